Context: an optimization exercise on an open-source flow, tuned for small area. The choices shown serve that exercise and are no tape-out recipe.
The RTL was checked by simulation tests, not by an equivalence proof against the original design.
Runs are listed by start time; runs that overlapped did not see each other's results, and the first one shown may already differ from the original design.
Some runs may be left out. An edit can pass the tests and still lose a function that they never use. The flow treats the clock pin as an ideal source, which a real chip does not have.

### constraint.sdc
create_clock -name core_clock -period 10.0 [get_ports {clk}]
set_input_delay 2.0000 -clock core_clock [delete_from_list [all_inputs] [get_ports {clk}]]
set_output_delay 2.0000 -clock core_clock [all_outputs]
set_load 0.01 [all_outputs]
### run.sh
#!/bin/bash
# synth_recipe.tcl (not shown) runs the flow's synth.tcl, then flattens the netlist and writes it again
# the make line also repeats each setting of config.mk as NAME=value (left out here)
make -C /OpenROAD-flow-scripts/flow DESIGN_CONFIG=/design/flow/config.mk WORK_HOME=/design/flow/orfs CLKGATE_MAP_FILE= SYNTH_SCRIPT=/design/flow/synth_recipe.tcl finish
### design.v
package gf_pkg;
	parameter int ALPHA = 1;
	parameter int WIN_S = 2 * ALPHA + 1;
	parameter int FRAME_ROWS = 10;
	parameter int FRAME_COLS = 12;
	parameter int ROW_BITS = $clog2(FRAME_ROWS);
	parameter int COL_BITS = $clog2(FRAME_COLS);
	parameter int EPS_TERM = 50;  
	parameter int LSUM_W = 8 + $clog2(WIN_S * FRAME_COLS);
	parameter int LSUM2_W = 16 + $clog2(WIN_S * FRAME_COLS);
	parameter int WSUM_W = 8 + $clog2(WIN_S * WIN_S);
	parameter int WSUM2_W = 16 + $clog2(WIN_S * WIN_S);
	parameter int NUM_W = 2 * WSUM2_W + 2;
	typedef logic [7:0] pix_t;
	typedef logic [15:0] prod_t;
	typedef logic [ROW_BITS-1:0] row_t;
	typedef logic [COL_BITS-1:0] col_t;
	typedef logic [LSUM_W-1:0] lsum_t;
	typedef logic [LSUM2_W-1:0] lsum2_t;
	typedef logic [WSUM_W-1:0] wsum_t;
	typedef logic [WSUM2_W-1:0] wsum2_t;
	typedef logic signed [NUM_W-1:0] num_t;
endpackage
`timescale 1ns/1ns
module pixel_product_stage
(
	input  logic  clk,
	input  logic  rst_n,
	input  logic  in_valid,
	input  gf_pkg::pix_t  pix_i,
	input  gf_pkg::pix_t  pix_p,
	input  gf_pkg::pix_t  old_i,
	input  gf_pkg::pix_t  old_p,
	output logic  prod_valid,
	output gf_pkg::pix_t  new_i,
	output gf_pkg::pix_t  new_p,
	output gf_pkg::pix_t  gone_i,
	output gf_pkg::pix_t  gone_p,
	output gf_pkg::prod_t new_ii,
	output gf_pkg::prod_t new_ip,
	output gf_pkg::prod_t gone_ii,
	output gf_pkg::prod_t gone_ip
);
	always_ff @(posedge clk or negedge rst_n) begin
		if (!rst_n)
			prod_valid <= 1'b0;
		else
			prod_valid <= in_valid;
	end
	always_ff @(posedge clk) begin
		new_i <= pix_i;
		new_p <= pix_p;
		gone_i <= old_i;  
		gone_p <= old_p;
		new_ii <= pix_i * pix_i;
		new_ip <= pix_i * pix_p;
		gone_ii <= old_i * old_i;
		gone_ip <= old_i * old_p;
	end
endmodule
`timescale 1ns/1ns
module banked_line_buffer
#(
	parameter int DATA_W = gf_pkg::LSUM_W
) (
	input  logic              clk,
	input  logic              rst_n,
	input  logic              wen,
	input  gf_pkg::col_t              waddr,
	input  gf_pkg::col_t              raddr_a,
	input  gf_pkg::col_t              raddr_b,
	input  logic [DATA_W-1:0] wdata,
	output logic [DATA_W-1:0] rdata_a,
	output logic [DATA_W-1:0] rdata_b
);
	localparam int BANK_WORDS = (gf_pkg::FRAME_COLS + 1) / 2;
	logic [DATA_W-1:0] bank_mem [2][BANK_WORDS];
	logic [DATA_W-1:0] bank_q [2];
	logic [gf_pkg::COL_BITS-2:0] bank_raddr [2];
	logic a_odd_q;  
	always_comb begin
		for (int b = 0; b < 2; b++) begin
			if (raddr_a[0] == b[0])
				bank_raddr[b] = raddr_a[gf_pkg::COL_BITS-1:1];
			else
				bank_raddr[b] = raddr_b[gf_pkg::COL_BITS-1:1];
		end
	end
	always_ff @(posedge clk or negedge rst_n) begin
		if (!rst_n) begin
			for (int b = 0; b < 2; b++) begin
				for (int w = 0; w < BANK_WORDS; w++)
					bank_mem[b][w] <= '0;
				bank_q[b] <= '0;
			end
			a_odd_q <= 1'b0;
		end else begin
			if (wen)
				bank_mem[waddr[0]][waddr[gf_pkg::COL_BITS-1:1]] <= wdata;
			for (int b = 0; b < 2; b++)
				bank_q[b] <= bank_mem[b][bank_raddr[b]];
			a_odd_q <= raddr_a[0];
		end
	end
	assign rdata_a = a_odd_q ? bank_q[1] : bank_q[0];
	assign rdata_b = a_odd_q ? bank_q[0] : bank_q[1];
endmodule
`timescale 1ns/1ns
module box_sum_engine
#(
	parameter int DATA_W = 8,
	parameter int LINE_W = gf_pkg::LSUM_W
) (
	input  logic                                  clk,
	input  logic                                  rst_n,
	input  logic                                  in_valid,
	input  logic [DATA_W-1:0]                     add_val,  
	input  logic [DATA_W-1:0]                     sub_val,  
	input  logic [LINE_W-1:0]                     line_rd_a,
	input  logic [LINE_W-1:0]                     line_rd_b,
	output logic                                  line_wen,
	output gf_pkg::col_t                                  line_waddr,
	output gf_pkg::col_t                                  line_raddr_a,
	output gf_pkg::col_t                                  line_raddr_b,
	output logic [LINE_W-1:0]                     line_wdata,
	output logic [DATA_W+$clog2(gf_pkg::WIN_S*gf_pkg::WIN_S)-1:0] win_sum,
	output logic                                  win_valid
);
	localparam int SUM_W = DATA_W + $clog2(gf_pkg::WIN_S * gf_pkg::WIN_S);
	gf_pkg::row_t row;
	gf_pkg::col_t col, col_nxt, rd_col;
	logic last_col;
	logic full_win;
	logic [1:0] full_pipe;
	logic [LINE_W-1:0] ii_cur;  
	logic [LINE_W-1:0] above_prev;  
	logic [LINE_W-1:0] left_q, diff_q;
	logic [LINE_W-1:0] ii_next, left_term, up_term, up_left_term, left_val;
	logic [DATA_W-1:0] gone_val;
	assign last_col = (col == gf_pkg::col_t'(gf_pkg::FRAME_COLS - 1));
	assign col_nxt = last_col ? '0 : col + 1'b1;
	assign rd_col = in_valid ? col_nxt : col;
	assign line_raddr_a = rd_col;
	assign line_raddr_b = (rd_col >= gf_pkg::col_t'(gf_pkg::WIN_S)) ? rd_col - gf_pkg::col_t'(gf_pkg::WIN_S)
		: rd_col + gf_pkg::col_t'(gf_pkg::WIN_S);
	assign left_term = (col == '0) ? '0 : ii_cur;
	assign up_term = (row == '0) ? '0 : line_rd_a;
	assign up_left_term = (row == '0 || col == '0) ? '0 : above_prev;
	assign gone_val = (row < gf_pkg::WIN_S) ? '0 : sub_val;
	assign left_val = (col < gf_pkg::WIN_S) ? '0 : line_rd_b;
	assign ii_next = left_term + up_term - up_left_term + add_val - gone_val;
	assign line_wen = in_valid;
	assign line_waddr = col;
	assign line_wdata = ii_next;
	assign full_win = in_valid && row >= gf_pkg::WIN_S - 1 && col >= gf_pkg::WIN_S - 1;
	always_ff @(posedge clk or negedge rst_n) begin
		if (!rst_n) begin
			row <= '0;
			col <= '0;
			full_pipe <= 2'b00;
			win_valid <= 1'b0;
		end else begin
			if (in_valid) begin
				col <= col_nxt;
				if (last_col)
					row <= (row == gf_pkg::row_t'(gf_pkg::FRAME_ROWS - 1)) ? '0 : row + 1'b1;
			end
			full_pipe <= {full_pipe[0], full_win};
			win_valid <= full_pipe[1];
		end
	end
	always_ff @(posedge clk) begin
		if (in_valid) begin
			ii_cur <= ii_next;
			above_prev <= line_rd_a;
			left_q <= left_val;  
		end
		diff_q <= ii_cur - left_q;
		win_sum <= SUM_W'(diff_q);  
	end
endmodule
`timescale 1ns/1ns
module moment_numerator
(
	input  logic   clk,
	input  logic   rst_n,
	input  logic   win_valid,
	input  gf_pkg::wsum_t  sum_i,
	input  gf_pkg::wsum_t  sum_p,
	input  gf_pkg::wsum2_t sum_ii,
	input  gf_pkg::wsum2_t sum_ip,
	output logic   out_valid,
	output gf_pkg::wsum_t  out_sum_i,
	output gf_pkg::wsum_t  out_sum_p,
	output gf_pkg::num_t   var_num,
	output gf_pkg::num_t   cov_num
);
	localparam gf_pkg::num_t AREA = gf_pkg::num_t'(gf_pkg::WIN_S * gf_pkg::WIN_S);  
	gf_pkg::num_t ext_i, ext_p, ext_ii, ext_ip;
	gf_pkg::num_t var_nxt, cov_nxt;
	assign ext_i = gf_pkg::num_t'(sum_i);
	assign ext_p = gf_pkg::num_t'(sum_p);
	assign ext_ii = gf_pkg::num_t'(sum_ii);
	assign ext_ip = gf_pkg::num_t'(sum_ip);
	assign var_nxt = AREA * ext_ii - ext_i * ext_i + gf_pkg::num_t'(gf_pkg::EPS_TERM);
	assign cov_nxt = AREA * ext_ip - ext_i * ext_p;
	always_ff @(posedge clk or negedge rst_n) begin
		if (!rst_n)
			out_valid <= 1'b0;
		else
			out_valid <= win_valid;
	end
	always_ff @(posedge clk) begin
		out_sum_i <= sum_i;
		out_sum_p <= sum_p;
		var_num <= var_nxt;
		cov_num <= cov_nxt;
	end
endmodule
`timescale 1ns/1ns
module guided_stats_top
(
	input  logic  clk,
	input  logic  rst_n,
	input  logic  in_valid,
	input  gf_pkg::pix_t  pix_i,
	input  gf_pkg::pix_t  pix_p,
	input  gf_pkg::pix_t  old_i,
	input  gf_pkg::pix_t  old_p,
	output logic  out_valid,
	output gf_pkg::wsum_t sum_i,
	output gf_pkg::wsum_t sum_p,
	output gf_pkg::num_t  var_num,
	output gf_pkg::num_t  cov_num
);
	logic prod_valid, win_valid;
	gf_pkg::pix_t new_i, new_p, gone_i, gone_p;
	gf_pkg::prod_t new_ii, new_ip, gone_ii, gone_ip;
	gf_pkg::wsum_t win_i, win_p;
	gf_pkg::wsum2_t win_ii, win_ip;
	logic i_wen, p_wen, ii_wen, ip_wen;
	gf_pkg::col_t i_waddr, i_raddr_a, i_raddr_b;
	gf_pkg::col_t p_waddr, p_raddr_a, p_raddr_b;
	gf_pkg::col_t ii_waddr, ii_raddr_a, ii_raddr_b;
	gf_pkg::col_t ip_waddr, ip_raddr_a, ip_raddr_b;
	gf_pkg::lsum_t i_wdata, i_rd_a, i_rd_b;
	gf_pkg::lsum_t p_wdata, p_rd_a, p_rd_b;
	gf_pkg::lsum2_t ii_wdata, ii_rd_a, ii_rd_b;
	gf_pkg::lsum2_t ip_wdata, ip_rd_a, ip_rd_b;
	pixel_product_stage product_stage (
		.clk(clk), .rst_n(rst_n), .in_valid(in_valid),
		.pix_i(pix_i), .pix_p(pix_p), .old_i(old_i), .old_p(old_p),
		.prod_valid(prod_valid), .new_i(new_i), .new_p(new_p), .gone_i(gone_i), .gone_p(gone_p),
		.new_ii(new_ii), .new_ip(new_ip), .gone_ii(gone_ii), .gone_ip(gone_ip)
	);
	box_sum_engine #(.DATA_W(8), .LINE_W(gf_pkg::LSUM_W)) engine_i (
		.clk(clk), .rst_n(rst_n), .in_valid(prod_valid), .add_val(new_i), .sub_val(gone_i),
		.line_rd_a(i_rd_a), .line_rd_b(i_rd_b), .line_wen(i_wen), .line_waddr(i_waddr),
		.line_raddr_a(i_raddr_a), .line_raddr_b(i_raddr_b), .line_wdata(i_wdata),
		.win_sum(win_i), .win_valid(win_valid)
	);
	box_sum_engine #(.DATA_W(8), .LINE_W(gf_pkg::LSUM_W)) engine_p (
		.clk(clk), .rst_n(rst_n), .in_valid(prod_valid), .add_val(new_p), .sub_val(gone_p),
		.line_rd_a(p_rd_a), .line_rd_b(p_rd_b), .line_wen(p_wen), .line_waddr(p_waddr),
		.line_raddr_a(p_raddr_a), .line_raddr_b(p_raddr_b), .line_wdata(p_wdata),
		.win_sum(win_p), .win_valid()
	);
	box_sum_engine #(.DATA_W(16), .LINE_W(gf_pkg::LSUM2_W)) engine_ii (
		.clk(clk), .rst_n(rst_n), .in_valid(prod_valid), .add_val(new_ii), .sub_val(gone_ii),
		.line_rd_a(ii_rd_a), .line_rd_b(ii_rd_b), .line_wen(ii_wen), .line_waddr(ii_waddr),
		.line_raddr_a(ii_raddr_a), .line_raddr_b(ii_raddr_b), .line_wdata(ii_wdata),
		.win_sum(win_ii), .win_valid()
	);
	box_sum_engine #(.DATA_W(16), .LINE_W(gf_pkg::LSUM2_W)) engine_ip (
		.clk(clk), .rst_n(rst_n), .in_valid(prod_valid), .add_val(new_ip), .sub_val(gone_ip),
		.line_rd_a(ip_rd_a), .line_rd_b(ip_rd_b), .line_wen(ip_wen), .line_waddr(ip_waddr),
		.line_raddr_a(ip_raddr_a), .line_raddr_b(ip_raddr_b), .line_wdata(ip_wdata),
		.win_sum(win_ip), .win_valid()
	);
	banked_line_buffer #(.DATA_W(gf_pkg::LSUM_W)) line_i (
		.clk(clk), .rst_n(rst_n), .wen(i_wen), .waddr(i_waddr), .raddr_a(i_raddr_a),
		.raddr_b(i_raddr_b), .wdata(i_wdata), .rdata_a(i_rd_a), .rdata_b(i_rd_b)
	);
	banked_line_buffer #(.DATA_W(gf_pkg::LSUM_W)) line_p (
		.clk(clk), .rst_n(rst_n), .wen(p_wen), .waddr(p_waddr), .raddr_a(p_raddr_a),
		.raddr_b(p_raddr_b), .wdata(p_wdata), .rdata_a(p_rd_a), .rdata_b(p_rd_b)
	);
	banked_line_buffer #(.DATA_W(gf_pkg::LSUM2_W)) line_ii (
		.clk(clk), .rst_n(rst_n), .wen(ii_wen), .waddr(ii_waddr), .raddr_a(ii_raddr_a),
		.raddr_b(ii_raddr_b), .wdata(ii_wdata), .rdata_a(ii_rd_a), .rdata_b(ii_rd_b)
	);
	banked_line_buffer #(.DATA_W(gf_pkg::LSUM2_W)) line_ip (
		.clk(clk), .rst_n(rst_n), .wen(ip_wen), .waddr(ip_waddr), .raddr_a(ip_raddr_a),
		.raddr_b(ip_raddr_b), .wdata(ip_wdata), .rdata_a(ip_rd_a), .rdata_b(ip_rd_b)
	);
	moment_numerator numerator (
		.clk(clk), .rst_n(rst_n), .win_valid(win_valid),
		.sum_i(win_i), .sum_p(win_p), .sum_ii(win_ii), .sum_ip(win_ip),
		.out_valid(out_valid), .out_sum_i(sum_i), .out_sum_p(sum_p),
		.var_num(var_num), .cov_num(cov_num)
	);
endmodule
### config.mk
export PLATFORM = sky130hd
export DESIGN_NAME = guided_stats_top
export DESIGN_NICKNAME = guided_stats_top
export VERILOG_FILES = /design/flow/design.v
export SDC_FILE = /design/flow/constraint.sdc
export NUM_CORES = 4
export LEC_CHECK = 0
export CAP_MARGIN = 20
export CORE_MARGIN = 2
export CORE_UTILIZATION = 40
export SLEW_MARGIN = 20
==> results.txt, run 1 <==
Slowest cell on crit path - dfxtp_1
Post-synthesis compound-gate area fraction - 14.2%
Post-layout min period - 8.33 ns
Synth async-reset ratio - 64.3%
CTS H-tree lvls - 4
Tcrit/Tclk final - 83.3%
Max clock buf depth - 3
Mapped cell area - 89,800 sq um
WP data arrival - 9.04 ns
Nets - 10,400
Core area - 223,000 sq um
Post-Synthesis Cells - 9,426
Final wirelength - 260,000 um
Fmax - 0.120 GHz
Routability cong. - 0.890
Hold WS - 0.320 ns
DRC viols - 0
Simple-gate share of the synthesized area - 14.6%
Max incr delay on CP - 0.93 ns
Per-cell routed wire length - 20.8 um
Num rows - 173
Most area-consuming cells after synthesis - dfrtp_1 26%, fa_1 10%, ha_1 7.9%
Seq/Total Area, Yosys - 39.7%
Hold Path Class - reg -> reg
First-pass GRT wire length - 407,000 um
Worst setup EP type - register
Synth area leader - dfrtp_1
Root Buffer - clkbuf_16
Startpoint type of the worst setup path - register
Vias per cell - 5.49
Chip width - 478 um
Setup Skew - 0.0397 ns
Largest family of logic cells by synthesized area - adder cells
CTS tree - built
CTS Buf Count - 162
Utilization after layout - 44.8%
Post-CTS setup repair buffer count - 0
Unrepaired setup endpoints after global routing - no
Mux share of post-synthesis cell area - 4.99%
Share of layout cells above drive strength 1 - 8.08%
Total track usage - 22.7%
Final setup viols - 0
Max Slew Vio Count - 0
Top Ports - 144
Post-synth EDFFs - 192
CTS Sinks - 1,450
Worst slack at placement - 1.84 ns
# resized after CTS - 0
Filler cell count - 21,100
Max cap viols - 0
Routed via count - 68,500
Vias in the first global route - 68,500
DRT iter0 DRCs - 5,779
Largest net degree at the start of global routing - 165
Mean area per synthesized cell - 9.52 sq um
Top cell by count, worst path - inv_1
Yosys warns - 12
Worst Path Max Fanout - 23
Adder-cell share of the synthesized area - 18.3%
Initial core utilization - 40.3%
Primary FF master, synth - dfrtp_1
Area Growth Syn to Fin - 11.1%
Seq cells post-synth - 1,450
Detail Route Antenna Nets - 0
Crit Path Category - reg -> reg
Aggregate global routing overflow - 0
Hpwl dp - 180,000 um
Worst-Margin Slew - 1.23 ns
Final worst slack - 1.67 ns
Total negative slack - 0 ns
CTS Hold Bufs - 0
Status - timing/DRC/antenna clean
Initial antenna violation count - 31
WP data required - 10.70 ns
Xor-xnor portion of the synthesized cell area - 2.76%
Clk slew on worst S/H paths - 0.06 ns
Die H - 478 um
Slew headroom - 17.7%
PortBufs - 143
Final Hold Vio Count - 0
Clock Latency Late Sink - 0.85 ns
Synth cell types - 121
1st-pass router iterations - 7
Yosys top cell area share - 26.0%
Die Footprint - 228,000 sq um
per-stage QoR:
| step | cells | cell area [sq um] |
|---|---|---|
| floorplan | 9426 | 89800 |
| global placement | 12200 | 93900 |
| detailed placement | 12200 | 94000 |
| CTS | 12500 | 99600 |
| global route | 12500 | 99800 |
| finish | 12500 | 99800 |
per-layer routing:
metal	up-vias	GRT usage, %	wire length (um)
met5	-	0	13
met4	2	9.43	10500
met3	523	3.31	16700
met2	2315	36.6	120000
met1	33800	30.5	113000
li1	31800	-	-
path summary, 6_finish.rpt:
path / from / endpoint / slack [ns] / cells past startpoint
worst max register to register: engine_i.win_sum[4]$_DFF_P_ / numerator.var_num[24]$_DFF_P_ / 1.67 / 28
max in group asynchronous: rst_n / engine_ip.col[0]$_DFF_PN0_ / 6.80 / 3
worst min-delay path: engine_p.diff_q[1]$_DFF_P_ / engine_p.win_sum[1]$_DFF_P_ / 0.32 / 0
worst max-delay path: engine_i.win_sum[4]$_DFF_P_ / numerator.var_num[24]$_DFF_P_ / 1.67 / 28
worst min register to register: engine_p.diff_q[1]$_DFF_P_ / engine_p.win_sum[1]$_DFF_P_ / 0.32 / 0
min in group asynchronous: rst_n / line_i.bank_mem[8][1]$_DFFE_PN0P_ / 1.18 / 1
registers in the layout, summed over array words and instances (netlist names), 24 cells and up:
name               flops
line_ii.bank_q        40
line_i.bank_mem      144
numerator.var_num     41
line_p.bank_mem      144
line_i.bank_q         24
line_ip.bank_mem     240
numerator.cov_num     40
line_p.bank_q         24
line_ii.bank_mem     240
line_ip.bank_q        40
cells by family after synthesis:
group,Yosys count
other,1
buffers and inverters,1265
multiplexers,395
AND/OR/NAND/NOR,2933
adder cells (fa/ha/maj),1032
AO/OA/AOI/OAI,2067
XOR/XNOR,283
flip-flops,1450
Yosys cell counts (16+ instances only):
| cell type | n |
|---|---|
| nand2_1 | 1561 |
| dfrtp_1 | 933 |
| o21ai_0 | 890 |
| inv_1 | 740 |
| ha_1 | 564 |
| fa_1 | 466 |
| nor2_1 | 465 |
| a21oi_1 | 405 |
| clkbuf_1 | 376 |
| dfxtp_1 | 325 |
| and2_1 | 296 |
| mux2_2 | 225 |
| xnor2_1 | 203 |
| edfxtp_1 | 192 |
| nand3_1 | 186 |
| mux2i_1 | 145 |
| nor2b_1 | 101 |
| nor3_1 | 100 |
| a21o_1 | 88 |
| xor2_1 | 80 |
| buf_2 | 78 |
| and3_1 | 62 |
| a31oi_1 | 60 |
| o21a_1 | 54 |
| a211oi_1 | 52 |
| a221oi_1 | 51 |
| a22oi_1 | 50 |
| o211ai_1 | 41 |
| o22ai_1 | 36 |
| nand2b_1 | 34 |
| buf_1 | 28 |
| o21bai_1 | 28 |
| a21boi_0 | 27 |
| nand4_1 | 23 |
| a22o_1 | 19 |
| buf_4 | 19 |
| o2111ai_1 | 18 |
| mux4_2 | 16 |
| or2_2 | 16 |
| or3_1 | 16 |
final cells by class:
class                      instances  area (sq um)  share of cell area, %
multi-input combinational       6711         49400                   49.5
sequential                      1450         35600                   35.7
clock buffer                     241          4870                   4.88
tap                             2975          3720                   3.73
inverter                         752          2820                   2.83
timing repair buffer             277          2530                   2.54
clock inverter                    58           717                  0.719
antenna                           18          45.0                 0.0452
cell usage in the layout (no fill, tap or decap), types with 225 or more instances in the layout:
cell type  instances
nand2_1         1555
dfrtp_1          930
o21ai_0          889
inv_1            740
ha_1             562
fa_1             466
nor2_1           463
a21oi_1          404
dfxtp_1          324
and2_1           296
mux2_2           225
critical path: cells and delay by family (launching register included):
kind	cells	cell delay (ns)
adder cells (fa/ha/maj)	8	3.41
AO/OA/AOI/OAI	7	1.91
AND/OR/NAND/NOR	5	1.02
flip-flops	1	0.93
buffers and inverters	6	0.59
XOR/XNOR	2	0.35
Power of run 1 is left out: the tool's default activity adds up to more than one toggle a clock period on the data nets, which glitch-free logic cannot reach.
==> inputs of run 2 (changes only) <==
==> design.v (replaced) <==
`timescale 1ns/1ns
module guided_stats_top
(
	input  logic        clk,
	input  logic        rst_n,
	input  logic        in_valid,
	input  logic [7:0]  pix_i,
	input  logic [7:0]  pix_p,
	input  logic [7:0]  old_i,
	input  logic [7:0]  old_p,
	output logic        out_valid,
	output logic [11:0] sum_i,
	output logic [11:0] sum_p,
	output logic [41:0] var_num,
	output logic [41:0] cov_num
);
	logic [3:0] row, col;
	logic last_col, full_win;
	assign last_col = (col == 4'd11);
	assign full_win = (row >= 4'd2) && (col >= 4'd2);
	always_ff @(posedge clk or negedge rst_n) begin
		if (!rst_n) begin
			row <= '0;
			col <= '0;
			out_valid <= 1'b0;
		end else begin
			if (in_valid) begin
				col <= last_col ? 4'd0 : col + 4'd1;
				if (last_col)
					row <= (row == 4'd9) ? 4'd0 : row + 4'd1;
			end
			out_valid <= in_valid && full_win;
		end
	end
	logic [7:0] lb_i [24];
	logic [7:0] lb_p [24];
	always_ff @(posedge clk) begin
		if (in_valid) begin
			lb_i[0] <= pix_i;
			lb_p[0] <= pix_p;
			for (int k = 1; k < 24; k++) begin
				lb_i[k] <= lb_i[k-1];
				lb_p[k] <= lb_p[k-1];
			end
		end
	end
	logic [7:0] i1, i2, p1, p2;
	logic [9:0] vs_i, vs_p;
	logic [17:0] vs_ii, vs_ip;
	assign i1 = lb_i[11];
	assign i2 = lb_i[23];
	assign p1 = lb_p[11];
	assign p2 = lb_p[23];
	assign vs_i = 10'(pix_i) + 10'(i1) + 10'(i2);
	assign vs_p = 10'(pix_p) + 10'(p1) + 10'(p2);
	assign vs_ii = 18'(pix_i * pix_i) + 18'(i1 * i1) + 18'(i2 * i2);
	assign vs_ip = 18'(pix_i * pix_p) + 18'(i1 * p1) + 18'(i2 * p2);
	logic [9:0] h1_i, h2_i, h1_p, h2_p;
	logic [17:0] h1_ii, h2_ii, h1_ip, h2_ip;
	always_ff @(posedge clk) begin
		if (in_valid) begin
			h1_i <= vs_i;   h2_i <= h1_i;
			h1_p <= vs_p;   h2_p <= h1_p;
			h1_ii <= vs_ii; h2_ii <= h1_ii;
			h1_ip <= vs_ip; h2_ip <= h1_ip;
		end
	end
	logic [11:0] w_i, w_p;
	logic [19:0] w_ii, w_ip;
	always_ff @(posedge clk) begin
		w_i <= 12'(vs_i) + 12'(h1_i) + 12'(h2_i);
		w_p <= 12'(vs_p) + 12'(h1_p) + 12'(h2_p);
		w_ii <= 20'(vs_ii) + 20'(h1_ii) + 20'(h2_ii);
		w_ip <= 20'(vs_ip) + 20'(h1_ip) + 20'(h2_ip);
	end
	logic [21:0] var_s, cov_s;
	assign var_s = 22'(w_ii) * 22'd9 - 22'(w_i) * 22'(w_i) + 22'd50;
	assign cov_s = 22'(w_ip) * 22'd9 - 22'(w_i) * 22'(w_p);
	assign sum_i = w_i;
	assign sum_p = w_p;
	assign var_num = {20'd0, var_s};
	assign cov_num = {{20{cov_s[21]}}, cov_s};
endmodule
==> run 2 against run 1 <==
Still clean on timing, DRC and antenna. Sequential cell count shrank 883. Synthesized area shrank 50%. First-iteration DRC count shrank 79%. Synthesized cell count shrank 59%. Core utilization grew 0.64 points. Fmax shrank 13%. Die area shrank 49%. Count of clock-buffer cells in the layout shrank 167. Non-clock buffer count shrank 4. Cell count shrank 55%.
==> results.txt, run 2 <==
Seq cells post-synth - 567 (was 1,450)
Initial core utilization - 40.3% (about the same)
Met2 GRT Util - 25.2% (was 36.6%)
Final wirelength - 85,700 um (was 260,000 um)
Worst-Margin Slew - 1.01 ns (was 1.23 ns)
Yosys warns - 3 (was 12)
Hpwl dp - 67,200 um (was 180,000 um)
WP data arrival - 10.19 ns (was 9.04 ns)
1st-pass router iterations - 8 (was 7)
Clock Latency Late Sink - 0.63 ns (was 0.85 ns)
Vias in the first global route - 27,100 (was 68,500)
Setup Skew - 0.0105 ns (was 0.0397 ns)
Mean area per synthesized cell - 11.7 sq um (was 9.52 sq um)
Most frequent cells in the layout - 1,039 x inv_1, 626 x fa_1, 494 x edfxtp_1, 404 x ha_1, 340 x and2_1 (was 1,555 x nand2_1, 930 x dfrtp_1, 889 x o21ai_0, 740 x inv_1, 562 x ha_1)
Nets - 5,183 (was 10,400)
Primary FF master, synth - edfxtp_1 (was dfrtp_1)
Routed via count - 25,800 (was 68,500)
Most area-consuming cells after synthesis - edfxtp_1 33%, fa_1 28%, ha_1 11% (was dfrtp_1 26%, fa_1 10%, ha_1 7.9%)
Initial antenna violation count - 4 (was 31)
Per-cell routed wire length - 15.1 um (was 20.8 um)
Max incr delay on CP - 0.51 ns (was 0.93 ns)
Max Slew Vio Count - 0 (unchanged)
Cell Area, Placed - 49,100 sq um (was 94,000 sq um)
CTS Buf Count - 60 (was 162)
Slowest cell on crit path - clkdlybuf4s50_1 (was dfxtp_1)
Final instance area - 51,000 sq um (was 99,800 sq um)
N_diodes - 0 (was 18)
CTS tree - built (unchanged)
Unrepaired setup endpoints after global routing - yes (was no)
Area Growth Syn to Fin - 12.8% (was 11.1%)
Status - timing/DRC/antenna clean (unchanged)
CTS Sinks - 567 (was 1,450)
Hold Path Class - reg -> reg (unchanged)
Max cap viols - 0 (unchanged)
Startpoint type of the worst setup path - primary input (was register)
List of most frequent post-synthesis cells - 1,039 x inv_1, 626 x fa_1, 494 x edfxtp_1, 404 x ha_1, 340 x and2_1 (was 1,561 x nand2_1, 933 x dfrtp_1, 890 x o21ai_0, 740 x inv_1, 564 x ha_1)
Post-synth EDFFs - 494 (was 192)
Die Footprint - 116,000 sq um (was 228,000 sq um)
DRC viols - 0 (unchanged)
Fmax - 0.104 GHz (was 0.120 GHz)
Share of layout cells above drive strength 1 - 6.94% (was 8.08%)
Post-layout min period - 9.63 ns (was 8.33 ns)
Mapped cell area - 45,200 sq um (was 89,800 sq um)
Vias per cell - 4.55 (was 5.49)
Aggregate global routing overflow - 0 (unchanged)
Slew headroom - 32.6% (was 17.7%)
Most common cell in the netlist - inv_1 (was nand2_1)
Commonest non-fill, non-tap cell in the layout - inv_1 (was nand2_1)
Top Ports - 144 (unchanged)
Synth async-reset ratio - 1.59% (was 64.3%)
Seq/Total Area, Yosys - 36.1% (was 39.7%)
Yosys top cell area share - 32.8% (was 26.0%)
Gr busiest metal - met2 (unchanged)
Hold WS - 0.409 ns (was 0.320 ns)
Utilization after layout - 45.4% (was 44.8%)
Core area - 112,000 sq um (was 223,000 sq um)
Final setup viols - 0 (unchanged)
Final Hold Vio Count - 0 (unchanged)
Num rows - 123 (was 173)
Detail Route Antenna Nets - 0 (unchanged)
Chip width - 340 um (was 478 um)
Grt met1 use - 21.7% (was 30.5%)
Post-Synthesis Cells - 3,870 (was 9,426)
First-pass GRT wire length - 141,000 um (was 407,000 um)
Die H - 340 um (was 478 um)
Routability cong. - 0.812 (was 0.890)
Max clock buf depth - 3 (unchanged)
Root Buffer - clkbuf_16 (unchanged)
Biggest regs - lb_i: 192 flops, lb_p: 192 flops (was line_ii.bank_mem: 240 flops, line_ip.bank_mem: 240 flops)
Crit Path Category - in -> reg (was reg -> reg)
Total track usage - 15.2% (was 22.7%)
CTS H-tree lvls - 2 (was 4)
Tcrit/Tclk final - 96.3% (was 83.3%)
WP data required - 10.56 ns (was 10.70 ns)
Worst Path Max Fanout - 13 (was 23)
PortBufs - 107 (was 143)
Synth area leader - edfxtp_1 (was dfrtp_1)
Synth cell types - 73 (was 121)
Largest net degree at the start of global routing - 163 (was 165)
DRT iter0 DRCs - 1,191 (was 5,779)
Worst setup EP type - register (unchanged)
Clk slew on worst S/H paths - 0.06 ns (about the same)
Top cell by count, worst path - fa_1 (was inv_1)
Grt met3 use - 1.63% (was 3.31%)
[run 2: cell types whose count changed after synthesis, moves of 302 or more]
cell and change:
o21ai_0 -843, nand2_1 -1384, a21oi_1 -314, dfrtp_1 -924
clkbuf_1 -310, edfxtp_1 +302, nor2_1 -388
[run 2: metrics by stage]
step / worst slack [ns] / std cells / setup TNS, ns
2_1_floorplan: 0.589 / 3889 / 0
3_3_place_gp: -0.281 / 5556 / -1.70
3_5_place_dp: -0.331 / 5556 / -2.24
4_1_cts: 0.276 / 5666 / 0
5_1_grt: -0.00963 / 5666 / -0.0185
6_report: 0.365 / 5666 / 0
[run 2: critical path, delay by kind of cell]
| kind | cells | cell delay [ns] |
|---|---|---|
| fa+ha+maj | 10 | 4.49 |
| buf+inv | 9 | 1.50 |
| xor+xnor | 2 | 0.31 |
| compound gates | 6 | 1.33 |
| simple gates | 3 | 0.55 |
[run 2: path summary, 6_finish.rpt]
path | start | endpoint | slack [ns] | cells after the start
worst max-delay path | pix_i[3] | w_ip[18]$_DFF_P_ | 0.37 | 30
worst min-delay path | lb_p[21][3]$_DFFE_PP_ | lb_p[22][3]$_DFFE_PP_ | 0.41 | 0
worst max register to register | lb_i[23][6]$_DFFE_PP_ | w_ii[18]$_DFF_P_ | 1.62 | 29
worst min register to register | lb_p[21][3]$_DFFE_PP_ | lb_p[22][3]$_DFFE_PP_ | 0.41 | 0
max in group asynchronous | rst_n | col[1]$_DFFE_PN0P_ | 8.05 | 1
min in group asynchronous | rst_n | row[3]$_DFFE_PN0P_ | 1.66 | 1
[run 2: cells by family after synthesis]
| kind of cell | share of synthesized area [%] |
|---|---|
| buffers and inverters | 9.83 |
| adder cells (fa/ha/maj) | 38.9 |
| AND/OR/NAND/NOR | 8.17 |
| flip-flops | 36.1 |
| AO/OA/AOI/OAI | 4.23 |
| XOR/XNOR | 2.69 |
| multiplexers | 0.0912 |
| other | 0.00829 |
[run 2: area by class of cell]
type | instances | area, sq um
clock buffers | 74 | 1560
multi-input cells | 2177 | 24500
repair buffers | 273 | 2410
fillers | 10400 | 61300
well taps | 1500 | 1880
inverters | 1039 | 3900
clock inverters | 36 | 388
flip-flops and latches | 567 | 16300
[run 2: per-layer routing]
layer  part of all wire [%]  vias to the layer above  routed length [um]
met5                      0                        -                   0
met4                    1.9                        0                1620
met3                    3.2                       97                2760
met2                     47                      359               40400
met1                     48                    13000               40900
li1                       -                    12400                   -
[run 2: repair_timing]
| action | 4_1_cts | 5_1_grt |
|---|---|---|
| endpoints found under the hold margin | 0 | 0 |
| setup endpoints to repair | 0 | 25 |
| setup buffers | 0 | 0 |
| hold buffers | 0 | 0 |
| resized for setup | 0 | 5 |
Power of run 2 is left out for the same reason.
==> run 3: too many edits to list; what changed since run 2 <==
design.v: 83 -> 2354 lines; modules unchanged: 0
  guided_stats_top: edited, 82 -> 2353 lines, shown in part
==> module guided_stats_top, changes in run 3, first 65 of 2362 lines <==
@@ -15,5 +15,5 @@
 );
 	logic [3:0] row, col;
-	logic last_col, full_win;
+	logic last_col, full_win, win_q;
 	assign last_col = (col == 4'd11);
 	assign full_win = (row >= 4'd2) && (col >= 4'd2);
@@ -22,4 +22,5 @@
 			row <= '0;
 			col <= '0;
+			win_q <= 1'b0;
 			out_valid <= 1'b0;
 		end else begin
@@ -29,14 +30,15 @@
 					row <= (row == 4'd9) ? 4'd0 : row + 4'd1;
 			end
-			out_valid <= in_valid && full_win;
+			win_q <= in_valid && full_win;
+			out_valid <= win_q;
 		end
 	end
-	logic [7:0] lb_i [24];
-	logic [7:0] lb_p [24];
+	logic [7:0] lb_i [25];
+	logic [7:0] lb_p [25];
 	always_ff @(posedge clk) begin
 		if (in_valid) begin
 			lb_i[0] <= pix_i;
 			lb_p[0] <= pix_p;
-			for (int k = 1; k < 24; k++) begin
+			for (int k = 1; k < 25; k++) begin
 				lb_i[k] <= lb_i[k-1];
 				lb_p[k] <= lb_p[k-1];
@@ -44,17 +46,2291 @@
 		end
 	end
-	logic [7:0] i1, i2, p1, p2;
-	logic [9:0] vs_i, vs_p;
-	logic [17:0] vs_ii, vs_ip;
-	assign i1 = lb_i[11];
-	assign i2 = lb_i[23];
-	assign p1 = lb_p[11];
-	assign p2 = lb_p[23];
-	assign vs_i = 10'(pix_i) + 10'(i1) + 10'(i2);
-	assign vs_p = 10'(pix_p) + 10'(p1) + 10'(p2);
-	assign vs_ii = 18'(pix_i * pix_i) + 18'(i1 * i1) + 18'(i2 * i2);
-	assign vs_ip = 18'(pix_i * pix_p) + 18'(i1 * p1) + 18'(i2 * p2);
-	logic [9:0] h1_i, h2_i, h1_p, h2_p;
-	logic [17:0] h1_ii, h2_ii, h1_ip, h2_ip;
+	logic [7:0] i0, i1, i2, p0, p1, p2;
+	assign i0 = lb_i[0];
+	assign i1 = lb_i[12];
+	assign i2 = lb_i[24];
+	assign p0 = lb_p[0];
+	assign p1 = lb_p[12];
+	assign p2 = lb_p[24];
+	logic [9:0] vs_i, vs_p, h1_i, h2_i, h1_p, h2_p;
+	logic [17:0] vs_ii, vs_ip, h1_ii, h2_ii, h1_ip, h2_ip;
+	logic [11:0] wn_i, wn_p, w_i, w_p;
+	logic [19:0] wn_ii, wn_ip, w_ii, w_ip;
+	logic [20:0] var_s;
+	logic [21:0] cov_s;
+	logic s_1;
+	logic c_2;
+	logic s_3;
==> run 3 against run 2 <==
Still clean on timing, DRC and antenna. Sequential cell count is 16 higher. Worst hold slack worse by 0.061 ns. Core utilization is 0.18 points lower. Fmax is 2.9% lower. Count of clock-buffer cells in the layout is 4 higher. Synthesized area is 13% lower. First-iteration DRC count is 6.9% lower. Sequential share of layout area is 6.3 points higher. Register-to-register slack better by 0.04 ns. Non-clock buffer count is 118 lower. Critical path depth is 6 lower. Cell area is 14% lower. Largest cell class unchanged.
==> results.txt, run 3 <==
Fmax - 0.101 GHz (was 0.104 GHz)
Clk slew on worst S/H paths - 0.06 ns (about the same)
Initial antenna violation count - 1 (was 4)
Max clock buf depth - 3 (unchanged)
Area Growth Syn to Fin - 11.7% (was 12.8%)
Top cell by count, worst path - fa_2 (was fa_1)
Biggest regs - lb_i: 200 flops, lb_p: 200 flops (was lb_i: 192 flops, lb_p: 192 flops)
Mean area per synthesized cell - 12.2 sq um (was 11.7 sq um)
Share of layout cells above drive strength 1 - 5.64% (was 6.94%)
Slowest cell on crit path - fa_1 (was clkdlybuf4s50_1)
Primary FF master, synth - edfxtp_1 (unchanged)
Num rows - 114 (was 123)
Initial core utilization - 40.5% (was 40.3%)
Yosys top cell area share - 39.0% (was 32.8%)
WP data arrival - 7.92 ns (was 10.19 ns)
First-pass GRT wire length - 125,000 um (was 141,000 um)
1st-pass router iterations - 6 (was 8)
CTS H-tree lvls - 2 (unchanged)
Seq/Total Area, Yosys - 42.9% (was 36.1%)
Clock Latency Late Sink - 0.65 ns (was 0.63 ns)
List of most frequent post-synthesis cells - 803 x inv_1, 540 x fa_1, 510 x edfxtp_1, 334 x and2_1, 207 x nand2_1 (was 1,039 x inv_1, 626 x fa_1, 494 x edfxtp_1, 404 x ha_1, 340 x and2_1)
Setup Skew - 0.0391 ns (was 0.0105 ns)
Crit Path Category - reg -> out (was in -> reg)
CP bufs+invs - 3 (was 9)
Largest net degree at the start of global routing - 183 (was 163)
Yosys warns - 3 (unchanged)
Max incr delay on CP - 0.47 ns (was 0.51 ns)
Final instance area - 43,900 sq um (was 51,000 sq um)
Seq cells post-synth - 583 (was 567)
Final wirelength - 77,100 um (was 85,700 um)
PortBufs - 105 (was 107)
Detail Route Antenna Nets - 0 (unchanged)
Total negative slack - 0 ns (unchanged)
Hold WS - 0.348 ns (was 0.409 ns)
Cell Area, Placed - 41,800 sq um (was 49,100 sq um)
Most common cell in the netlist - inv_1 (unchanged)
Commonest non-fill, non-tap cell in the layout - inv_1 (unchanged)
Startpoint type of the worst setup path - register (was primary input)
Post-Synthesis Cells - 3,229 (was 3,870)
Worst Path Max Fanout - 2 (was 13)
CTS Buf Count - 61 (was 60)
Core area - 97,000 sq um (was 112,000 sq um)
Most frequent cells in the layout - 801 x inv_1, 526 x fa_1, 510 x edfxtp_1, 332 x and2_1, 207 x nand2_1 (was 1,039 x inv_1, 626 x fa_1, 494 x edfxtp_1, 404 x ha_1, 340 x and2_1)
Post-CTS setup repair buffer count - 0 (unchanged)
Max cap viols - 0 (unchanged)
Post-synth EDFFs - 510 (was 494)
Chip width - 317 um (was 340 um)
Mapped cell area - 39,300 sq um (was 45,200 sq um)
DRT iter0 DRCs - 1,109 (was 1,191)
Worst setup EP type - output pin (was register)
Routability cong. - 0.843 (was 0.812)
Aggregate global routing overflow - 0 (unchanged)
Unrepaired setup endpoints after global routing - yes (unchanged)
Most area-consuming cells after synthesis - edfxtp_1 39%, fa_1 28%, inv_1 7.7% (was edfxtp_1 33%, fa_1 28%, ha_1 11%)
Routed via count - 21,600 (was 25,800)
Synth area leader - edfxtp_1 (unchanged)
WP data required - 8.00 ns (was 10.56 ns)
Synth async-reset ratio - 1.72% (was 1.59%)
Tcrit/Tclk final - 99.2% (was 96.3%)
Synth cell types - 70 (was 73)
Max Slew Vio Count - 0 (unchanged)
DRC viols - 0 (unchanged)
Top Ports - 144 (unchanged)
Die Footprint - 101,000 sq um (was 116,000 sq um)
CTS tree - built (unchanged)
Hpwl dp - 55,800 um (was 67,200 um)
Vias per cell - 4.61 (was 4.55)
Total track usage - 15.9% (was 15.2%)
Status - timing/DRC/antenna clean (unchanged)
Final setup viols - 0 (unchanged)
Crit path max-delay family - adder cells (unchanged)
Slew headroom - 31.3% (was 32.6%)
Nets - 4,049 (was 5,183)
Final Hold Vio Count - 0 (unchanged)
Vias in the first global route - 22,900 (was 27,100)
Critical path, cell by cell - inv_1 -> ha_1 -> fa_1 -> inv_1 -> fa_1 -> fa_2 -> fa_2 -> fa_2 -> fa_2 -> fa_2 -> fa_2 -> fa_2 -> fa_2 -> fa_2 -> fa_2 -> fa_2 -> fa_2 -> fa_2 -> fa_2 -> xor2_2 -> xnor2_1 -> xnor2_1 -> xnor2_1 -> buf_2
Die H - 317 um (was 340 um)
Hold Path Class - reg -> reg (unchanged)
Root Buffer - clkbuf_16 (unchanged)
Per-cell routed wire length - 16.5 um (was 15.1 um)
Filler cell count - 8,938 (was 10,400)
CTS Sinks - 583 (was 567)
Worst-Margin Slew - 1.03 ns (was 1.01 ns)
Post-layout min period - 9.92 ns (was 9.63 ns)
[run 3: cell types whose count changed after synthesis, sizes merged, moves of 6 or more]
cell	previous run	this run
a21o	38	24
a21oi	92	49
buf	40	46
edfxtp	494	510
fa	626	540
ha	404	121
inv	1039	803
nand2	177	207
nor2	77	69
o21a	22	16
o21ai	51	40
xnor2	107	97
[run 3: worst register-to-register path, delay by kind of cell, from the launching register on]
kind / cells / cell delay (ns)
XOR/XNOR: 1 / 0.27
flip-flops: 1 / 0.96
AO/OA/AOI/OAI: 7 / 1.42
AND/OR/NAND/NOR: 2 / 0.37
buffers and inverters: 7 / 0.45
adder cells (fa/ha/maj): 12 / 4.75
[run 3: kinds of logic after synthesis]
| family | share of synthesized area [%] |
|---|---|
| compound gates | 3.85 |
| xor+xnor | 2.83 |
| fa+ha+maj | 31.4 |
| buf+inv | 9.22 |
| flops | 42.9 |
| mux | 0.105 |
| other cells | 0.00955 |
| simple gates | 9.74 |
[run 3: cell type report]
| class | instances | area [sq um] | area share, % |
|---|---|---|---|
| Tap cell | 1276 | 1600 | 3.64 |
| Sequential cell | 583 | 16800 | 38.4 |
| Inverter | 803 | 3010 | 6.87 |
| Multi-Input combinational cell | 1749 | 19000 | 43.2 |
| Timing Repair Buffer | 155 | 1450 | 3.30 |
| Antenna cell | 1 | 2.50 | 0.00570 |
| Clock buffer | 78 | 1630 | 3.72 |
| Clock inverter | 35 | 389 | 0.887 |
[run 3: metrics by stage]
stage	util, %	worst slack, ns	instances
floorplan	-	0.124	3250
global placement	43.1	-0.375	4566
detailed placement	43.1	-0.419	4566
CTS	45.2	0.0172	4679
global route	45.2	-0.221	4679
finish	45.2	0.0753	4680
[run 3: layer usage]
layer | up-vias | routed length (um) | track usage, % | share of wire, %
met4 | 0 | 1490 | 3.65 | 1.9
li1 | 10100 | - | - | -
met1 | 10900 | 36600 | 22.8 | 47
met3 | 97 | 3300 | 2.04 | 4.3
met2 | 422 | 35700 | 25.9 | 46
met5 | - | 0 | 0 | 0
[run 3: worst paths after layout]
path / start / endpoint / slack, ns / cells past startpoint
worst min-delay path: win_q$_DFF_PN0_ / out_valid$_DFF_PN0_ / 0.35 / 0
worst max register to register: lb_i[0][2]$_DFFE_PP_ / w_ip[19]$_DFF_P_ / 1.66 / 29
worst min register to register: win_q$_DFF_PN0_ / out_valid$_DFF_PN0_ / 0.35 / 0
min in group asynchronous: rst_n / col[2]$_DFFE_PN0P_ / 1.69 / 1
worst max-delay path: w_ii[1]$_DFF_P_ / var_num[20] / 0.08 / 24
max in group asynchronous: rst_n / row[0]$_DFFE_PN0P_ / 8.00 / 1
[run 3: timing repair]
| action | CTS | global route |
|---|---|---|
| resized for setup | 22 | 12 |
| pin swaps | 3 | 2 |
| hold endpoints to repair | 0 | 0 |
| hold buffers | 0 | 0 |
| setup endpoints to repair | 3 | 3 |
Power of run 3 is left out for the same reason.
==> inputs of run 4 (changes only) <==
--- a/config.mk
+++ b/config.mk
@@ -9,3 +9,4 @@
 export CORE_MARGIN = 2
 export CORE_UTILIZATION = 40
+export CTS_BUF_LIST = sky130_fd_sc_hd__clkbuf_4
 export SLEW_MARGIN = 20
==> run 4 against run 3 <==
The layout now fails its checks (negative setup slack). Count of clock-buffer cells in the layout rose by 130. Via count increased by 2.7%. Clock skew grew 0.024 ns. Fmax down 3.1%. Non-clock buffer count up 5. Register-to-register slack barely moved. Synthesized area did not move. Cell area shrank 0.12%.
==> results.txt, run 4 <==
Status - finished with violations (was timing/DRC/antenna clean)
Failing Checks - negative setup slack
Mapped cell area - 39,300 sq um (unchanged)
Routed via count - 22,100 (was 21,600)
Post-Synthesis Cells - 3,229 (unchanged)
Cell Area, Placed - 41,800 sq um (unchanged)
Filler cell count - 9,037 (was 8,938)
Top Ports - 144 (unchanged)
Startpoint type of the worst setup path - register (unchanged)
Area Growth Syn to Fin - 11.6% (was 11.7%)
Tcrit/Tclk final - 102% (was 99.2%)
WP data required - 8.00 ns (about the same)
Synth async-reset ratio - 1.72% (unchanged)
Storage element area - 16,800 sq um (about the same)
CTS Sinks - 583 (unchanged)
WP data arrival - 8.24 ns (was 7.92 ns)
First-pass GRT wire length - 127,000 um (was 125,000 um)
Worst flop-to-flop path startpoint - lb_i[0][2]$_DFFE_PP_ (unchanged)
Slowest cell on crit path - fa_1 (unchanged)
DRT iter0 DRCs - 1,024 (was 1,109)
Detail Route Antenna Nets - 0 (unchanged)
Seq/Total Area, Yosys - 42.9% (unchanged)
Worst slack at placement - -0.419 ns (unchanged)
Max cap viols - 0 (unchanged)
Share of layout cells above drive strength 1 - 9.64% (was 5.64%)
Hold wc startpoint - win_q$_DFF_PN0_ (unchanged)
Most common cell in the netlist - inv_1 (unchanged)
Setup Skew - 0.0634 ns (was 0.0391 ns)
Post-layout min period - 10.24 ns (was 9.92 ns)
Final instance area - 43,800 sq um (was 43,900 sq um)
Multi-input combinational cell area - 19,000 sq um (about the same)
Vias in the first global route - 23,800 (was 22,900)
Num rows - 114 (unchanged)
Final worst slack - -0.239 ns (was 0.0753 ns)
Max incr delay on CP - 0.52 ns (was 0.47 ns)
Fmax - 0.0977 GHz (was 0.101 GHz)
Critical path, cell by cell - and2_4 -> fa_1 -> fa_1 -> inv_2 -> fa_2 -> fa_2 -> fa_2 -> fa_2 -> fa_2 -> fa_2 -> fa_2 -> fa_2 -> fa_2 -> fa_2 -> fa_2 -> fa_2 -> fa_2 -> fa_2 -> xor2_2 -> xnor2_1 -> xnor2_1 -> xnor2_1 -> buf_2 (was inv_1 -> ha_1 -> fa_1 -> inv_1 -> fa_1 -> fa_2 -> fa_2 -> fa_2 -> fa_2 -> fa_2 -> fa_2 -> fa_2 -> fa_2 -> fa_2 -> fa_2 -> fa_2 -> fa_2 -> fa_2 -> fa_2 -> xor2_2 -> xnor2_1 -> xnor2_1 -> xnor2_1 -> buf_2)
Reg2reg path depth - 29 (unchanged)
Max clock buf depth - 3 (unchanged)
Post-synth EDFFs - 510 (unchanged)
Per-cell routed wire length - 16.1 um (was 16.5 um)
Utilization after layout - 45.2% (about the same)
Synth cell types - 70 (unchanged)
Reg2reg setup slack - 1.65 ns (was 1.66 ns)
Die H - 317 um (unchanged)
Hold Path Class - reg -> reg (unchanged)
Die Footprint - 101,000 sq um (unchanged)
Hold Crit Depth - 0 (unchanged)
CTS H-tree lvls - 4 (was 2)
Top cell by count, worst path - fa_2 (unchanged)
Nets - 4,147 (was 4,049)
Seq cells post-synth - 583 (unchanged)
Reg2reg end - w_ip[19]$_DFF_P_ (unchanged)
DRC viols - 0 (unchanged)
Hpwl dp - 55,800 um (unchanged)
Synth area leader - edfxtp_1 (unchanged)
Vias per cell - 4.58 (was 4.61)
Most area-consuming cells after synthesis - edfxtp_1 39%, fa_1 28%, inv_1 7.7% (unchanged)
Worst Path Max Fanout - 5 (was 2)
Worst-Margin Slew - 1.03 ns (about the same)
Clock Latency Late Sink - 0.98 ns (was 0.65 ns)
Clk slew on worst S/H paths - 0.06 ns (about the same)
Core area - 97,000 sq um (unchanged)
Worst Hold End - out_valid$_DFF_PN0_ (unchanged)
Yosys warns - 3 (unchanged)
Aggregate global routing overflow - 0 (unchanged)
CTS Buf Count - 154 (was 61)
Final setup viols - 2 (was 0)
Routability cong. - 0.843 (unchanged)
CTS tree - built (unchanged)
1st-pass router iterations - 5 (was 6)
Most frequent cells in the layout - 802 x inv_1, 525 x fa_1, 510 x edfxtp_1, 332 x and2_1, 208 x clkbuf_4 (was 801 x inv_1, 526 x fa_1, 510 x edfxtp_1, 332 x and2_1, 207 x nand2_1)
Total negative slack - -0.290 ns (was 0 ns)
Max Slew Vio Count - 0 (unchanged)
Root Buffer - clkbuf_4 (was clkbuf_16)
Largest net degree at the start of global routing - 183 (unchanged)
Final Hold Vio Count - 0 (unchanged)
Crit Path Category - reg -> out (unchanged)
Worst setup EP type - output pin (unchanged)
Mean area per synthesized cell - 12.2 sq um (unchanged)
Final wirelength - 78,000 um (was 77,100 um)
Initial core utilization - 40.5% (unchanged)
PortBufs - 105 (unchanged)
Biggest regs - lb_i: 200 flops, lb_p: 200 flops (unchanged)
Chip width - 317 um (unchanged)
CTS Hold Bufs - 0 (unchanged)
Yosys top cell area share - 39.0% (unchanged)
Primary FF master, synth - edfxtp_1 (unchanged)
Slew headroom - 31.6% (was 31.3%)
Commonest non-fill, non-tap cell in the layout - inv_1 (unchanged)
Total track usage - 16.3% (was 15.9%)
List of most frequent post-synthesis cells - 803 x inv_1, 540 x fa_1, 510 x edfxtp_1, 334 x and2_1, 207 x nand2_1 (unchanged)
Unrepaired setup endpoints after global routing - yes (unchanged)
Initial antenna violation count - 2 (was 1)
[run 4: cell counts after synthesis]
Identical to the previous run, type by type.
[run 4: logic make-up after synthesis]
group                      after synthesis  share of synthesized area, %
AOI/OAI and AO/OA                      213                          3.85
xor gates and xnor gates               127                          2.83
adders and majority gates              661                          31.4
buffers and inverters                  918                          9.22
DFF                                    583                          42.9
muxes                                    4                         0.105
other                                    1                       0.00955
and+or+nand+nor                        722                          9.74
[run 4: worst max path at each step]
stage / start / to / slack (ns) / cells past startpoint
after CTS: w_i[5]$_DFF_P_ / var_num[20] / -0.40 / 23
after global placement: w_i[3]$_DFF_P_ / var_num[20] / -0.37 / 23
after floorplan: w_i[1]$_DFF_P_ / var_num[20] / 0.12 / 24
after global routing: w_i[3]$_DFF_P_ / var_num[20] / -0.64 / 23
final: w_i[3]$_DFF_P_ / var_num[20] / -0.24 / 23
after detailed placement: w_i[4]$_DFF_P_ / var_num[20] / -0.42 / 24
[run 4: per-stage QoR]
stage / hold slack, ns / instances
floorplan: 0.331 / 3250
CTS: 0.363 / 4832
global route: 0.368 / 4836
detailed placement: 0.337 / 4566
finish: 0.358 / 4838
global placement: 0.334 / 4566
[run 4: worst max-delay path, delay by kind of cell, from the launching register on]
family                   cells  cell delay, ns
XOR/XNOR                     4            0.62
flip-flops                   1            0.36
adder cells (fa/ha/maj)     16            5.99
buffers and inverters        2            0.19
AND/OR/NAND/NOR              1            0.14
[run 4: final cells by class]
class,instances,share of cell area (%)
Multi-Input combinational cell,1749,43.3
Antenna cell,4,0.0228
Inverter,803,6.88
Tap cell,1276,3.64
Clock inverter,55,0.811
Timing Repair Buffer,160,3.39
Clock buffer,208,3.56
Sequential cell,583,38.4
[run 4: what timing repair did]
| action | CTS | global route |
|---|---|---|
| setup endpoints to repair | 5 | 4 |
| gates cloned | 0 | 0 |
| pin swaps | 5 | 2 |
| gates resized for setup | 31 | 9 |
| setup buffers | 3 | 3 |
[run 4: metal layers]
layer  vias to the layer above  global-route usage, %  share of wire, %
li1                      10400                      -                 -
met1                     11100                   22.4                46
met2                       519                   26.0                46
met3                       128                   3.20               5.0
met4                         0                   5.62               2.1
met5                         -                      0                 0
Power of run 4 is left out for the same reason.
==> inputs of run 5 (changes only) <==
--- a/config.mk
+++ b/config.mk
@@ -9,4 +9,4 @@
 export CORE_MARGIN = 2
 export CORE_UTILIZATION = 40
-export CTS_BUF_LIST = sky130_fd_sc_hd__clkbuf_4
+export CTS_BUF_LIST = sky130_fd_sc_hd__clkbuf_8
 export SLEW_MARGIN = 20
==> run 5 against run 4 <==
Still fails the layout checks on negative setup slack. Cell area fell by 0.16%. Die area did not move. Sequential share of layout area rose by 0.061 points. Worst hold slack got worse by 0.0077 ns. Worst setup slack improved by 0.22 ns. Critical endpoint unchanged.
==> results.txt, run 5 <==
Seq cells post-synth - 583 (unchanged)
CTS Buf Count - 97 (was 154)
Max Slew Vio Count - 0 (unchanged)
Synth async-reset ratio - 1.72% (unchanged)
Post-Synthesis Cells - 3,229 (unchanged)
Die Footprint - 101,000 sq um (unchanged)
Clk slew on worst S/H paths - 0.06 ns (about the same)
CTS Hold Bufs - 0 (unchanged)
Most common cell in the netlist - inv_1 (unchanged)
Largest net degree at the start of global routing - 183 (unchanged)
Final worst slack - -0.0145 ns (was -0.239 ns)
1st-pass router iterations - 5 (unchanged)
Detail Route Antenna Nets - 0 (unchanged)
Final cell count without fillers - 4,749 (was 4,838)
DRC viols - 0 (unchanged)
Tcrit/Tclk final - 100% (was 102%)
Most frequent cells in the layout - 843 x inv_1, 526 x fa_1, 510 x edfxtp_1, 332 x and2_1, 207 x nand2_1 (was 802 x inv_1, 525 x fa_1, 510 x edfxtp_1, 332 x and2_1, 208 x clkbuf_4)
Per-cell routed wire length - 16.4 um (was 16.1 um)
First-pass GRT wire length - 126,000 um (was 127,000 um)
Worst setup EP type - output pin (unchanged)
Total track usage - 16.1% (was 16.3%)
Post-synth EDFFs - 510 (unchanged)
Reg2reg path depth - 30 (was 29)
Top Ports - 144 (unchanged)
Worst-Margin Slew - 1.05 ns (was 1.03 ns)
Status - finished with violations (unchanged)
Num rows - 114 (unchanged)
Routed via count - 21,800 (was 22,100)
Hold WS - 0.350 ns (was 0.358 ns)
Final wirelength - 77,800 um (was 78,000 um)
Crit Path Category - reg -> out (unchanged)
Initial antenna violation count - 2 (unchanged)
Mean area per synthesized cell - 12.2 sq um (unchanged)
Yosys top cell area share - 39.0% (unchanged)
Area Growth Syn to Fin - 11.4% (was 11.6%)
Final Hold Vio Count - 0 (unchanged)
Seq/Total Area, Yosys - 42.9% (unchanged)
Core area - 97,000 sq um (unchanged)
Worst Hold End - out_valid$_DFF_PN0_ (unchanged)
Hold Crit Depth - 0 (unchanged)
Routability cong. - 0.843 (unchanged)
Hpwl dp - 55,800 um (unchanged)
Most area-consuming cells after synthesis - edfxtp_1 39%, fa_1 28%, inv_1 7.7% (unchanged)
CTS H-tree lvls - 3 (was 4)
Max cap viols - 0 (unchanged)
CTS Sinks - 583 (unchanged)
Startpoint type of the worst setup path - register (unchanged)
PortBufs - 105 (unchanged)
WP data required - 8.00 ns (about the same)
Initial core utilization - 40.5% (unchanged)
Synth cell types - 70 (unchanged)
Placed cells - 4,566 (unchanged)
Final setup viols - 1 (was 2)
Share of layout cells above drive strength 1 - 6.51% (was 9.64%)
Hold wc startpoint - win_q$_DFF_PN0_ (unchanged)
Reg2reg setup slack - 1.71 ns (was 1.65 ns)
Failing Checks - negative setup slack (unchanged)
Worst Path Max Fanout - 4 (was 5)
Vias per cell - 4.58 (about the same)
Yosys warns - 3 (unchanged)
Vias in the first global route - 23,300 (was 23,800)
Biggest regs - lb_i: 200 flops, lb_p: 200 flops (unchanged)
Reg2reg end - w_ip[19]$_DFF_P_ (unchanged)
Hold Path Class - reg -> reg (unchanged)
Worst flop-to-flop path startpoint - lb_i[0][2]$_DFFE_PP_ (unchanged)
Clock Latency Late Sink - 0.72 ns (was 0.98 ns)
Setup Skew - 0.0399 ns (was 0.0634 ns)
Slew headroom - 30.3% (was 31.6%)
CTS tree - built (unchanged)
Post-layout min period - 10.01 ns (was 10.24 ns)
Fmax - 0.0999 GHz (was 0.0977 GHz)
Primary FF master, synth - edfxtp_1 (unchanged)
Mapped cell area - 39,300 sq um (unchanged)
Commonest non-fill, non-tap cell in the layout - inv_1 (unchanged)
Aggregate global routing overflow - 0 (unchanged)
Chip width - 317 um (unchanged)
Root Buffer - clkbuf_8 (was clkbuf_4)
List of most frequent post-synthesis cells - 803 x inv_1, 540 x fa_1, 510 x edfxtp_1, 334 x and2_1, 207 x nand2_1 (unchanged)
WP data arrival - 8.01 ns (was 8.24 ns)
Synth area leader - edfxtp_1 (unchanged)
Max clock buf depth - 3 (unchanged)
Unrepaired setup endpoints after global routing - yes (unchanged)
DRT iter0 DRCs - 1,116 (was 1,024)
Die H - 317 um (unchanged)
Nets - 4,087 (was 4,147)
## run 5: worst max path at each step
stage,from,to,cells after the start
6_report,w_i[3]$_DFF_P_,var_num[20],23
5_1_grt,w_i[3]$_DFF_P_,var_num[20],23
4_1_cts,w_i[3]$_DFF_P_,var_num[20],23
3_5_place_dp,w_i[4]$_DFF_P_,var_num[20],24
3_3_place_gp,w_i[3]$_DFF_P_,var_num[20],23
2_1_floorplan,w_i[1]$_DFF_P_,var_num[20],24
## run 5: what timing repair did
item / 4_1_cts / 5_1_grt
setup buffers: 0 / 3
endpoints found under the hold margin: 0 / 0
pin swaps: 5 / 2
setup endpoints to repair: 4 / 3
gates resized for setup: 30 / 5
## run 5: routing by layer
metal,track usage [%],routed length [um],up-vias
li1,-,-,10200
met1,22.7,36800,11000
met2,26.0,36000,437
met3,2.33,3500,113
met4,4.64,1550,0
met5,0,0,-
## run 5: logic make-up (layout without fill, tap and decap cells)
family                   count (synthesis)  count (layout)  share of synthesized area (%)
AO/OA/AOI/OAI                          213             213                           3.85
XOR/XNOR                               127             127                           2.83
adder cells (fa/ha/maj)                661             661                           31.4
buffers and inverters                  918            1138                           9.22
flip-flops                             583             583                           42.9
multiplexers                             4               4                          0.105
other                                    1              25                        0.00955
AND/OR/NAND/NOR                        722             722                           9.74
## run 5: final cells by class
class	instances	area, sq um
fillers	9000	53200
multi-input cells	1749	19000
flip-flops and latches	583	16800
inverters	803	3010
well taps	1276	1600
repair buffers	157	1470
clock buffers	100	1380
clock inverters	78	494
diodes	3	7.51
## run 5: stage by stage
stage	worst slack [ns]	TNS [ns]	area, sq um	util [%]
2_1_floorplan	0.124	0	39300	-
3_3_place_gp	-0.375	-0.453	41800	43.1
3_5_place_dp	-0.419	-0.506	41800	43.1
4_1_cts	-0.0957	-0.0957	43700	45.1
5_1_grt	-0.309	-0.309	43800	45.1
6_report	-0.0145	-0.0145	43800	45.1
## run 5: worst max-delay path, stage by stage, from the launching register on
cell     delay, ns
dfxtp_4       0.36
and2_4        0.14
fa_1          0.47
fa_1          0.51
inv_2         0.04
fa_2          0.35
fa_2          0.35
fa_2          0.36
fa_2          0.39
fa_2          0.35
fa_2          0.36
fa_2          0.37
fa_2          0.35
fa_2          0.35
fa_2          0.35
fa_2          0.35
fa_2          0.37
fa_2          0.35
fa_2          0.36
xor2_2        0.15
xnor2_1       0.17
xnor2_1       0.16
xnor2_1       0.15
buf_2         0.16
Power of run 5 is left out for the same reason.
==> inputs of run 6 (changes only) <==
==> flow/run.sh (new file) <==
#!/bin/bash
# Own layout flow: the standard flow, except that synthesis runs Yosys's synth without its
# early ABC pass (-noabc), so the explicit full-adder trees of the RTL reach extract_fa intact,
# and the ports are buffered with buf_1 cells.
set -euo pipefail
work=$(pwd)
sed 's/yosys synth -nofsm -noshare/yosys synth -nofsm -noshare -noabc/' synth_recipe.tcl > "$work/flow_synth.tcl"
grep -q -- '-noabc' "$work/flow_synth.tcl"
bash standard.sh SYNTH_SCRIPT="$work/flow_synth.tcl" synth > "$work/synth.log" 2>&1
bash standard.sh BUFFER_PORTS_ARGS="-buffer_cell sky130_fd_sc_hd__buf_1" > "$work/layout.log" 2>&1
==> standard.sh (new file) <==
#!/bin/bash
# synth_recipe.tcl (not shown) runs the flow's synth.tcl, then flattens the netlist and writes it again
# the make line also repeats each setting of config.mk as NAME=value (left out here)
make -C /OpenROAD-flow-scripts/flow DESIGN_CONFIG=/design/flow/config.mk WORK_HOME=/design/flow/orfs CLKGATE_MAP_FILE= SYNTH_SCRIPT=/design/flow/synth_recipe.tcl "${@:-finish}"
--- a/config.mk
+++ b/config.mk
@@ -9,4 +9,3 @@
 export CORE_MARGIN = 2
 export CORE_UTILIZATION = 40
-export CTS_BUF_LIST = sky130_fd_sc_hd__clkbuf_8
 export SLEW_MARGIN = 20
removed: run.sh
==> run 6 against run 5 <==
The run now finishes clean. Non-clock buffer count decreased by 3. Via count is 10% lower. Cell area decreased by 5.9%. Core utilization shrank 0.31 points. Cell count down 15%. Synthesized area is 5.1% lower. Fmax grew 1.7%. First-iteration DRC count up 4.8%. Global-route usage increased by 0.25 points. Register-to-register slack worse by 0.15 ns. Synthesized cell count decreased by 19%. Sequential share of layout area up 2.4 points. Critical endpoint unchanged.
==> results.txt, run 6 <==
Final Hold Vio Count - 0 (unchanged)
Seq/Total Area, Yosys - 45.2% (was 42.9%)
Max clock buf depth - 3 (unchanged)
Per-cell routed wire length - 18.7 um (was 16.4 um)
Final cell count without fillers - 4,028 (was 4,749)
WP data required - 8.00 ns (about the same)
Final setup viols - 0 (was 1)
Synth async-reset ratio - 1.72% (unchanged)
Setup Skew - 0.0170 ns (was 0.0399 ns)
Die H - 309 um (was 317 um)
Area Growth Syn to Fin - 10.6% (was 11.4%)
First-pass GRT wire length - 122,000 um (was 126,000 um)
CP bufs+invs - 2 (unchanged)
Tcrit/Tclk final - 98.5% (was 100%)
Top Ports - 144 (unchanged)
Synth cell types - 69 (was 70)
Most frequent cells in the layout - 526 x fa_1, 510 x edfxtp_1, 480 x and2_1, 236 x inv_1, 124 x ha_1 (was 843 x inv_1, 526 x fa_1, 510 x edfxtp_1, 332 x and2_1, 207 x nand2_1)
Biggest regs - lb_i: 200 flops, lb_p: 200 flops (unchanged)
Worst-Margin Slew - 1.04 ns (was 1.05 ns)
PortBufs - 105 (unchanged)
Post-Synthesis Cells - 2,604 (was 3,229)
Mapped cell area - 37,300 sq um (was 39,300 sq um)
Slew headroom - 30.5% (was 30.3%)
Max Used Layer - met4 (unchanged)
Max cap viols - 0 (unchanged)
Max incr delay on CP - 0.53 ns (was 0.51 ns)
Slowest cell on crit path - fa_1 (unchanged)
Crit Path Category - reg -> out (unchanged)
Reg2reg setup slack - 1.56 ns (was 1.71 ns)
Total track usage - 16.4% (was 16.1%)
Routability cong. - 0.856 (was 0.843)
Post-layout min period - 9.85 ns (was 10.01 ns)
Simple-gate share of the synthesized area - 10.6% (was 9.74%)
Initial antenna violation count - 2 (unchanged)
Crit path max-delay family - adder cells (unchanged)
Placed cells - 3,913 (was 4,566)
Most common cell in the netlist - fa_1 (was inv_1)
CTS H-tree lvls - 2 (was 3)
Final worst slack - 0.155 ns (was -0.0145 ns)
Seq cells post-synth - 583 (unchanged)
Yosys warns - 3 (unchanged)
M1 WL - 34,100 um (was 36,800 um)
CTS Buf Count - 60 (was 97)
Aggregate global routing overflow - 0 (unchanged)
Fmax - 0.102 GHz (was 0.0999 GHz)
Detail Route Antenna Nets - 0 (unchanged)
List of most frequent post-synthesis cells - 541 x fa_1, 510 x edfxtp_1, 482 x and2_1, 236 x inv_1, 124 x ha_1 (was 803 x inv_1, 540 x fa_1, 510 x edfxtp_1, 334 x and2_1, 207 x nand2_1)
WP data arrival - 7.85 ns (was 8.01 ns)
Initial core utilization - 40.5% (about the same)
Routed wl met2 - 35,600 um (was 36,000 um)
Root Buffer - clkbuf_16 (was clkbuf_8)
DRC viols - 0 (unchanged)
Commonest non-fill, non-tap cell in the layout - fa_1 (was inv_1)
Top cell by count, worst path - fa_2 (unchanged)
Xor-xnor portion of the synthesized cell area - 2.89% (was 2.83%)
Die Footprint - 95,600 sq um (was 101,000 sq um)
Vias per cell - 4.87 (was 4.58)
Post-synth EDFFs - 510 (unchanged)
Hpwl dp - 55,000 um (was 55,800 um)
DRT iter0 DRCs - 1,170 (was 1,116)
Primary FF master, synth - edfxtp_1 (unchanged)
Mean area per synthesized cell - 14.3 sq um (was 12.2 sq um)
Clock Latency Late Sink - 0.63 ns (was 0.72 ns)
Worst Path Max Fanout - 2 (was 4)
WL met3 - 3730 um (was 3500 um)
Clk slew on worst S/H paths - 0.06 ns (about the same)
Total negative slack - 0 ns (was -0.0145 ns)
Share of layout cells above drive strength 1 - 6.97% (was 6.51%)
Worst setup EP type - output pin (unchanged)
Num rows - 111 (was 114)
Critical path, cell by cell - and2_4 -> fa_1 -> inv_1 -> fa_1 -> fa_2 -> fa_2 -> fa_2 -> fa_2 -> fa_2 -> fa_2 -> fa_2 -> fa_2 -> fa_2 -> fa_2 -> fa_2 -> fa_2 -> fa_2 -> fa_2 -> xor2_1 -> xnor2_1 -> xnor2_1 -> xnor2_1 -> buf_2 (was and2_4 -> fa_1 -> fa_1 -> inv_2 -> fa_2 -> fa_2 -> fa_2 -> fa_2 -> fa_2 -> fa_2 -> fa_2 -> fa_2 -> fa_2 -> fa_2 -> fa_2 -> fa_2 -> fa_2 -> fa_2 -> xor2_2 -> xnor2_1 -> xnor2_1 -> xnor2_1 -> buf_2)
Hold Path Class - reg -> reg (unchanged)
CTS Sinks - 583 (unchanged)
Post-synthesis compound-gate area fraction - 4.03% (was 3.85%)
Nets - 3,432 (was 4,087)
Status - timing/DRC/antenna clean (was finished with violations)
Worst slack at placement - -0.159 ns (was -0.419 ns)
Mux share of post-synthesis cell area - 0.0873% (was 0.105%)
Largest family of logic cells by synthesized area - adder cells (unchanged)
CTS Hold Bufs - 0 (unchanged)
Yosys top cell area share - 41.1% (was 39.0%)
CTS tree - built (unchanged)
1st-pass router iterations - 5 (unchanged)
Largest net degree at the start of global routing - 146 (was 183)
Final wirelength - 75,500 um (was 77,800 um)
Vias in the first global route - 21,900 (was 23,300)
Filler cell count - 8,164 (was 9,000)
Adder-cell share of the synthesized area - 33.2% (was 31.4%)
Max Slew Vio Count - 0 (unchanged)
Core area - 91,900 sq um (was 97,000 sq um)
Unrepaired setup endpoints after global routing - yes (unchanged)
Most area-consuming cells after synthesis - edfxtp_1 41%, fa_1 29%, and2_1 8.1% (was edfxtp_1 39%, fa_1 28%, inv_1 7.7%)
Routed via count - 19,600 (was 21,800)
Synth area leader - edfxtp_1 (unchanged)
Chip width - 309 um (was 317 um)
Startpoint type of the worst setup path - register (unchanged)
Post-CTS setup repair buffer count - 0 (unchanged)
[run 6: logic make-up (layout without fill, tap and decap cells)]
family | after synthesis | after routing
AO/OA/AOI/OAI | 212 | 212
buffers and inverters | 345 | 502
multiplexers | 3 | 3
flip-flops | 583 | 583
adder cells (fa/ha/maj) | 665 | 665
XOR/XNOR | 123 | 123
AND/OR/NAND/NOR | 672 | 672
other | 1 | 25
[run 6: worst paths after layout]
path,from,endpoint,cells after the start
max reg2reg,lb_i[24][1]$_DFFE_PP_,w_ip[16]$_DFF_P_,23
max in group asynchronous,rst_n,col[3]$_DFFE_PN0P_,1
min,win_q$_DFF_PN0_,out_valid$_DFF_PN0_,0
max,w_ii[0]$_DFF_P_,var_num[20],23
min in group asynchronous,rst_n,win_q$_DFF_PN0_,1
min reg2reg,win_q$_DFF_PN0_,out_valid$_DFF_PN0_,0
[run 6: timing repair]
action	in CTS	in global routing
pin swaps	16	3
gates cloned	0	0
resized for setup	11	4
setup endpoints to repair	3	1
[run 6: area by class of cell]
cell class | count | area (sq um) | area share (%)
Multi-Input combinational cell | 1697 | 19100 | 46.3
Sequential cell | 583 | 16800 | 40.9
Clock buffer | 72 | 1610 | 3.91
Tap cell | 1243 | 1560 | 3.78
Inverter | 236 | 886 | 2.15
Timing Repair Buffer | 154 | 779 | 1.89
Clock inverter | 40 | 439 | 1.07
Antenna cell | 3 | 7.51 | 0.0182
[run 6: through the flow]
step | util (%) | hold WS, ns | area (sq um)
6_report | 44.8 | 0.350 | 41200
5_1_grt | 44.8 | 0.366 | 41200
4_1_cts | 44.8 | 0.353 | 41200
3_5_place_dp | 42.5 | 0.340 | 39100
3_3_place_gp | 42.5 | 0.335 | 39100
2_1_floorplan | - | 0.331 | 37300
[run 6: metal layers]
metal / vias to the layer above / track usage [%]
li1: 8816 / -
met5: - / 0
met1: 10100 / 22.8
met4: 0 / 4.94
met3: 150 / 2.45
met2: 497 / 26.7
Power of run 6 is left out for the same reason.
--- run 7: outline of the changes from run 6 ---
design.v: 2354 -> 2352 lines; modules unchanged: 0
  guided_stats_top: edited, 2353 -> 2351 lines, shown in part
==> module guided_stats_top, changes in run 7, first 59 of 1082 lines <==
@@ -15,5 +15,5 @@
 );
 	logic [3:0] row, col;
-	logic last_col, full_win, win_q;
+	logic last_col, full_win;
 	assign last_col = (col == 4'd11);
 	assign full_win = (row >= 4'd2) && (col >= 4'd2);
@@ -22,5 +22,4 @@
 			row <= '0;
 			col <= '0;
-			win_q <= 1'b0;
 			out_valid <= 1'b0;
 		end else begin
@@ -30,15 +29,14 @@
 					row <= (row == 4'd9) ? 4'd0 : row + 4'd1;
 			end
-			win_q <= in_valid && full_win;
-			out_valid <= win_q;
+			out_valid <= in_valid && full_win;
 		end
 	end
-	logic [7:0] lb_i [25];
-	logic [7:0] lb_p [25];
+	logic [7:0] lb_i [24];
+	logic [7:0] lb_p [24];
 	always_ff @(posedge clk) begin
 		if (in_valid) begin
 			lb_i[0] <= pix_i;
 			lb_p[0] <= pix_p;
-			for (int k = 1; k < 25; k++) begin
+			for (int k = 1; k < 24; k++) begin
 				lb_i[k] <= lb_i[k-1];
 				lb_p[k] <= lb_p[k-1];
@@ -47,10 +45,10 @@
 	end
 	logic [7:0] i0, i1, i2, p0, p1, p2;
-	assign i0 = lb_i[0];
-	assign i1 = lb_i[12];
-	assign i2 = lb_i[24];
-	assign p0 = lb_p[0];
-	assign p1 = lb_p[12];
-	assign p2 = lb_p[24];
+	assign i0 = pix_i;
+	assign i1 = lb_i[11];
+	assign i2 = lb_i[23];
+	assign p0 = pix_p;
+	assign p1 = lb_p[11];
+	assign p2 = lb_p[23];
 	logic [9:0] vs_i, vs_p, h1_i, h2_i, h1_p, h2_p;
 	logic [17:0] vs_ii, vs_ip, h1_ii, h2_ii, h1_ip, h2_ip;
@@ -1191,479 +1189,479 @@
 	logic s_1131;
 	logic c_1132;
-	assign s_1 = i0[0] ^ i1[0] ^ i2[0];
-	assign c_2 = (i0[0] & i1[0]) | (i0[0] & i2[0]) | (i1[0] & i2[0]);
-	assign s_3 = i0[1] ^ i1[1] ^ i2[1];
-	assign c_4 = (i0[1] & i1[1]) | (i0[1] & i2[1]) | (i1[1] & i2[1]);
-	assign s_5 = (i0[0] & i0[1]) ^ (i1[0] & i1[1]) ^ (i2[0] & i2[1]);
-	assign c_6 = ((i0[0] & i0[1]) & (i1[0] & i1[1])) | ((i0[0] & i0[1]) & (i2[0] & i2[1])) | ((i1[0] & i1[1]) & (i2[0] & i2[1]));
==> flow/run.sh (replaced) <==
#!/bin/bash
# Own layout flow: the standard flow (standard.sh) with three changes:
#  - synthesis runs Yosys's synth without its early ABC pass (-noabc), so the explicit
#    full-adder trees of the RTL reach extract_fa as written;
#  - flow/polarity.py then re-picks the polarity of full adders and 2-input gates in the
#    synthesized netlist to drop inverters (registers and ports untouched);
#  - the ports are buffered with buf_1 cells.
set -euo pipefail
work=$(pwd)
res="$work/orfs/results/${FLOW_PLATFORM:-sky130hd}/guided_stats_top/base"
sed 's/yosys synth -nofsm -noshare/yosys synth -nofsm -noshare -noabc/' synth_recipe.tcl > "$work/flow_synth.tcl"
grep -q -- '-noabc' "$work/flow_synth.tcl"
bash standard.sh SYNTH_SCRIPT="$work/flow_synth.tcl" synth > "$work/synth.log" 2>&1
cp "$res/1_2_yosys.v" "$work/yosys_netlist.v"
python3 "$work/flow/polarity.py" "$work/yosys_netlist.v" "$res/1_2_yosys.v" > "$work/polarity.log" 2>&1
rm -f "$res/1_synth.odb"
bash standard.sh BUFFER_PORTS_ARGS="-buffer_cell sky130_fd_sc_hd__buf_1" > "$work/layout.log" 2>&1
==> flow/polarity.py (new file) <==
#!/usr/bin/env python3
"""Inverter clean-up on a flat Yosys netlist of sky130hd cells.

A full adder is self-dual: FA(~a, ~b, ~c) = (~sum, ~cout), so any full adder may be "flipped"
(all inputs and outputs taken in the other polarity) without changing its cell. A 2-input
AND/NAND/OR/NOR gate may take its output in the other polarity and/or both inputs in the other
polarity by becoming another of the four (De Morgan), and XOR2/XNOR2 may swap for each other.
This script chooses those polarities (simulated annealing) to need as little inverter and gate
area as it can, removes every inverter of the netlist and adds back one inverter per signal
whose complement is still needed. Registers, ports and every other cell are left as they are.

usage: polarity.py IN.v OUT.v
"""
import math
import random
import re
import sys

P = "sky130_fd_sc_hd__"
INV = 3.7536
AREA = {"and2_1": 6.256, "nand2_1": 3.7536, "or2_1": 6.256, "nor2_1": 3.7536,
        "xor2_1": 8.7584, "xnor2_1": 8.7584}
# (input polarity, output polarity) -> cell, relative to the original cell's function
GATE = {
    "and2_1": {(0, 0): "and2_1", (0, 1): "nand2_1", (1, 0): "nor2_1", (1, 1): "or2_1"},
    "nand2_1": {(0, 0): "nand2_1", (0, 1): "and2_1", (1, 0): "or2_1", (1, 1): "nor2_1"},
    "or2_1": {(0, 0): "or2_1", (0, 1): "nor2_1", (1, 0): "nand2_1", (1, 1): "and2_1"},
    "nor2_1": {(0, 0): "nor2_1", (0, 1): "or2_1", (1, 0): "and2_1", (1, 1): "nand2_1"},
    "xor2_1": {(0, 0): "xor2_1", (0, 1): "xnor2_1"},
    "xnor2_1": {(0, 0): "xnor2_1", (0, 1): "xor2_1"},
}
OUT_PINS = {"X", "Y", "Q", "Q_N", "SUM", "COUT", "HI", "LO"}


def norm(s):
    return " ".join(s.split())


def out(net):
    return net + " " if net.startswith("\\") else net


def is_const(net):
    return re.match(r"^\d*'[bh]", net) is not None


def main():
    src, dst = sys.argv[1], sys.argv[2]
    text = open(src).read()
    m = re.search(r"^module\s.*?;\n", text, re.S | re.M)
    head_end = m.end()
    end = text.rindex("endmodule")
    body = text[head_end:end]

    cell_re = re.compile(r"^\s*(" + P + r"\w+)\s+(\S+)\s*\((.*?)\);\s*$", re.S | re.M)
    pin_re = re.compile(r"\.(\w+)\(([^()]*)\)")
    assign_re = re.compile(r"^\s*assign\s+(.*?)\s*=\s*(.*?);\s*$", re.M)

    cells = []  # [type, name, [(pin, net)]]
    for cm in cell_re.finditer(body):
        pins = [(p, norm(n)) for p, n in pin_re.findall(cm.group(3))]
        cells.append([cm.group(1)[len(P):], cm.group(2), pins])
    assigns = [(norm(a), norm(b)) for a, b in assign_re.findall(body)]
    others = assign_re.sub("", cell_re.sub("", body))
    decl_lines = [l for l in others.split("\n") if l.strip()]

    ports = set()
    for l in decl_lines:
        mm = re.match(r"\s*output\s+(?:\[(\d+):(\d+)\]\s*)?(\S+);", l)
        if mm:
            if mm.group(1):
                for i in range(int(mm.group(2)), int(mm.group(1)) + 1):
                    ports.add(f"{mm.group(3)}[{i}]")
            else:
                ports.add(mm.group(3))

    invs = {ci for ci, c in enumerate(cells) if c[0] == "inv_1"}
    inv_in = {}
    for ci in invs:
        d = dict(cells[ci][2])
        inv_in[d["Y"]] = d["A"]

    def root(net):
        par = 0
        while net in inv_in:
            net = inv_in[net]
            par ^= 1
        return net, par

    driver = {}
    for ci, (t, n, pins) in enumerate(cells):
        for p, net in pins:
            if p in OUT_PINS:
                driver[net] = ci

    # variables
    nv = 0
    out_var = {}   # cell -> var of its output polarity (fa flip / gate output)
    in_var = {}    # cell -> var of its input polarity (fa flip / gate inputs)
    gate_cells = []
    for ci, (t, n, pins) in enumerate(cells):
        drives_port = any(p in OUT_PINS and net in ports for p, net in pins)
        if t == "fa_1":
            if drives_port:
                continue
            out_var[ci] = in_var[ci] = nv
            nv += 1
        elif t in GATE:
            gate_cells.append(ci)
            if not drives_port:
                out_var[ci] = nv
                nv += 1
            if (1, 0) in GATE[t] and not any(is_const(net) for p, net in pins if p not in OUT_PINS):
                in_var[ci] = nv
                nv += 1
    val = [0] * nv

    loads = {}  # root -> list of (var or -1, parity)
    def add_load(net, var):
        if is_const(net):
            return
        r, par = root(net)
        loads.setdefault(r, []).append((var, par))
    for ci, (t, n, pins) in enumerate(cells):
        if ci in invs:
            continue
        for p, net in pins:
            if p not in OUT_PINS:
                add_load(net, in_var.get(ci, -1))
    for lhs, rhs in assigns:
        add_load(rhs, -1)
    port_inv = [dict(cells[ci][2])["Y"] for ci in invs if dict(cells[ci][2])["Y"] in ports]
    for y in port_inv:
        add_load(y, -1)

    def phys(r):
        ci = driver.get(r)
        if ci is None or ci not in out_var:
            return 0
        return val[out_var[ci]]

    def root_cost(r):
        ph = phys(r)
        for var, par in loads.get(r, ()):
            if par ^ (val[var] if var >= 0 else 0) != ph:
                return INV
        return 0.0

    def gate_cost(ci):
        t = cells[ci][0]
        iv = val[in_var[ci]] if ci in in_var else 0
        ov = val[out_var[ci]] if ci in out_var else 0
        return AREA[GATE[t][(iv, ov)]]

    # what each variable touches
    var_roots = [set() for _ in range(nv)]
    var_gates = [set() for _ in range(nv)]
    for r, ls in loads.items():
        for var, par in ls:
            if var >= 0:
                var_roots[var].add(r)
    for ci, v in out_var.items():
        for p, net in cells[ci][2]:
            if p in OUT_PINS:
                var_roots[v].add(net)
    for ci in gate_cells:
        for v in (in_var.get(ci), out_var.get(ci)):
            if v is not None:
                var_gates[v].add(ci)
    var_roots = [list(s) for s in var_roots]
    var_gates = [list(s) for s in var_gates]

    all_roots = set(loads)
    for v in range(nv):
        all_roots.update(var_roots[v])

    def total():
        return sum(root_cost(r) for r in all_roots) + sum(gate_cost(ci) for ci in gate_cells)

    def local(v):
        return sum(root_cost(r) for r in var_roots[v]) + sum(gate_cost(ci) for ci in var_gates[v])

    start = total()
    cur = start
    best, best_val = cur, list(val)
    rng = random.Random(12345)
    iters = int(sys.argv[3]) * max(nv, 1) if len(sys.argv) > 3 else 300 * max(nv, 1)
    T0, T1 = 3.0, 0.05
    for k in range(iters if nv else 0):
        T = T0 * (T1 / T0) ** (k / iters)
        v = rng.randrange(nv)
        before = local(v)
        val[v] ^= 1
        d = local(v) - before
        if d <= 0 or rng.random() < math.exp(-d / T):
            cur += d
            if cur < best - 1e-9:
                best, best_val = cur, list(val)
        else:
            val[v] ^= 1
    val[:] = best_val
    # greedy polish
    improved = True
    while improved:
        improved = False
        for v in range(nv):
            before = local(v)
            val[v] ^= 1
            if local(v) < before - 1e-9:
                improved = True
            else:
                val[v] ^= 1
    best = total()
    print(f"polarity: {len(invs)} inverters before; area of inverters and 2-input gates "
          f"{start:.1f} -> {best:.1f}", file=sys.stderr)

    # rewrite
    newnets, new_cells, neg = [], [], {}
    def net_for(r, q):
        if q == phys(r):
            return r
        if r not in neg:
            k = len(neg) + 1
            nm = f"_pol{k}_"
            newnets.append(nm)
            neg[r] = nm
            new_cells.append(["inv_1", f"_polinv{k}_", [("A", r), ("Y", nm)]])
        return neg[r]

    def conn(net, flip):
        if is_const(net):
            if not flip:
                return net
            v = net.split("'")[1][1:]
            assert v in ("0", "1"), net
            return "1'b" + ("0" if v == "1" else "1")
        r, par = root(net)
        return net_for(r, par ^ flip)

    out_cells = []
    for ci, (t, n, pins) in enumerate(cells):
        if ci in invs:
            continue
        flip = val[in_var[ci]] if ci in in_var else 0
        newpins = [(p, net) if p in OUT_PINS else (p, conn(net, flip)) for p, net in pins]
        tt = t
        if t in GATE:
            ov = val[out_var[ci]] if ci in out_var else 0
            tt = GATE[t][(flip, ov)]
            op = "Y" if tt.startswith(("nand", "nor", "xnor")) else "X"
            newpins = [(op if p in ("X", "Y") else p, net) for p, net in newpins]
        out_cells.append([tt, n, newpins])
    new_assigns = [(lhs, conn(rhs, 0)) for lhs, rhs in assigns]
    for y in port_inv:
        r, par = root(y)
        new_assigns.append((y, net_for(r, par)))
    out_cells += new_cells

    lines = [text[:head_end]] + decl_lines + [f"  wire {nm};" for nm in newnets]
    for t, n, pins in out_cells:
        pl = ",\n".join(f"    .{p}({out(net)})" for p, net in pins)
        lines.append(f"  {P}{t} {n} (\n{pl}\n  );")
    for lhs, rhs in new_assigns:
        lines.append(f"  assign {out(lhs)} = {out(rhs)};")
    lines.append("endmodule\n")
    open(dst, "w").write("\n".join(lines))
    print(f"polarity: {len(neg)} inverters after", file=sys.stderr)


main()
==> run 7 against run 6 <==
Synthesized area fell by 4.6%. Clock skew rose by 0.016 ns. Cell area fell by 5.0%. Die area fell by 4.6%. Worst hold slack improved by 0.061 ns. Fmax rose by 1.1%. Critical path depth fell by 2. Via count fell by 0.77%.
==> results.txt, run 7 <==
Status - timing/DRC/antenna clean (unchanged)
Top Ports - 144 (unchanged)
First-pass GRT wire length - 117,000 um (was 122,000 um)
Hold Path Class - reg -> reg (unchanged)
Post-layout min period - 9.74 ns (was 9.85 ns)
Nets - 3,384 (was 3,432)
Total track usage - 16.4% (about the same)
Mean area per synthesized cell - 14.0 sq um (was 14.3 sq um)
Core area - 88,200 sq um (was 91,900 sq um)
DRC viols - 0 (unchanged)
Initial antenna violation count - 0 (was 2)
Post-Synthesis Cells - 2,545 (was 2,604)
Die H - 302 um (was 309 um)
Mapped cell area - 35,500 sq um (was 37,300 sq um)
Final wirelength - 73,100 um (was 75,500 um)
Root Buffer - clkbuf_16 (unchanged)
Share of layout cells above drive strength 1 - 6.47% (was 6.97%)
Aggregate global routing overflow - 0 (unchanged)
Routability cong. - 0.850 (was 0.856)
Max clock buf depth - 3 (unchanged)
Max cap viols - 0 (unchanged)
WP data required - 8.00 ns (about the same)
Largest net degree at the start of global routing - 154 (was 146)
Worst setup EP type - output pin (unchanged)
PortBufs - 105 (unchanged)
Grt met1 use - 23.1% (was 22.8%)
Initial core utilization - 40.3% (was 40.5%)
Num rows - 109 (was 111)
DRT iter0 DRCs - 1,264 (was 1,170)
Vias in the first global route - 21,200 (was 21,900)
Area Growth Syn to Fin - 10.2% (was 10.6%)
Total negative slack - 0 ns (unchanged)
Fmax - 0.103 GHz (was 0.102 GHz)
Commonest non-fill, non-tap cell in the layout - fa_1 (unchanged)
WP data arrival - 7.74 ns (was 7.85 ns)
Most frequent cells in the layout - 532 x fa_1, 494 x edfxtp_1, 324 x nor2_1, 244 x nand2_1, 163 x inv_1 (was 526 x fa_1, 510 x edfxtp_1, 480 x and2_1, 236 x inv_1, 124 x ha_1)
N_diodes - 0 (was 3)
Filler cell count - 7,774 (was 8,164)
Worst-Margin Slew - 0.886 ns (was 1.04 ns)
Clk slew on worst S/H paths - 0.06 ns (about the same)
CTS tree - built (unchanged)
Detail Route Antenna Nets - 0 (unchanged)
Crit Path Category - reg -> out (unchanged)
Biggest regs - lb_i: 192 flops, lb_p: 192 flops (was lb_i: 200 flops, lb_p: 200 flops)
CTS H-tree lvls - 2 (unchanged)
CTS Buf Count - 55 (was 60)
Max Slew Vio Count - 0 (unchanged)
Final setup viols - 0 (unchanged)
Grt met3 use - 1.92% (was 2.45%)
Routed via count - 19,400 (was 19,600)
Chip width - 302 um (was 309 um)
Die Footprint - 91,200 sq um (was 95,600 sq um)
Setup Skew - 0.0328 ns (was 0.0170 ns)
Worst Path Max Fanout - 3 (was 2)
Yosys warns - 3 (unchanged)
Met2 GRT Util - 26.9% (was 26.7%)
Tcrit/Tclk final - 97.4% (was 98.5%)
CTS Sinks - 566 (was 583)
Gr busiest metal - met2 (unchanged)
Slew headroom - 40.9% (was 30.5%)
Hpwl dp - 56,800 um (was 55,000 um)
Clock Latency Late Sink - 0.63 ns (about the same)
Per-cell routed wire length - 18.8 um (was 18.7 um)
Final Hold Vio Count - 0 (unchanged)
Startpoint type of the worst setup path - register (unchanged)
1st-pass router iterations - 5 (unchanged)
Vias per cell - 5.01 (was 4.87)
==> run 7: repair_timing <==
action                                  in CTS  in global routing
hold buffers                                 0                  0
setup buffers                                1                  2
endpoints found under the setup margin       3                  2
resized for setup                           21                 12
pin swaps                                   12                 23
==> run 7: area by class of cell <==
class | count | area [sq um] | share of cell area [%]
multi-input combinational | 1728 | 18100 | 46.4
inverter | 164 | 616 | 1.57
sequential | 566 | 16300 | 41.7
tap | 1165 | 1460 | 3.72
clock inverter | 24 | 235 | 0.601
timing repair buffer | 162 | 863 | 2.21
clock buffer | 76 | 1490 | 3.79
==> run 7: critical path: stages, from the launching register on <==
cell and delay, ns:
dfxtp_4 0.37, nand2_1 0.08, fa_1 0.56, fa_1 0.43, fa_2 0.36, fa_2 0.37, fa_2 0.35, fa_2 0.37
fa_2 0.35, fa_2 0.39, fa_2 0.39, fa_2 0.38, fa_2 0.35, fa_2 0.35, fa_2 0.35, fa_2 0.35
fa_2 0.35, fa_2 0.36, xnor2_2 0.14, xnor2_1 0.19, xnor2_1 0.13, buf_2 0.15
==> run 7: per-layer routing <==
layer	vias to the layer above	wire length [um]	share of wire (%)
met5	-	0	0
met4	0	1830	2.5
met3	125	2850	3.9
met2	491	34600	47
met1	10100	33800	46
li1	8750	-	-
==> run 7: final timing paths <==
| kind | from | to | slack [ns] | cells after the start |
|---|---|---|---|---|
| worst min-delay path | lb_i[5][4]$_DFFE_PP_ | lb_i[6][4]$_DFFE_PP_ | 0.41 | 0 |
| worst max-delay path | w_ii[0]$_DFF_P_ | var_num[20] | 0.26 | 21 |
| worst min register to register | lb_i[5][4]$_DFFE_PP_ | lb_i[6][4]$_DFFE_PP_ | 0.41 | 0 |
| max in group asynchronous | rst_n | col[2]$_DFFE_PN0P_ | 8.36 | 1 |
| min in group asynchronous | rst_n | row[2]$_DFFE_PN0P_ | 1.32 | 1 |
| worst max register to register | lb_i[11][1]$_DFFE_PP_ | w_ip[17]$_DFF_P_ | 0.66 | 25 |
==> run 7: metrics by stage <==
stage               setup WS (ns)  instances  hold WS [ns]  instance area, sq um  utilization (%)
floorplan                 0.00916       2566         0.400                 35600                -
detailed placement         -0.297       3783         0.405                 37300             42.3
global placement           -0.309       3783         0.400                 37300             42.3
finish                      0.258       3885         0.411                 39100             44.4
CTS                        0.0267       3884         0.413                 39100             44.3
global route              -0.0169       3885         0.419                 39100             44.4
Power of run 7 is left out for the same reason.
==> inputs of run 8 (changes only) <==
--- a/config.mk
+++ b/config.mk
@@ -9,3 +9,6 @@
 export CORE_MARGIN = 2
 export CORE_UTILIZATION = 40
+export CTS_BUF_LIST = sky130_fd_sc_hd__clkbuf_16
+export CTS_CLUSTER_DIAMETER = 100
+export CTS_CLUSTER_SIZE = 30
 export SLEW_MARGIN = 20
==> run 8 against run 7 <==
Wire length decreased by 0.84%. Still clean on timing, DRC and antenna. Count of clock-buffer cells in the layout decreased by 51. Global-route usage decreased by 0.26 points. Register-to-register slack improved by 0.04 ns. Clock skew decreased by 0.0094 ns. Die area unchanged. Sequential cell count unchanged. Cell count decreased by 1.4%. Fmax increased by 0.28%.
==> results.txt, run 8 <==
Status - timing/DRC/antenna clean (unchanged)
WP data arrival - 7.71 ns (was 7.74 ns)
Aggregate global routing overflow - 0 (unchanged)
1st-pass router iterations - 5 (unchanged)
First-pass GRT wire length - 116,000 um (was 117,000 um)
Slew headroom - 41.2% (was 40.9%)
PortBufs - 105 (unchanged)
Mapped cell area - 35,500 sq um (unchanged)
Reg2reg setup slack - 0.70 ns (was 0.66 ns)
WP data required - 8.00 ns (about the same)
N_diodes - 0 (unchanged)
Max clock buf depth - 3 (unchanged)
Worst flop-to-flop path startpoint - lb_i[11][1]$_DFFE_PP_ (unchanged)
Worst slack at placement - -0.297 ns (unchanged)
Crit Path Category - reg -> out (unchanged)
Startpoint type of the worst setup path - register (unchanged)
Per-cell routed wire length - 18.9 um (was 18.8 um)
DRC viols - 0 (unchanged)
Routability cong. - 0.850 (unchanged)
Worst setup EP type - output pin (unchanged)
Top cell by count, worst path - fa_2 (unchanged)
Chip width - 302 um (unchanged)
Most frequent cells in the layout - 532 x fa_1, 494 x edfxtp_1, 324 x nor2_1, 246 x nand2_1, 176 x inv_1 (was 532 x fa_1, 494 x edfxtp_1, 324 x nor2_1, 244 x nand2_1, 163 x inv_1)
Routed wl met2 - 34,500 um (was 34,600 um)
Area Growth Syn to Fin - 7.55% (was 10.2%)
Biggest regs - lb_i: 192 flops, lb_p: 192 flops (unchanged)
WL met3 - 2580 um (was 2850 um)
Nets - 3,355 (was 3,384)
Hold WS - 0.418 ns (was 0.411 ns)
Max Used Layer - met4 (unchanged)
Num rows - 109 (unchanged)
Setup Skew - 0.0233 ns (was 0.0328 ns)
Share of layout cells above drive strength 1 - 4.95% (was 6.47%)
Initial antenna violation count - 0 (unchanged)
Clock Latency Late Sink - 0.60 ns (was 0.63 ns)
CTS H-tree lvls - 1 (was 2)
Critical path, cell by cell - nand2_1 -> fa_1 -> fa_1 -> fa_2 -> fa_2 -> fa_2 -> fa_2 -> fa_2 -> fa_2 -> fa_2 -> fa_2 -> fa_2 -> fa_2 -> fa_2 -> fa_2 -> fa_2 -> fa_2 -> xnor2_2 -> xnor2_1 -> xnor2_1 -> buf_2 (unchanged)
Mean area per synthesized cell - 14.0 sq um (unchanged)
Filler cell count - 7,851 (was 7,774)
Die H - 302 um (unchanged)
Yosys warns - 3 (unchanged)
CTS Hold Bufs - 0 (unchanged)
M1 WL - 34,000 um (was 33,800 um)
Post-layout min period - 9.71 ns (was 9.74 ns)
CTS Sinks - 566 (unchanged)
Final setup viols - 0 (unchanged)
CTS tree - built (unchanged)
Final wirelength - 72,500 um (was 73,100 um)
Clk slew on worst S/H paths - 0.11 ns (was 0.06 ns)
Root Buffer - clkbuf_16 (unchanged)
Max incr delay on CP - 0.56 ns (about the same)
Commonest non-fill, non-tap cell in the layout - fa_1 (unchanged)
Critical path launch point - w_i[3]$_DFF_P_ (was w_ii[0]$_DFF_P_)
DRT iter0 DRCs - 1,351 (was 1,264)
Worst Path Max Fanout - 4 (was 3)
Reg2reg path depth - 25 (unchanged)
CTS Buf Count - 25 (was 55)
Vias per cell - 5.02 (was 5.01)
Max cap viols - 0 (unchanged)
Final instance area - 38,200 sq um (was 39,100 sq um)
Hpwl dp - 56,800 um (unchanged)
Hold Path Class - reg -> reg (unchanged)
Vias in the first global route - 20,900 (was 21,200)
Post-Synthesis Cells - 2,545 (unchanged)
Max Slew Vio Count - 0 (unchanged)
Tcrit/Tclk final - 97.1% (was 97.4%)
Final Hold Vio Count - 0 (unchanged)
Unrepaired setup endpoints after global routing - no
Routed via count - 19,300 (was 19,400)
Detail Route Antenna Nets - 0 (unchanged)
Reg2reg end - w_ip[17]$_DFF_P_ (unchanged)
Final worst slack - 0.285 ns (was 0.258 ns)
Largest net degree at the start of global routing - 154 (unchanged)
Cell Area, Placed - 37,300 sq um (unchanged)
Die Footprint - 91,200 sq um (unchanged)
Worst-Margin Slew - 0.883 ns (was 0.886 ns)
Core area - 88,200 sq um (unchanged)
CP Capture Point - var_num[20] (unchanged)
Top Ports - 144 (unchanged)
Slowest cell on crit path - fa_1 (unchanged)
Total track usage - 16.1% (was 16.4%)
Fmax - 0.103 GHz (about the same)
Initial core utilization - 40.3% (unchanged)
run 8: worst min-delay path by stage:
stage | slack, ns | start | depth (start not counted) | end
global placement | 0.40 | lb_i[17][0]$_DFFE_PP_ | 0 | lb_i[18][0]$_DFFE_PP_
global route | 0.43 | lb_i[1][2]$_DFFE_PP_ | 0 | lb_i[2][2]$_DFFE_PP_
detailed placement | 0.40 | lb_i[9][1]$_DFFE_PP_ | 0 | lb_i[10][1]$_DFFE_PP_
floorplan | 0.40 | lb_i[9][0]$_DFFE_PP_ | 0 | lb_i[10][0]$_DFFE_PP_
finish | 0.42 | lb_i[1][2]$_DFFE_PP_ | 0 | lb_i[2][2]$_DFFE_PP_
CTS | 0.42 | lb_i[1][2]$_DFFE_PP_ | 0 | lb_i[2][2]$_DFFE_PP_
run 8: layer usage:
metal | GRT usage (%) | vias up
met1 | 23.1 | 10100
met4 | 3.84 | 0
li1 | - | 8662
met2 | 26.8 | 430
met3 | 1.44 | 92
met5 | 0 | -
run 8: final cells by class:
class | count | area, sq um | share of cell area [%]
Clock inverter | 21 | 164 | 0.429
Sequential cell | 566 | 16300 | 42.8
Tap cell | 1165 | 1460 | 3.81
Inverter | 164 | 616 | 1.61
Timing Repair Buffer | 163 | 867 | 2.27
Multi-Input combinational cell | 1728 | 18100 | 47.5
Clock buffer | 25 | 626 | 1.64
run 8: what timing repair did:
action	CTS	global route
setup buffers	1	2
gates resized for setup	19	9
pin swaps	6	22
setup endpoints to repair	3	2
run 8: through the flow:
step | setup TNS (ns) | util (%) | std cells
3_3_place_gp | -0.493 | 42.3 | 3783
5_1_grt | 0 | 43.3 | 3832
3_5_place_dp | -0.489 | 42.3 | 3783
6_report | 0 | 43.3 | 3832
4_1_cts | 0 | 43.3 | 3830
2_1_floorplan | 0 | - | 2566
run 8: worst max-delay path: cells and delay by family (launching register included):
kind	cells	cell delay [ns]
adders and majority gates	16	6.06
DFF	1	0.38
xor gates and xnor gates	3	0.46
buffers and inverters	1	0.15
and+or+nand+nor	1	0.08
Power of run 8 is left out for the same reason.
## Run 9: large edit since run 8, in outline
design.v: 2352 -> 2841 lines; modules unchanged: 0
  guided_stats_top: edited, 2351 -> 2840 lines, shown in part
==> module guided_stats_top, changes in run 9, first 111 of 2770 lines <==
@@ -1189,1146 +1189,1635 @@
 	logic s_1131;
 	logic c_1132;
+	logic s_1133;
+	logic c_1134;
+	logic s_1135;
+	logic c_1136;
+	logic s_1137;
+	logic c_1138;
+	logic s_1139;
+	logic c_1140;
+	logic s_1141;
+	logic c_1142;
+	logic s_1143;
+	logic c_1144;
+	logic s_1145;
+	logic c_1146;
+	logic s_1147;
+	logic c_1148;
+	logic s_1149;
+	logic c_1150;
+	logic s_1151;
+	logic c_1152;
+	logic s_1153;
+	logic c_1154;
+	logic s_1155;
+	logic c_1156;
+	logic s_1157;
+	logic c_1158;
+	logic s_1159;
+	logic c_1160;
+	logic s_1161;
+	logic c_1162;
+	logic s_1163;
+	logic c_1164;
+	logic s_1165;
+	logic c_1166;
+	logic s_1167;
+	logic c_1168;
+	logic s_1169;
+	logic c_1170;
+	logic s_1171;
+	logic c_1172;
+	logic s_1173;
+	logic c_1174;
+	logic s_1175;
+	logic c_1176;
+	logic s_1177;
+	logic c_1178;
+	logic s_1179;
+	logic c_1180;
+	logic s_1181;
+	logic c_1182;
+	logic s_1183;
+	logic c_1184;
+	logic s_1185;
+	logic c_1186;
+	logic s_1187;
+	logic c_1188;
+	logic s_1189;
+	logic c_1190;
+	logic s_1191;
+	logic c_1192;
+	logic s_1193;
+	logic c_1194;
+	logic s_1195;
+	logic c_1196;
+	logic s_1197;
+	logic c_1198;
+	logic s_1199;
+	logic c_1200;
+	logic s_1201;
+	logic c_1202;
+	logic s_1203;
+	logic c_1204;
+	logic s_1205;
+	logic c_1206;
+	logic s_1207;
+	logic c_1208;
+	logic s_1209;
+	logic c_1210;
+	logic s_1211;
+	logic c_1212;
+	logic s_1213;
+	logic c_1214;
+	logic s_1215;
+	logic c_1216;
+	logic s_1217;
+	logic c_1218;
+	logic s_1219;
+	logic c_1220;
+	logic s_1221;
+	logic c_1222;
+	logic s_1223;
+	logic c_1224;
+	logic s_1225;
+	logic c_1226;
+	logic s_1227;
+	logic c_1228;
+	logic s_1229;
+	logic c_1230;
+	logic s_1231;
+	logic c_1232;
+	logic s_1233;
+	logic c_1234;
+	logic s_1235;
+	logic c_1236;
+	logic s_1237;
+	logic c_1238;
+	logic s_1239;
+	logic c_1240;
--- a/flow/run.sh
+++ b/flow/run.sh
@@ -5,5 +5,6 @@
 #  - flow/polarity.py then re-picks the polarity of full adders and 2-input gates in the
 #    synthesized netlist to drop inverters (registers and ports untouched);
-#  - the ports are buffered with buf_1 cells.
+#  - the ports are buffered with buf_1 cells, and the buffers synthesis added are removed
+#    before placement (the resizer adds back those it needs).
 set -euo pipefail
 work=$(pwd)
@@ -15,3 +16,3 @@
 python3 "$work/flow/polarity.py" "$work/yosys_netlist.v" "$res/1_2_yosys.v" > "$work/polarity.log" 2>&1
 rm -f "$res/1_synth.odb"
-bash standard.sh BUFFER_PORTS_ARGS="-buffer_cell sky130_fd_sc_hd__buf_1" > "$work/layout.log" 2>&1
+bash standard.sh BUFFER_PORTS_ARGS="-buffer_cell sky130_fd_sc_hd__buf_1" REMOVE_ABC_BUFFERS=1 > "$work/layout.log" 2>&1
--- a/config.mk
+++ b/config.mk
@@ -9,6 +9,3 @@
 export CORE_MARGIN = 2
 export CORE_UTILIZATION = 40
-export CTS_BUF_LIST = sky130_fd_sc_hd__clkbuf_16
-export CTS_CLUSTER_DIAMETER = 100
-export CTS_CLUSTER_SIZE = 30
 export SLEW_MARGIN = 20
==> run 9 against run 8 <==
Via count is 10% lower. Cell count is 7.4% lower. First-iteration DRC count is 17% lower. Synthesized area is 4.1% lower. Die area is 4.1% lower. Critical path type unchanged.
==> results.txt, run 9 <==
Final wirelength - 70,500 um (was 72,500 um)
CP Capture Point - var_num[20] (unchanged)
Worst setup EP type - output pin (unchanged)
Fmax - 0.105 GHz (was 0.103 GHz)
Filler cell count - 7,565 (was 7,851)
Biggest regs - lb_i: 192 flops, lb_p: 192 flops (unchanged)
Reg2reg end - w_ip[18]$_DFF_P_ (was w_ip[17]$_DFF_P_)
Per-cell routed wire length - 19.9 um (was 18.9 um)
Max Slew Vio Count - 0 (unchanged)
Total track usage - 16.7% (was 16.1%)
Reg2reg path depth - 22 (was 25)
Unrepaired setup endpoints after global routing - no (unchanged)
N_diodes - 0 (unchanged)
Initial core utilization - 40.2% (was 40.3%)
Vias in the first global route - 19,200 (was 20,900)
Share of layout cells above drive strength 1 - 6.91% (was 4.95%)
Placed cells - 3,437 (was 3,783)
Slew headroom - 37.9% (was 41.2%)
Core area - 84,700 sq um (was 88,200 sq um)
Clock Latency Late Sink - 0.63 ns (was 0.60 ns)
Top Ports - 144 (unchanged)
Vias per cell - 4.86 (was 5.02)
Detail Route Antenna Nets - 0 (unchanged)
Routed via count - 17,200 (was 19,300)
Critical path launch point - w_i[1]$_DFF_P_ (was w_i[3]$_DFF_P_)
Root Buffer - clkbuf_16 (unchanged)
Final cell count without fillers - 3,547 (was 3,832)
Worst-Margin Slew - 0.930 ns (was 0.883 ns)
Slowest cell on crit path - dfxtp_2 (was fa_1)
Max incr delay on CP - 0.56 ns (about the same)
Status - timing/DRC/antenna clean (unchanged)
Max clock buf depth - 3 (unchanged)
CTS Hold Bufs - 0 (unchanged)
Yosys warns - 3 (unchanged)
Commonest non-fill, non-tap cell in the layout - fa_1 (unchanged)
1st-pass router iterations - 5 (unchanged)
Utilization after layout - 44.5% (was 43.3%)
Clk slew on worst S/H paths - 0.06 ns (was 0.11 ns)
Initial antenna violation count - 1 (was 0)
DRT iter0 DRCs - 1,122 (was 1,351)
Worst Path Max Fanout - 14 (was 4)
Final worst slack - 0.510 ns (was 0.285 ns)
Area Growth Syn to Fin - 10.7% (was 7.55%)
Reg2reg setup slack - 1.27 ns (was 0.70 ns)
Top cell by count, worst path - fa_1 (was fa_2)
Aggregate global routing overflow - 0 (unchanged)
CTS Buf Count - 58 (was 25)
Largest net degree at the start of global routing - 176 (was 154)
Worst slack at placement - -0.0758 ns (was -0.297 ns)
WP data required - 8.00 ns (about the same)
Most frequent cells in the layout - 600 x fa_1, 494 x edfxtp_1, 319 x nor2_1, 191 x nand2_1, 160 x inv_1 (was 532 x fa_1, 494 x edfxtp_1, 324 x nor2_1, 246 x nand2_1, 176 x inv_1)
Startpoint type of the worst setup path - register (unchanged)
Final setup viols - 0 (unchanged)
PortBufs - 105 (unchanged)
Hold Path Class - reg -> reg (unchanged)
Tcrit/Tclk final - 94.9% (was 97.1%)
Num rows - 107 (was 109)
Post-layout min period - 9.49 ns (was 9.71 ns)
# resized after CTS - 0 (was 19)
DRC viols - 0 (unchanged)
Post-Synthesis Cells - 2,227 (was 2,545)
Die H - 296 um (was 302 um)
CTS tree - built (unchanged)
WP data arrival - 7.49 ns (was 7.71 ns)
Max cap viols - 0 (unchanged)
Chip width - 296 um (was 302 um)
Hpwl dp - 54,400 um (was 56,800 um)
Mean area per synthesized cell - 15.3 sq um (was 14.0 sq um)
Routability cong. - 0.910 (was 0.850)
Die Footprint - 87,500 sq um (was 91,200 sq um)
Final Hold Vio Count - 0 (unchanged)
Setup Skew - 0.0280 ns (was 0.0233 ns)
CTS Sinks - 566 (unchanged)
First-pass GRT wire length - 110,000 um (was 116,000 um)
Mapped cell area - 34,100 sq um (was 35,500 sq um)
Post-CTS setup repair buffer count - 0 (was 1)
Critical path, cell by cell - inv_1 -> ha_1 -> fa_1 -> fa_1 -> fa_1 -> fa_1 -> fa_1 -> fa_1 -> fa_1 -> fa_1 -> fa_1 -> fa_1 -> fa_1 -> fa_1 -> a21o_1 -> a211oi_1 -> nor2_1 -> o22ai_1 -> xnor2_1 -> buf_1 (was nand2_1 -> fa_1 -> fa_1 -> fa_2 -> fa_2 -> fa_2 -> fa_2 -> fa_2 -> fa_2 -> fa_2 -> fa_2 -> fa_2 -> fa_2 -> fa_2 -> fa_2 -> fa_2 -> fa_2 -> xnor2_2 -> xnor2_1 -> xnor2_1 -> buf_2)
Nets - 3,092 (was 3,355)
CTS H-tree lvls - 2 (was 1)
Worst flop-to-flop path startpoint - lb_i[11][0]$_DFFE_PP_ (was lb_i[11][1]$_DFFE_PP_)
Crit Path Category - reg -> out (unchanged)
-- run 9: critical path, delay by kind of cell, from the launching register on --
kind	cells	cell delay (ns)
flops	1	0.56
buf+inv	2	0.26
xor+xnor	1	0.13
compound gates	3	0.67
simple gates	1	0.10
fa+ha+maj	13	5.14
-- run 9: how the worst min path moves through the flow --
stage	start	end	slack, ns	depth (start not counted)
3_3_place_gp	lb_p[10][4]$_DFFE_PP_	lb_p[11][4]$_DFFE_PP_	0.40	0
4_1_cts	lb_p[1][7]$_DFFE_PP_	lb_p[2][7]$_DFFE_PP_	0.39	0
6_report	lb_p[1][7]$_DFFE_PP_	lb_p[2][7]$_DFFE_PP_	0.40	0
5_1_grt	lb_p[8][2]$_DFFE_PP_	lb_p[9][2]$_DFFE_PP_	0.40	0
3_5_place_dp	lb_i[10][2]$_DFFE_PP_	lb_i[11][2]$_DFFE_PP_	0.40	0
2_1_floorplan	lb_i[9][0]$_DFFE_PP_	lb_i[10][0]$_DFFE_PP_	0.40	0
-- run 9: metal layers --
metal / GRT usage [%] / share of wire [%] / vias to the layer above
met5: 0 / 0.018 / -
met1: 22.9 / 43 / 9167
met4: 4.67 / 2.5 / 2
met3: 3.60 / 6.4 / 103
met2: 27.1 / 48 / 531
li1: - / - / 7429
-- run 9: metrics by stage --
stage | TNS, ns | hold WS (ns) | instance area, sq um
finish | 0 | 0.396 | 37700
global route | 0 | 0.403 | 37700
CTS | 0 | 0.392 | 37700
detailed placement | -0.120 | 0.405 | 35800
global placement | 0 | 0.400 | 35800
floorplan | -7.75 | 0.400 | 33400
-- run 9: final cells by class --
| type | count | area [sq um] | share of cell area (%) |
|---|---|---|---|
| sequential | 566 | 16300 | 43.3 |
| clock inverter | 38 | 355 | 0.943 |
| timing repair buffer | 169 | 916 | 2.43 |
| tap | 1144 | 1430 | 3.80 |
| inverter | 160 | 601 | 1.59 |
| multi-input combinational | 1398 | 16500 | 43.8 |
| clock buffer | 72 | 1560 | 4.13 |
Power of run 9 is left out for the same reason.
==> inputs of run 10 (changes only) <==
--- a/flow/run.sh
+++ b/flow/run.sh
@@ -1,4 +1,4 @@
 #!/bin/bash
-# Own layout flow: the standard flow (standard.sh) with three changes:
+# Own layout flow: the standard flow (standard.sh) with these changes:
 #  - synthesis runs Yosys's synth without its early ABC pass (-noabc), so the explicit
 #    full-adder trees of the RTL reach extract_fa as written;
@@ -6,5 +6,6 @@
 #    synthesized netlist to drop inverters (registers and ports untouched);
 #  - the ports are buffered with buf_1 cells, and the buffers synthesis added are removed
-#    before placement (the resizer adds back those it needs).
+#    before placement (the resizer adds back those it needs);
+#  - the clock tree uses larger sink clusters (fewer clock buffers) and no dummy loads.
 set -euo pipefail
 work=$(pwd)
@@ -16,3 +17,4 @@
 python3 "$work/flow/polarity.py" "$work/yosys_netlist.v" "$res/1_2_yosys.v" > "$work/polarity.log" 2>&1
 rm -f "$res/1_synth.odb"
-bash standard.sh BUFFER_PORTS_ARGS="-buffer_cell sky130_fd_sc_hd__buf_1" REMOVE_ABC_BUFFERS=1 > "$work/layout.log" 2>&1
+bash standard.sh BUFFER_PORTS_ARGS="-buffer_cell sky130_fd_sc_hd__buf_1" REMOVE_ABC_BUFFERS=1 \
+  CTS_ARGS="-sink_clustering_enable -repair_clock_nets -sink_clustering_size 30 -sink_clustering_max_diameter 100 -buf_list sky130_fd_sc_hd__clkbuf_16 -dont_use_dummy_load" > "$work/layout.log" 2>&1
==> run 10 against run 9 <==
Clock skew is 0.031 ns higher. Sequential cell count unchanged. Via count fell by 1.6%. Die area stayed put. Synthesized cell count did not move. Core utilization decreased by 1.5 points. Wire length shrank 1.1%. Worst hold slack worse by 0.034 ns. Synthesized area unchanged. Non-clock buffer count unchanged. First-iteration DRC count increased by 0.89%. Cell area shrank 3.4%. Critical endpoint is now w_ip[18]$_DFF_P_. Largest cell class unchanged. Highest routed layer unchanged.
==> results.txt, run 10 <==
Final wirelength - 69,700 um (was 70,500 um)
Worst setup EP type - register (was output pin)
WP data required - 10.49 ns (was 8.00 ns)
Status - timing/DRC/antenna clean (unchanged)
Die Footprint - 87,500 sq um (unchanged)
Max Slew Vio Count - 0 (unchanged)
PortBufs - 105 (unchanged)
Worst flop-to-flop path startpoint - lb_i[11][0]$_DFFE_PP_ (unchanged)
Detail Route Antenna Nets - 0 (unchanged)
Final Hold Vio Count - 0 (unchanged)
Final setup viols - 0 (unchanged)
Slowest cell on crit path - buf_1 (was dfxtp_2)
N_diodes - 0 (unchanged)
Clock Latency Late Sink - 0.58 ns (was 0.63 ns)
Aggregate global routing overflow - 0 (unchanged)
Nets - 3,059 (was 3,092)
Core area - 84,700 sq um (unchanged)
Final cell count without fillers - 3,462 (was 3,547)
Routed via count - 17,000 (was 17,200)
Worst-Margin Slew - 0.931 ns (was 0.930 ns)
First-pass GRT wire length - 109,000 um (was 110,000 um)
Root Buffer - clkbuf_16 (unchanged)
Mean area per synthesized cell - 15.3 sq um (unchanged)
Hold Path Class - reg -> reg (unchanged)
Post-Synthesis Cells - 2,227 (unchanged)
Hpwl dp - 54,400 um (unchanged)
Yosys warns - 3 (unchanged)
CTS H-tree lvls - 1 (was 2)
Hold wc startpoint - lb_p[22][1]$_DFFE_PP_ (was lb_p[1][7]$_DFFE_PP_)
Total track usage - 16.4% (was 16.7%)
Fmax - 0.105 GHz (about the same)
Top Ports - 144 (unchanged)
Commonest non-fill, non-tap cell in the layout - fa_1 (unchanged)
Mapped cell area - 34,100 sq um (unchanged)
DRT iter0 DRCs - 1,132 (was 1,122)
Top cell by count, worst path - fa_1 (unchanged)
Routability cong. - 0.910 (unchanged)
Largest net degree at the start of global routing - 176 (unchanged)
Critical path, cell by cell - buf_1 -> inv_1 -> nor2_1 -> fa_1 -> fa_1 -> fa_1 -> fa_1 -> fa_1 -> fa_1 -> fa_1 -> fa_1 -> ha_1 -> fa_1 -> fa_1 -> fa_1 -> fa_1 -> fa_1 -> a21o_1 -> a211oi_2 -> nor2_1 -> o41ai_2 -> xnor2_1 (was inv_1 -> ha_1 -> fa_1 -> fa_1 -> fa_1 -> fa_1 -> fa_1 -> fa_1 -> fa_1 -> fa_1 -> fa_1 -> fa_1 -> fa_1 -> fa_1 -> a21o_1 -> a211oi_1 -> nor2_1 -> o22ai_1 -> xnor2_1 -> buf_1)
CTS Hold Bufs - 0 (unchanged)
Hold Crit Depth - 0 (unchanged)
CTS Sinks - 566 (unchanged)
Chip width - 296 um (unchanged)
Vias in the first global route - 18,800 (was 19,200)
Tcrit/Tclk final - 94.8% (was 94.9%)
Area Growth Syn to Fin - 6.90% (was 10.7%)
Reg2reg setup slack - 1.30 ns (was 1.27 ns)
CTS tree - built (unchanged)
DRC viols - 0 (unchanged)
Filler cell count - 7,654 (was 7,565)
CTS Buf Count - 25 (was 58)
Reg2reg path depth - 22 (unchanged)
Setup Skew - 0.0593 ns (was 0.0280 ns)
Share of layout cells above drive strength 1 - 4.44% (was 6.91%)
Reg2reg end - w_ip[18]$_DFF_P_ (unchanged)
1st-pass router iterations - 5 (unchanged)
Die H - 296 um (unchanged)
Num rows - 107 (unchanged)
WP data arrival - 9.98 ns (was 7.49 ns)
Biggest regs - lb_i: 192 flops, lb_p: 192 flops (unchanged)
Unrepaired setup endpoints after global routing - no (unchanged)
Max clock buf depth - 3 (unchanged)
Max incr delay on CP - 0.55 ns (was 0.56 ns)
Startpoint type of the worst setup path - primary input (was register)
Most frequent cells in the layout - 600 x fa_1, 494 x edfxtp_1, 319 x nor2_1, 191 x nand2_1, 160 x inv_1 (unchanged)
Slew headroom - 37.9% (about the same)
Initial core utilization - 40.2% (unchanged)
Placed cells - 3,437 (unchanged)
Vias per cell - 4.90 (was 4.86)
Max cap viols - 0 (unchanged)
Worst Path Max Fanout - 5 (was 14)
Per-cell routed wire length - 20.1 um (was 19.9 um)
Initial antenna violation count - 1 (unchanged)
Crit Path Category - in -> reg (was reg -> out)
Post-layout min period - 9.48 ns (was 9.49 ns)
Worst Hold End - lb_p[23][1]$_DFFE_PP_ (was lb_p[2][7]$_DFFE_PP_)
Clk slew on worst S/H paths - 0.10 ns (was 0.06 ns)
[run 10: changes by cell type in the layout (fill, tap and decap cells not counted), moves of 3 or more]
cell	previous run	this run
bufinv_16	3	0
clkbuf_1	10	0
clkbuf_16	59	25
clkbuf_8	3	0
clkinv_1	12	0
clkinv_2	10	0
clkinv_4	3	0
clkinvlp_4	3	0
[run 10: what timing repair did]
| item | 4_1_cts | 5_1_grt |
|---|---|---|
| hold endpoints to repair | 0 | 0 |
| setup buffers | 0 | 0 |
| setup endpoints to repair | 0 | 1 |
| resized for setup | 0 | 1 |
[run 10: layout make-up]
class,instances,area [sq um],area share [%]
Clock buffer,25,626,1.72
Inverter,160,601,1.65
Multi-Input combinational cell,1398,16500,45.4
Sequential cell,566,16300,44.8
Tap cell,1144,1430,3.93
Timing Repair Buffer,169,916,2.52
[run 10: per-stage QoR]
stage	util (%)	setup slack, ns	cell area (sq um)	hold WS, ns	TNS, ns
global placement	42.2	0.0214	35800	0.400	0
global route	43.0	0.166	36400	0.368	0
CTS	43.0	0.185	36400	0.356	0
finish	43.0	0.518	36400	0.362	0
floorplan	-	-0.369	33400	0.400	-7.75
detailed placement	42.2	-0.0758	35800	0.405	-0.120
[run 10: worst max-delay path, delay by kind of cell]
family	cells	cell delay (ns)
adder cells (fa/ha/maj)	14	6.01
AND/OR/NAND/NOR	2	0.29
AO/OA/AOI/OAI	3	0.69
XOR/XNOR	1	0.17
buffers and inverters	2	0.79
[run 10: worst max path at each step]
stage / from / end / slack [ns] / depth (start not counted)
global route: w_ii[0]$_DFF_P_ / var_num[20] / 0.17 / 21
CTS: w_i[1]$_DFF_P_ / var_num[20] / 0.19 / 20
global placement: pix_i[1] / w_ii[18]$_DFF_P_ / 0.02 / 23
detailed placement: pix_i[1] / w_ip[18]$_DFF_P_ / -0.08 / 22
floorplan: w_ii[0]$_DFF_P_ / cov_num[21] / -0.37 / 18
finish: pix_i[1] / w_ip[18]$_DFF_P_ / 0.52 / 22
[run 10: routing by layer]
layer  global-route usage, %  vias up  routed length, um
met5                       0        -                 13
met4                    3.81        2               1630
met3                    2.65       90               3940
met2                    27.1      482              33500
met1                    23.0     9078              30700
li1                        -     7304                  -
Power of run 10 is left out for the same reason.
==> inputs of run 11 (changes only) <==
--- a/flow/run.sh
+++ b/flow/run.sh
@@ -18,3 +18,3 @@
 rm -f "$res/1_synth.odb"
 bash standard.sh BUFFER_PORTS_ARGS="-buffer_cell sky130_fd_sc_hd__buf_1" REMOVE_ABC_BUFFERS=1 \
-  CTS_ARGS="-sink_clustering_enable -repair_clock_nets -sink_clustering_size 30 -sink_clustering_max_diameter 100 -buf_list sky130_fd_sc_hd__clkbuf_16 -dont_use_dummy_load" > "$work/layout.log" 2>&1
+  CTS_ARGS="-sink_clustering_enable -repair_clock_nets -sink_clustering_size 36 -sink_clustering_max_diameter 120 -buf_list sky130_fd_sc_hd__clkbuf_16 -dont_use_dummy_load" > "$work/layout.log" 2>&1
==> run 11 against run 10 <==
First-iteration DRC count down 1.4%. Sequential share of layout area up 0.15 points. Wire length down 0.48%. Cell area down 0.34%. Worst hold slack better by 0.025 ns. Fmax down 0.18%. Core utilization down 0.15 points. Worst setup slack worse by 0.017 ns. Synthesized area unchanged. Non-clock buffer count unchanged. Cell count down 0.14%.
==> results.txt, run 11 <==
Status - timing/DRC/antenna clean (unchanged)
Max clock buf depth - 3 (unchanged)
Critical path, cell by cell - buf_1 -> inv_1 -> nor2_1 -> fa_1 -> fa_1 -> fa_1 -> fa_1 -> fa_1 -> fa_1 -> fa_1 -> fa_1 -> ha_1 -> fa_1 -> fa_1 -> fa_1 -> fa_1 -> fa_1 -> a21o_1 -> a211oi_2 -> nor2_1 -> o41ai_2 -> xnor2_1 (unchanged)
N_diodes - 0 (unchanged)
Most frequent cells in the layout - 600 x fa_1, 494 x edfxtp_1, 319 x nor2_1, 191 x nand2_1, 160 x inv_1 (unchanged)
Routed via count - 16,900 (was 17,000)
Clock Latency Late Sink - 0.57 ns (was 0.58 ns)
Mapped cell area - 34,100 sq um (unchanged)
Share of layout cells above drive strength 1 - 4.24% (was 4.44%)
Die Footprint - 87,500 sq um (unchanged)
Core area - 84,700 sq um (unchanged)
Top Ports - 144 (unchanged)
Worst-Margin Slew - 0.939 ns (was 0.931 ns)
Clk slew on worst S/H paths - 0.12 ns (was 0.10 ns)
Unrepaired setup endpoints after global routing - no (unchanged)
Initial core utilization - 40.2% (unchanged)
Detail Route Antenna Nets - 0 (unchanged)
Vias per cell - 4.89 (was 4.90)
Setup Skew - 0.0337 ns (was 0.0593 ns)
Post-layout min period - 9.50 ns (was 9.48 ns)
Total track usage - 16.4% (about the same)
Largest net degree at the start of global routing - 176 (unchanged)
Reg2reg path depth - 22 (unchanged)
DRT iter0 DRCs - 1,116 (was 1,132)
Reg2reg setup slack - 1.28 ns (was 1.30 ns)
Worst setup EP type - register (unchanged)
Biggest regs - lb_i: 192 flops, lb_p: 192 flops (unchanged)
Slowest cell on crit path - buf_1 (unchanged)
Post-Synthesis Cells - 2,227 (unchanged)
Hold Path Class - reg -> reg (unchanged)
Hold Crit Depth - 0 (unchanged)
Reg2reg end - w_ip[18]$_DFF_P_ (unchanged)
Yosys warns - 3 (unchanged)
Final Hold Vio Count - 0 (unchanged)
Filler cell count - 7,671 (was 7,654)
Die H - 296 um (unchanged)
Root Buffer - clkbuf_16 (unchanged)
Tcrit/Tclk final - 95.0% (was 94.8%)
DRC viols - 0 (unchanged)
Multi-input combinational cell area - 16,500 sq um (unchanged)
Final setup viols - 0 (unchanged)
PortBufs - 105 (unchanged)
Top cell by count, worst path - fa_1 (unchanged)
Max incr delay on CP - 0.57 ns (was 0.55 ns)
Nets - 3,054 (was 3,059)
Initial antenna violation count - 1 (unchanged)
Worst flop-to-flop path startpoint - lb_i[11][0]$_DFFE_PP_ (unchanged)
Worst Hold End - lb_i[1][0]$_DFFE_PP_ (was lb_p[23][1]$_DFFE_PP_)
Commonest non-fill, non-tap cell in the layout - fa_1 (unchanged)
Fmax - 0.105 GHz (about the same)
Slew headroom - 37.3% (was 37.9%)
CTS Hold Bufs - 0 (unchanged)
CTS Buf Count - 20 (was 25)
Total negative slack - 0 ns (unchanged)
1st-pass router iterations - 5 (unchanged)
Area Growth Syn to Fin - 6.53% (was 6.90%)
CTS tree - built (unchanged)
Hpwl dp - 54,400 um (unchanged)
Final wirelength - 69,400 um (was 69,700 um)
WP data arrival - 10.00 ns (was 9.98 ns)
Per-cell routed wire length - 20.1 um (about the same)
Chip width - 296 um (unchanged)
Storage element area - 16,300 sq um (unchanged)
Aggregate global routing overflow - 0 (unchanged)
Startpoint type of the worst setup path - primary input (unchanged)
CTS Sinks - 566 (unchanged)
Max cap viols - 0 (unchanged)
CTS H-tree lvls - 1 (unchanged)
Mean area per synthesized cell - 15.3 sq um (unchanged)
Hold wc startpoint - lb_i[0][0]$_DFFE_PP_ (was lb_p[22][1]$_DFFE_PP_)
WP data required - 10.50 ns (was 10.49 ns)
First-pass GRT wire length - 109,000 um (about the same)
Crit Path Category - in -> reg (unchanged)
Max Slew Vio Count - 0 (unchanged)
Routability cong. - 0.910 (unchanged)
Worst Path Max Fanout - 5 (unchanged)
Vias in the first global route - 18,700 (was 18,800)
Num rows - 107 (unchanged)
[run 11: critical path: cells and delay by family]
family / cells / cell delay, ns
fa+ha+maj: 14 / 6.01
buf+inv: 2 / 0.81
compound gates: 3 / 0.70
xor+xnor: 1 / 0.16
simple gates: 2 / 0.29
[run 11: metrics by stage]
step	util [%]	hold WS, ns	setup slack (ns)	instances	cell area [sq um]
2_1_floorplan	-	0.400	-0.369	2124	33400
3_3_place_gp	42.2	0.400	0.0214	3437	35800
3_5_place_dp	42.2	0.405	-0.0758	3437	35800
4_1_cts	42.8	0.398	0.194	3457	36300
5_1_grt	42.8	0.402	0.175	3457	36300
6_report	42.8	0.387	0.501	3457	36300
[run 11: layer usage]
layer	vias to the layer above	global-route usage [%]	wire, um
met1	9027	22.7	30100
li1	7291	-	-
met3	96	2.83	4200
met2	478	26.9	33300
met4	2	4.14	1800
met5	-	0	13
[run 11: final cells by class]
type	count	share of cell area, %
well taps	1144	3.94
inverters	160	1.66
clock buffers	20	1.38
multi-input cells	1398	45.5
repair buffers	169	2.52
flip-flops and latches	566	45.0
[run 11: repair_timing]
item	in CTS	in global routing
setup buffers	0	0
endpoints found under the setup margin	0	1
hold endpoints to repair	0	0
resized for setup	0	1
[run 11: worst max path at each step]
stage	slack, ns	end	from	cells after the start
after floorplan	-0.37	cov_num[21]	w_ii[0]$_DFF_P_	18
after global placement	0.02	w_ii[18]$_DFF_P_	pix_i[1]	23
after detailed placement	-0.08	w_ip[18]$_DFF_P_	pix_i[1]	22
after CTS	0.19	var_num[20]	w_i[1]$_DFF_P_	20
after global routing	0.18	var_num[20]	w_ii[0]$_DFF_P_	21
final	0.50	w_ip[18]$_DFF_P_	pix_i[1]	22
Power of run 11 is left out for the same reason.
==> inputs of run 12 (changes only) <==
--- a/flow/run.sh
+++ b/flow/run.sh
@@ -18,3 +18,3 @@
 rm -f "$res/1_synth.odb"
 bash standard.sh BUFFER_PORTS_ARGS="-buffer_cell sky130_fd_sc_hd__buf_1" REMOVE_ABC_BUFFERS=1 \
-  CTS_ARGS="-sink_clustering_enable -repair_clock_nets -sink_clustering_size 36 -sink_clustering_max_diameter 120 -buf_list sky130_fd_sc_hd__clkbuf_16 -dont_use_dummy_load" > "$work/layout.log" 2>&1
+  CTS_ARGS="-sink_clustering_enable -repair_clock_nets -sink_clustering_size 30 -sink_clustering_max_diameter 100 -buf_list sky130_fd_sc_hd__clkbuf_16 -dont_use_dummy_load" > "$work/layout.log" 2>&1
--- a/flow/polarity.py
+++ b/flow/polarity.py
@@ -8,5 +8,6 @@
 This script chooses those polarities (simulated annealing) to need as little inverter and gate
 area as it can, removes every inverter of the netlist and adds back one inverter per signal
-whose complement is still needed. Registers, ports and every other cell are left as they are.
+whose complement is still needed. Plain buffers are dropped too (the layout's resizer adds back
+those it needs). Registers, ports and every other cell are left as they are.
 
 usage: polarity.py IN.v OUT.v
@@ -75,15 +76,18 @@
                 ports.add(mm.group(3))
 
-    invs = {ci for ci, c in enumerate(cells) if c[0] == "inv_1"}
+    # inverters and plain buffers are removed; the resizer adds back the buffers it needs
+    invs = {ci for ci, c in enumerate(cells)
+            if c[0] == "inv_1" or re.match(r"(clk)?buf_\d+$", c[0])}
     inv_in = {}
     for ci in invs:
         d = dict(cells[ci][2])
-        inv_in[d["Y"]] = d["A"]
+        y = d.get("Y", d.get("X"))
+        inv_in[y] = (d["A"], 1 if "Y" in d else 0)
 
     def root(net):
         par = 0
         while net in inv_in:
-            net = inv_in[net]
-            par ^= 1
+            net, p = inv_in[net]
+            par ^= p
         return net, par
 
@@ -130,5 +134,8 @@
     for lhs, rhs in assigns:
         add_load(rhs, -1)
-    port_inv = [dict(cells[ci][2])["Y"] for ci in invs if dict(cells[ci][2])["Y"] in ports]
+    def outnet(ci):
+        d = dict(cells[ci][2])
+        return d.get("Y", d.get("X"))
+    port_inv = [outnet(ci) for ci in invs if outnet(ci) in ports]
     for y in port_inv:
         add_load(y, -1)
@@ -212,5 +219,5 @@
                 val[v] ^= 1
     best = total()
-    print(f"polarity: {len(invs)} inverters before; area of inverters and 2-input gates "
+    print(f"polarity: {len(invs)} inverters and buffers before; area of inverters and 2-input gates "
           f"{start:.1f} -> {best:.1f}", file=sys.stderr)
 
==> run 12 against run 11 <==
Cell area shrank 0.20%. Wire length decreased by 1.8%. Sequential share of layout area up 0.088 points. Global-route usage is 0.25 points higher. Clock skew rose by 0.055 ns. Register-to-register slack got worse by 0.07 ns. Core utilization increased by 1.3 points. Synthesized cell count decreased by 6.9%. Worst setup slack got worse by 0.14 ns. Critical path type is now reg -> out. Largest cell class unchanged.
==> results.txt, run 12 <==
Hpwl dp - 52,300 um (was 54,400 um)
Num rows - 105 (was 107)
CTS Hold Bufs - 0 (unchanged)
Max cap viols - 0 (unchanged)
# resized after CTS - 0 (unchanged)
PortBufs - 105 (unchanged)
Core area - 82,100 sq um (was 84,700 sq um)
Grt met1 use - 23.7% (was 22.7%)
Worst slack at placement - 0.0143 ns (was -0.0758 ns)
Per-cell routed wire length - 20.3 um (was 20.1 um)
CTS tree - built (unchanged)
Slew headroom - 28.5% (was 37.3%)
Initial antenna violation count - 2 (was 1)
Commonest non-fill, non-tap cell in the layout - fa_1 (unchanged)
Utilization after layout - 44.1% (was 42.8%)
Hold Path Class - reg -> reg (unchanged)
Setup Skew - 0.0888 ns (was 0.0337 ns)
Grt met3 use - 2.06% (was 2.83%)
Vias per cell - 4.98 (was 4.89)
Final setup viols - 0 (unchanged)
Top Ports - 144 (unchanged)
Post-CTS setup repair buffer count - 0 (unchanged)
Mean area per synthesized cell - 16.0 sq um (was 15.3 sq um)
DRT iter0 DRCs - 1,118 (was 1,116)
Startpoint type of the worst setup path - register (was primary input)
Clock Latency Late Sink - 0.62 ns (was 0.57 ns)
Filler cell count - 7,242 (was 7,671)
Clk slew on worst S/H paths - 0.11 ns (was 0.12 ns)
Final worst slack - 0.365 ns (was 0.501 ns)
Root Buffer - clkbuf_16 (unchanged)
Largest net degree at the start of global routing - 194 (was 176)
Worst Path Max Fanout - 9 (was 5)
Aggregate global routing overflow - 0 (unchanged)
Post-Synthesis Cells - 2,073 (was 2,227)
Area Growth Syn to Fin - 8.96% (was 6.53%)
Biggest regs - lb_i: 192 flops, lb_p: 192 flops (unchanged)
Most frequent cells in the layout - 600 x fa_1, 494 x edfxtp_1, 340 x nor2_1, 175 x nand2_1, 130 x inv_1 (was 600 x fa_1, 494 x edfxtp_1, 319 x nor2_1, 191 x nand2_1, 160 x inv_1)
CTS Sinks - 566 (unchanged)
Fmax - 0.104 GHz (was 0.105 GHz)
Routability cong. - 0.856 (was 0.910)
Hold WS - 0.367 ns (was 0.387 ns)
CTS Buf Count - 26 (was 20)
Met2 GRT Util - 27.1% (was 26.9%)
Gr busiest metal - met2 (unchanged)
Total track usage - 16.6% (was 16.4%)
Detail Route Antenna Nets - 0 (unchanged)
First-pass GRT wire length - 109,000 um (about the same)
Initial core utilization - 40.5% (was 40.2%)
Worst-Margin Slew - 1.07 ns (was 0.939 ns)
Tcrit/Tclk final - 96.3% (was 95.0%)
WP data required - 8.00 ns (was 10.50 ns)
Die Footprint - 85,400 sq um (was 87,500 sq um)
Nets - 3,029 (was 3,054)
1st-pass router iterations - 6 (was 5)
Chip width - 292 um (was 296 um)
Die H - 292 um (was 296 um)
Routed via count - 16,700 (was 16,900)
Max Slew Vio Count - 0 (unchanged)
Max clock buf depth - 3 (unchanged)
Status - timing/DRC/antenna clean (unchanged)
Yosys warns - 3 (unchanged)
Worst setup EP type - output pin (was register)
Unrepaired setup endpoints after global routing - no (unchanged)
Share of layout cells above drive strength 1 - 4.46% (was 4.24%)
Final Hold Vio Count - 0 (unchanged)
Final wirelength - 68,100 um (was 69,400 um)
Crit Path Category - reg -> out (was in -> reg)
Post-layout min period - 9.63 ns (was 9.50 ns)
WP data arrival - 7.63 ns (was 10.00 ns)
CTS H-tree lvls - 1 (unchanged)
Final cell count without fillers - 3,359 (was 3,457)
Placed cells - 3,332 (was 3,437)
Mapped cell area - 33,200 sq um (was 34,100 sq um)
DRC viols - 0 (unchanged)
Vias in the first global route - 19,000 (was 18,700)
run 12: area by class of cell:
| type | count | area, sq um | share of cell area, % |
|---|---|---|---|
| clock buffers | 26 | 651 | 1.80 |
| repair buffers | 168 | 908 | 2.51 |
| inverters | 130 | 488 | 1.35 |
| well taps | 1070 | 1340 | 3.70 |
| diodes | 1 | 2.50 | 0.00691 |
| multi-input cells | 1398 | 16500 | 45.6 |
| flip-flops and latches | 566 | 16300 | 45.1 |
run 12: path summary, 6_finish.rpt:
path	from	end	slack, ns	cells after the start
max in group asynchronous	rst_n	col[3]$_DFFE_PN0P_	8.29	1
max reg2reg	lb_i[11][1]$_DFFE_PP_	w_ip[18]$_DFF_P_	1.21	27
min in group asynchronous	rst_n	out_valid$_DFF_PN0_	1.35	1
min	lb_p[16][7]$_DFFE_PP_	lb_p[17][7]$_DFFE_PP_	0.37	0
min reg2reg	lb_p[16][7]$_DFFE_PP_	lb_p[17][7]$_DFFE_PP_	0.37	0
max	w_ii[0]$_DFF_P_	var_num[20]	0.37	21
run 12: routing by layer:
| metal | vias up | part of all wire (%) |
|---|---|---|
| met5 | - | 0 |
| li1 | 7241 | - |
| met4 | 0 | 3.1 |
| met1 | 8948 | 45 |
| met2 | 439 | 48 |
| met3 | 95 | 4.4 |
run 12: critical path: stages, from the launching register on:
cell and delay, ns:
dfxtp_1 0.40, inv_1 0.23, ha_1 0.25, or2_1 0.22, fa_1 0.41, fa_1 0.39, fa_1 0.41, fa_1 0.40
fa_1 0.39, fa_1 0.40, fa_1 0.39, fa_1 0.39, fa_1 0.39, fa_1 0.39, fa_1 0.43, fa_1 0.43
a21o_1 0.21, a211oi_1 0.24, nor2_1 0.10, o22ai_1 0.23, xnor2_1 0.15, buf_1 0.17
run 12: metrics by stage:
stage               instance area (sq um)  TNS (ns)
finish                              36200         0
global route                        36200         0
CTS                                 36200         0
detailed placement                  35600         0
global placement                    35600         0
floorplan                           33300     -3.60
Power of run 12 is left out for the same reason.
==> inputs of run 13 (changes only) <==
--- a/config.mk
+++ b/config.mk
@@ -8,4 +8,4 @@
 export CAP_MARGIN = 20
 export CORE_MARGIN = 2
-export CORE_UTILIZATION = 40
+export CORE_UTILIZATION = 65
 export SLEW_MARGIN = 20
==> run 13 against run 12 <==
Non-clock buffer count is 2 lower. Worst hold slack worse by 0.010 ns. Still clean. Critical path depth is 1 higher. Wire length is 6.8% lower. Worst setup slack worse by 0.015 ns. Sequential share of layout area is 0.70 points higher.
==> results.txt, run 13 <==
Status - timing/DRC/antenna clean (unchanged)
PortBufs - 105 (unchanged)
Yosys warns - 3 (unchanged)
Routed via count - 16,700 (about the same)
Final Hold Vio Count - 0 (unchanged)
Unrepaired setup endpoints after global routing - no (unchanged)
Clock Latency Late Sink - 0.60 ns (was 0.62 ns)
WP data arrival - 7.65 ns (was 7.63 ns)
Max Slew Vio Count - 0 (unchanged)
Utilization after layout - 70.9% (was 44.1%)
CTS Hold Bufs - 0 (unchanged)
Final cell count without fillers - 2,956 (was 3,359)
Chip width - 230 um (was 292 um)
Initial antenna violation count - 1 (was 2)
Total track usage - 25.9% (was 16.6%)
Die Footprint - 53,000 sq um (was 85,400 sq um)
Mean area per synthesized cell - 16.0 sq um (unchanged)
Mapped cell area - 33,200 sq um (unchanged)
Startpoint type of the worst setup path - register (unchanged)
Post-layout min period - 9.65 ns (was 9.63 ns)
Largest net degree at the start of global routing - 183 (was 194)
Biggest regs - lb_i: 192 flops, lb_p: 192 flops (unchanged)
Tcrit/Tclk final - 96.5% (was 96.3%)
Area Growth Syn to Fin - 7.31% (was 8.96%)
Worst Path Max Fanout - 17 (was 9)
First-pass GRT wire length - 104,000 um (was 109,000 um)
Crit Path Category - reg -> out (unchanged)
Hold Path Class - reg -> reg (unchanged)
Final setup viols - 0 (unchanged)
CTS Buf Count - 24 (was 26)
Detail Route Antenna Nets - 0 (unchanged)
Fmax - 0.104 GHz (about the same)
Most frequent cells in the layout - 600 x fa_1, 494 x edfxtp_1, 340 x nor2_1, 175 x nand2_1, 130 x inv_1 (unchanged)
Total negative slack - 0 ns (unchanged)
Root Buffer - clkbuf_16 (unchanged)
Hold WS - 0.357 ns (was 0.367 ns)
Post-Synthesis Cells - 2,073 (unchanged)
Share of layout cells above drive strength 1 - 4.33% (was 4.46%)
Final wirelength - 63,500 um (was 68,100 um)
Vias per cell - 5.64 (was 4.98)
WP data required - 8.00 ns (about the same)
Clk slew on worst S/H paths - 0.10 ns (was 0.11 ns)
CTS Sinks - 566 (unchanged)
Max clock buf depth - 3 (unchanged)
Initial core utilization - 66.1% (was 40.5%)
Nets - 3,025 (was 3,029)
Num rows - 82 (was 105)
Die H - 230 um (was 292 um)
Max cap viols - 0 (unchanged)
Top Ports - 144 (unchanged)
Placed cells - 2,932 (was 3,332)
Routability cong. - 0.908 (was 0.856)
Per-cell routed wire length - 21.5 um (was 20.3 um)
Worst setup EP type - output pin (unchanged)
Aggregate global routing overflow - 0 (unchanged)
Setup Skew - 0.0764 ns (was 0.0888 ns)
Worst-Margin Slew - 0.963 ns (was 1.07 ns)
CTS H-tree lvls - 1 (unchanged)
Post-CTS setup repair buffer count - 0 (unchanged)
Commonest non-fill, non-tap cell in the layout - fa_1 (unchanged)
1st-pass router iterations - 7 (was 6)
DRT iter0 DRCs - 1,126 (was 1,118)
Core area - 50,300 sq um (was 82,100 sq um)
# resized after CTS - 0 (unchanged)
DRC viols - 0 (unchanged)
Slew headroom - 35.8% (was 28.5%)
Hpwl dp - 48,600 um (was 52,300 um)
N_diodes - 0 (was 1)
Vias in the first global route - 18,700 (was 19,000)
Filler cell count - 3,340 (was 7,242)
CTS tree - built (unchanged)
run 13: cell types whose count changed in the layout (fill, tap and decap cells not counted), sizes merged:
cell | previous run | this run
buf | 167 | 165
clkbuf | 27 | 25
diode | 1 | 0
run 13: path summary, 6_finish.rpt:
kind	from	end	slack, ns	cells past startpoint
min	lb_p[16][5]$_DFFE_PP_	lb_p[17][5]$_DFFE_PP_	0.36	0
min reg2reg	lb_p[16][5]$_DFFE_PP_	lb_p[17][5]$_DFFE_PP_	0.36	0
max reg2reg	lb_i[11][1]$_DFFE_PP_	w_ip[18]$_DFF_P_	1.26	26
max in group asynchronous	rst_n	col[2]$_DFFE_PN0P_	8.29	1
max	w_i[1]$_DFF_P_	var_num[20]	0.35	22
min in group asynchronous	rst_n	row[1]$_DFFE_PN0P_	1.37	1
run 13: worst max-delay path, cell delays in order, from the launching register on:
cell and delay [ns]:
dfxtp_1 0.33, buf_6 0.19, inv_1 0.06, buf_4 0.18
ha_1 0.34, fa_1 0.45, fa_1 0.39, fa_1 0.40
fa_1 0.40, fa_1 0.40, fa_1 0.40, fa_1 0.40
fa_1 0.40, fa_1 0.39, fa_1 0.39, fa_1 0.43
fa_1 0.43, a21o_1 0.22, a211oi_1 0.25, nor2_1 0.11
o22ai_1 0.24, xnor2_1 0.14, buf_1 0.16
run 13: cell type report:
cell class,instances,area (sq um),share of cell area (%)
clock buffers,24,601,1.68
inverters,130,488,1.37
multi-input cells,1398,16500,46.3
flip-flops and latches,566,16300,45.8
well taps,672,841,2.36
repair buffers,166,901,2.53
run 13: per-layer routing:
layer  vias to the layer above  global-route usage [%]  wire length [um]
met1                      8823                    37.4             26700
met5                         -                       0                 9
met2                       522                    41.6             30700
met3                        95                    4.37              3920
met4                         2                    7.88              2250
li1                       7241                       -                 -
run 13: per-stage QoR:
step,setup WS [ns],cell area [sq um]
floorplan,-0.172,33300
global placement,0.269,35000
detailed placement,0.137,35000
CTS,0.283,35600
global route,0.00113,35700
finish,0.351,35700
Power of run 13 is left out for the same reason.
==> inputs of run 14 (changes only) <==
--- a/flow/run.sh
+++ b/flow/run.sh
@@ -18,3 +18,3 @@
 rm -f "$res/1_synth.odb"
 bash standard.sh BUFFER_PORTS_ARGS="-buffer_cell sky130_fd_sc_hd__buf_1" REMOVE_ABC_BUFFERS=1 \
-  CTS_ARGS="-sink_clustering_enable -repair_clock_nets -sink_clustering_size 30 -sink_clustering_max_diameter 100 -buf_list sky130_fd_sc_hd__clkbuf_16 -dont_use_dummy_load" > "$work/layout.log" 2>&1
+  CTS_ARGS="-sink_clustering_enable -repair_clock_nets -sink_clustering_size 16 -sink_clustering_max_diameter 80 -buf_list sky130_fd_sc_hd__clkbuf_8 -dont_use_dummy_load" > "$work/layout.log" 2>&1
==> run 14 against run 13 <==
Global-route usage grew 0.37 points. Non-clock buffer count grew 2. Cell area is essentially flat. First-iteration DRC count shrank 0.89%. Synthesized cell count is the same. Sequential share of layout area is essentially flat. Synthesized area is the same. Die area is the same. Worst hold slack gained 0.013 ns. Count of clock-buffer cells in the layout grew 19. Register-to-register slack lost 0.06 ns. Fmax is essentially flat. Highest routed layer is now met4.
==> results.txt, run 14 <==
PortBufs - 105 (unchanged)
CTS tree - built (unchanged)
Crit Path Category - reg -> out (unchanged)
Final instance area - 35,700 sq um (about the same)
First-pass GRT wire length - 105,000 um (was 104,000 um)
Top Ports - 144 (unchanged)
Setup Skew - 0.131 ns (was 0.0764 ns)
Slowest cell on crit path - fa_1 (unchanged)
Mapped cell area - 33,200 sq um (unchanged)
Post-Synthesis Cells - 2,073 (unchanged)
Chip width - 230 um (unchanged)
Largest net degree at the start of global routing - 183 (unchanged)
Most frequent cells in the layout - 600 x fa_1, 494 x edfxtp_1, 340 x nor2_1, 175 x nand2_1, 129 x inv_1 (was 600 x fa_1, 494 x edfxtp_1, 340 x nor2_1, 175 x nand2_1, 130 x inv_1)
Reg2reg setup slack - 1.20 ns (was 1.26 ns)
Startpoint type of the worst setup path - register (unchanged)
Yosys warns - 3 (unchanged)
Hold Path Class - reg -> reg (unchanged)
Clock Latency Late Sink - 0.65 ns (was 0.60 ns)
Storage element area - 16,300 sq um (unchanged)
Top cell by count, worst path - fa_1 (unchanged)
Initial antenna violation count - 0 (was 1)
Crit path max-delay family - adder cells (unchanged)
Die Footprint - 53,000 sq um (unchanged)
Biggest regs - lb_i: 192 flops, lb_p: 192 flops (unchanged)
CTS Sinks - 566 (unchanged)
Routed via count - 16,800 (was 16,700)
CTS H-tree lvls - 2 (was 1)
Commonest non-fill, non-tap cell in the layout - fa_1 (unchanged)
Max incr delay on CP - 0.45 ns (about the same)
Max Slew Vio Count - 0 (unchanged)
Aggregate global routing overflow - 0 (unchanged)
Share of layout cells above drive strength 1 - 5.29% (was 4.33%)
Fmax - 0.104 GHz (about the same)
Hpwl dp - 48,600 um (unchanged)
Initial core utilization - 66.1% (unchanged)
Nets - 3,046 (was 3,025)
CTS Buf Count - 43 (was 24)
Multi-input combinational cell area - 16,500 sq um (about the same)
Worst Hold End - lb_i[2][1]$_DFFE_PP_ (was lb_p[17][5]$_DFFE_PP_)
Worst Path Max Fanout - 17 (unchanged)
Detail Route Antenna Nets - 0 (unchanged)
Final wirelength - 63,900 um (was 63,500 um)
Root Buffer - clkbuf_8 (was clkbuf_16)
Final worst slack - 0.352 ns (was 0.351 ns)
Max clock buf depth - 3 (unchanged)
N_diodes - 0 (unchanged)
Final setup viols - 0 (unchanged)
Tcrit/Tclk final - 96.5% (about the same)
CP bufs+invs - 4 (unchanged)
CTS Hold Bufs - 0 (unchanged)
Vias per cell - 5.63 (was 5.64)
Area Growth Syn to Fin - 7.38% (was 7.31%)
Worst-Margin Slew - 0.942 ns (was 0.963 ns)
Hold wc startpoint - lb_i[1][1]$_DFFE_PP_ (was lb_p[16][5]$_DFFE_PP_)
Final Hold Vio Count - 0 (unchanged)
WP data arrival - 7.65 ns (about the same)
Reg2reg path depth - 22 (was 26)
Status - timing/DRC/antenna clean (unchanged)
Slew headroom - 37.2% (was 35.8%)
Core area - 50,300 sq um (unchanged)
Worst flop-to-flop path startpoint - lb_i[11][1]$_DFFE_PP_ (unchanged)
1st-pass router iterations - 5 (was 7)
Mean area per synthesized cell - 16.0 sq um (unchanged)
Critical path, cell by cell - buf_8 -> inv_1 -> buf_4 -> ha_1 -> fa_1 -> fa_1 -> fa_1 -> fa_1 -> fa_1 -> fa_1 -> fa_1 -> fa_1 -> fa_1 -> fa_1 -> fa_1 -> fa_1 -> a21o_1 -> a211oi_1 -> nor2_1 -> o22ai_2 -> xnor2_1 -> buf_1 (was buf_6 -> inv_1 -> buf_4 -> ha_1 -> fa_1 -> fa_1 -> fa_1 -> fa_1 -> fa_1 -> fa_1 -> fa_1 -> fa_1 -> fa_1 -> fa_1 -> fa_1 -> fa_1 -> a21o_1 -> a211oi_1 -> nor2_1 -> o22ai_1 -> xnor2_1 -> buf_1)
Hold Crit Depth - 0 (unchanged)
Worst slack at placement - 0.137 ns (unchanged)
DRC viols - 0 (unchanged)
DRT iter0 DRCs - 1,116 (was 1,126)
Vias in the first global route - 18,800 (was 18,700)
WP data required - 8.00 ns (about the same)
Worst setup EP type - output pin (unchanged)
Post-layout min period - 9.65 ns (about the same)
Reg2reg end - w_ip[18]$_DFF_P_ (unchanged)
Routability cong. - 0.908 (unchanged)
Cell Area, Placed - 35,000 sq um (unchanged)
Die H - 230 um (unchanged)
Per-cell routed wire length - 21.5 um (about the same)
Total track usage - 26.3% (was 25.9%)
Num rows - 82 (unchanged)
Clk slew on worst S/H paths - 0.10 ns (about the same)
Max cap viols - 0 (unchanged)
Filler cell count - 3,331 (was 3,340)
run 14: how the worst max path moves through the flow:
stage / start / end / slack (ns) / cells past startpoint
6_report: w_i[1]$_DFF_P_ / var_num[20] / 0.35 / 22
5_1_grt: w_i[1]$_DFF_P_ / var_num[20] / -0.01 / 22
4_1_cts: w_ii[0]$_DFF_P_ / var_num[20] / 0.24 / 21
3_5_place_dp: pix_i[0] / w_ii[18]$_DFF_P_ / 0.14 / 23
3_3_place_gp: pix_i[0] / w_ii[18]$_DFF_P_ / 0.27 / 23
2_1_floorplan: w_ii[0]$_DFF_P_ / cov_num[21] / -0.17 / 18
run 14: through the flow:
step / setup TNS (ns) / hold WS, ns / cells / utilization [%]
5_1_grt: -0.0133 / 0.372 / 2977 / 71.0
3_5_place_dp: 0 / 0.405 / 2932 / 69.7
2_1_floorplan: -3.60 / 0.400 / 2094 / -
4_1_cts: 0 / 0.357 / 2975 / 70.9
3_3_place_gp: 0 / 0.400 / 2932 / 69.7
6_report: 0 / 0.370 / 2977 / 71.0
run 14: per-layer routing:
metal | vias to the layer above | GRT usage [%] | share of wire [%]
met5 | - | 0 | 0
met2 | 560 | 42.1 | 49
met3 | 92 | 4.74 | 6.3
li1 | 7273 | - | -
met4 | 0 | 6.73 | 2.6
met1 | 8841 | 38.3 | 42
run 14: what timing repair did:
item | CTS | global route
setup buffers | 0 | 2
endpoints found under the setup margin | 0 | 2
resized for setup | 0 | 5
run 14: layout make-up:
cell class | count | share of cell area [%]
Tap cell | 672 | 2.36
Clock buffer | 43 | 1.66
Inverter | 130 | 1.38
Sequential cell | 566 | 45.7
Multi-Input combinational cell | 1398 | 46.3
Timing Repair Buffer | 168 | 2.59
Power of run 14 is left out for the same reason.
==> inputs of run 15 (changes only) <==
--- a/flow/run.sh
+++ b/flow/run.sh
@@ -18,3 +18,3 @@
 rm -f "$res/1_synth.odb"
 bash standard.sh BUFFER_PORTS_ARGS="-buffer_cell sky130_fd_sc_hd__buf_1" REMOVE_ABC_BUFFERS=1 \
-  CTS_ARGS="-sink_clustering_enable -repair_clock_nets -sink_clustering_size 16 -sink_clustering_max_diameter 80 -buf_list sky130_fd_sc_hd__clkbuf_8 -dont_use_dummy_load" > "$work/layout.log" 2>&1
+  CTS_ARGS="-sink_clustering_enable -repair_clock_nets -sink_clustering_size 30 -sink_clustering_max_diameter 100 -buf_list sky130_fd_sc_hd__clkbuf_16 -dont_use_dummy_load" > "$work/layout.log" 2>&1
--- a/config.mk
+++ b/config.mk
@@ -9,3 +9,4 @@
 export CORE_MARGIN = 2
 export CORE_UTILIZATION = 65
+export PLACE_DENSITY = 0.8
 export SLEW_MARGIN = 20
==> run 15 against run 14 <==
Die area unchanged. First-iteration DRC count up 39%. Worst hold slack improved by 0.034 ns. Fmax shrank 0.67%. Sequential cell count is the same. Via count grew 1.9%. Non-clock buffer count fell by 9. Cell area is 0.26% lower. Worst setup slack worse by 0.065 ns. Critical path type unchanged. Critical endpoint unchanged.
==> results.txt, run 15 <==
CTS H-tree lvls - 1 (was 2)
Clk slew on worst S/H paths - 0.12 ns (was 0.10 ns)
Vias in the first global route - 19,100 (was 18,800)
Top Ports - 144 (unchanged)
Worst setup EP type - output pin (unchanged)
CTS Hold Bufs - 0 (unchanged)
Most frequent cells in the layout - 600 x fa_1, 494 x edfxtp_1, 340 x nor2_1, 175 x nand2_1, 129 x inv_1 (unchanged)
PortBufs - 105 (unchanged)
Root Buffer - clkbuf_16 (was clkbuf_8)
Worst-Margin Slew - 1.05 ns (was 0.942 ns)
Utilization after layout - 70.8% (was 71.0%)
Final worst slack - 0.287 ns (was 0.352 ns)
Initial core utilization - 66.1% (unchanged)
Setup Skew - 0.0740 ns (was 0.131 ns)
Max clock buf depth - 3 (unchanged)
Total track usage - 25.9% (was 26.3%)
First-pass GRT wire length - 104,000 um (was 105,000 um)
Commonest non-fill, non-tap cell in the layout - fa_1 (unchanged)
Hpwl dp - 49,000 um (was 48,600 um)
Unrepaired setup endpoints after global routing - no
Area Growth Syn to Fin - 7.10% (was 7.38%)
CTS Buf Count - 24 (was 43)
Mapped cell area - 33,200 sq um (unchanged)
Crit Path Category - reg -> out (unchanged)
Routability cong. - 0.894 (was 0.908)
CTS Sinks - 566 (unchanged)
Hold Path Class - reg -> reg (unchanged)
Worst slack at placement - 0.125 ns (was 0.137 ns)
Chip width - 230 um (unchanged)
Nets - 3,018 (was 3,046)
Core area - 50,300 sq um (unchanged)
Slew headroom - 30.2% (was 37.2%)
Post-layout min period - 9.71 ns (was 9.65 ns)
Num rows - 82 (unchanged)
Initial antenna violation count - 1 (was 0)
Final cell count without fillers - 2,949 (was 2,977)
Startpoint type of the worst setup path - register (unchanged)
Worst Path Max Fanout - 9 (was 17)
Max Slew Vio Count - 0 (unchanged)
Mean area per synthesized cell - 16.0 sq um (unchanged)
Post-Synthesis Cells - 2,073 (unchanged)
Detail Route Antenna Nets - 0 (unchanged)
Tcrit/Tclk final - 97.1% (was 96.5%)
Final Hold Vio Count - 0 (unchanged)
N_diodes - 0 (unchanged)
Status - timing/DRC/antenna clean (unchanged)
Max cap viols - 0 (unchanged)
DRT iter0 DRCs - 1,553 (was 1,116)
WP data arrival - 7.71 ns (was 7.65 ns)
Clock Latency Late Sink - 0.59 ns (was 0.65 ns)
Die Footprint - 53,000 sq um (unchanged)
Vias per cell - 5.79 (was 5.63)
1st-pass router iterations - 6 (was 5)
Biggest regs - lb_i: 192 flops, lb_p: 192 flops (unchanged)
Final wirelength - 64,300 um (was 63,900 um)
Placed cells - 2,925 (was 2,932)
Routed via count - 17,100 (was 16,800)
CTS tree - built (unchanged)
Per-cell routed wire length - 21.8 um (was 21.5 um)
WP data required - 8.00 ns (about the same)
Largest net degree at the start of global routing - 206 (was 183)
DRC viols - 0 (unchanged)
Fmax - 0.103 GHz (was 0.104 GHz)
Share of layout cells above drive strength 1 - 4.13% (was 5.29%)
Aggregate global routing overflow - 0 (unchanged)
Yosys warns - 3 (unchanged)
Final setup viols - 0 (unchanged)
Die H - 230 um (unchanged)
run 15: layout make-up:
type	instances	area, sq um
inverter	130	492
sequential	566	16300
fill	3256	14700
clock buffer	24	601
multi-input combinational	1398	16500
timing repair buffer	159	828
tap	672	841
run 15: layer usage:
metal	GRT usage, %	up-vias	wire length [um]
met1	37.2	9048	26400
li1	-	7223	-
met2	42.5	659	31600
met4	7.76	0	2150
met5	0	-	0
met3	3.36	148	4050
run 15: worst paths after layout:
kind                                       start                    end  slack (ns)  cells after the start
max in group asynchronous                  rst_n     row[0]$_DFFE_PN0P_        8.28                      1
hold reg to reg            lb_p[19][7]$_DFFE_PP_  lb_p[20][7]$_DFFE_PP_        0.40                      0
setup reg to reg           lb_i[11][1]$_DFFE_PP_       w_ip[18]$_DFF_P_        1.10                     26
hold / removal             lb_p[19][7]$_DFFE_PP_  lb_p[20][7]$_DFFE_PP_        0.40                      0
setup / recovery                 w_ii[0]$_DFF_P_            var_num[20]        0.29                     21
min in group asynchronous                  rst_n     col[0]$_DFFE_PN0P_        1.35                      1
run 15: per-stage QoR:
stage / TNS, ns / hold slack (ns) / instance area, sq um
6_report: 0 / 0.403 / 35600
5_1_grt: 0 / 0.413 / 35600
4_1_cts: 0 / 0.409 / 35600
3_5_place_dp: 0 / 0.405 / 35000
3_3_place_gp: 0 / 0.401 / 35000
2_1_floorplan: -3.60 / 0.400 / 33300
run 15: worst max-delay path, cell delays in order, from the launching register on:
cell	delay, ns
dfxtp_2	0.45
clkinvlp_4	0.26
ha_1	0.28
or2_1	0.23
fa_1	0.41
fa_1	0.40
fa_1	0.40
fa_1	0.40
fa_1	0.39
fa_1	0.41
fa_1	0.39
fa_1	0.39
fa_1	0.39
fa_1	0.40
fa_1	0.43
fa_1	0.44
a21o_1	0.22
a211oi_1	0.26
nor2_1	0.11
o22ai_1	0.20
xnor2_1	0.14
buf_1	0.16
run 15: repair_timing:
item / CTS / global route
resized for setup: 0 / 2
endpoints found under the setup margin: 0 / 1
setup buffers: 0 / 0
Power of run 15 is left out for the same reason.
--- run 16: outline of the changes from run 15 ---
design.v: 2841 -> 2939 lines; modules unchanged: 0
  guided_stats_top: edited, 2840 -> 2938 lines, shown in part
==> module guided_stats_top, changes in run 16, first 59 of 2940 lines <==
@@ -18,8 +18,10 @@
 	assign last_col = (col == 4'd11);
 	assign full_win = (row >= 4'd2) && (col >= 4'd2);
+	logic win_q, beat_q;
 	always_ff @(posedge clk or negedge rst_n) begin
 		if (!rst_n) begin
 			row <= '0;
 			col <= '0;
+			win_q <= 1'b0;
 			out_valid <= 1'b0;
 		end else begin
@@ -29,14 +31,17 @@
 					row <= (row == 4'd9) ? 4'd0 : row + 4'd1;
 			end
-			out_valid <= in_valid && full_win;
+			win_q <= in_valid && full_win;
+			out_valid <= win_q;
 		end
 	end
-	logic [7:0] lb_i [24];
-	logic [7:0] lb_p [24];
+	always_ff @(posedge clk)
+		beat_q <= in_valid;
+	logic [7:0] lb_i [25];
+	logic [7:0] lb_p [25];
 	always_ff @(posedge clk) begin
 		if (in_valid) begin
 			lb_i[0] <= pix_i;
 			lb_p[0] <= pix_p;
-			for (int k = 1; k < 24; k++) begin
+			for (int k = 1; k < 25; k++) begin
 				lb_i[k] <= lb_i[k-1];
 				lb_p[k] <= lb_p[k-1];
@@ -45,10 +50,10 @@
 	end
 	logic [7:0] i0, i1, i2, p0, p1, p2;
-	assign i0 = pix_i;
-	assign i1 = lb_i[11];
-	assign i2 = lb_i[23];
-	assign p0 = pix_p;
-	assign p1 = lb_p[11];
-	assign p2 = lb_p[23];
+	assign i0 = lb_i[0];
+	assign i1 = lb_i[12];
+	assign i2 = lb_i[24];
+	assign p0 = lb_p[0];
+	assign p1 = lb_p[12];
+	assign p2 = lb_p[24];
 	logic [9:0] vs_i, vs_p, h1_i, h2_i, h1_p, h2_p;
 	logic [17:0] vs_ii, vs_ip, h1_ii, h2_ii, h1_ip, h2_ip;
@@ -1381,108 +1386,144 @@
 	logic s_1323;
 	logic c_1324;
-	assign s_1 = i1[0] ^ i2[0] ^ i0[0];
-	assign c_2 = (i1[0] & i2[0]) | (i1[0] & i0[0]) | (i2[0] & i0[0]);
-	assign s_3 = i1[1] ^ i2[1] ^ (i1[0] & i1[1]);
-	assign c_4 = (i1[1] & i2[1]) | (i1[1] & (i1[0] & i1[1])) | (i2[1] & (i1[0] & i1[1]));
-	assign s_5 = (i2[0] & i2[1]) ^ i0[1] ^ (i0[0] & i0[1]);
-	assign c_6 = ((i2[0] & i2[1]) & i0[1]) | ((i2[0] & i2[1]) & (i0[0] & i0[1])) | (i0[1] & (i0[0] & i0[1]));
==> run 16 against run 15 <==
Worst hold slack worse by 0.046 ns. Cell count down 1.3%. Core utilization down 0.37 points. Largest cell class is now registers.
==> results.txt, run 16 <==
Initial antenna violation count - 0 (was 1)
Routability cong. - 0.965 (was 0.894)
Filler cell count - 3,292 (was 3,256)
WP data required - 8.00 ns (about the same)
Max incr delay on CP - 0.52 ns (was 0.45 ns)
Nets - 2,972 (was 3,018)
Crit Path Category - reg -> out (unchanged)
Worst setup EP type - output pin (unchanged)
WP data arrival - 7.59 ns (was 7.71 ns)
Slew headroom - 29.3% (was 30.2%)
1st-pass router iterations - 5 (was 6)
PortBufs - 105 (unchanged)
Clk slew on worst S/H paths - 0.10 ns (was 0.12 ns)
CTS H-tree lvls - 1 (unchanged)
Status - timing/DRC/antenna clean (unchanged)
Top Ports - 144 (unchanged)
Initial core utilization - 65.6% (was 66.1%)
Worst Path Max Fanout - 13 (was 9)
Per-cell routed wire length - 22.1 um (was 21.8 um)
Commonest non-fill, non-tap cell in the layout - fa_1 (unchanged)
Num rows - 82 (unchanged)
Chip width - 229 um (was 230 um)
Largest net degree at the start of global routing - 212 (was 206)
Vias in the first global route - 18,800 (was 19,100)
Total track usage - 26.3% (was 25.9%)
Max clock buf depth - 3 (unchanged)
CTS Buf Count - 25 (was 24)
Vias per cell - 5.72 (was 5.79)
Post-CTS setup repair buffer count - 0 (unchanged)
Setup Skew - 0.0697 ns (was 0.0740 ns)
Clock Latency Late Sink - 0.61 ns (was 0.59 ns)
Routed via count - 16,600 (was 17,100)
Top cell by count, worst path - fa_1 (unchanged)
N_diodes - 0 (unchanged)
Hold Path Class - reg -> reg (unchanged)
Yosys warns - 3 (unchanged)
Most frequent cells in the layout - 607 x fa_1, 455 x edfxtp_1, 334 x nor2_1, 170 x nand2_1, 126 x inv_1 (was 600 x fa_1, 494 x edfxtp_1, 340 x nor2_1, 175 x nand2_1, 129 x inv_1)
CTS Sinks - 584 (was 566)
Core area - 50,000 sq um (was 50,300 sq um)
CTS Hold Bufs - 0 (unchanged)
Startpoint type of the worst setup path - register (unchanged)
Detail Route Antenna Nets - 0 (unchanged)
Area Growth Syn to Fin - 7.33% (was 7.10%)
Fmax - 0.104 GHz (was 0.103 GHz)
Storage element area - 16,300 sq um (about the same)
Worst-Margin Slew - 1.06 ns (was 1.05 ns)
Final wirelength - 64,200 um (was 64,300 um)
Max Slew Vio Count - 0 (unchanged)
Slowest cell on crit path - dfxtp_1 (was dfxtp_2)
Share of layout cells above drive strength 1 - 3.89% (was 4.13%)
Post-layout min period - 9.59 ns (was 9.71 ns)
DRT iter0 DRCs - 1,330 (was 1,553)
Final setup viols - 0 (unchanged)
Final Hold Vio Count - 0 (unchanged)
Tcrit/Tclk final - 95.9% (was 97.1%)
Total negative slack - 0 ns (unchanged)
Mean area per synthesized cell - 16.2 sq um (was 16.0 sq um)
Max cap viols - 0 (unchanged)
Critical path, cell by cell - buf_4 -> inv_1 -> ha_1 -> fa_1 -> fa_1 -> fa_1 -> fa_1 -> fa_1 -> fa_1 -> fa_1 -> fa_1 -> fa_1 -> fa_1 -> fa_1 -> a21o_1 -> a211oi_1 -> nor2_1 -> o22ai_1 -> xnor2_1 -> buf_1 (was clkinvlp_4 -> ha_1 -> or2_1 -> fa_1 -> fa_1 -> fa_1 -> fa_1 -> fa_1 -> fa_1 -> fa_1 -> fa_1 -> fa_1 -> fa_1 -> fa_1 -> fa_1 -> a21o_1 -> a211oi_1 -> nor2_1 -> o22ai_1 -> xnor2_1 -> buf_1)
Die Footprint - 52,300 sq um (was 53,000 sq um)
Root Buffer - clkbuf_16 (unchanged)
Unrepaired setup endpoints after global routing - no (unchanged)
DRC viols - 0 (unchanged)
Mapped cell area - 32,800 sq um (was 33,200 sq um)
Hpwl dp - 48,800 um (was 49,000 um)
# resized after CTS - 0 (unchanged)
Biggest regs - lb_i: 200 flops, lb_p: 200 flops (was lb_i: 192 flops, lb_p: 192 flops)
Multi-input combinational cell area - 16,100 sq um (was 16,500 sq um)
Utilization after layout - 70.4% (was 70.8%)
CTS tree - built (unchanged)
First-pass GRT wire length - 104,000 um (about the same)
Die H - 229 um (was 230 um)
Aggregate global routing overflow - 0 (unchanged)
Post-Synthesis Cells - 2,029 (was 2,073)
==> run 16: changes by cell type in the layout (fill, tap and decap cells not counted), moves of 7 or more <==
cell      previous run  this run
xnor2_1             36        29
fa_1               600       607
dfxtp_1             62       118
ha_1               104        90
edfxtp_1           494       455
a21oi_1             21        14
o21ai_0             16         8
==> run 16: metal layers <==
layer / routed length (um) / share of wire [%] / global-route usage, %
met1: 26400 / 41 / 37.3
met5: 0 / 0 / 0.276
met4: 3660 / 5.7 / 13.4
met2: 30200 / 47 / 41.1
met3: 3950 / 6.2 / 3.58
==> run 16: metrics by stage <==
stage / area [sq um] / std cells / setup WS [ns] / hold slack (ns)
after floorplan: 32900 / 2050 / -0.547 / 0.331
after global placement: 34600 / 2885 / 0.677 / 0.333
after detailed placement: 34600 / 2885 / 0.600 / 0.337
after CTS: 35200 / 2910 / 0.383 / 0.361
after global routing: 35200 / 2910 / 0.0904 / 0.383
final: 35200 / 2910 / 0.409 / 0.357
==> run 16: critical path: cells and delay by family (launching register included) <==
| kind | cells | cell delay (ns) |
|---|---|---|
| flops | 1 | 0.52 |
| buf+inv | 3 | 0.67 |
| xor+xnor | 1 | 0.14 |
| simple gates | 1 | 0.10 |
| fa+ha+maj | 12 | 4.90 |
| compound gates | 3 | 0.71 |
==> run 16: cell type report <==
cell class | count | share of cell area [%]
multi-input combinational | 1340 | 45.7
timing repair buffer | 163 | 2.44
inverter | 126 | 1.34
tap | 672 | 2.39
clock buffer | 25 | 1.78
sequential | 584 | 46.3
==> run 16: final timing paths <==
| kind | to | slack, ns | depth (start not counted) | start |
|---|---|---|---|---|
| worst max-delay path | var_num[20] | 0.41 | 20 | w_i[2]$_DFF_P_ |
| worst min-delay path | out_valid$_DFF_PN0_ | 0.36 | 0 | win_q$_DFF_PN0_ |
| worst max register to register | w_ip[18]$_DFF_P_ | 0.56 | 24 | lb_p[0][1]$_DFFE_PP_ |
| worst min register to register | out_valid$_DFF_PN0_ | 0.36 | 0 | win_q$_DFF_PN0_ |
| max in group asynchronous | col[3]$_DFFE_PN0P_ | 8.27 | 1 | rst_n |
| min in group asynchronous | win_q$_DFF_PN0_ | 1.34 | 1 | rst_n |
Power of run 16 is left out for the same reason.
--- run 17: outline of the changes from run 16 ---
design.v: 2939 -> 2969 lines; modules unchanged: 0
  guided_stats_top: edited, 2938 -> 2968 lines, shown in part
==> module guided_stats_top, changes in run 17, first 38 of 1786 lines <==
@@ -1422,4 +1422,16 @@
 	logic s_1359;
 	logic c_1360;
+	logic s_1361;
+	logic c_1362;
+	logic s_1363;
+	logic c_1364;
+	logic s_1365;
+	logic c_1366;
+	logic s_1367;
+	logic c_1368;
+	logic s_1369;
+	logic c_1370;
+	logic s_1371;
+	logic c_1372;
 	assign s_1 = i0[0] ^ i1[0] ^ i2[0];
 	assign c_2 = (i0[0] & i1[0]) | (i0[0] & i2[0]) | (i1[0] & i2[0]);
@@ -2014,904 +2026,922 @@
 	assign c_560 = (s_519 & c_530) | (s_519 & c_558) | (c_530 & c_558);
 	assign vs_ip[13] = s_559;
-	assign vs_ip[17:14] = {1'b0, c_506, s_505, c_520} + {1'b0, 1'b0, c_522, s_521} + 4'(c_560);
-	assign s_561 = vs_ii[0] ^ h1_ii[0] ^ h2_ii[0];
-	assign c_562 = (vs_ii[0] & h1_ii[0]) | (vs_ii[0] & h2_ii[0]) | (h1_ii[0] & h2_ii[0]);
-	assign s_563 = vs_ii[1] ^ h1_ii[1] ^ h2_ii[1];
-	assign c_564 = (vs_ii[1] & h1_ii[1]) | (vs_ii[1] & h2_ii[1]) | (h1_ii[1] & h2_ii[1]);
-	assign s_565 = vs_ii[2] ^ h1_ii[2] ^ h2_ii[2];
-	assign c_566 = (vs_ii[2] & h1_ii[2]) | (vs_ii[2] & h2_ii[2]) | (h1_ii[2] & h2_ii[2]);
-	assign s_567 = vs_ii[3] ^ h1_ii[3] ^ h2_ii[3];
-	assign c_568 = (vs_ii[3] & h1_ii[3]) | (vs_ii[3] & h2_ii[3]) | (h1_ii[3] & h2_ii[3]);
-	assign s_569 = vs_ii[4] ^ h1_ii[4] ^ h2_ii[4];
-	assign c_570 = (vs_ii[4] & h1_ii[4]) | (vs_ii[4] & h2_ii[4]) | (h1_ii[4] & h2_ii[4]);
-	assign s_571 = vs_ii[5] ^ h1_ii[5] ^ h2_ii[5];
-	assign c_572 = (vs_ii[5] & h1_ii[5]) | (vs_ii[5] & h2_ii[5]) | (h1_ii[5] & h2_ii[5]);
-	assign s_573 = vs_ii[6] ^ h1_ii[6] ^ h2_ii[6];
-	assign c_574 = (vs_ii[6] & h1_ii[6]) | (vs_ii[6] & h2_ii[6]) | (h1_ii[6] & h2_ii[6]);
-	assign s_575 = vs_ii[7] ^ h1_ii[7] ^ h2_ii[7];
-	assign c_576 = (vs_ii[7] & h1_ii[7]) | (vs_ii[7] & h2_ii[7]) | (h1_ii[7] & h2_ii[7]);
-	assign s_577 = vs_ii[8] ^ h1_ii[8] ^ h2_ii[8];
==> run 17 against run 16 <==
Via count is 0.25% lower. Worst setup slack worse by 0.20 ns. Cell area is 0.24% higher. Synthesized area is 0.16% lower. Sequential cell count stayed put. Sequential share of layout area is 0.11 points lower. Wire length is 2.3% lower. Global-route usage is 1.2 points lower. Count of clock-buffer cells in the layout is 2 lower. Clock skew is 0.035 ns lower. Non-clock buffer count is 23 higher. Critical path depth is 4 higher.
==> results.txt, run 17 <==
Gr busiest metal - met2 (unchanged)
Routed via count - 16,600 (about the same)
Met2 GRT Util - 41.2% (was 41.1%)
Slowest cell on crit path - fa_1 (was dfxtp_1)
Die H - 228 um (was 229 um)
CTS H-tree lvls - 1 (unchanged)
Initial core utilization - 65.5% (was 65.6%)
Top Ports - 144 (unchanged)
CTS Hold Bufs - 0 (unchanged)
WP data required - 10.46 ns (was 8.00 ns)
First-pass GRT wire length - 99,600 um (was 104,000 um)
Hold Path Class - reg -> reg (unchanged)
Yosys warns - 3 (unchanged)
Routability cong. - 0.904 (was 0.965)
Setup Skew - 0.0351 ns (was 0.0697 ns)
Area Growth Syn to Fin - 7.77% (was 7.33%)
Status - timing/DRC/antenna clean (unchanged)
Hpwl dp - 48,700 um (was 48,800 um)
Chip width - 228 um (was 229 um)
Final wirelength - 62,700 um (was 64,200 um)
Mapped cell area - 32,700 sq um (was 32,800 sq um)
Root Buffer - clkbuf_16 (unchanged)
Top cell by count, worst path - fa_1 (unchanged)
Crit Path Category - reg -> reg (was reg -> out)
DRC viols - 0 (unchanged)
Biggest regs - lb_i: 200 flops, lb_p: 200 flops (unchanged)
Unrepaired setup endpoints after global routing - no (unchanged)
Num rows - 82 (unchanged)
Placed cells - 2,892 (was 2,885)
Clk slew on worst S/H paths - 0.11 ns (was 0.10 ns)
Critical path, cell by cell - inv_2 -> nor2_1 -> fa_1 -> fa_1 -> fa_1 -> fa_1 -> fa_1 -> fa_1 -> fa_1 -> fa_1 -> fa_1 -> ha_1 -> fa_1 -> fa_1 -> fa_1 -> fa_1 -> fa_1 -> fa_1 -> fa_1 -> fa_1 -> fa_1 -> fa_1 -> fa_1 -> xor2_1 (was buf_4 -> inv_1 -> ha_1 -> fa_1 -> fa_1 -> fa_1 -> fa_1 -> fa_1 -> fa_1 -> fa_1 -> fa_1 -> fa_1 -> fa_1 -> fa_1 -> a21o_1 -> a211oi_1 -> nor2_1 -> o22ai_1 -> xnor2_1 -> buf_1)
Grt met1 use - 35.2% (was 37.3%)
Fmax - 0.102 GHz (was 0.104 GHz)
Worst-Margin Slew - 0.953 ns (was 1.06 ns)
Worst Path Max Fanout - 2 (was 13)
Initial antenna violation count - 0 (unchanged)
Nets - 2,978 (was 2,972)
Max incr delay on CP - 0.58 ns (was 0.52 ns)
Final cell count without fillers - 2,916 (was 2,910)
Aggregate global routing overflow - 0 (unchanged)
Detail Route Antenna Nets - 0 (unchanged)
Per-cell routed wire length - 21.5 um (was 22.1 um)
CTS Sinks - 584 (unchanged)
Utilization after layout - 70.6% (was 70.4%)
Max cap viols - 0 (unchanged)
Most frequent cells in the layout - 609 x fa_1, 455 x edfxtp_1, 332 x nor2_1, 170 x nand2_1, 124 x inv_1 (was 607 x fa_1, 455 x edfxtp_1, 334 x nor2_1, 170 x nand2_1, 126 x inv_1)
CTS Buf Count - 23 (was 25)
Slew headroom - 36.5% (was 29.3%)
Vias in the first global route - 18,200 (was 18,800)
CTS tree - built (unchanged)
Largest net degree at the start of global routing - 218 (was 212)
DRT iter0 DRCs - 1,469 (was 1,330)
Commonest non-fill, non-tap cell in the layout - fa_1 (unchanged)
Grt met3 use - 3.21% (was 3.58%)
PortBufs - 105 (unchanged)
1st-pass router iterations - 5 (unchanged)
Post-layout min period - 9.79 ns (was 9.59 ns)
Final Hold Vio Count - 0 (unchanged)
Post-Synthesis Cells - 2,014 (was 2,029)
WP data arrival - 10.25 ns (was 7.59 ns)
Max clock buf depth - 3 (unchanged)
N_diodes - 0 (unchanged)
Clock Latency Late Sink - 0.57 ns (was 0.61 ns)
Mean area per synthesized cell - 16.3 sq um (was 16.2 sq um)
Vias per cell - 5.69 (was 5.72)
Tcrit/Tclk final - 97.9% (was 95.9%)
Worst setup EP type - register (was output pin)
Share of layout cells above drive strength 1 - 5.44% (was 3.89%)
Die Footprint - 52,200 sq um (was 52,300 sq um)
Core area - 50,000 sq um (unchanged)
Max Slew Vio Count - 0 (unchanged)
Final setup viols - 0 (unchanged)
Total track usage - 25.1% (was 26.3%)
Startpoint type of the worst setup path - register (unchanged)
run 17: area by class of cell:
type	count	area, sq um
Clock buffer	23	576
Fill cell	3271	14700
Multi-Input combinational cell	1324	16100
Sequential cell	584	16300
Inverter	127	477
Tap cell	672	841
Timing Repair Buffer	186	1040
run 17: layer usage:
metal,vias up,share of wire [%]
li1,7010,-
met1,8766,40
met2,664,49
met3,162,6.3
met4,0,4.5
met5,-,0
run 17: worst max-delay path: cells and delay by family, from the launching register on:
family                   cells  cell delay, ns
XOR/XNOR                     1            0.16
adder cells (fa/ha/maj)     21            8.80
buffers and inverters        1            0.15
flip-flops                   1            0.49
AND/OR/NAND/NOR              1            0.08
run 17: worst paths after layout:
path,start,to,slack (ns),cells past startpoint
max,lb_p[0][2]$_DFFE_PP_,w_ip[18]$_DFF_P_,0.21,24
max reg2reg,lb_p[0][2]$_DFFE_PP_,w_ip[18]$_DFF_P_,0.21,24
min in group asynchronous,rst_n,col[0]$_DFFE_PN0P_,1.38,1
min reg2reg,win_q$_DFF_PN0_,out_valid$_DFF_PN0_,0.36,0
max in group asynchronous,rst_n,col[3]$_DFFE_PN0P_,8.24,1
min,win_q$_DFF_PN0_,out_valid$_DFF_PN0_,0.36,0
run 17: repair_timing:
item                                    CTS  global route
hold endpoints to repair                  0             0
gates resized for setup                   0             3
setup buffers                             0             0
endpoints found under the setup margin    0             1
run 17: metrics by stage:
stage	setup slack, ns	hold slack [ns]	TNS [ns]	instance area (sq um)
2_1_floorplan	-0.142	0.331	-2.97	32800
3_3_place_gp	0.313	0.336	0	34700
3_5_place_dp	0.130	0.341	0	34700
4_1_cts	0.0793	0.367	0	35200
5_1_grt	0.00176	0.384	0	35300
6_report	0.211	0.363	0	35300
Power of run 17 is left out for the same reason.
==> inputs of run 18 (changes only) <==
==> design.v: back to that of run 16 <==
--- a/flow/polarity.py
+++ b/flow/polarity.py
@@ -8,6 +8,7 @@
 This script chooses those polarities (simulated annealing) to need as little inverter and gate
 area as it can, removes every inverter of the netlist and adds back one inverter per signal
-whose complement is still needed. Plain buffers are dropped too (the layout's resizer adds back
-those it needs). Registers, ports and every other cell are left as they are.
+whose complement is still needed (inv_1, inv_2 or inv_4 by fanout). Plain buffers are dropped
+too (the layout's resizer adds back those it needs). Registers, ports and every other cell are
+left as they are.
 
 usage: polarity.py IN.v OUT.v
@@ -262,4 +263,15 @@
         r, par = root(y)
         new_assigns.append((y, net_for(r, par)))
+    # inv_2 has inv_1's area; inv_4 is still smaller than an inverter and a buffer
+    fanout = {}
+    for t, n, pins in out_cells:
+        for p, net in pins:
+            if p not in OUT_PINS:
+                fanout[net] = fanout.get(net, 0) + 1
+    for lhs, rhs in new_assigns:
+        fanout[rhs] = fanout.get(rhs, 0) + 1
+    for c in new_cells:
+        fo = fanout.get(dict(c[2])["Y"], 0)
+        c[0] = "inv_4" if fo >= 10 else "inv_2" if fo >= 3 else "inv_1"
     out_cells += new_cells
 
==> run 18 against run 17 <==
Non-clock buffer count down 62. Critical path depth is 3 lower. Synthesized cell count grew 0.74%. Still clean.
==> results.txt, run 18 <==
Root Buffer - clkbuf_16 (unchanged)
Startpoint type of the worst setup path - register (unchanged)
Yosys warns - 3 (unchanged)
Post-Synthesis Cells - 2,029 (was 2,014)
Clk slew on worst S/H paths - 0.11 ns (about the same)
CTS H-tree lvls - 1 (unchanged)
Mean area per synthesized cell - 16.2 sq um (was 16.3 sq um)
Hpwl dp - 45,500 um (was 48,700 um)
Total negative slack - 0 ns (unchanged)
Worst-Margin Slew - 1.15 ns (was 0.953 ns)
Reg2reg path depth - 24 (unchanged)
Biggest regs - lb_i: 200 flops, lb_p: 200 flops (unchanged)
Die H - 229 um (was 228 um)
DRT iter0 DRCs - 1,151 (was 1,469)
Largest net degree at the start of global routing - 200 (was 218)
CTS Buf Count - 24 (was 23)
Hold wc startpoint - win_q$_DFF_PN0_ (unchanged)
Vias in the first global route - 18,300 (was 18,200)
Worst slack at placement - 0.471 ns (was 0.130 ns)
Clock Latency Late Sink - 0.58 ns (was 0.57 ns)
Hold Crit Depth - 0 (unchanged)
Per-cell routed wire length - 21.1 um (was 21.5 um)
Final Hold Vio Count - 0 (unchanged)
CTS Hold Bufs - 0 (unchanged)
Utilization after layout - 69.8% (was 70.6%)
Status - timing/DRC/antenna clean (unchanged)
Crit Path Category - reg -> out (was reg -> reg)
Max Slew Vio Count - 0 (unchanged)
Most frequent cells in the layout - 607 x fa_1, 455 x edfxtp_1, 334 x nor2_1, 170 x nand2_1, 118 x dfxtp_1 (was 609 x fa_1, 455 x edfxtp_1, 332 x nor2_1, 170 x nand2_1, 124 x inv_1)
WP data required - 8.00 ns (was 10.46 ns)
Post-layout min period - 9.60 ns (was 9.79 ns)
Fmax - 0.104 GHz (was 0.102 GHz)
Share of layout cells above drive strength 1 - 5.05% (was 5.44%)
Initial antenna violation count - 0 (unchanged)
Routability cong. - 0.872 (was 0.904)
Core area - 50,100 sq um (was 50,000 sq um)
Vias per cell - 5.72 (was 5.69)
Multi-input combinational cell area - 16,100 sq um (about the same)
Area Growth Syn to Fin - 6.35% (was 7.77%)
Final worst slack - 0.401 ns (was 0.211 ns)
Final wirelength - 60,500 um (was 62,700 um)
Final setup viols - 0 (unchanged)
Hold Path Class - reg -> reg (unchanged)
Mapped cell area - 32,900 sq um (was 32,700 sq um)
Max cap viols - 0 (unchanged)
1st-pass router iterations - 7 (was 5)
Top Ports - 144 (unchanged)
# resized after CTS - 0 (unchanged)
CTS Sinks - 584 (unchanged)
First-pass GRT wire length - 97,600 um (was 99,600 um)
Max clock buf depth - 3 (unchanged)
Worst setup EP type - output pin (was register)
Routed via count - 16,400 (was 16,600)
Worst Hold End - out_valid$_DFF_PN0_ (unchanged)
Post-CTS setup repair buffer count - 0 (unchanged)
N_diodes - 0 (unchanged)
Reg2reg setup slack - 0.49 ns (was 0.21 ns)
Storage element area - 16,300 sq um (unchanged)
Tcrit/Tclk final - 96.0% (was 97.9%)
DRC viols - 0 (unchanged)
Total track usage - 24.3% (was 25.1%)
Chip width - 229 um (was 228 um)
Filler cell count - 3,334 (was 3,271)
Detail Route Antenna Nets - 0 (unchanged)
Nets - 2,932 (was 2,978)
Worst Path Max Fanout - 9 (was 2)
Met2 GRT Util - 39.4% (was 41.2%)
Gr busiest metal - met2 (unchanged)
Unrepaired setup endpoints after global routing - no (unchanged)
PortBufs - 105 (unchanged)
Reg2reg end - w_ip[18]$_DFF_P_ (unchanged)
Commonest non-fill, non-tap cell in the layout - fa_1 (unchanged)
Slew headroom - 23.6% (was 36.5%)
Cell Area, Placed - 34,300 sq um (was 34,700 sq um)
CTS tree - built (unchanged)
Num rows - 82 (unchanged)
Worst flop-to-flop path startpoint - lb_i[12][0]$_DFFE_PP_ (was lb_p[0][2]$_DFFE_PP_)
Final instance area - 34,900 sq um (was 35,300 sq um)
WP data arrival - 7.60 ns (was 10.25 ns)
Initial core utilization - 65.6% (was 65.5%)
Setup Skew - 0.0376 ns (was 0.0351 ns)
Grt met1 use - 34.4% (was 35.2%)
Grt met3 use - 3.42% (was 3.21%)
Die Footprint - 52,400 sq um (was 52,200 sq um)
Aggregate global routing overflow - 0 (unchanged)
run 18: cell types whose count changed in the layout (fill, tap and decap cells not counted), moves of 5 or more:
cell | previous run | this run
buf_4 | 79 | 17
inv_1 | 124 | 62
inv_2 | 3 | 39
inv_4 | 0 | 25
xnor2_1 | 24 | 29
run 18: final cells by class:
type,count,area share [%]
Sequential cell,584,46.6
Multi-Input combinational cell,1340,46.1
Tap cell,672,2.41
Clock buffer,24,1.72
Timing Repair Buffer,124,1.62
Inverter,126,1.53
run 18: worst max-delay path: stages (launching register included):
cell	delay (ns)
dfxtp_1	0.54
inv_2	0.18
ha_1	0.21
or2_1	0.22
fa_1	0.41
fa_1	0.39
fa_1	0.40
fa_1	0.40
fa_1	0.39
fa_1	0.40
fa_1	0.40
fa_1	0.39
fa_1	0.40
fa_1	0.39
fa_1	0.42
fa_1	0.42
a21o_1	0.21
a211oi_1	0.23
nor2_1	0.10
o22ai_1	0.22
xnor2_1	0.14
buf_1	0.16
run 18: how the worst max path moves through the flow:
| stage | from | endpoint | depth (start not counted) |
|---|---|---|---|
| global placement | lb_i[0][0]$_DFFE_PP_ | w_ip[18]$_DFF_P_ | 24 |
| floorplan | w_ii[0]$_DFF_P_ | cov_num[21] | 18 |
| detailed placement | lb_i[0][0]$_DFFE_PP_ | w_ip[18]$_DFF_P_ | 24 |
| finish | w_ii[0]$_DFF_P_ | var_num[20] | 21 |
| global route | w_ii[0]$_DFF_P_ | var_num[20] | 21 |
| CTS | w_ii[0]$_DFF_P_ | var_num[20] | 21 |
run 18: stage by stage:
| step | cells | hold WS (ns) |
|---|---|---|
| after global routing | 2870 | 0.362 |
| after CTS | 2870 | 0.355 |
| final | 2870 | 0.352 |
| after global placement | 2846 | 0.336 |
| after floorplan | 2050 | 0.331 |
| after detailed placement | 2846 | 0.337 |
run 18: layer usage:
layer | vias up | wire, um
li1 | 6956 | -
met1 | 8722 | 24600
met2 | 613 | 29700
met3 | 139 | 3680
met4 | 0 | 2440
met5 | - | 0
Power of run 18 is left out for the same reason.
==> inputs of run 19 (changes only) <==
--- a/flow/run.sh
+++ b/flow/run.sh
@@ -2,5 +2,6 @@
 # Own layout flow: the standard flow (standard.sh) with these changes:
 #  - synthesis runs Yosys's synth without its early ABC pass (-noabc), so the explicit
-#    full-adder trees of the RTL reach extract_fa as written;
+#    full-adder trees of the RTL reach extract_fa as written, and with Yosys's own
+#    (Brent-Kung) carry lookahead for '+' instead of the flow's Kogge-Stone map;
 #  - flow/polarity.py then re-picks the polarity of full adders and 2-input gates in the
 #    synthesized netlist to drop inverters (registers and ports untouched);
@@ -13,5 +14,5 @@
 sed 's/yosys synth -nofsm -noshare/yosys synth -nofsm -noshare -noabc/' synth_recipe.tcl > "$work/flow_synth.tcl"
 grep -q -- '-noabc' "$work/flow_synth.tcl"
-bash standard.sh SYNTH_SCRIPT="$work/flow_synth.tcl" synth > "$work/synth.log" 2>&1
+bash standard.sh SYNTH_SCRIPT="$work/flow_synth.tcl" SYNTH_OPERATIONS_ARGS="-nofsm" synth > "$work/synth.log" 2>&1
 cp "$res/1_2_yosys.v" "$work/yosys_netlist.v"
 python3 "$work/flow/polarity.py" "$work/yosys_netlist.v" "$res/1_2_yosys.v" > "$work/polarity.log" 2>&1
==> run 19 against run 18 <==
Core utilization is 0.12 points higher. Worst hold slack improved by 0.0073 ns. Synthesized cell count fell by 2.2%. Global-route usage increased by 0.59 points. Sequential cell count stayed put. Count of clock-buffer cells in the layout fell by 1.
==> results.txt, run 19 <==
Unrepaired setup endpoints after global routing - no (unchanged)
Routed wl met2 - 30,300 um (was 29,700 um)
1st-pass router iterations - 8 (was 7)
Slew headroom - 19.0% (was 23.6%)
WL met3 - 3770 um (was 3680 um)
M1 WL - 24,800 um (was 24,600 um)
Detail Route Antenna Nets - 0 (unchanged)
CP bufs+invs - 2 (unchanged)
Largest net degree at the start of global routing - 195 (was 200)
Crit path max-delay family - adder cells (unchanged)
Root Buffer - clkbuf_16 (unchanged)
Critical path, cell by cell - buf_4 -> ha_1 -> or2_1 -> fa_1 -> fa_1 -> fa_1 -> fa_1 -> fa_1 -> fa_1 -> fa_1 -> fa_1 -> fa_1 -> fa_1 -> fa_1 -> fa_1 -> a21o_1 -> nand2_1 -> a21oi_1 -> or2_2 -> fa_1 -> xor2_1 -> buf_1 (was inv_2 -> ha_1 -> or2_1 -> fa_1 -> fa_1 -> fa_1 -> fa_1 -> fa_1 -> fa_1 -> fa_1 -> fa_1 -> fa_1 -> fa_1 -> fa_1 -> fa_1 -> a21o_1 -> a211oi_1 -> nor2_1 -> o22ai_1 -> xnor2_1 -> buf_1)
Worst-Margin Slew - 1.21 ns (was 1.15 ns)
Die Footprint - 52,100 sq um (was 52,400 sq um)
Final Hold Vio Count - 0 (unchanged)
Final setup viols - 0 (unchanged)
Total track usage - 24.9% (was 24.3%)
Slowest cell on crit path - fa_1 (was dfxtp_1)
Num rows - 82 (unchanged)
Mean area per synthesized cell - 16.5 sq um (was 16.2 sq um)
CTS Buf Count - 23 (was 24)
Hold Path Class - reg -> reg (unchanged)
Status - timing/DRC/antenna clean (unchanged)
Worst slack at placement - 0.460 ns (was 0.471 ns)
Clock Latency Late Sink - 0.58 ns (about the same)
Top Ports - 144 (unchanged)
PortBufs - 105 (unchanged)
DRC viols - 0 (unchanged)
Placed cells - 2,817 (was 2,846)
Per-cell routed wire length - 21.6 um (was 21.1 um)
Post-layout min period - 9.65 ns (was 9.60 ns)
Max incr delay on CP - 0.41 ns (was 0.54 ns)
Initial core utilization - 65.6% (about the same)
CTS Hold Bufs - 0 (unchanged)
Mapped cell area - 32,700 sq um (was 32,900 sq um)
First-pass GRT wire length - 98,700 um (was 97,600 um)
Post-CTS setup repair buffer count - 0 (unchanged)
CTS Sinks - 584 (unchanged)
Filler cell count - 3,335 (was 3,334)
Top cell by count, worst path - fa_1 (unchanged)
Final worst slack - 0.349 ns (was 0.401 ns)
Max cap viols - 0 (unchanged)
Chip width - 228 um (was 229 um)
Storage element area - 16,300 sq um (unchanged)
Clk slew on worst S/H paths - 0.09 ns (was 0.11 ns)
Tcrit/Tclk final - 96.5% (was 96.0%)
Final cell count without fillers - 2,840 (was 2,870)
Worst setup EP type - output pin (unchanged)
Max Used Layer - met4 (unchanged)
Routed via count - 16,200 (was 16,400)
Max Slew Vio Count - 0 (unchanged)
Startpoint type of the worst setup path - register (unchanged)
WP data required - 8.00 ns (about the same)
Post-Synthesis Cells - 1,984 (was 2,029)
Multi-input combinational cell area - 15,900 sq um (was 16,100 sq um)
Most frequent cells in the layout - 616 x fa_1, 455 x edfxtp_1, 297 x nor2_1, 198 x nand2_1, 118 x dfxtp_1 (was 607 x fa_1, 455 x edfxtp_1, 334 x nor2_1, 170 x nand2_1, 118 x dfxtp_1)
Commonest non-fill, non-tap cell in the layout - fa_1 (unchanged)
Share of layout cells above drive strength 1 - 5.49% (was 5.05%)
Fmax - 0.104 GHz (about the same)
Worst Path Max Fanout - 23 (was 9)
Die H - 228 um (was 229 um)
CTS tree - built (unchanged)
Crit Path Category - reg -> out (unchanged)
WP data arrival - 7.65 ns (was 7.60 ns)
Initial antenna violation count - 0 (unchanged)
N_diodes - 0 (unchanged)
# resized after CTS - 0 (unchanged)
Aggregate global routing overflow - 0 (unchanged)
Area Growth Syn to Fin - 6.64% (was 6.35%)
Max clock buf depth - 3 (unchanged)
Routability cong. - 0.876 (was 0.872)
Nets - 2,911 (was 2,932)
Core area - 49,900 sq um (was 50,100 sq um)
Vias per cell - 5.69 (was 5.72)
Final wirelength - 61,300 um (was 60,500 um)
Setup Skew - 0.0293 ns (was 0.0376 ns)
Yosys warns - 3 (unchanged)
DRT iter0 DRCs - 1,167 (was 1,151)
CTS H-tree lvls - 1 (unchanged)
Hpwl dp - 46,100 um (was 45,500 um)
Vias in the first global route - 18,200 (was 18,300)
Hold WS - 0.359 ns (was 0.352 ns)
Biggest regs - lb_i: 200 flops, lb_p: 200 flops (unchanged)
[run 19: path summary, 6_finish.rpt]
check | from | end | slack (ns) | cells after the start
setup / recovery | w_ii[0]$_DFF_P_ | var_num[19] | 0.35 | 22
hold / removal | win_q$_DFF_PN0_ | out_valid$_DFF_PN0_ | 0.36 | 0
setup reg to reg | lb_i[0][1]$_DFFE_PP_ | w_ip[18]$_DFF_P_ | 0.43 | 24
hold reg to reg | win_q$_DFF_PN0_ | out_valid$_DFF_PN0_ | 0.36 | 0
max in group asynchronous | rst_n | col[3]$_DFFE_PN0P_ | 8.27 | 1
min in group asynchronous | rst_n | col[2]$_DFFE_PN0P_ | 1.37 | 1
[run 19: final cells by class]
| class | instances | share of cell area, % |
|---|---|---|
| repair buffers | 140 | 1.93 |
| multi-input cells | 1294 | 45.7 |
| clock buffers | 23 | 1.65 |
| well taps | 672 | 2.41 |
| flip-flops and latches | 584 | 46.8 |
| inverters | 127 | 1.54 |
[run 19: per-layer routing]
layer / track usage (%) / vias up
met5: 0 / -
met4: 8.99 / 0
met3: 4.01 / 148
met2: 41.0 / 649
met1: 34.4 / 8577
li1: - / 6792
[run 19: worst reg2reg max path: stages (launching register included)]
cell and delay, ns:
edfxtp_1 0.69, inv_4 0.09, nor2_1 0.18, fa_1 0.47, fa_1 0.45, fa_1 0.41, fa_1 0.43, fa_1 0.44
fa_1 0.42, fa_1 0.39, fa_1 0.46, ha_1 0.34, fa_1 0.47, fa_1 0.43, fa_1 0.39, fa_1 0.40
fa_1 0.39, fa_1 0.39, fa_1 0.39, fa_1 0.39, fa_1 0.39, fa_1 0.42, a21o_1 0.19, a21o_1 0.18
ha_1 0.27
[run 19: metrics by stage]
step	setup TNS [ns]	instance area [sq um]	utilization, %
final	0	34900	69.9
after floorplan	-20.35	32800	-
after global routing	0	34900	69.9
after global placement	0	34300	68.8
after detailed placement	0	34300	68.8
after CTS	0	34900	69.9
Power of run 19 is left out for the same reason.

[port drivers added, routing unchanged]
The flow's constraints put no driver on any port. The routed layouts listed below were extracted and timed again, unchanged, in two steps.
Step 1, drivers: a clkbuf_16 drives clk and a buf_2 each remaining input, both assumed.
Step 2 adds t to the input delays and takes it off the output delays; t is the mean of the earliest and latest rising clock arrival at the registers after step 1. Input paths then give back, and output paths get back, about the clock's delay inside the block.
Three values: ideal, step 1, step 2; two values: the first two.
run	t, ns	setup WS [ns]	worst data-port slew with drivers (ns)	pins driven straight from the clock port
run 1	0.911	1.666 / 1.666 / 1.666	0.21	1
run 2	0.691	0.365 / 0.360 / -0.331	0.14	1
run 3	0.696	0.075 / 0.013 / 0.709	0.05	1
run 4	1.002	-0.239 / -0.294 / 0.708	0.05	1
run 5	0.760	-0.015 / -0.071 / 0.689	0.05	1
run 6	0.680	0.155 / 0.092 / 0.773	0.05	1
run 7	0.673	0.258 / 0.198 / 0.238	0.06	1
run 8	0.651	0.285 / 0.227 / 0.268	0.06	1
run 9	0.674	0.510 / 0.450 / -0.138	0.05	1
run 10	0.614	0.518 / 0.467 / -0.093	0.05	1
run 11	0.617	0.501 / 0.475 / -0.113	0.05	1
run 12	0.635	0.365 / 0.304 / -0.024	0.09	1
run 13	0.619	0.351 / 0.292 / 0.190	0.05	1
run 14	0.641	0.352 / 0.296 / 0.197	0.05	1
run 15	0.609	0.287 / 0.233 / 0.118	0.09	1
run 16	0.628	0.409 / 0.354 / 0.563	0.04	1
run 17	0.609	0.211 / 0.211 / 0.211	0.04	1
run 18	0.617	0.401 / 0.345 / 0.491	0.03	1
run 19	0.621	0.349 / 0.295 / 0.426	0.05	1
Met with ideal ports but missed after step 2: setup timing in 5 of these runs. The setup slack of run 2, which loses most, moves by -0.005 ns with the drivers and by -0.696 ns with both steps.
